Source: an optimization exercise on an open RTL-to-GDS flow (aim: small area, a short achievable clock period and few clock cycles per item). Production flows keep margins and buffers that such runs may drop.
Where RTL was checked, it was by simulation tests only, not by an equivalence proof against the original.
The runs stand in the order in which they began. Some may have run side by side, so a run need not build on the results above it, and the first need not be the original design.
Some runs may be left out. An edit can pass the tests and still lose a function that they never use.
The RTL of runs 2 to 7 and 10 was laid out without a check of its function.
Power figures rest on the tool's default switching activity, not on a simulated workload.

$ cat flow/design.v
`timescale 1ns/1ps
package cam_cfg_pkg;
  parameter int KEY_WIDTH = 32;
  parameter int KEYS_PER_BEAT = 16;
  parameter int BEAT_WIDTH = KEY_WIDTH * KEYS_PER_BEAT;
  parameter logic [31:0] LOAD_DONE_CODE = 32'd100;
endpackage
`timescale 1ns/1ps
package cam_op_pkg;
  typedef enum logic [2:0] {
    OP_IDLE     = 3'd0,   
    OP_LOAD_ALL = 3'd1,   
    OP_SEARCH   = 3'd2    
  } cam_opcode_e;
endpackage
`timescale 1ns/1ps
import cam_cfg_pkg::*;
import cam_op_pkg::*;
module cam_loader #(
  parameter int CAM_SIZE = 64   
) (
  input  logic                                             aclk,
  input  logic                                             areset,
  input  cam_op_pkg::cam_opcode_e                          opcode,
  input  logic                                             s_tvalid,
  output logic                                             load_fire,
  output logic                                             search_fire,
  output logic                                             load_done,
  output logic [CAM_SIZE/cam_cfg_pkg::KEYS_PER_BEAT-1:0]   block_we,
  output logic [CAM_SIZE/cam_cfg_pkg::KEYS_PER_BEAT-1:0]   block_valid
);
  localparam int NUM_BLOCKS  = CAM_SIZE / KEYS_PER_BEAT;   
  localparam int BLOCK_WIDTH = $clog2(NUM_BLOCKS);
  logic [BLOCK_WIDTH-1:0] write_block;
  assign load_fire   = s_tvalid && (opcode == OP_LOAD_ALL);
  assign search_fire = s_tvalid && (opcode == OP_SEARCH);
  assign load_done = load_fire && (write_block == BLOCK_WIDTH'(NUM_BLOCKS - 1));
  for (genvar b = 0; b < NUM_BLOCKS; b++) begin : gen_we
    assign block_we[b] = load_fire && (write_block == BLOCK_WIDTH'(b));
  end
  always_ff @(posedge aclk) begin
    if (areset) begin
      write_block <= '0;
    end else if (load_fire) begin
      write_block <= write_block + 1'b1;
    end
  end
  always_ff @(posedge aclk) begin
    if (areset) begin
      block_valid <= '0;
    end else begin
      block_valid <= block_valid | block_we;
    end
  end
endmodule
`timescale 1ns/1ps
import cam_cfg_pkg::*;
module cam_cell (
  input  logic                              aclk,
  input  logic                              write_en,
  input  logic [cam_cfg_pkg::KEY_WIDTH-1:0] write_key,
  input  logic [cam_cfg_pkg::KEY_WIDTH-1:0] search_key,
  output logic                              equal
);
  logic [KEY_WIDTH-1:0] entry;   
  always_ff @(posedge aclk) begin
    if (write_en) begin
      entry <= write_key;
    end
  end
  assign equal = (entry == search_key);
endmodule
`timescale 1ns/1ps
import cam_cfg_pkg::*;
module cam_match_encoder #(
  parameter int CAM_SIZE = 64    
) (
  input  logic [CAM_SIZE-1:0]          match,
  output logic [$clog2(CAM_SIZE):0]    result
);
  localparam int W = $clog2(CAM_SIZE);
  logic [CAM_SIZE-1:0] any [W+1];
  logic [W-1:0]        idx [W+1][CAM_SIZE];
  always_comb begin
    for (int l = 0; l <= W; l++) begin
      for (int n = 0; n < CAM_SIZE; n++) begin
        idx[l][n] = '0;
      end
      any[l] = '0;
    end
    for (int n = 0; n < CAM_SIZE; n++) begin
      any[0][n] = match[n];
    end
    for (int l = 1; l <= W; l++) begin
      for (int n = 0; n < (CAM_SIZE >> l); n++) begin
        any[l][n] = any[l-1][2*n] | any[l-1][2*n+1];
        idx[l][n] = any[l-1][2*n] ? idx[l-1][2*n] : idx[l-1][2*n+1];
        idx[l][n][l-1] = ~any[l-1][2*n];
      end
    end
    result = any[W][0] ? {1'b0, idx[W][0]} : '1;
  end
endmodule
`timescale 1ns/1ps
import cam_cfg_pkg::*;
module cam_top #(
  parameter int CAM_SIZE = 64    
) (
  input  logic                               aclk,
  input  logic                               areset,
  input  logic [2:0]                         opcode,
  input  logic                               s_tvalid,
  input  logic [cam_cfg_pkg::BEAT_WIDTH-1:0] s_tdata,
  output logic                               update_all_end,
  output logic                               m_tvalid,
  output logic [cam_cfg_pkg::KEY_WIDTH-1:0]  m_tdata
);
  localparam int NUM_BLOCKS   = CAM_SIZE / KEYS_PER_BEAT;
  localparam int RESULT_WIDTH = $clog2(CAM_SIZE) + 1;
  logic                    load_fire;
  logic                    search_fire;
  logic                    load_done;
  logic [NUM_BLOCKS-1:0]   block_we;
  logic [NUM_BLOCKS-1:0]   block_valid;
  logic [CAM_SIZE-1:0]     equal;
  logic [CAM_SIZE-1:0]     match;
  logic [RESULT_WIDTH-1:0] result_next;
  logic [RESULT_WIDTH-1:0] result;         
  logic                    result_valid;
  cam_loader #(
    .CAM_SIZE    (CAM_SIZE)
  ) u_loader (
    .aclk        (aclk),
    .areset      (areset),
    .opcode      (cam_op_pkg::cam_opcode_e'(opcode)),
    .s_tvalid    (s_tvalid),
    .load_fire   (load_fire),
    .search_fire (search_fire),
    .load_done   (load_done),
    .block_we    (block_we),
    .block_valid (block_valid)
  );
  for (genvar i = 0; i < CAM_SIZE; i++) begin : gen_cell
    cam_cell u_cell (
      .aclk       (aclk),
      .write_en   (block_we[i / KEYS_PER_BEAT]),
      .write_key  (s_tdata[(i % KEYS_PER_BEAT)*KEY_WIDTH +: KEY_WIDTH]),
      .search_key (s_tdata[KEY_WIDTH-1:0]),
      .equal      (equal[i])
    );
    assign match[i] = equal[i] && block_valid[i / KEYS_PER_BEAT];
  end
  cam_match_encoder #(
    .CAM_SIZE (CAM_SIZE)
  ) u_encoder (
    .match    (match),
    .result   (result_next)
  );
  always_ff @(posedge aclk) begin
    if (areset) begin
      result_valid <= 1'b0;
      result       <= '0;
    end else begin
      result_valid <= search_fire;
      result       <= search_fire ? result_next : '0;
    end
  end
  assign update_all_end = load_done;
  assign m_tvalid       = load_done | result_valid;
  assign m_tdata        = load_done ? KEY_WIDTH'(LOAD_DONE_CODE) : KEY_WIDTH'(result);
endmodule
$ cat flow/run.sh
#!/bin/bash
# synth_recipe.tcl (not shown) runs the flow's synth.tcl, then flattens the netlist and writes it again
# the make line also repeats each setting of config.mk as NAME=value (left out here)
make -C /OpenROAD-flow-scripts/flow DESIGN_CONFIG=/design/flow/config.mk WORK_HOME=/design/flow/orfs CLKGATE_MAP_FILE= SYNTH_SCRIPT=/design/flow/synth_recipe.tcl finish
$ cat flow/config.mk
export PLATFORM = sky130hd
export DESIGN_NAME = cam_top
export DESIGN_NICKNAME = cam_top
export VERILOG_FILES = /design/flow/design.v
export SDC_FILE = /design/flow/constraint.sdc
export NUM_CORES = 4
export LEC_CHECK = 0
export CAP_MARGIN = 20
export CORE_MARGIN = 2
export CORE_UTILIZATION = 40
export SLEW_MARGIN = 20
$ cat flow/constraint.sdc
create_clock -name core_clock -period 4.0 [get_ports {aclk}]
set_input_delay 0.8000 -clock core_clock [delete_from_list [all_inputs] [get_ports {aclk}]]
set_output_delay 0.8000 -clock core_clock [all_outputs]
set_load 0.01 [all_outputs]
==> results of run 1 <==
==> cells in the final DEF, fill, tap and decap left out, types with 8 or more instances in the layout <==
cell type / n
buf_12: 121
nand2b_1: 19
clkinv_2: 33
nor3_1: 67
clkbuf_16: 217
or4_1: 12
xor2_1: 860
clkinv_1: 45
or3_1: 13
dfxtp_1: 12
bufinv_16: 14
clkbuf_1: 65
buf_6: 32
nand4_1: 331
nor4_1: 264
and3_1: 9
edfxtp_1: 2048
diode_2: 20
clkdlybuf4s50_1: 494
inv_1: 17
buf_4: 285
nand3_1: 98
xnor2_1: 1182
nand2_1: 32
nor2_1: 38
and2_1: 8
conb_1: 25
==> critical path, stage by stage (launching register included) <==
cell and delay, ps:
dfxtp_1 340, ha_1 330, nand2_2 430, clkinvlp_4 430, clkdlybuf4s50_1 580
==> routing by layer <==
metal | vias to the layer above | share of wire [%] | track usage [%]
li1 | 21570 | - | -
met5 | - | 0.024 | 0
met3 | 378 | 7.7 | 3.787
met2 | 2711 | 48 | 45.46
met4 | 10 | 2.3 | 6.676
met1 | 27040 | 42 | 38.70
==> through the flow <==
stage,setup slack (ps),hold WS [ps],instance area [sq um]
after CTS,48.57,325.6,106100
after global placement,-365.5,537.5,99340
after floorplan,-5247,513.6,88110
after global routing,125.6,335.4,106100
after detailed placement,-356.5,573.4,99340
final,181.7,376.2,106100
==> registers in the layout (all words and copies together), names as in the netlist <==
signal and count:
gen_cell.u_cell.entry 2048, result 7, result_valid 1, u_loader.block_valid 4, u_loader.write_block 2
==> power by group through the flow <==
stage,registers [W],clock network [W],logic [W]
2_1_floorplan,0.0244,0,0.00161
3_3_place_gp,0.0244,0,0.00363
3_5_place_dp,0.0244,0,0.00364
4_1_cts,0.0239,0.0197,0.00366
5_1_grt,0.0239,0.0205,0.00380
6_report,0.0239,0.0195,0.00368
==> logic make-up (layout without fill, tap and decap cells) <==
| logic type | Yosys count | count (layout) |
|---|---|---|
| other cells | 1 | 45 |
| buf+inv | 275 | 1346 |
| flops | 2062 | 2062 |
| simple gates | 932 | 932 |
| fa+ha+maj | 4 | 4 |
| xor+xnor | 2043 | 2043 |
| mux | 1 | 1 |
| compound gates | 51 | 51 |
==> worst min path at each step <==
| stage | start | endpoint | slack [ps] | cells after the start |
|---|---|---|---|---|
| CTS | s_tdata[6] | gen_cell[16].u_cell.entry[6] | 330 | 1 |
| floorplan | u_loader.write_block[1] | u_loader.write_block[1] | 510 | 2 |
| global placement | u_loader.write_block[1] | u_loader.write_block[1] | 540 | 2 |
| finish | s_tdata[6] | gen_cell[16].u_cell.entry[6] | 380 | 1 |
| detailed placement | u_loader.write_block[1] | u_loader.write_block[1] | 570 | 2 |
| global route | s_tdata[6] | gen_cell[16].u_cell.entry[6] | 340 | 1 |
==> area by class of cell <==
cell class,instances,area (sq um)
Clock buffer,282,5674
Antenna cell,20,50.05
Inverter,19,75.07
Multi-Input combinational cell,3056,24020
Sequential cell,2062,61780
Clock inverter,113,1067
Fill cell,18590,113000
Tap cell,2871,3592
Timing Repair Buffer,932,9867
==> out/metrics.yaml, run 1 <==
grt_overflow: 0
grt_pass1_vias: 50150
clk_latency_ps: 870
r2r-start: "gen_cell[25].u_cell.entry[6]"
die_width_um: 473.0
power_frac_seq_pct: 50.8
p_sw_w: 0.01091
drtAntennaViolNets: 0
synthTopCellsByArea: "edfxtp_1, xnor2_1, xor2_1, nand4_1, nor4_1"
cp_max_fo: 10
finalHoldViolCount: 0
period_share_pct: 95.46
vdd_ir_drop_max_v: 0.0005071
critPathCaptureType: "output pin"
synth_cell_types: 73
avgSynthCellArea_sq_um: 16.39
nets: 6807
finClkSkew_ps: 43.82
maxCapViolCount: 0
p_leak_nw: 33.77
pwr-share-clk_pct: 41.4
core_sq_um: 219100
timing.rr.end: "result[0]"
max_freq_mhz: 261.9
dieArea_sq_um: 223700
pwr-share-comb_pct: 7.8
synth-seq-area-share_pct: 70.21
synth_comb_area_leader: "XOR/XNOR gates"
cts_max_level: 4
clk_path_buf_depth: 3
yosys.area_share.adder_pct: 0.05688
hpwl_mm: 225.2
final_util_pct: 48.44
power.density_nw_per_um2: 443.9
cp.required_ps: 3200
min_period_ps: 3818
rows: 172
tightest_slew_ps: 1064
cts_repair_resize_count: 0
syn_area_sq_um: 87990
drt-initial-drc-count: 6854
synth_compound_area_share_pct: 0.4337
viasPerCell: 5.528
setup.worst_path.start_class: "register"
drive_gt1_share_pct: 11.62
p_int_w: 0.03620
num_io_pins: 552
final_cells: 9355
critPathLaunch: "u_loader.write_block[0]"
grt_max_degree: 104
via_count: 51710
synth.area.mux_share_pct: 0.01138
async_flop_share_pct: 0
syn2layout_area_growth_pct: 20.62
cp.arrival_ps: 3020
finalPower_w: 0.04711
reg2reg_slack_ps: 540
swShare_pct: 23.17
portBuffers: 526
fin_tns_setup_ps: 0
ys_warn_count: 6
ys.flop_type: "edfxtp_1"
ys_top_cells_by_count: "edfxtp_1, xnor2_1, xor2_1"
synth_top_area_share_pct: 69.89
grt_pass1_wl_mm: 424.2
status: "timing/DRC/antenna clean"
grt_usage_pct: 27.61
synthCells: 5369
initial_core_util_pct: 40.16
synth_top_cell_by_area: "edfxtp_1"
finalMaxSlewViolations: 0
routed_wirelength_mm: 314.0
relSlewSlack_pct: 28.15
synthSimpleGateAreaFrac_pct: 6.302
clkTransAtPathRegs_ps: 60
drc: 0
critical_path_class: "register to output pin"
min_path_type: "input pin to register"
cts_tree: "built"
yosys.area_share.xor_xnor_pct: 20.34
die_h_um: 473.0
clkSinkCount: 2062
cts_post_setup_buffers_inserted: 0
synth_most_common_cell: "edfxtp_1"
setup-violations-final: 0
cts_buffers: 214
crit_end: "update_all_end"
synth-edff-count: 2048
root_buffer: "clkbuf_16"
gp_congestion: 0.9135
firstDrtPassIters: 5
grt_antenna_before_repair: 36
synth-seq-cells: 2062
cts_hold_buf: 0
wire_per_inst_um: 33.56
placed_cells: 8940
rsz0062_at_grt: "false"
reg2regPathDepth: 10
Testbench counts, summed over its fixed seeds: cycles 2,880, searches 2,048.
==> inputs of run 2 (changes only) <==
--- a/flow/design.v
+++ b/flow/design.v
@@ -30,19 +30,16 @@
   output logic [CAM_SIZE/cam_cfg_pkg::KEYS_PER_BEAT-1:0]   block_valid
 );
   localparam int NUM_BLOCKS  = CAM_SIZE / KEYS_PER_BEAT;   
-  localparam int BLOCK_WIDTH = $clog2(NUM_BLOCKS);
-  logic [BLOCK_WIDTH-1:0] write_block;
+  logic [NUM_BLOCKS-1:0] write_block;   
   assign load_fire   = s_tvalid && (opcode == OP_LOAD_ALL);
   assign search_fire = s_tvalid && (opcode == OP_SEARCH);
-  assign load_done = load_fire && (write_block == BLOCK_WIDTH'(NUM_BLOCKS - 1));
-  for (genvar b = 0; b < NUM_BLOCKS; b++) begin : gen_we
-    assign block_we[b] = load_fire && (write_block == BLOCK_WIDTH'(b));
-  end
+  assign load_done = load_fire && write_block[NUM_BLOCKS-1];
+  assign block_we  = load_fire ? write_block : '0;
   always_ff @(posedge aclk) begin
     if (areset) begin
-      write_block <= '0;
+      write_block <= NUM_BLOCKS'(1);
     end else if (load_fire) begin
-      write_block <= write_block + 1'b1;
+      write_block <= {write_block[NUM_BLOCKS-2:0], write_block[NUM_BLOCKS-1]};
     end
   end
   always_ff @(posedge aclk) begin
@@ -167,5 +164,5 @@
   end
   assign update_all_end = load_done;
   assign m_tvalid       = load_done | result_valid;
-  assign m_tdata        = load_done ? KEY_WIDTH'(LOAD_DONE_CODE) : KEY_WIDTH'(result);
+  assign m_tdata        = (load_done ? KEY_WIDTH'(LOAD_DONE_CODE) : '0) | KEY_WIDTH'(result);
 endmodule
--- a/flow/config.mk
+++ b/flow/config.mk
@@ -7,5 +7,7 @@
 export LEC_CHECK = 0
 export CAP_MARGIN = 20
 export CORE_MARGIN = 2
-export CORE_UTILIZATION = 40
+export CORE_UTILIZATION = 65
+export SETUP_SLACK_MARGIN = 2.0
 export SLEW_MARGIN = 20
+export TNS_END_PERCENT = 100
==> out/metrics.yaml, run 2 <==
finalHoldViolCount: 0
cts_max_level: 4
largest_reg_flops: 2048
syn_area_sq_um: 87750
relSlewSlack_pct: 50.10
synth-seq-area-share_pct: 70.45
avgSynthCellArea_sq_um: 16.57
firstDrtPassIters: 5
core_sq_um: 133800
placed_cells: 7735
synth_top_area_share_pct: 70.08
power.density_nw_per_um2: 433.3
post_dp_cell_area_sq_um: 97410
max_freq_mhz: 332.0
rsz0062_at_grt: "true"
finClkSkew_ps: 34.21
whs_ps: 481.7
routed_wirelength_mm: 271.4
fin_tns_setup_ps: 0
die_width_um: 371.4
status: "timing/DRC/antenna clean"
grt_usage_pct: 39.16
clk_latency_ps: 820
finalMaxSlewViolations: 0
ys_warn_count: 6
finish.instance_area_sq_um: 106300
root_buffer: "clkbuf_16"
die_h_um: 371.4
grt_pass1_vias: 50740
syn2layout_area_growth_pct: 21.14
maxCapViolCount: 0
final_cells: 8204
min_period_ps: 3012
cp.required_ps: 4730
dieArea_sq_um: 138000
rows: 134
p_leak_nw: 34.96
mostFrequentLayoutCells: "edfxtp_1, xor2_1, xnor2_1, clkdlybuf4s50_1, buf_4"
critPathCaptureType: "register"
largestRegisters: "gen_cell.u_cell.entry: 2048 flops, result: 7 flops"
cp.arrival_ps: 3740
cts_buffers: 201
setup-violations-final: 0
grt_overflow: 0
grt_antenna_before_repair: 34
setup.worst_path.start_class: "input pin"
cp_max_fo: 15
period_share_pct: 75.31
async_flop_share_pct: 0
hpwl_mm: 182.4
ys.flop_type: "edfxtp_1"
synthTopCellsByArea: "edfxtp_1, xor2_1, xnor2_1, nor4_1, nand4_1"
synth_cell_types: 57
tightest_slew_ps: 748.5
grt_pass1_wl_mm: 374.5
num_io_pins: 552
clk_path_buf_depth: 3
synth-edff-count: 2048
via_count: 51440
synthCells: 5297
drc: 0
ys_top_cells_by_count: "edfxtp_1, xor2_1, xnor2_1"
portBuffers: 526
cts_tree: "built"
grt_max_degree: 113
nets: 6777
drt-initial-drc-count: 7581
layout_commonest_cell: "edfxtp_1"
initial_core_util_pct: 65.59
gp_congestion: 0.9211
viasPerCell: 6.270
synth-seq-cells: 2064
clkSinkCount: 2064
synth_most_common_cell: "edfxtp_1"
vdd_ir_drop_max_v: 0.0004376
synth_top_cell_by_area: "edfxtp_1"
critical_path_class: "input pin to register"
clkTransAtPathRegs_ps: 70
wire_per_inst_um: 33.08
drive_gt1_share_pct: 14.56
regMostFlops: "gen_cell.u_cell.entry"
cts_hold_buf: 0
final_util_pct: 79.46
drtAntennaViolNets: 0
min_path_type: "register to register"
run 2: cell types whose count changed after synthesis, sizes merged, moves of 6 or more:
cell and change:
and3 +11, nand2b -12, nand3 +12, nand4 -71, nor2 -11, nor4 +10
o21ai +7, or3 +7, or3b -6, or4 -10, xnor2 -181, xor2 +183
run 2: through the flow:
stage          power (W)  setup WS (ps)
3_3_place_gp     0.02771         -261.1
2_1_floorplan    0.02602          -5211
6_report         0.04606          987.7
4_1_cts          0.04602           1102
3_5_place_dp     0.02774         -332.0
5_1_grt          0.04702          983.7
run 2: power by group:
group,switching [W],internal (W),leakage (nW),total (W)
Sequential,0.0000531,0.0239,18.6,0.0239
Clock,0.00804,0.0105,3.11,0.0185
Combinational,0.00210,0.00147,13.3,0.00357
Total,0.0102,0.0359,35.0,0.0461
run 2: path summary, 6_finish.rpt:
path / slack, ps / startpoint / cells after the start / to
worst max-delay path: 990 / s_tdata[18] / 13 / result[1]
worst min-delay path: 480 / u_loader.write_block[0] / 2 / u_loader.write_block[0]
worst max register to register: 1060 / gen_cell[10].u_cell.entry[5] / 10 / result[1]
worst min register to register: 480 / u_loader.write_block[0] / 2 / u_loader.write_block[0]
run 2: repair_timing:
action                     4_1_cts  5_1_grt
gates resized for setup        217       67
pin swaps                       32       27
cloned                          10       13
setup endpoints to repair     1871      627
setup buffers                   42       24
run 2: layout make-up:
type | count | area [sq um]
clock buffers | 244 | 5361
clock inverters | 121 | 1002
repair buffers | 995 | 11470
flip-flops and latches | 2064 | 61840
fillers | 7436 | 27490
diodes | 15 | 37.54
well taps | 1768 | 2212
multi-input cells | 2980 | 24300
inverters | 17 | 75.07
run 2: worst max-delay path: stages:
cell       delay, ps
buf_6            220
buf_12           220
buf_12           190
xor2_1           120
nor4_2           320
nand4_1          250
or3_4            510
nand2_1          140
nor3_4            70
o31a_1           300
a311oi_2         380
a2111oi_4         60
nor2_1           100
run 2: cells by family (layout without fill, tap and decap cells):
family / Yosys count / in the layout / share of synthesized area, %
flops: 2064 / 2064 / 70.45
buf+inv: 277 / 1377 / 2.954
mux: 2 / 2 / 0.02424
xor+xnor: 2045 / 2045 / 20.42
compound gates: 62 / 62 / 0.4934
simple gates: 846 / 846 / 5.656
other cells: 1 / 40 / 0.004273
run 2: layer usage:
layer	wire [um]	global-route usage, %	vias to the layer above
met5	291	0	-
met1	98970	53.33	25970
met3	30790	8.136	641
li1	-	-	21300
met2	129500	62.88	3484
met4	11830	14.77	42
==> inputs of run 3 (changes only) <==
--- a/flow/config.mk
+++ b/flow/config.mk
@@ -7,7 +7,7 @@
 export LEC_CHECK = 0
 export CAP_MARGIN = 20
 export CORE_MARGIN = 2
-export CORE_UTILIZATION = 65
+export CORE_UTILIZATION = 40
 export SETUP_SLACK_MARGIN = 2.0
 export SLEW_MARGIN = 20
 export TNS_END_PERCENT = 100
==> out/metrics.yaml, run 3 <==
status: "timing/DRC/antenna clean"
place_ws_ps: -360.4
clk_path_buf_depth: 3
finalHoldViolCount: 0
timing.rr.end: "result[1]"
drc: 0
hp-start: "s_tdata[5]"
synth-seq-area-share_pct: 70.45
root_buffer: "clkbuf_16"
dieArea_sq_um: 223100
synthCells: 5297
finish.instance_area_sq_um: 108300
cp_common_cell: "buf_4"
final_util_pct: 49.77
die_h_um: 472.4
ys_top_cells_by_count: "edfxtp_1, xor2_1, xnor2_1"
finClkSkew_ps: 42.38
initial_core_util_pct: 40.33
cts_buffers: 213
grt_usage_pct: 26.08
cp.required_ps: 4780
grt_pass1_wl_mm: 403.7
finalMaxSlewViolations: 0
placed_cells: 8868
regMostFlops: "gen_cell.u_cell.entry"
avgSynthCellArea_sq_um: 16.57
tightest_slew_ps: 759.6
grt_antenna_before_repair: 47
r2r-start: "gen_cell[14].u_cell.entry[31]"
critPathCaptureType: "register"
critical_path_class: "input pin to register"
num-fill-cells: 18180
grt_overflow: 0
p_leak_nw: 35.30
die_width_um: 472.4
grt_max_degree: 128
reg2reg_slack_ps: 1090
synthTopCellsByArea: "edfxtp_1, xor2_1, xnor2_1, nor4_1, nand4_1"
async_flop_share_pct: 0
cp_max_fo: 13
ys.flop_type: "edfxtp_1"
whs_endpoint: "gen_cell[32].u_cell.entry[5]"
via_count: 50620
firstDrtPassIters: 6
synth-seq-cells: 2064
synth_most_common_cell: "edfxtp_1"
rows: 171
maxCapViolCount: 0
clkSinkCount: 2064
cts_hold_buf: 0
synth_cell_types: 57
portBuffers: 526
wire_per_inst_um: 32.05
power.density_nw_per_um2: 432.6
drt-initial-drc-count: 5491
gp_congestion: 0.9102
min_path_cells: 1
syn_area_sq_um: 87750
drtAntennaViolNets: 0
num_io_pins: 552
cts_max_level: 4
period_share_pct: 74.73
drive_gt1_share_pct: 15.58
viasPerCell: 5.410
ys_warn_count: 6
largestRegisters: "gen_cell.u_cell.entry: 2048 flops, result: 7 flops"
setup-violations-final: 0
cts_tree: "built"
layout_commonest_cell: "edfxtp_1"
relSlewSlack_pct: 48.89
synth_top_area_share_pct: 70.08
min_path_type: "input pin to register"
syn2layout_area_growth_pct: 23.41
synth-edff-count: 2048
setup_ws_ps: 1011
reg2regPathDepth: 11
setup.worst_path.start_class: "input pin"
clkTransAtPathRegs_ps: 60
nets: 6837
rsz0062_at_grt: "true"
core_sq_um: 217600
clk_latency_ps: 850
cp.arrival_ps: 3770
slowest_delay_ps: 460
min_period_ps: 2989
synth_top_cell_by_area: "edfxtp_1"
final_cells: 9357
grt_pass1_vias: 49740
vdd_ir_drop_max_v: 0.0004923
post_dp_cell_area_sq_um: 99040
path_cells: "buf_6 -> buf_12 -> buf_4 -> xor2_1 -> nor4_1 -> nand4_1 -> or3_4 -> o41ai_2 -> buf_4 -> nor3_4 -> o31a_1 -> a311oi_2 -> a2111oi_4 -> nor2_1"
max_freq_mhz: 334.5
hpwl_mm: 208.3
whs_ps: 281.7
largest_reg_flops: 2048
slowest_stage: "or3_4"
routed_wirelength_mm: 299.9
mostFrequentLayoutCells: "edfxtp_1, xor2_1, xnor2_1, clkdlybuf4s50_1, buf_4"
## run 3: worst max path at each step
stage,from,endpoint,cells after the start
detailed placement,s_tdata[24],result[0],14
finish,s_tdata[11],result[1],14
floorplan,opcode[2],gen_cell[48].u_cell.entry[0],4
global placement,s_tdata[29],result[1],14
CTS,gen_cell[23].u_cell.entry[13],result[1],11
global route,s_tdata[1],result[1],15
## run 3: per-stage QoR
stage	setup TNS, ps	power, W
finish	0	0.04685
floorplan	-8745460	0.02602
detailed placement	-1379	0.02792
global placement	-3809	0.02791
global route	0	0.04799
CTS	0	0.04695
## run 3: final cells by class
class | count | area [sq um] | area share, %
well taps | 2854 | 3571 | 3.297
clock buffers | 270 | 5618 | 5.188
inverters | 17 | 70.07 | 0.06470
multi-input cells | 2980 | 24510 | 22.64
diodes | 20 | 50.05 | 0.04621
clock inverters | 109 | 977.2 | 0.9023
flip-flops and latches | 2064 | 61850 | 57.11
repair buffers | 1043 | 11650 | 10.76
## run 3: worst max-delay path, delay by kind of cell
family                    cells  cell delay, ps
AOI/OAI and AO/OA             4             790
buffers and inverters         4             690
and+or+nand+nor               5            1270
xor gates and xnor gates      1             180
## run 3: kinds of logic (layout without fill, tap and decap cells)
logic type / count (synthesis) / in the layout / synth area share, %
XOR/XNOR: 2045 / 2045 / 20.42
other: 1 / 45 / 0.004273
AO/OA/AOI/OAI: 62 / 62 / 0.4934
flip-flops: 2064 / 2064 / 70.45
buffers and inverters: 277 / 1439 / 2.954
AND/OR/NAND/NOR: 846 / 846 / 5.656
multiplexers: 2 / 2 / 0.02424
## run 3: report_power, final
part / internal [W] / leakage (nW) / switching, W
Clock: 0.0107 / 3.21 / 0.00851
Combinational: 0.00152 / 13.5 / 0.00220
Sequential: 0.0239 / 18.6 / 0.0000494
Total: 0.0361 / 35.3 / 0.0108
## run 3: per-layer routing
layer | global-route usage, % | wire length, um
met2 | 43.34 | 145500
met4 | 8.137 | 10330
met1 | 35.34 | 122500
met5 | 0 | 129
met3 | 3.746 | 21440
## run 3: what timing repair did
action / in CTS / in global routing
cloned: 9 / 9
pin swaps: 51 / 18
setup endpoints to repair: 1978 / 382
gates resized for setup: 242 / 92
setup buffers: 25 / 47
==> inputs of run 4 (changes only) <==
--- a/flow/design.v
+++ b/flow/design.v
@@ -75,11 +75,12 @@
   input  logic [CAM_SIZE-1:0]          match,
   output logic [$clog2(CAM_SIZE):0]    result
 );
-  localparam int W = $clog2(CAM_SIZE);
-  logic [CAM_SIZE-1:0] any [W+1];
-  logic [W-1:0]        idx [W+1][CAM_SIZE];
+  localparam int W      = $clog2(CAM_SIZE);
+  localparam int LEVELS = W / 2;
+  logic [CAM_SIZE-1:0] any [LEVELS+1];
+  logic [W-1:0]        idx [LEVELS+1][CAM_SIZE];
   always_comb begin
-    for (int l = 0; l <= W; l++) begin
+    for (int l = 0; l <= LEVELS; l++) begin
       for (int n = 0; n < CAM_SIZE; n++) begin
         idx[l][n] = '0;
       end
@@ -88,14 +89,25 @@
     for (int n = 0; n < CAM_SIZE; n++) begin
       any[0][n] = match[n];
     end
-    for (int l = 1; l <= W; l++) begin
-      for (int n = 0; n < (CAM_SIZE >> l); n++) begin
-        any[l][n] = any[l-1][2*n] | any[l-1][2*n+1];
-        idx[l][n] = any[l-1][2*n] ? idx[l-1][2*n] : idx[l-1][2*n+1];
-        idx[l][n][l-1] = ~any[l-1][2*n];
+    for (int l = 1; l <= LEVELS; l++) begin
+      for (int n = 0; n < (CAM_SIZE >> (2*l)); n++) begin
+        any[l][n] = |any[l-1][4*n +: 4];
+        if (any[l-1][4*n]) begin
+          idx[l][n] = idx[l-1][4*n];
+          idx[l][n][2*l-1 -: 2] = 2'd0;
+        end else if (any[l-1][4*n+1]) begin
+          idx[l][n] = idx[l-1][4*n+1];
+          idx[l][n][2*l-1 -: 2] = 2'd1;
+        end else if (any[l-1][4*n+2]) begin
+          idx[l][n] = idx[l-1][4*n+2];
+          idx[l][n][2*l-1 -: 2] = 2'd2;
+        end else begin
+          idx[l][n] = idx[l-1][4*n+3];
+          idx[l][n][2*l-1 -: 2] = 2'd3;
+        end
       end
     end
-    result = any[W][0] ? {1'b0, idx[W][0]} : '1;
+    result = any[LEVELS][0] ? {1'b0, idx[LEVELS][0]} : '1;
   end
 endmodule
 `timescale 1ns/1ps
--- a/flow/config.mk
+++ b/flow/config.mk
@@ -5,9 +5,11 @@
 export SDC_FILE = /design/flow/constraint.sdc
 export NUM_CORES = 4
 export LEC_CHECK = 0
+export ABC_CLOCK_PERIOD_IN_PS = 1800
 export CAP_MARGIN = 20
 export CORE_MARGIN = 2
-export CORE_UTILIZATION = 40
+export CORE_UTILIZATION = 55
+export CTS_CLUSTER_SIZE = 30
 export SETUP_SLACK_MARGIN = 2.0
 export SLEW_MARGIN = 20
 export TNS_END_PERCENT = 100
==> out/metrics.yaml, run 4 <==
critical_path_class: "input pin to register"
synth_top_cell_by_area: "edfxtp_1"
die_h_um: 411.9
core_sq_um: 165200
drive_gt1_share_pct: 19.83
synth-edff-count: 2048
clkSinkCount: 2064
setup-violations-final: 0
grt_usage_pct: 41.12
wire_per_inst_um: 35.76
mostFrequentLayoutCells: "edfxtp_1, xor2_1, xnor2_1, buf_4, clkdlybuf4s50_1"
synthTopCellsByArea: "edfxtp_1, xnor2_1, xor2_1, nor4_1, nand4_1"
maxCapViolCount: 0
finalMaxSlewViolations: 0
synth-seq-area-share_pct: 67.55
synth_top_area_share_pct: 67.20
routed_wirelength_mm: 352.8
async_flop_share_pct: 0
viasPerCell: 6.301
tightest_slew_ps: 762.1
grt_pass1_vias: 59580
relSlewSlack_pct: 48.73
largest_reg_flops: 2048
via_count: 62160
grt_overflow: 0
power.density_nw_per_um2: 418.3
min_path_type: "input pin to register"
vdd_ir_drop_max_v: 0.0004829
p_leak_nw: 38.41
ys_top_cells_by_count: "edfxtp_1, xnor2_1, xor2_1"
clk_path_buf_depth: 3
ys_warn_count: 6
final_util_pct: 69.85
grt_antenna_before_repair: 30
synth_cell_types: 70
regMostFlops: "gen_cell.u_cell.entry"
grt_pass1_wl_mm: 477.0
nets: 8002
grt_max_degree: 99
synthCells: 5965
portBuffers: 526
period_share_pct: 80.37
setup.worst_path.start_class: "input pin"
syn_area_sq_um: 91520
fin_tns_setup_ps: 0
status: "timing/DRC/antenna clean"
finalHoldViolCount: 0
slowest_delay_ps: 660
rows: 149
num_io_pins: 552
clk_latency_ps: 880
num-fill-cells: 11400
cts_tree: "built"
firstDrtPassIters: 8
syn2layout_area_growth_pct: 26.07
synth_most_common_cell: "edfxtp_1"
largestRegisters: "gen_cell.u_cell.entry: 2048 flops, result: 7 flops"
finClkSkew_ps: 28.93
path_cells: "buf_8 -> buf_16 -> buf_4 -> buf_6 -> xor2_1 -> nor4_1 -> nand4_1 -> or4_4 -> o211ai_1 -> a31o_2 -> a311o_1 -> o2111ai_2 -> nand3b_1 -> o21ai_2"
rsz0062_at_grt: "true"
cts_max_level: 4
cp.required_ps: 4750
hpwl_mm: 258.3
min_period_ps: 3215
root_buffer: "clkbuf_16"
avgSynthCellArea_sq_um: 15.34
die_width_um: 411.9
drt-initial-drc-count: 9674
layout_commonest_cell: "edfxtp_1"
cp_max_fo: 9
gp_congestion: 1.042
critPathCaptureType: "register"
dieArea_sq_um: 169700
synth-seq-cells: 2064
drtAntennaViolNets: 0
slowest_stage: "or4_4"
initial_core_util_pct: 55.41
drc: 0
ys.flop_type: "edfxtp_1"
max_freq_mhz: 311.1
cts_buffers: 212
cp.arrival_ps: 3970
cts_hold_buf: 0
clkTransAtPathRegs_ps: 60
## run 4: path summary, 6_finish.rpt
check | start | slack (ps) | endpoint | cells after the start
max | s_tdata[5] | 790 | result[0] | 14
min | opcode[0] | 320 | result_valid | 3
max reg2reg | gen_cell[47].u_cell.entry[0] | 890 | result[0] | 10
min reg2reg | u_loader.write_block[1] | 490 | u_loader.write_block[1] | 2
## run 4: area by class of cell
type	count	area (sq um)	share of cell area, %
Sequential cell	2064	61850	53.61
Inverter	28	108.9	0.09435
Clock inverter	129	1126	0.9760
Tap cell	2189	2739	2.374
Timing Repair Buffer	1549	15500	13.44
Antenna cell	16	40.04	0.03470
Clock buffer	260	5623	4.874
Multi-Input combinational cell	3629	28390	24.61
## run 4: metal layers
| layer | global-route usage (%) | vias to the layer above | share of wire [%] |
|---|---|---|---|
| li1 | - | 25430 | - |
| met1 | 55.09 | 31340 | 37 |
| met2 | 63.42 | 4439 | 45 |
| met3 | 9.235 | 927 | 12 |
| met4 | 20.92 | 14 | 6.2 |
| met5 | 0 | - | 0.025 |
## run 4: repair_timing
action                                  4_1_cts  5_1_grt
endpoints found under the setup margin     2003      622
pin swaps                                    40       13
hold endpoints to repair                      0        0
gates resized for setup                     237       40
setup buffers                                57       14
cloned                                        3        3
## run 4: stage by stage
| stage | worst slack (ps) | cell area (sq um) | std cells | total power [W] | hold slack (ps) |
|---|---|---|---|---|---|
| 6_report | 785.2 | 115400 | 9864 | 0.04826 | 319.4 |
| 3_5_place_dp | -686.6 | 106600 | 9382 | 0.02879 | 474.3 |
| 2_1_floorplan | -5211 | 91640 | 5989 | 0.02621 | 429.1 |
| 5_1_grt | 776.5 | 115400 | 9859 | 0.04917 | 325.2 |
| 3_3_place_gp | -722.4 | 106600 | 9382 | 0.02879 | 450.1 |
| 4_1_cts | 979.8 | 114900 | 9831 | 0.04814 | 282.7 |
## run 4: worst max-delay path: cells and delay by family
kind	cells	cell delay, ps
compound gates	5	950
simple gates	4	1330
xor+xnor	1	210
buf+inv	4	640
## run 4: kinds of logic (layout without fill, tap and decap cells)
group	after synthesis	in the layout	synth area share (%)
AOI/OAI and AO/OA	88	88	0.6863
xor gates and xnor gates	2043	2043	19.59
buffers and inverters	296	1966	2.434
DFF	2064	2064	67.55
other	1	41	0.004098
and+or+nand+nor	1473	1473	9.738
## run 4: where the power goes
part | internal, W | total (W) | switching (W) | leakage [nW]
Sequential | 0.0239 | 0.0240 | 0.0000555 | 18.6
Clock | 0.0110 | 0.0196 | 0.00859 | 3.30
Combinational | 0.00190 | 0.00467 | 0.00277 | 16.5
==> inputs of run 5 (changes only) <==
--- a/flow/config.mk
+++ b/flow/config.mk
@@ -5,7 +5,6 @@
 export SDC_FILE = /design/flow/constraint.sdc
 export NUM_CORES = 4
 export LEC_CHECK = 0
-export ABC_CLOCK_PERIOD_IN_PS = 1800
 export CAP_MARGIN = 20
 export CORE_MARGIN = 2
 export CORE_UTILIZATION = 55
==> out/metrics.yaml, run 5 <==
status: "timing/DRC/antenna clean"
synth-seq-area-share_pct: 67.55
max_freq_mhz: 311.1
drtAntennaViolNets: 0
top_usage_layer: "met2"
synth_most_common_cell: "edfxtp_1"
hp-start: "opcode[0]"
largest_reg_flops: 2048
cts_tree: "built"
grt_overflow: 0
root_buffer: "clkbuf_16"
via_count: 62160
setup-violations-final: 0
drive_gt1_share_pct: 19.83
gr-usage-met2_pct: 63.42
cts_buffers: 212
ys_top_cells_by_count: "edfxtp_1, xnor2_1, xor2_1"
power_frac_seq_pct: 49.6
routed_wirelength_mm: 352.8
mostFrequentLayoutCells: "edfxtp_1, xor2_1, xnor2_1, buf_4, clkdlybuf4s50_1"
layout_commonest_cell: "edfxtp_1"
p_leak_nw: 38.41
num_io_pins: 552
maxCapViolCount: 0
finalHoldViolCount: 0
grt_usage_pct: 41.12
syn_area_sq_um: 91520
synth_top_area_share_pct: 67.20
synthCells: 5965
ys_warn_count: 6
met1_usage_pct: 55.09
grt_max_degree: 99
cp.required_ps: 4750
vdd_ir_drop_max_v: 0.0004829
grt_antenna_before_repair: 30
drt-initial-drc-count: 9674
nets: 8002
initial_core_util_pct: 55.41
relSlewSlack_pct: 48.73
wire_per_inst_um: 35.76
critPathCaptureType: "register"
core_sq_um: 165200
p_sw_w: 0.01141
hpwl_mm: 258.3
async_flop_share_pct: 0
fin_tns_setup_ps: 0
largestRegisters: "gen_cell.u_cell.entry: 2048 flops, result: 7 flops"
finalPower_w: 0.04826
use_met3_pct: 9.235
pwr-share-comb_pct: 9.7
clk_latency_ps: 880
reg2reg_slack_ps: 890
synth_top_cell_by_area: "edfxtp_1"
power.density_nw_per_um2: 418.3
finClkSkew_ps: 28.93
cp_max_fo: 9
synth_cell_types: 70
viasPerCell: 6.301
r2r-start: "gen_cell[47].u_cell.entry[0]"
synth-seq-cells: 2064
pwr-share-clk_pct: 40.7
min_period_ps: 3215
critical_path_class: "input pin to register"
setup.worst_path.start_class: "input pin"
reg2regPathDepth: 10
synthTopCellsByArea: "edfxtp_1, xnor2_1, xor2_1, nor4_1, nand4_1"
grt_pass1_wl_mm: 477.0
regMostFlops: "gen_cell.u_cell.entry"
die_width_um: 411.9
synth-edff-count: 2048
grt_pass1_vias: 59580
tightest_slew_ps: 762.1
min_path_cells: 3
period_share_pct: 80.37
clkTransAtPathRegs_ps: 60
p_int_w: 0.03684
firstDrtPassIters: 8
min_path_type: "input pin to register"
dieArea_sq_um: 169700
whs_endpoint: "result_valid"
drc: 0
ys.flop_type: "edfxtp_1"
clkSinkCount: 2064
rsz0062_at_grt: "true"
clk_path_buf_depth: 3
gp_congestion: 1.042
timing.rr.end: "result[0]"
swShare_pct: 23.65
cts_max_level: 4
syn2layout_area_growth_pct: 26.07
die_h_um: 411.9
cp.arrival_ps: 3970
rows: 149
finalMaxSlewViolations: 0
avgSynthCellArea_sq_um: 15.34
portBuffers: 526
-- run 5: cell counts in the layout (fill, tap and decap cells not counted) --
No cell type changed its count.
-- run 5: routing by layer --
| layer | up-vias | part of all wire, % |
|---|---|---|
| met5 | - | 0.025 |
| met4 | 14 | 6.2 |
| met3 | 927 | 12 |
| met2 | 4439 | 45 |
| met1 | 31340 | 37 |
| li1 | 25430 | - |
-- run 5: final cells by class --
class,count,area (sq um)
clock inverter,129,1126
antenna,16,40.04
inverter,28,108.9
clock buffer,260,5623
fill,11400,49800
sequential,2064,61850
multi-input combinational,3629,28390
tap,2189,2739
timing repair buffer,1549,15500
-- run 5: critical path, cell delays in order --
cell and delay (ps):
buf_8 150, buf_16 180, buf_4 150, buf_6 160, xor2_1 210, nor4_1 360
nand4_1 190, or4_4 660, o211ai_1 320, a31o_2 250, a311o_1 210, o2111ai_2 120
nand3b_1 120, o21ai_2 50
-- run 5: worst max-delay path by stage --
| stage | startpoint | to | slack [ps] | cells after the start |
|---|---|---|---|---|
| detailed placement | s_tdata[20] | result[0] | -690 | 14 |
| finish | s_tdata[5] | result[0] | 790 | 14 |
| CTS | gen_cell[51].u_cell.entry[8] | result[1] | 980 | 11 |
| global placement | s_tdata[3] | result[0] | -720 | 13 |
| global route | s_tdata[16] | result[0] | 780 | 15 |
| floorplan | opcode[2] | gen_cell[48].u_cell.entry[0] | -5210 | 4 |
-- run 5: what timing repair did --
item                                    in CTS  in global routing
pin swaps                                   40                 13
endpoints found under the setup margin    2003                622
setup buffers                               57                 14
resized for setup                          237                 40
cloned                                       3                  3
hold buffers                                 0                  0
-- run 5: power groups by stage --
stage	clock (W)	sequential [W]	combinational (W)
after CTS	0.0197	0.0240	0.00454
after floorplan	0	0.0244	0.00178
final	0.0196	0.0240	0.00467
after global routing	0.0205	0.0239	0.00475
after detailed placement	0	0.0244	0.00438
after global placement	0	0.0244	0.00438
-- run 5: cells by family (layout without fill, tap and decap cells) --
logic type,after synthesis,in the layout,share of synthesized area (%)
xor gates and xnor gates,2043,2043,19.59
other,1,41,0.004098
AOI/OAI and AO/OA,88,88,0.6863
buffers and inverters,296,1966,2.434
and+or+nand+nor,1473,1473,9.738
DFF,2064,2064,67.55
-- run 5: stage by stage --
stage / cell area (sq um) / util [%] / hold WS, ps / setup slack (ps) / std cells
final: 115400 / 69.85 / 319.4 / 785.2 / 9864
after global routing: 115400 / 69.84 / 325.2 / 776.5 / 9859
after CTS: 114900 / 69.58 / 282.7 / 979.8 / 9831
after detailed placement: 106600 / 64.52 / 474.3 / -686.6 / 9382
after global placement: 106600 / 64.52 / 450.1 / -722.4 / 9382
after floorplan: 91640 / - / 429.1 / -5211 / 5989
==> inputs of run 6 (changes only) <==
--- a/flow/design.v
+++ b/flow/design.v
@@ -133,6 +133,8 @@
   logic [NUM_BLOCKS-1:0]   block_valid;
   logic [CAM_SIZE-1:0]     equal;
   logic [CAM_SIZE-1:0]     match;
+  logic [CAM_SIZE-1:0]     match_q;        
+  logic                    match_valid;
   logic [RESULT_WIDTH-1:0] result_next;
   logic [RESULT_WIDTH-1:0] result;         
   logic                    result_valid;
@@ -159,10 +161,20 @@
     );
     assign match[i] = equal[i] && block_valid[i / KEYS_PER_BEAT];
   end
+  always_ff @(posedge aclk) begin
+    if (areset) begin
+      match_valid <= 1'b0;
+    end else begin
+      match_valid <= search_fire;
+    end
+  end
+  always_ff @(posedge aclk) begin
+    match_q <= match;
+  end
   cam_match_encoder #(
     .CAM_SIZE (CAM_SIZE)
   ) u_encoder (
-    .match    (match),
+    .match    (match_q),
     .result   (result_next)
   );
   always_ff @(posedge aclk) begin
@@ -170,8 +182,8 @@
       result_valid <= 1'b0;
       result       <= '0;
     end else begin
-      result_valid <= search_fire;
-      result       <= search_fire ? result_next : '0;
+      result_valid <= match_valid;
+      result       <= match_valid ? result_next : '0;
     end
   end
   assign update_all_end = load_done;
--- a/flow/config.mk
+++ b/flow/config.mk
@@ -8,7 +8,6 @@
 export CAP_MARGIN = 20
 export CORE_MARGIN = 2
 export CORE_UTILIZATION = 55
-export CTS_CLUSTER_SIZE = 30
-export SETUP_SLACK_MARGIN = 2.0
+export SETUP_SLACK_MARGIN = 1.9
 export SLEW_MARGIN = 20
 export TNS_END_PERCENT = 100
==> out/metrics.yaml, run 6 <==
cts_max_level: 4
drc: 0
clk_latency_ps: 840
p_leak_nw: 33.01
cp.required_ps: 3200
critPathCaptureType: "output pin"
reg2reg_slack_ps: 1550
wire_per_inst_um: 32.78
mostFrequentLayoutCells: "edfxtp_1, xnor2_1, clkdlybuf4s50_1, nand4_1, xor2_1"
final_util_pct: 67.26
async_flop_share_pct: 0
viasPerCell: 5.939
drive_gt1_share_pct: 12.79
finClkSkew_ps: 27.21
clkTransAtPathRegs_ps: 60
period_share_pct: 66.82
synthTopCellsByArea: "edfxtp_1, xnor2_1, xor2_1, nand4_1, dfxtp_1"
maxCapViolCount: 0
cp.arrival_ps: 1870
timing.rr.end: "result[1]"
layout_commonest_cell: "edfxtp_1"
grt_overflow: 0
avgSynthCellArea_sq_um: 16.48
power.density_nw_per_um2: 456.4
core_sq_um: 158200
portBuffers: 526
finalHoldViolCount: 0
ys_top_cells_by_count: "edfxtp_1, xnor2_1, nand4_1"
largest_reg_flops: 2048
relSlewSlack_pct: 45.40
synth_top_cell_by_area: "edfxtp_1"
root_buffer: "clkbuf_16"
initial_core_util_pct: 55.26
tightest_slew_ps: 819.0
place_ws_ps: 264.4
hp-start: "s_tvalid"
r2r-start: "match_q[59]"
nets: 6690
routed_wirelength_mm: 276.6
regMostFlops: "gen_cell.u_cell.entry"
setup_ws_ps: 1327
hpwl_mm: 188.4
finalMaxSlewViolations: 0
syn2layout_area_growth_pct: 21.72
vdd_ir_drop_max_v: 0.0004378
die_h_um: 402.7
min_path_cells: 2
max_freq_mhz: 374.1
slowest_delay_ps: 370
grt_usage_pct: 33.79
gp_congestion: 0.8775
synth-edff-count: 2048
rsz0062_at_grt: "true"
cts_tree: "built"
min_period_ps: 2673
drtAntennaViolNets: 0
synthCells: 5304
cts_buffers: 216
ys.flop_type: "edfxtp_1"
finalPower_w: 0.04856
path_cells: "buf_6 -> nor4bb_4 -> nand2_2 -> buf_6 -> clkinvlp_4 -> buf_12 -> buf_6"
die_width_um: 402.7
setup.worst_path.start_class: "input pin"
clkSinkCount: 2129
ys_warn_count: 6
synth_top_area_share_pct: 70.35
cp_max_fo: 3
slowest_stage: "nor4bb_4"
via_count: 50110
grt_max_degree: 95
firstDrtPassIters: 5
drt-initial-drc-count: 6669
reg2regPathDepth: 6
syn_area_sq_um: 87420
critical_path_class: "input pin to output pin"
setup-violations-final: 0
num_io_pins: 552
synth_most_common_cell: "edfxtp_1"
grt_antenna_before_repair: 21
min_path_type: "input pin to register"
status: "timing/DRC/antenna clean"
grt_pass1_vias: 48310
cp_common_cell: "buf_6"
rows: 146
largestRegisters: "gen_cell.u_cell.entry: 2048 flops, match_q: 64 flops, result: 7 flops"
grt_pass1_wl_mm: 379.5
synth_cell_types: 47
whs_endpoint: "match_valid"
clk_path_buf_depth: 3
synth-seq-area-share_pct: 72.20
dieArea_sq_um: 162200
critPathLaunch: "opcode[1]"
synth-seq-cells: 2129
==> run 6: changes by cell type in the layout (fill, tap and decap cells not counted), sizes merged, moves of 26 or more <==
cell | previous run | this run
xnor2 | 1025 | 1717
xor2 | 1018 | 328
buf | 1061 | 398
nor4 | 432 | 217
nand2 | 121 | 10
nor3 | 78 | 9
dfxtp | 16 | 81
nand4b | 50 | 0
clkbuf | 264 | 308
nand3 | 107 | 65
nor4b | 38 | 1
nor2 | 70 | 34
or4 | 36 | 2
nand4 | 409 | 435
==> run 6: layout make-up <==
class                      instances  area (sq um)
antenna                            6         15.01
clock inverter                   103          1101
timing repair buffer             889          9676
tap                             2072          2592
inverter                          16         63.81
fill                           11040         51790
sequential                      2129         63170
clock buffer                     302          6046
multi-input combinational       2920         23750
==> run 6: through the flow <==
stage          TNS (ps)  std cells  cell area, sq um  hold slack, ps
2_1_floorplan  -8761720       5328             87540           429.1
3_3_place_gp          0       7972             97660           467.3
3_5_place_dp          0       7972             97660           463.9
4_1_cts               0       8396            105600           228.3
5_1_grt               0       8432            106400           256.3
6_report              0       8437            106400           273.4
==> run 6: repair_timing <==
| action | 4_1_cts | 5_1_grt |
|---|---|---|
| endpoints found under the setup margin | 1599 | 267 |
| hold buffers | 0 | 0 |
| pin swaps | 10 | 14 |
| gates resized for setup | 175 | 75 |
| setup buffers | 18 | 30 |
| gates cloned | 1 | 5 |
==> run 6: worst max-delay path by stage <==
stage | to | slack, ps
CTS | update_all_end | 1320
finish | update_all_end | 1330
detailed placement | match_q[2] | 260
floorplan | gen_cell[48].u_cell.entry[0] | -5210
global route | update_all_end | 1290
global placement | update_all_end | 260
==> run 6: critical path: cells and delay by family <==
| kind | cells | cell delay [ps] |
|---|---|---|
| buffers and inverters | 5 | 580 |
| AND/OR/NAND/NOR | 2 | 470 |
==> run 6: layer usage <==
layer  track usage, %  vias to the layer above  wire length [um]
met1            50.03                    25730            114900
met2            52.93                     2803            128700
met5                0                        -               126
li1                 -                    21210                 -
met4            7.931                       20              6099
met3            5.504                      345             26810
==> run 6: power breakdown <==
group,switching [W],internal [W],total (W)
Sequential,0.0000478,0.0245,0.0246
Clock,0.00845,0.0119,0.0204
Combinational,0.00211,0.00148,0.00359
Total,0.0106,0.0379,0.0486
==> run 6: cell families (layout without fill, tap and decap cells) <==
logic type             after synthesis  in the layout  synth area share [%]
XOR/XNOR                          2045           2045                 20.49
other                                1             31              0.004290
flip-flops                        2129           2129                 72.20
AND/OR/NAND/NOR                    794            794                 5.515
buffers and inverters              279           1310                 1.381
AO/OA/AOI/OAI                       56             56                0.4079
==> inputs of run 7 (changes only) <==
--- a/flow/config.mk
+++ b/flow/config.mk
@@ -8,6 +8,4 @@
 export CAP_MARGIN = 20
 export CORE_MARGIN = 2
 export CORE_UTILIZATION = 55
-export SETUP_SLACK_MARGIN = 1.9
 export SLEW_MARGIN = 20
-export TNS_END_PERCENT = 100
==> out/metrics.yaml, run 7 <==
status: "timing/DRC/antenna clean"
synth_compound_area_share_pct: 0.4079
setup_ws_ps: 256.9
setup-violations-final: 0
hpwl_mm: 188.4
place_ws_ps: 264.4
viasPerCell: 5.912
synth_top_cell_by_area: "edfxtp_1"
finClkSkew_ps: 25.72
power_frac_seq_pct: 50.8
nets: 6636
synthCells: 5304
cts_tree: "built"
min_path_type: "input pin to register"
synth.area.mux_share_pct: 0
critPathCaptureType: "output pin"
cp.arrival_ps: 2940
cts_repair_resize_count: 0
min_period_ps: 3743
tightest_slew_ps: 1191
die_h_um: 402.7
avgSynthCellArea_sq_um: 16.48
initial_core_util_pct: 55.26
clk_path_buf_depth: 3
cts_buffers: 216
pwr-share-comb_pct: 7.1
period_share_pct: 93.58
core_sq_um: 158200
yosys.area_share.adder_pct: 0
min_path_cells: 1
layout_commonest_cell: "edfxtp_1"
ys_warn_count: 6
final_cells: 8380
critical_path_class: "input pin to output pin"
ys_top_cells_by_count: "edfxtp_1, xnor2_1, nand4_1"
regMostFlops: "gen_cell.u_cell.entry"
cts_max_level: 4
synthSimpleGateAreaFrac_pct: 5.515
dieArea_sq_um: 162200
wire_per_inst_um: 32.50
firstDrtPassIters: 6
gp_congestion: 0.8775
die_width_um: 402.7
root_buffer: "clkbuf_16"
ys.flop_type: "edfxtp_1"
cp_max_fo: 5
routed_wirelength_mm: 272.4
hp-start: "s_tdata[12]"
drive_gt1_share_pct: 10.58
clk_latency_ps: 840
synth-edff-count: 2048
p_int_w: 0.03786
critPathBufInv: 3
largestRegisters: "gen_cell.u_cell.entry: 2048 flops, match_q: 64 flops, result: 7 flops"
grt_pass1_vias: 47970
path_delay_family: "buffers and inverters"
finalMaxSlewViolations: 0
via_count: 49550
synth-seq-cells: 2129
whs_endpoint: "gen_cell[16].u_cell.entry[12]"
grt_max_degree: 95
portBuffers: 526
grt_usage_pct: 33.59
p_leak_nw: 32.31
rows: 146
cp.required_ps: 3200
drt-initial-drc-count: 6729
async_flop_share_pct: 0
synth_top_area_share_pct: 70.35
num_io_pins: 552
mostFrequentLayoutCells: "edfxtp_1, xnor2_1, clkdlybuf4s50_1, nand4_1, xor2_1"
cts_post_setup_buffers_inserted: 0
cts_hold_buf: 0
path_cells: "clkdlybuf4s50_1 -> nor4bb_4 -> nand2_2 -> clkinvlp_4 -> clkdlybuf4s50_1"
power.density_nw_per_um2: 462.0
slowest_delay_ps: 620
rsz0062_at_grt: "false"
syn_area_sq_um: 87420
clkSinkCount: 2129
syn2layout_area_growth_pct: 19.90
grt_pass1_wl_mm: 376.4
max_freq_mhz: 267.2
synth-seq-area-share_pct: 72.20
slowest_stage: "clkdlybuf4s50_1"
vdd_ir_drop_max_v: 0.0004358
timing.rr.end: "result[1]"
maxCapViolCount: 0
synthTopCellsByArea: "edfxtp_1, xnor2_1, xor2_1, nand4_1, dfxtp_1"
relSlewSlack_pct: 19.84
r2r-start: "match_q[45]"
drtAntennaViolNets: 0
drc: 0
placed_cells: 7972
p_sw_w: 0.01056
synth_most_common_cell: "edfxtp_1"
reg2regPathDepth: 6
pwr-share-clk_pct: 42.1
reg2reg_slack_ps: 1200
grt_overflow: 0
finalHoldViolCount: 0
setup.worst_path.start_class: "input pin"
clkTransAtPathRegs_ps: 60
swShare_pct: 21.80
cp_common_cell: "clkdlybuf4s50_1"
yosys.area_share.xor_xnor_pct: 20.49
grt_antenna_before_repair: 25
largest_reg_flops: 2048
synth_comb_area_leader: "XOR/XNOR gates"
synth_cell_types: 47
==> run 7: worst max-delay path by stage <==
stage,start,to,slack [ps],depth (start not counted)
global route,s_tvalid,update_all_end,210,5
floorplan,s_tvalid,gen_cell[48].u_cell.entry[0],-5210,3
finish,s_tvalid,update_all_end,260,5
CTS,s_tvalid,update_all_end,260,5
global placement,opcode[1],update_all_end,260,5
detailed placement,s_tdata[15],match_q[2],260,8
==> run 7: routing by layer <==
metal  track usage (%)  part of all wire (%)
met5                 0                 0.045
met4             7.872                   2.3
met3             5.643                   9.8
met2             52.46                    46
met1             49.77                    42
==> run 7: power by group through the flow <==
| stage | clock (W) | sequential (W) | combinational, W |
|---|---|---|---|
| 2_1_floorplan | 0 | 0.0251 | 0.00149 |
| 3_3_place_gp | 0 | 0.0251 | 0.00342 |
| 3_5_place_dp | 0 | 0.0251 | 0.00344 |
| 4_1_cts | 0.0205 | 0.0246 | 0.00346 |
| 5_1_grt | 0.0214 | 0.0246 | 0.00361 |
| 6_report | 0.0204 | 0.0246 | 0.00346 |
==> run 7: through the flow <==
step                      area, sq um  hold WS, ps  util, %  setup TNS [ps]  total power [W]
final                          104800        392.1    66.25               0          0.04842
after global routing           104800        349.7    66.25               0          0.04961
after CTS                      104800        325.4    66.25               0          0.04859
after detailed placement        97660        463.9    61.73               0          0.02850
after global placement          97660        467.3    61.73               0          0.02849
after floorplan                 87540        429.1        -        -8761720          0.02659
==> run 7: kinds of logic after synthesis <==
| logic type | count (synthesis) |
|---|---|
| compound gates | 56 |
| simple gates | 794 |
| xor+xnor | 2045 |
| buf+inv | 279 |
| flops | 2129 |
| other cells | 1 |
==> run 7: cell type report <==
class | count | area [sq um]
sequential | 2129 | 63130
fill | 11180 | 53380
multi-input combinational | 2920 | 23210
timing repair buffer | 835 | 8663
clock buffer | 302 | 6046
tap | 2072 | 2592
clock inverter | 103 | 1101
inverter | 16 | 63.81
antenna | 3 | 7.507
==> inputs of run 8 (changes only) <==
--- a/flow/design.v
+++ b/flow/design.v
@@ -30,15 +30,22 @@
   output logic [CAM_SIZE/cam_cfg_pkg::KEYS_PER_BEAT-1:0]   block_valid
 );
   localparam int NUM_BLOCKS  = CAM_SIZE / KEYS_PER_BEAT;   
-  logic [NUM_BLOCKS-1:0] write_block;   
+  localparam int BLOCK_WIDTH = $clog2(NUM_BLOCKS);
+  logic [BLOCK_WIDTH-1:0] write_ptr;     
+  logic                   write_last;    
+  logic [NUM_BLOCKS-1:0]  write_block;   
   assign load_fire   = s_tvalid && (opcode == OP_LOAD_ALL);
   assign search_fire = s_tvalid && (opcode == OP_SEARCH);
-  assign load_done = load_fire && write_block[NUM_BLOCKS-1];
+  assign load_done = load_fire && write_last;
   assign block_we  = load_fire ? write_block : '0;
   always_ff @(posedge aclk) begin
     if (areset) begin
+      write_ptr   <= '0;
+      write_last  <= 1'b0;
       write_block <= NUM_BLOCKS'(1);
     end else if (load_fire) begin
+      write_ptr   <= write_ptr + 1'b1;
+      write_last  <= (write_ptr == BLOCK_WIDTH'(NUM_BLOCKS - 2));
       write_block <= {write_block[NUM_BLOCKS-2:0], write_block[NUM_BLOCKS-1]};
     end
   end
==> flow/flow/run.sh (new file) <==
#!/bin/bash
# Layout flow: the standard ORFS flow (standard.sh), with these changes:
#  - slow 3/4-input OR and 4-input NOR cells are not used (synthesis maps the
#    encoder and compare trees to faster NAND/NOR/AOI forms instead);
#  - ports are buffered with buf_2 instead of the delay buffer buffer_ports picks.
# Registers, the power grid, tap cells, SDC and clock period are the standard ones.
set -uo pipefail
DU="sky130_fd_sc_hd__probe_p_8 sky130_fd_sc_hd__probec_p_8 sky130_fd_sc_hd__lpflow_bleeder_1 sky130_fd_sc_hd__lpflow_clkbufkapwr_1 sky130_fd_sc_hd__lpflow_clkbufkapwr_16 sky130_fd_sc_hd__lpflow_clkbufkapwr_2 sky130_fd_sc_hd__lpflow_clkbufkapwr_4 sky130_fd_sc_hd__lpflow_clkbufkapwr_8 sky130_fd_sc_hd__lpflow_clkinvkapwr_1 sky130_fd_sc_hd__lpflow_clkinvkapwr_16 sky130_fd_sc_hd__lpflow_clkinvkapwr_2 sky130_fd_sc_hd__lpflow_clkinvkapwr_4 sky130_fd_sc_hd__lpflow_clkinvkapwr_8 sky130_fd_sc_hd__lpflow_decapkapwr_12 sky130_fd_sc_hd__lpflow_decapkapwr_3 sky130_fd_sc_hd__lpflow_decapkapwr_4 sky130_fd_sc_hd__lpflow_decapkapwr_6 sky130_fd_sc_hd__lpflow_decapkapwr_8 sky130_fd_sc_hd__lpflow_inputiso0n_1 sky130_fd_sc_hd__lpflow_inputiso0p_1 sky130_fd_sc_hd__lpflow_inputiso1n_1 sky130_fd_sc_hd__lpflow_inputiso1p_1 sky130_fd_sc_hd__lpflow_inputisolatch_1 sky130_fd_sc_hd__lpflow_isobufsrc_1 sky130_fd_sc_hd__lpflow_isobufsrc_16 sky130_fd_sc_hd__lpflow_isobufsrc_2 sky130_fd_sc_hd__lpflow_isobufsrc_4 sky130_fd_sc_hd__lpflow_isobufsrc_8 sky130_fd_sc_hd__lpflow_isobufsrckapwr_16 sky130_fd_sc_hd__lpflow_lsbuf_lh_hl_isowell_tap_1 sky130_fd_sc_hd__lpflow_lsbuf_lh_hl_isowell_tap_2 sky130_fd_sc_hd__lpflow_lsbuf_lh_hl_isowell_tap_4 sky130_fd_sc_hd__lpflow_lsbuf_lh_isowell_4 sky130_fd_sc_hd__lpflow_lsbuf_lh_isowell_tap_1 sky130_fd_sc_hd__lpflow_lsbuf_lh_isowell_tap_2 sky130_fd_sc_hd__lpflow_lsbuf_lh_isowell_tap_4  sky130_fd_sc_hd__or4_1 sky130_fd_sc_hd__or4_2 sky130_fd_sc_hd__or4_4 sky130_fd_sc_hd__or4b_1 sky130_fd_sc_hd__or4b_2 sky130_fd_sc_hd__or4b_4 sky130_fd_sc_hd__or4bb_1 sky130_fd_sc_hd__or4bb_2 sky130_fd_sc_hd__or4bb_4 sky130_fd_sc_hd__or3_1 sky130_fd_sc_hd__or3_2 sky130_fd_sc_hd__or3_4 sky130_fd_sc_hd__or3b_1 sky130_fd_sc_hd__or3b_2 sky130_fd_sc_hd__or3b_4 sky130_fd_sc_hd__nor4_1 sky130_fd_sc_hd__nor4_2 sky130_fd_sc_hd__nor4_4 sky130_fd_sc_hd__nor4b_1 sky130_fd_sc_hd__nor4b_2 sky130_fd_sc_hd__nor4b_4 sky130_fd_sc_hd__nor4bb_1 sky130_fd_sc_hd__nor4bb_2 sky130_fd_sc_hd__nor4bb_4"
bash standard.sh \
  "DONT_USE_CELLS=$DU" \
  "BUFFER_PORTS_ARGS=-buffer_cell sky130_fd_sc_hd__buf_2" \
  finish > standard.log 2>&1
==> flow/standard.sh (new file) <==
#!/bin/bash
# synth_recipe.tcl (not shown) runs the flow's synth.tcl, then flattens the netlist and writes it again
# the make line also repeats each setting of config.mk as NAME=value (left out here)
make -C /OpenROAD-flow-scripts/flow DESIGN_CONFIG=/design/flow/config.mk WORK_HOME=/design/flow/orfs CLKGATE_MAP_FILE= SYNTH_SCRIPT=/design/flow/synth_recipe.tcl "${@:-finish}"
--- a/flow/config.mk
+++ b/flow/config.mk
@@ -8,4 +8,8 @@
 export CAP_MARGIN = 20
 export CORE_MARGIN = 2
 export CORE_UTILIZATION = 55
+export CTS_CLUSTER_DIAMETER = 100
+export CTS_CLUSTER_SIZE = 30
+export SETUP_SLACK_MARGIN = 1.9
 export SLEW_MARGIN = 20
+export TNS_END_PERCENT = 100
removed: flow/run.sh
==> out/metrics.yaml, run 8 <==
gp_congestion: 0.8780
clk_path_buf_depth: 3
tightest_slew_ps: 905.0
syn_area_sq_um: 88530
firstDrtPassIters: 6
mostFrequentLayoutCells: "edfxtp_1, xnor2_1, buf_2, nand4_1, nor2_1"
cts_max_level: 3
portBuffers: 526
critPathBufInv: 2
power.density_nw_per_um2: 392.6
synth_top_area_share_pct: 69.47
cp.arrival_ps: 1470
setup-violations-final: 0
finish.instance_area_sq_um: 98060
clk_latency_ps: 750
min_period_ps: 2266
routed_wirelength_mm: 269.5
rsz0062_at_grt: "true"
num_io_pins: 552
wire_per_inst_um: 32.01
p_leak_nw: 29.52
rows: 147
max_freq_mhz: 441.4
nets: 6706
cts_hold_buf: 0
die_h_um: 405.2
root_buffer: "clkbuf_16"
synth_top_cell_by_area: "edfxtp_1"
synth_most_common_cell: "edfxtp_1"
num-fill-cells: 12330
path_cells: "buf_2 -> and3b_4 -> nand2_4 -> nand2b_1 -> buf_2"
avgSynthCellArea_sq_um: 15.86
relSlewSlack_pct: 39.66
die_width_um: 405.2
async_flop_share_pct: 0
post_dp_cell_area_sq_um: 95320
ys_top_cells_by_count: "edfxtp_1, xnor2_1, nand4_1"
synth-seq-area-share_pct: 71.37
path_delay_family: "simple AND/OR/NAND/NOR gates"
ys.flop_type: "edfxtp_1"
ys_warn_count: 6
via_count: 49200
slowest_delay_ps: 310
final_util_pct: 61.21
largestRegisters: "gen_cell.u_cell.entry: 2048 flops, match_q: 64 flops, result: 7 flops"
finalHoldViolCount: 0
viasPerCell: 5.843
synth_cell_types: 56
drive_gt1_share_pct: 14.35
dieArea_sq_um: 164200
whs_ps: 268.8
grt_pass1_vias: 46910
layout_commonest_cell: "edfxtp_1"
critPathCaptureType: "output pin"
largest_reg_flops: 2048
grt_usage_pct: 32.61
finalMaxSlewViolations: 0
synthTopCellsByArea: "edfxtp_1, xnor2_1, nand4_1, dfxtp_1, buf_2"
cts_tree: "built"
fin_tns_setup_ps: 0
min_path_type: "input pin to register"
clkTransAtPathRegs_ps: 120
drc: 0
core_sq_um: 160200
drt-initial-drc-count: 6114
synthCells: 5581
cp_common_cell: "buf_2"
status: "timing/DRC/antenna clean"
slowest_stage: "and3b_4"
cp_max_fo: 5
vdd_ir_drop_max_v: 0.0003928
initial_core_util_pct: 55.26
cp.required_ps: 3200
cts_buffers: 81
hpwl_mm: 182.4
syn2layout_area_growth_pct: 10.76
clkSinkCount: 2132
finClkSkew_ps: 28.12
period_share_pct: 56.64
synth-seq-cells: 2132
regMostFlops: "gen_cell.u_cell.entry"
maxCapViolCount: 0
synth-edff-count: 2048
drtAntennaViolNets: 0
setup.worst_path.start_class: "input pin"
grt_pass1_wl_mm: 369.6
grt_antenna_before_repair: 34
grt_max_degree: 96
critical_path_class: "input pin to output pin"
grt_overflow: 0
[run 8: cell types whose count changed in the layout (fill, tap and decap cells not counted), moves of 22 or more]
cell / before / now
nor4_1: 213 / 0
xor2_1: 328 / 122
nor2_1: 34 / 240
nand2_1: 9 / 130
bufinv_16: 22 / 0
clkdlybuf4s50_1: 494 / 0
buf_2: 0 / 488
clkbuf_16: 222 / 81
nor3_1: 9 / 121
buf_4: 226 / 155
clkinv_2: 30 / 0
xnor2_1: 1717 / 1920
clkinv_1: 37 / 1
[run 8: worst paths after layout]
kind | startpoint | end | slack (ps) | cells after the start
setup / recovery | opcode[1] | m_tvalid | 1730 | 5
hold / removal | s_tdata[315] | gen_cell[57].u_cell.entry[27] | 270 | 1
setup reg to reg | match_q[14] | result[1] | 1900 | 6
hold reg to reg | u_loader.write_ptr[0] | u_loader.write_ptr[0] | 530 | 2
[run 8: stage by stage]
stage | instances | setup WS (ps) | total power, W
final | 8420 | 1734 | 0.03850
after global placement | 8243 | 959.7 | 0.02823
after global routing | 8418 | 1706 | 0.03940
after floorplan | 5605 | -1313 | 0.02667
after detailed placement | 8243 | 957.6 | 0.02824
after CTS | 8398 | 1741 | 0.03861
[run 8: cell families (layout without fill, tap and decap cells)]
| logic type | count (synthesis) | count (layout) | share of synthesized area, % |
|---|---|---|---|
| compound gates | 56 | 56 | 0.4269 |
| xor+xnor | 2042 | 2042 | 20.20 |
| fa+ha+maj | 1 | 1 | 0.01413 |
| buf+inv | 280 | 927 | 1.630 |
| flops | 2132 | 2132 | 71.37 |
| mux | 4 | 4 | 0.04523 |
| other cells | 1 | 32 | 0.004236 |
| simple gates | 1065 | 1066 | 6.313 |
[run 8: layer usage]
layer	vias up	part of all wire, %	track usage (%)
li1	21090	-	-
met1	25600	42	47.92
met2	2215	48	52.69
met3	278	7.8	4.242
met4	20	2.2	6.455
met5	-	0.047	0
[run 8: cell type report]
class                      instances  area [sq um]  share of cell area, %
sequential                      2132         63210                  64.46
antenna                            7         17.52                0.01786
timing repair buffer             761          5625                  5.737
multi-input combinational       3194         24080                  24.55
clock inverter                     9         110.1                 0.1123
clock buffer                     140          2258                  2.303
tap                             2160          2703                  2.756
inverter                          17         63.81                0.06507
[run 8: report_power, final]
group | leakage [nW] | switching [W] | internal (W)
Combinational | 9.26 | 0.00205 | 0.00112
Clock | 1.12 | 0.00676 | 0.00398
Sequential | 19.1 | 0.0000499 | 0.0245
[run 8: repair_timing]
item	in CTS	in global routing
setup buffers	6	14
endpoints found under the setup margin	393	348
resized for setup	29	12
cloned	0	1
pin swaps	3	4
Testbench counts for the RTL of run 8, summed over its fixed seeds: cycles 3,456, searches 2,048.
==> inputs of run 9 (changes only) <==
==> flow/flow/run.sh (replaced) <==
#!/bin/bash
# Layout flow: the standard ORFS flow (standard.sh), with these changes:
#  - slow 3/4-input OR and 4-input NOR cells are not used (synthesis maps the
#    encoder and compare trees to faster NAND/NOR/AOI forms instead);
#  - ports are buffered with buf_1 instead of the delay buffer buffer_ports picks;
#  - clock tree sinks are clustered 25 to a leaf buffer within 100 um, with no
#    dummy loads (a smaller, shallower tree).
# Registers, the power grid, tap cells, SDC and clock period are the standard ones.
set -uo pipefail
DU="sky130_fd_sc_hd__probe_p_8 sky130_fd_sc_hd__probec_p_8 sky130_fd_sc_hd__lpflow_bleeder_1 sky130_fd_sc_hd__lpflow_clkbufkapwr_1 sky130_fd_sc_hd__lpflow_clkbufkapwr_16 sky130_fd_sc_hd__lpflow_clkbufkapwr_2 sky130_fd_sc_hd__lpflow_clkbufkapwr_4 sky130_fd_sc_hd__lpflow_clkbufkapwr_8 sky130_fd_sc_hd__lpflow_clkinvkapwr_1 sky130_fd_sc_hd__lpflow_clkinvkapwr_16 sky130_fd_sc_hd__lpflow_clkinvkapwr_2 sky130_fd_sc_hd__lpflow_clkinvkapwr_4 sky130_fd_sc_hd__lpflow_clkinvkapwr_8 sky130_fd_sc_hd__lpflow_decapkapwr_12 sky130_fd_sc_hd__lpflow_decapkapwr_3 sky130_fd_sc_hd__lpflow_decapkapwr_4 sky130_fd_sc_hd__lpflow_decapkapwr_6 sky130_fd_sc_hd__lpflow_decapkapwr_8 sky130_fd_sc_hd__lpflow_inputiso0n_1 sky130_fd_sc_hd__lpflow_inputiso0p_1 sky130_fd_sc_hd__lpflow_inputiso1n_1 sky130_fd_sc_hd__lpflow_inputiso1p_1 sky130_fd_sc_hd__lpflow_inputisolatch_1 sky130_fd_sc_hd__lpflow_isobufsrc_1 sky130_fd_sc_hd__lpflow_isobufsrc_16 sky130_fd_sc_hd__lpflow_isobufsrc_2 sky130_fd_sc_hd__lpflow_isobufsrc_4 sky130_fd_sc_hd__lpflow_isobufsrc_8 sky130_fd_sc_hd__lpflow_isobufsrckapwr_16 sky130_fd_sc_hd__lpflow_lsbuf_lh_hl_isowell_tap_1 sky130_fd_sc_hd__lpflow_lsbuf_lh_hl_isowell_tap_2 sky130_fd_sc_hd__lpflow_lsbuf_lh_hl_isowell_tap_4 sky130_fd_sc_hd__lpflow_lsbuf_lh_isowell_4 sky130_fd_sc_hd__lpflow_lsbuf_lh_isowell_tap_1 sky130_fd_sc_hd__lpflow_lsbuf_lh_isowell_tap_2 sky130_fd_sc_hd__lpflow_lsbuf_lh_isowell_tap_4  sky130_fd_sc_hd__or4_1 sky130_fd_sc_hd__or4_2 sky130_fd_sc_hd__or4_4 sky130_fd_sc_hd__or4b_1 sky130_fd_sc_hd__or4b_2 sky130_fd_sc_hd__or4b_4 sky130_fd_sc_hd__or4bb_1 sky130_fd_sc_hd__or4bb_2 sky130_fd_sc_hd__or4bb_4 sky130_fd_sc_hd__or3_1 sky130_fd_sc_hd__or3_2 sky130_fd_sc_hd__or3_4 sky130_fd_sc_hd__or3b_1 sky130_fd_sc_hd__or3b_2 sky130_fd_sc_hd__or3b_4 sky130_fd_sc_hd__nor4_1 sky130_fd_sc_hd__nor4_2 sky130_fd_sc_hd__nor4_4 sky130_fd_sc_hd__nor4b_1 sky130_fd_sc_hd__nor4b_2 sky130_fd_sc_hd__nor4b_4 sky130_fd_sc_hd__nor4bb_1 sky130_fd_sc_hd__nor4bb_2 sky130_fd_sc_hd__nor4bb_4"
bash standard.sh \
  "DONT_USE_CELLS=$DU" \
  "BUFFER_PORTS_ARGS=-buffer_cell sky130_fd_sc_hd__buf_1" \
  "CTS_ARGS=-sink_clustering_enable -sink_clustering_size 25 -sink_clustering_max_diameter 100 -repair_clock_nets -dont_use_dummy_load" \
  finish > standard.log 2>&1
--- a/flow/config.mk
+++ b/flow/config.mk
@@ -8,8 +8,6 @@
 export CAP_MARGIN = 20
 export CORE_MARGIN = 2
 export CORE_UTILIZATION = 55
-export CTS_CLUSTER_DIAMETER = 100
-export CTS_CLUSTER_SIZE = 30
 export SETUP_SLACK_MARGIN = 1.9
 export SLEW_MARGIN = 20
 export TNS_END_PERCENT = 100
==> out/metrics.yaml, run 9 <==
synth.area.mux_share_pct: 0.04523
cp.arrival_ps: 1480
portBuffers: 526
die_h_um: 405.2
synthCells: 5581
min_path_cells: 1
finalHoldViolCount: 0
mostFrequentLayoutCells: "edfxtp_1, xnor2_1, buf_1, nand4_1, nor2_1"
grt_usage_pct: 32.99
avgSynthCellArea_sq_um: 15.86
layout_commonest_cell: "edfxtp_1"
slowest_delay_ps: 220
period_share_pct: 57.12
firstDrtPassIters: 6
synth_most_common_cell: "edfxtp_1"
min_path_type: "input pin to register"
yosys.area_share.adder_pct: 0.01413
yosys.area_share.xor_xnor_pct: 20.20
cp.required_ps: 3200
hpwl_mm: 186.7
drc: 0
final_util_pct: 61.06
finClkSkew_ps: 50.63
wire_per_inst_um: 32.55
clkTransAtPathRegs_ps: 100
clkSinkCount: 2132
critPathLaunch: "opcode[2]"
async_flop_share_pct: 0
viasPerCell: 5.884
nets: 6742
maxCapViolCount: 0
critPathCaptureType: "output pin"
dieArea_sq_um: 164200
r2r-start: "match_q[60]"
critical_path_class: "input pin to output pin"
via_count: 49390
finalMaxSlewViolations: 0
rsz0062_at_grt: "true"
grt_antenna_before_repair: 40
drtAntennaViolNets: 0
whs_ps: 305.2
largestRegisters: "gen_cell.u_cell.entry: 2048 flops, match_q: 64 flops, result: 7 flops"
synthSimpleGateAreaFrac_pct: 6.313
gp_congestion: 0.8913
vdd_ir_drop_max_v: 0.0003422
use_met3_pct: 4.545
ys_top_cells_by_count: "edfxtp_1, xnor2_1, nand4_1"
ys_warn_count: 6
relSlewSlack_pct: 32.10
cts_hold_buf: 0
regMostFlops: "gen_cell.u_cell.entry"
grt_pass1_wl_mm: 373.5
slowest_stage: "and3b_4"
synth-seq-area-share_pct: 71.37
synth_compound_area_share_pct: 0.4268
rows: 147
top_usage_layer: "met2"
drt-initial-drc-count: 5892
clk_latency_ps: 750
setup-violations-final: 0
num-fill-cells: 12290
cp_max_fo: 5
die_width_um: 405.2
routed_wirelength_mm: 273.2
synthTopCellsByArea: "edfxtp_1, xnor2_1, nand4_1, dfxtp_1, buf_2"
synth_top_cell_by_area: "edfxtp_1"
min_period_ps: 2285
cts_tree: "built"
path_cells: "buf_1 -> nor2b_4 -> and3b_4 -> nand2_4 -> nand2b_1 -> buf_2"
reg2regPathDepth: 6
reg2reg_slack_ps: 1990
synth_cell_types: 56
root_buffer: "clkbuf_16"
grt_max_degree: 105
grt_overflow: 0
initial_core_util_pct: 55.26
grt_pass1_vias: 47290
synth_comb_area_leader: "XOR/XNOR gates"
timing.rr.end: "result[1]"
setup.worst_path.start_class: "input pin"
p_leak_nw: 28.45
clk_path_buf_depth: 3
num_io_pins: 552
hp-start: "s_tdata[88]"
core_sq_um: 160200
syn2layout_area_growth_pct: 10.50
drive_gt1_share_pct: 7.089
synth-seq-cells: 2132
gr-usage-met2_pct: 52.59
power.density_nw_per_um2: 395.0
synth_top_area_share_pct: 69.47
synth-edff-count: 2048
whs_endpoint: "gen_cell[2].u_cell.entry[24]"
max_freq_mhz: 437.7
status: "timing/DRC/antenna clean"
syn_area_sq_um: 88530
cts_buffers: 95
cts_max_level: 3
ys.flop_type: "edfxtp_1"
largest_reg_flops: 2048
tightest_slew_ps: 1018
met1_usage_pct: 48.44
==> run 9: per-stage QoR <==
| step | setup WS, ps | total power (W) | cell area (sq um) | cells | setup TNS (ps) |
|---|---|---|---|---|---|
| 6_report | 1715 | 0.03864 | 97820 | 8393 | 0 |
| 5_1_grt | 1683 | 0.03959 | 97820 | 8391 | 0 |
| 4_1_cts | 1729 | 0.03875 | 97560 | 8369 | 0 |
| 3_5_place_dp | 563.3 | 0.02817 | 94910 | 8271 | 0 |
| 3_3_place_gp | 576.8 | 0.02815 | 94910 | 8271 | 0 |
| 2_1_floorplan | -1313 | 0.02667 | 88640 | 5605 | -2555680 |
==> run 9: report_power, final <==
group	internal (W)	total, W	switching [W]
logic	0.00108	0.00312	0.00204
registers	0.0245	0.0246	0.0000522
clock network	0.00426	0.0109	0.00668
total	0.0299	0.0386	0.00876
==> run 9: worst max-delay path by stage <==
stage | end | cells after the start
after global placement | match_q[26] | 7
after floorplan | gen_cell[16].u_cell.entry[0] | 4
after CTS | m_tdata[2] | 6
after detailed placement | match_q[26] | 7
after global routing | m_tvalid | 6
final | m_tdata[2] | 6
==> run 9: area by class of cell <==
class,instances,area (sq um),area share (%)
Tap cell,2160,2703,2.763
Sequential cell,2132,63210,64.61
Multi-Input combinational cell,3195,24100,24.64
Timing Repair Buffer,782,5339,5.458
Antenna cell,12,30.03,0.03070
Inverter,17,63.81,0.06523
Clock buffer,95,2377,2.430
==> run 9: cells by family after synthesis <==
kind of cell    after synthesis
xor+xnor                   2042
compound gates               56
other cells                   1
simple gates               1065
mux                           4
fa+ha+maj                     1
flops                      2132
buf+inv                     280
==> run 9: worst max-delay path, delay by kind of cell <==
family / cells / cell delay (ps)
buffers and inverters: 2 / 220
AND/OR/NAND/NOR: 4 / 470
==> run 9: repair_timing <==
action	CTS	global route
endpoints found under the setup margin	351	365
pin swaps	4	3
setup buffers	1	8
cloned	2	4
gates resized for setup	60	20
==> run 9: metal layers <==
layer  part of all wire, %  vias up
met5                 0.059        -
met4                   2.7       28
met3                   8.1      345
met2                    47     2389
met1                    42    25520
li1                      -    21110
==> inputs of run 10 (changes only) <==
--- a/flow/design.v
+++ b/flow/design.v
@@ -83,9 +83,12 @@
   output logic [$clog2(CAM_SIZE):0]    result
 );
   localparam int W      = $clog2(CAM_SIZE);
-  localparam int LEVELS = W / 2;
+  localparam int LEVELS = W / 2;            
+  localparam int TOP    = CAM_SIZE >> (2*LEVELS);   
   logic [CAM_SIZE-1:0] any [LEVELS+1];
   logic [W-1:0]        idx [LEVELS+1][CAM_SIZE];
+  logic                top_any;
+  logic [W-1:0]        top_idx;
   always_comb begin
     for (int l = 0; l <= LEVELS; l++) begin
       for (int n = 0; n < CAM_SIZE; n++) begin
@@ -114,7 +117,20 @@
         end
       end
     end
-    result = any[LEVELS][0] ? {1'b0, idx[LEVELS][0]} : '1;
+    if (TOP == 1) begin
+      top_any = any[LEVELS][0];
+      top_idx = idx[LEVELS][0];
+    end else begin
+      top_any = any[LEVELS][0] | any[LEVELS][1];
+      if (any[LEVELS][0]) begin
+        top_idx = idx[LEVELS][0];
+        top_idx[W-1] = 1'b0;
+      end else begin
+        top_idx = idx[LEVELS][1];
+        top_idx[W-1] = 1'b1;
+      end
+    end
+    result = top_any ? {1'b0, top_idx} : '1;
   end
 endmodule
 `timescale 1ns/1ps
@@ -140,9 +156,6 @@
   logic [NUM_BLOCKS-1:0]   block_valid;
   logic [CAM_SIZE-1:0]     equal;
   logic [CAM_SIZE-1:0]     match;
-  logic [CAM_SIZE-1:0]     match_q;        
-  logic                    match_valid;
-  logic [RESULT_WIDTH-1:0] result_next;
   logic [RESULT_WIDTH-1:0] result;         
   logic                    result_valid;
   cam_loader #(
@@ -168,31 +181,46 @@
     );
     assign match[i] = equal[i] && block_valid[i / KEYS_PER_BEAT];
   end
-  always_ff @(posedge aclk) begin
-    if (areset) begin
-      match_valid <= 1'b0;
-    end else begin
-      match_valid <= search_fire;
-    end
-  end
-  always_ff @(posedge aclk) begin
-    match_q <= match;
-  end
+  localparam int HALF       = CAM_SIZE / 2;
+  localparam int HALF_WIDTH = $clog2(HALF);
+  logic [HALF_WIDTH:0]   enc_lo;
+  logic [HALF_WIDTH:0]   enc_hi;
+  logic                  any_lo;
+  logic                  any_hi;
+  logic [HALF_WIDTH-1:0] part_lo;    
+  logic [HALF_WIDTH-1:0] part_hi;    
+  logic                  sel_hi;     
+  logic                  no_hit;     
   cam_match_encoder #(
-    .CAM_SIZE (CAM_SIZE)
-  ) u_encoder (
-    .match    (match_q),
-    .result   (result_next)
+    .CAM_SIZE (HALF)
+  ) u_encoder_lo (
+    .match    (match[HALF-1:0]),
+    .result   (enc_lo)
   );
+  cam_match_encoder #(
+    .CAM_SIZE (HALF)
+  ) u_encoder_hi (
+    .match    (match[CAM_SIZE-1:HALF]),
+    .result   (enc_hi)
+  );
+  assign any_lo = ~enc_lo[HALF_WIDTH];
+  assign any_hi = ~enc_hi[HALF_WIDTH];
   always_ff @(posedge aclk) begin
     if (areset) begin
       result_valid <= 1'b0;
-      result       <= '0;
+      part_lo      <= '0;
+      part_hi      <= '0;
+      sel_hi       <= 1'b0;
+      no_hit       <= 1'b0;
     end else begin
-      result_valid <= match_valid;
-      result       <= match_valid ? result_next : '0;
-    end
-  end
+      result_valid <= search_fire;
+      part_lo      <= (search_fire && any_lo) ? enc_lo[HALF_WIDTH-1:0] : '0;
+      part_hi      <= (search_fire && !any_lo) ? enc_hi[HALF_WIDTH-1:0] : '0;
+      sel_hi       <= search_fire && !any_lo;
+      no_hit       <= search_fire && !any_lo && !any_hi;
+    end
+  end
+  assign result = {no_hit, sel_hi, part_lo | part_hi};
   assign update_all_end = load_done;
   assign m_tvalid       = load_done | result_valid;
   assign m_tdata        = (load_done ? KEY_WIDTH'(LOAD_DONE_CODE) : '0) | KEY_WIDTH'(result);
--- a/flow/config.mk
+++ b/flow/config.mk
@@ -8,6 +8,6 @@
 export CAP_MARGIN = 20
 export CORE_MARGIN = 2
 export CORE_UTILIZATION = 55
-export SETUP_SLACK_MARGIN = 1.9
+export SETUP_SLACK_MARGIN = 1.5
 export SLEW_MARGIN = 20
 export TNS_END_PERCENT = 100
==> out/metrics.yaml, run 10 <==
rows: 146
synth_comb_area_leader: "XOR/XNOR gates"
power_frac_seq_pct: 62.6
wl_met3_mm: 25.02
tightest_slew_ps: 1008
drtAntennaViolNets: 0
yosys.area_share.xor_xnor_pct: 20.26
firstDrtPassIters: 5
min_period_ps: 2689
dieArea_sq_um: 163600
syn2layout_area_growth_pct: 13.54
final_cells: 8373
synth_top_cell_by_area: "edfxtp_1"
drt-initial-drc-count: 6666
portBuffers: 526
synth-seq-cells: 2072
synth_cell_types: 56
ys.flop_type: "edfxtp_1"
place_ws_ps: -151.0
vdd_ir_drop_max_v: 0.0003851
gp_congestion: 0.8875
clkTransAtPathRegs_ps: 100
largestRegisters: "gen_cell.u_cell.entry: 2048 flops, part_hi: 5 flops, part_lo: 5 flops"
synthTopCellsByArea: "edfxtp_1, xnor2_1, nand4_1, buf_6, nor2_1"
synthCells: 5452
swShare_pct: 23.09
synth_top_area_share_pct: 69.74
rsz0062_at_grt: "true"
grt_usage_pct: 35.11
cp_max_fo: 2
root_buffer: "clkbuf_16"
cp.arrival_ps: 3360
cts_max_level: 3
path_cells: "xnor2_2 -> nand4_1 -> nor3_4 -> nand4_1 -> nand2b_4 -> a21bo_4 -> a21bo_1 -> a21boi_2 -> o21ai_1 -> a211o_1 -> a21oi_2"
status: "timing/DRC/antenna clean"
wl_met1_mm: 118.4
hpwl_mm: 191.9
core_sq_um: 158700
power.density_nw_per_um2: 382.9
num-fill-cells: 11940
grt_overflow: 0
cp_common_cell: "nand4_1"
fin_tns_setup_ps: 0
clk_latency_ps: 740
synth.area.mux_share_pct: 0.04540
grt_pass1_wl_mm: 394.4
die_width_um: 404.4
largest_reg_flops: 2048
clkSinkCount: 2072
syn_area_sq_um: 88190
ys_top_cells_by_count: "edfxtp_1, xnor2_1, nand4_1"
p_leak_nw: 29.78
pwr-share-comb_pct: 9.5
synth-edff-count: 2048
finalPower_w: 0.03834
layout_commonest_cell: "edfxtp_1"
critPathCaptureType: "register"
finalMaxSlewViolations: 0
placed_cells: 8102
relSlewSlack_pct: 32.81
finalHoldViolCount: 0
pwr-share-clk_pct: 28.0
via_count: 50830
drc: 0
initial_core_util_pct: 55.55
async_flop_share_pct: 0
cts_hold_buf: 0
grt_pass1_vias: 48300
cp.required_ps: 4670
grt_max_degree: 127
cts_buffers: 92
synth-seq-area-share_pct: 70.28
p_int_w: 0.02949
num_io_pins: 552
regMostFlops: "gen_cell.u_cell.entry"
synthSimpleGateAreaFrac_pct: 6.057
synth_compound_area_share_pct: 0.4881
routed_wirelength_mm: 289.4
viasPerCell: 6.070
finClkSkew_ps: 22.86
setup_ws_ps: 1311
setup.worst_path.start_class: "register"
grt_antenna_before_repair: 30
avgSynthCellArea_sq_um: 16.18
yosys.area_share.adder_pct: 0.01419
max_freq_mhz: 371.8
path_delay_family: "compound AO/OA/AOI/OAI gates"
wire_per_inst_um: 34.56
mostFrequentLayoutCells: "edfxtp_1, xnor2_1, nand4_1, buf_1, buf_4"
drive_gt1_share_pct: 11.41
nets: 6805
critPathBufInv: 0
clk_path_buf_depth: 3
die_h_um: 404.4
slowest_stage: "edfxtp_1"
ys_warn_count: 6
setup-violations-final: 0
wl_met2_mm: 136.8
slowest_delay_ps: 430
cts_tree: "built"
period_share_pct: 67.24
synth_most_common_cell: "edfxtp_1"
p_sw_w: 0.008854
highest_layer: "met5"
maxCapViolCount: 0
critical_path_class: "register to register"
min_path_type: "input pin to register"
## run 10: cell types whose count changed in the layout (fill, tap and decap cells not counted), moves of 51 or more
cell	delta
nand4_1	+58
xnor2_1	+68
xor2_1	-116
nor3_1	-78
buf_4	+82
dfxtp_1	-51
## run 10: cell families after synthesis
group	count (synthesis)
fa+ha+maj	1
simple gates	991
buf+inv	279
compound gates	64
xor+xnor	2040
other cells	1
flops	2072
mux	4
## run 10: what timing repair did
item	in CTS	in global routing
gates cloned	20	1
resized for setup	230	59
pin swaps	71	35
hold endpoints to repair	0	0
setup buffers	124	17
setup endpoints to repair	17	17
## run 10: power by group through the flow
| stage | clock network (W) | logic, W | registers (W) |
|---|---|---|---|
| 3_3_place_gp | 0 | 0.00315 | 0.0245 |
| 6_report | 0.0107 | 0.00363 | 0.0240 |
| 4_1_cts | 0.0108 | 0.00356 | 0.0240 |
| 2_1_floorplan | 0 | 0.00171 | 0.0245 |
| 3_5_place_dp | 0 | 0.00316 | 0.0245 |
| 5_1_grt | 0.0114 | 0.00374 | 0.0240 |
## run 10: worst register-to-register path: cells and delay by family (launching register included)
kind            cells  cell delay (ps)
compound gates      6             1120
xor+xnor            1              240
flops               1              430
simple gates        4              840
## run 10: per-stage QoR
stage                     util (%)  hold WS, ps  instance area [sq um]
after global routing         63.06        315.5                 100100
final                        63.08        333.2                 100100
after floorplan                  -        457.8                  88300
after detailed placement     59.33        481.3                  94180
after global placement       59.33        473.1                  94180
after CTS                    62.77        280.2                  99650
## run 10: worst paths after layout
check,start,end,slack (ps),cells after the start
setup / recovery,gen_cell[27].u_cell.entry[11],part_lo[0],1310,11
hold / removal,s_tdata[348],gen_cell[58].u_cell.entry[28],330,1
setup reg to reg,gen_cell[27].u_cell.entry[11],part_lo[0],1310,11
hold reg to reg,u_loader.write_block[3],u_loader.write_block[0],520,1
## run 10: layer usage
metal / track usage (%) / up-vias
met5: 0 / -
met4: 9.250 / 22
met3: 5.230 / 384
met2: 56.11 / 2556
met1: 50.75 / 26660
li1: - / 21200
## run 10: cell type report
cell class / instances / area, sq um / area share [%]
sequential: 2072 / 61990 / 61.91
multi-input combinational: 3125 / 24580 / 24.55
timing repair buffer: 975 / 8543 / 8.532
tap: 2072 / 2592 / 2.589
clock buffer: 92 / 2302 / 2.299
inverter: 20 / 75.07 / 0.07497
antenna: 17 / 42.54 / 0.04249
==> inputs of run 11 (changes only) <==
==> flow/design.v: back to that of run 8 <==
--- a/flow/config.mk
+++ b/flow/config.mk
@@ -7,7 +7,8 @@
 export LEC_CHECK = 0
 export CAP_MARGIN = 20
 export CORE_MARGIN = 2
-export CORE_UTILIZATION = 55
-export SETUP_SLACK_MARGIN = 1.5
+export CORE_UTILIZATION = 62
+export PLACE_DENSITY = 0.68
+export SETUP_SLACK_MARGIN = 1.9
 export SLEW_MARGIN = 20
 export TNS_END_PERCENT = 100
==> out/metrics.yaml, run 11 <==
cp.arrival_ps: 1500
synth-seq-area-share_pct: 71.37
path_delay_family: "simple AND/OR/NAND/NOR gates"
post_dp_cell_area_sq_um: 94210
mostFrequentLayoutCells: "edfxtp_1, xnor2_1, buf_1, nand4_1, nor2_1"
power.density_nw_per_um2: 396.2
synth_top_area_share_pct: 69.47
yosys.area_share.xor_xnor_pct: 20.20
finClkSkew_ps: 65.55
via_count: 49840
num_io_pins: 552
setup_ws_ps: 1697
viasPerCell: 6.156
clk_latency_ps: 760
whs_endpoint: "gen_cell[2].u_cell.entry[10]"
synthCells: 5581
clkTransAtPathRegs_ps: 90
relSlewSlack_pct: 30.26
synthSimpleGateAreaFrac_pct: 6.313
grt_max_degree: 100
root_buffer: "clkbuf_16"
die_h_um: 381.9
slowest_stage: "and3b_2"
hpwl_mm: 179.1
drc: 0
cts_tree: "built"
yosys.area_share.adder_pct: 0.01413
grt_pass1_wl_mm: 364.2
critPathBufInv: 2
vdd_ir_drop_max_v: 0.0003547
nets: 6715
synth_comb_area_leader: "XOR/XNOR gates"
gp_congestion: 0.8989
drive_gt1_share_pct: 6.571
cts_max_level: 3
core_sq_um: 141600
synth-seq-cells: 2132
clkSinkCount: 2132
cp.required_ps: 3200
rsz0062_at_grt: "true"
cp_max_fo: 5
portBuffers: 526
tightest_slew_ps: 1046
slowest_delay_ps: 220
largestRegisters: "gen_cell.u_cell.entry: 2048 flops, match_q: 64 flops, result: 7 flops"
cts_hold_buf: 0
syn_area_sq_um: 88530
ys_warn_count: 6
place_ws_ps: 778.7
layout_commonest_cell: "edfxtp_1"
firstDrtPassIters: 6
syn2layout_area_growth_pct: 9.691
ys_top_cells_by_count: "edfxtp_1, xnor2_1, nand4_1"
grt_antenna_before_repair: 31
reg2reg_slack_ps: 1970
min_path_type: "input pin to register"
reg2regPathDepth: 6
synth-edff-count: 2048
min_path_cells: 1
timing.rr.end: "result[0]"
routed_wirelength_mm: 263.3
ys.flop_type: "edfxtp_1"
drtAntennaViolNets: 0
fin_tns_setup_ps: 0
wire_per_inst_um: 32.52
max_freq_mhz: 434.2
drt-initial-drc-count: 6842
grt_pass1_vias: 47720
final_util_pct: 68.59
finalMaxSlewViolations: 0
dieArea_sq_um: 145800
avgSynthCellArea_sq_um: 15.86
placed_cells: 7966
critPathCaptureType: "output pin"
die_width_um: 381.9
hp-start: "s_tdata[74]"
initial_core_util_pct: 62.53
critical_path_class: "input pin to output pin"
rows: 138
finalHoldViolCount: 0
synthTopCellsByArea: "edfxtp_1, xnor2_1, nand4_1, dfxtp_1, buf_2"
setup.worst_path.start_class: "input pin"
setup-violations-final: 0
finish.instance_area_sq_um: 97110
p_leak_nw: 28.23
maxCapViolCount: 0
regMostFlops: "gen_cell.u_cell.entry"
cts_buffers: 95
clk_path_buf_depth: 3
async_flop_share_pct: 0
r2r-start: "match_q[30]"
final_cells: 8097
grt_usage_pct: 35.88
synth_most_common_cell: "edfxtp_1"
synth_cell_types: 56
period_share_pct: 57.57
synth.area.mux_share_pct: 0.04523
synth_compound_area_share_pct: 0.4268
synth_top_cell_by_area: "edfxtp_1"
largest_reg_flops: 2048
min_period_ps: 2303
status: "timing/DRC/antenna clean"
grt_overflow: 0
path_cells: "buf_1 -> nor2b_2 -> and3b_2 -> nand2_4 -> nand2b_1 -> buf_2"
run 11: cell count changes after synthesis, sizes merged, moves of 5 or more:
| cell | change |
|---|---|
| xor2 | +116 |
| xnor2 | -114 |
| dfxtp | +60 |
| nor3 | +60 |
| nand4 | -56 |
| nand2 | +43 |
| nor2 | +35 |
| o21ai | -10 |
| a21oi | +8 |
| a21boi | -5 |
| clkbuf | +5 |
| o31ai | +5 |
run 11: logic make-up (layout without fill, tap and decap cells):
logic type,count (synthesis),after routing
AO/OA/AOI/OAI,56,56
XOR/XNOR,2042,2042
adder cells (fa/ha/maj),1,1
buffers and inverters,280,867
flip-flops,2132,2132
multiplexers,4,4
other,1,38
AND/OR/NAND/NOR,1065,1067
run 11: how the worst max path moves through the flow:
stage,from,to,cells after the start
detailed placement,s_tdata[6],match_q[2],7
global route,s_tvalid,m_tdata[5],6
floorplan,s_tvalid,gen_cell[16].u_cell.entry[0],4
global placement,s_tdata[6],match_q[2],7
CTS,s_tvalid,m_tdata[6],6
finish,s_tvalid,m_tdata[6],6
run 11: what timing repair did:
action	CTS	global route
setup endpoints to repair	30	652
pin swaps	2	4
gates cloned	0	6
setup buffers	1	16
gates resized for setup	34	25
run 11: per-layer routing:
layer  share of wire [%]  up-vias  GRT usage (%)
met5               0.064        -              0
met4                 3.2       26          9.631
met3                  10      380          6.111
met2                  47     2954          56.71
met1                  39    25430          52.16
li1                    -    21060              -
run 11: power by group:
| part | switching (W) | internal (W) |
|---|---|---|
| clock | 0.00659 | 0.00426 |
| combinational | 0.00201 | 0.00104 |
| sequential | 0.0000502 | 0.0245 |
| total | 0.00864 | 0.0298 |
run 11: final cells by class:
type	instances	area, sq um
Inverter	17	63.81
Clock buffer	95	2377
Tap cell	1890	2365
Antenna cell	13	32.53
Sequential cell	2132	63190
Timing Repair Buffer	755	4991
Multi-Input combinational cell	3195	24090
Fill cell	9894	44480
run 11: through the flow:
stage / hold WS (ps) / power (W)
after floorplan: 457.8 / 0.02667
after global placement: 475.6 / 0.02806
after detailed placement: 495.3 / 0.02809
after CTS: 269.2 / 0.03852
after global routing: 284.6 / 0.03936
final: 307.4 / 0.03848
Testbench counts for the RTL of run 11, summed over its fixed seeds: cycles 3,456, searches 2,048.
==> inputs of run 12 (changes only) <==
--- a/flow/config.mk
+++ b/flow/config.mk
@@ -7,8 +7,8 @@
 export LEC_CHECK = 0
 export CAP_MARGIN = 20
 export CORE_MARGIN = 2
-export CORE_UTILIZATION = 62
-export PLACE_DENSITY = 0.68
+export CORE_UTILIZATION = 70
+export PLACE_DENSITY = 0.76
 export SETUP_SLACK_MARGIN = 1.9
 export SLEW_MARGIN = 20
 export TNS_END_PERCENT = 100
==> out/metrics.yaml, run 12 <==
status: "timing/DRC/antenna clean"
multiInputGateArea_sq_um: 24050
drive_gt1_share_pct: 6.067
maxCapViolCount: 0
min_path_type: "input pin to register"
ys_warn_count: 6
dieArea_sq_um: 129300
largestRegisters: "gen_cell.u_cell.entry: 2048 flops, match_q: 64 flops, result: 7 flops"
drc: 0
viasPerCell: 6.371
ys_top_cells_by_count: "edfxtp_1, xnor2_1, nand4_1"
wire_per_inst_um: 31.80
cp.arrival_ps: 1620
num-fill-cells: 7495
slowest_delay_ps: 270
synth-seq-cells: 2132
cp_max_fo: 5
cp.required_ps: 3200
critical_path_class: "input pin to output pin"
avgSynthCellArea_sq_um: 15.86
hpwl_mm: 167.2
gr-usage-met2_pct: 60.35
p_leak_nw: 28.10
setup.worst_path.start_class: "input pin"
die_h_um: 359.6
initial_core_util_pct: 70.50
largest_reg_flops: 2048
synth_most_common_cell: "edfxtp_1"
clk_path_buf_depth: 3
cts_buffers: 95
num_io_pins: 552
clkTransAtPathRegs_ps: 100
min_path_cells: 1
synth-edff-count: 2048
grt_pass1_wl_mm: 348.5
clkSinkCount: 2132
hp-start: "s_tdata[67]"
grt_overflow: 0
routed_wirelength_mm: 249.1
synthTopCellsByArea: "edfxtp_1, xnor2_1, nand4_1, dfxtp_1, buf_2"
cts_tree: "built"
grt_pass1_vias: 48350
synthCells: 5581
r2r-start: "u_loader.block_valid[0]"
final_util_pct: 76.98
min_period_ps: 2424
grt_usage_pct: 38.33
synth_cell_types: 56
nets: 6685
finalMaxSlewViolations: 0
synth-seq-area-share_pct: 71.37
setup-violations-final: 0
via_count: 49910
met1_usage_pct: 54.76
rows: 130
ys.flop_type: "edfxtp_1"
clk_latency_ps: 740
synth_top_cell_by_area: "edfxtp_1"
root_buffer: "clkbuf_16"
regMostFlops: "gen_cell.u_cell.entry"
rsz0062_at_grt: "true"
layout_commonest_cell: "edfxtp_1"
reg2regPathDepth: 2
top_usage_layer: "met2"
whs_endpoint: "gen_cell[2].u_cell.entry[3]"
gp_congestion: 0.9113
vdd_ir_drop_max_v: 0.0003846
drt-initial-drc-count: 7746
power.density_nw_per_um2: 396.4
synth_top_area_share_pct: 69.47
firstDrtPassIters: 6
timing.rr.end: "match_q[2]"
relSlewSlack_pct: 23.00
max_freq_mhz: 412.6
whs_ps: 331.9
portBuffers: 526
grt_antenna_before_repair: 27
tightest_slew_ps: 1155
critPathCaptureType: "output pin"
path_cells: "clkbuf_2 -> nor2b_4 -> and3b_4 -> nand2_8 -> nand2b_4 -> buf_6"
core_sq_um: 125600
syn2layout_area_growth_pct: 9.182
reg2reg_slack_ps: 2020
finalHoldViolCount: 0
drtAntennaViolNets: 0
finClkSkew_ps: 48.11
use_met3_pct: 7.244
slowest_stage: "and3b_4"
period_share_pct: 60.59
grt_max_degree: 143
die_width_um: 359.6
async_flop_share_pct: 0
cts_max_level: 3
regArea_sq_um: 63200
mostFrequentLayoutCells: "edfxtp_1, xnor2_1, buf_1, nand4_1, nor2_1"
cts_hold_buf: 0
syn_area_sq_um: 88530
==> run 12: cell counts after synthesis <==
Identical to the previous run, type by type.
==> run 12: final cells by class <==
class                      instances  area share (%)
sequential                      2132           65.38
multi-input combinational       3193           24.88
timing repair buffer             727           5.021
clock buffer                      95           2.459
tap                             1650           2.136
inverter                          17         0.06602
antenna                           20         0.05178
==> run 12: through the flow <==
stage	setup TNS (ps)	area (sq um)	setup WS (ps)	power [W]	cells
2_1_floorplan	-2555680	88640	-1313	0.02667	5605
3_3_place_gp	0	93790	994.0	0.02798	7701
3_5_place_dp	0	93790	970.0	0.02804	7701
4_1_cts	0	96290	1591	0.03828	7797
5_1_grt	0	96640	1562	0.03913	7825
6_report	0	96660	1576	0.03832	7834
==> run 12: where the power goes <==
part	internal, W	switching (W)	leakage, nW
logic	0.00104	0.00196	7.79
clock network	0.00426	0.00647	1.17
registers	0.0245	0.0000529	19.1
total	0.0298	0.00848	28.1
==> run 12: worst max-delay path: cells and delay by family <==
| family | cells | cell delay, ps |
|---|---|---|
| buffers and inverters | 2 | 220 |
| and+or+nand+nor | 4 | 600 |
==> run 12: per-layer routing <==
metal | vias up | share of wire (%)
met1 | 25290 | 37
li1 | 21000 | -
met4 | 22 | 3.7
met2 | 3140 | 47
met5 | - | 0.053
met3 | 453 | 12
==> run 12: how the worst max path moves through the flow <==
| stage | start | end | cells after the start |
|---|---|---|---|
| floorplan | s_tvalid | gen_cell[16].u_cell.entry[0] | 4 |
| global placement | s_tvalid | m_tdata[2] | 6 |
| detailed placement | s_tvalid | m_tdata[2] | 6 |
| CTS | s_tvalid | m_tdata[2] | 6 |
| global route | s_tvalid | m_tdata[2] | 6 |
| finish | opcode[2] | m_tdata[2] | 6 |
==> run 12: cell families (layout without fill, tap and decap cells) <==
family / count (synthesis) / in the layout / share of synthesized area, %
and+or+nand+nor: 1065 / 1065 / 6.313
adders and majority gates: 1 / 1 / 0.01413
other: 1 / 45 / 0.004236
buffers and inverters: 280 / 839 / 1.630
DFF: 2132 / 2132 / 71.37
muxes: 4 / 4 / 0.04523
AOI/OAI and AO/OA: 56 / 56 / 0.4269
xor gates and xnor gates: 2042 / 2042 / 20.20
==> run 12: timing repair <==
item,in CTS,in global routing
endpoints found under the hold margin,0,0
endpoints found under the setup margin,17,563
setup buffers,1,13
gates cloned,0,4
pin swaps,2,5
resized for setup,35,17
==> inputs of run 13 (changes only) <==
--- a/flow/design.v
+++ b/flow/design.v
@@ -83,9 +83,12 @@
   output logic [$clog2(CAM_SIZE):0]    result
 );
   localparam int W      = $clog2(CAM_SIZE);
-  localparam int LEVELS = W / 2;
+  localparam int LEVELS = W / 2;            
+  localparam int TOP    = CAM_SIZE >> (2*LEVELS);   
   logic [CAM_SIZE-1:0] any [LEVELS+1];
   logic [W-1:0]        idx [LEVELS+1][CAM_SIZE];
+  logic                top_any;
+  logic [W-1:0]        top_idx;
   always_comb begin
     for (int l = 0; l <= LEVELS; l++) begin
       for (int n = 0; n < CAM_SIZE; n++) begin
@@ -114,13 +117,27 @@
         end
       end
     end
-    result = any[LEVELS][0] ? {1'b0, idx[LEVELS][0]} : '1;
+    if (TOP == 1) begin
+      top_any = any[LEVELS][0];
+      top_idx = idx[LEVELS][0];
+    end else begin
+      top_any = any[LEVELS][0] | any[LEVELS][1];
+      if (any[LEVELS][0]) begin
+        top_idx = idx[LEVELS][0];
+        top_idx[W-1] = 1'b0;
+      end else begin
+        top_idx = idx[LEVELS][1];
+        top_idx[W-1] = 1'b1;
+      end
+    end
+    result = top_any ? {1'b0, top_idx} : '1;
   end
 endmodule
 `timescale 1ns/1ps
 import cam_cfg_pkg::*;
 module cam_top #(
-  parameter int CAM_SIZE = 64    
+  parameter int CAM_SIZE = 64,   
+  parameter int GROUPS   = 4     
 ) (
   input  logic                               aclk,
   input  logic                               areset,
@@ -140,9 +157,6 @@
   logic [NUM_BLOCKS-1:0]   block_valid;
   logic [CAM_SIZE-1:0]     equal;
   logic [CAM_SIZE-1:0]     match;
-  logic [CAM_SIZE-1:0]     match_q;        
-  logic                    match_valid;
-  logic [RESULT_WIDTH-1:0] result_next;
   logic [RESULT_WIDTH-1:0] result;         
   logic                    result_valid;
   cam_loader #(
@@ -168,30 +182,73 @@
     );
     assign match[i] = equal[i] && block_valid[i / KEYS_PER_BEAT];
   end
-  always_ff @(posedge aclk) begin
-    if (areset) begin
-      match_valid <= 1'b0;
-    end else begin
-      match_valid <= search_fire;
-    end
-  end
-  always_ff @(posedge aclk) begin
-    match_q <= match;
-  end
-  cam_match_encoder #(
-    .CAM_SIZE (CAM_SIZE)
-  ) u_encoder (
-    .match    (match_q),
-    .result   (result_next)
-  );
+  localparam int GSIZE  = CAM_SIZE / GROUPS;
+  localparam int GWIDTH = $clog2(GSIZE);
+  localparam int SWIDTH = (GROUPS > 1) ? $clog2(GROUPS) : 1;
+  logic [GWIDTH:0]       grp_enc [GROUPS];
+  logic [GROUPS-1:0]     grp_any;
+  logic [GROUPS-1:0]     grp_first;               
+  logic                  any_hit;
+  logic [SWIDTH-1:0]     sel_next;
+  logic [GWIDTH-1:0]     part [GROUPS];           
+  logic [SWIDTH-1:0]     sel;                     
+  logic                  no_hit;                  
+  logic [GWIDTH-1:0]     low_idx;
+  for (genvar g = 0; g < GROUPS; g++) begin : gen_grp
+    cam_match_encoder #(
+      .CAM_SIZE (GSIZE)
+    ) u_encoder (
+      .match    (match[g*GSIZE +: GSIZE]),
+      .result   (grp_enc[g])
+    );
+    assign grp_any[g] = ~grp_enc[g][GWIDTH];
+  end
+  always_comb begin
+    sel_next = '0;
+    for (int g = 0; g < GROUPS; g++) begin
+      grp_first[g] = grp_any[g];
+      for (int h = 0; h < g; h++) begin
+        grp_first[g] = grp_first[g] & ~grp_any[h];
+      end
+      if (grp_first[g]) begin
+        sel_next = sel_next | SWIDTH'(g);
+      end
+    end
+    any_hit = |grp_any;
+  end
   always_ff @(posedge aclk) begin
     if (areset) begin
       result_valid <= 1'b0;
-      result       <= '0;
+      sel          <= '0;
+      no_hit       <= 1'b0;
+      for (int g = 0; g < GROUPS; g++) begin
+        part[g] <= '0;
+      end
     end else begin
-      result_valid <= match_valid;
-      result       <= match_valid ? result_next : '0;
-    end
+      result_valid <= search_fire;
+      sel          <= !search_fire ? '0 : (any_hit ? sel_next : '1);
+      no_hit       <= search_fire && !any_hit;
+      for (int g = 0; g < GROUPS; g++) begin
+        if (search_fire && grp_first[g]) begin
+          part[g] <= grp_enc[g][GWIDTH-1:0];
+        end else if (search_fire && !any_hit && g == 0) begin
+          part[g] <= '1;
+        end else begin
+          part[g] <= '0;
+        end
+      end
+    end
+  end
+  always_comb begin
+    low_idx = '0;
+    for (int g = 0; g < GROUPS; g++) begin
+      low_idx = low_idx | part[g];
+    end
+  end
+  if (GROUPS > 1) begin : gen_result
+    assign result = {no_hit, sel, low_idx};
+  end else begin : gen_result_one
+    assign result = {no_hit, low_idx};
   end
   assign update_all_end = load_done;
   assign m_tvalid       = load_done | result_valid;
--- a/flow/config.mk
+++ b/flow/config.mk
@@ -7,8 +7,8 @@
 export LEC_CHECK = 0
 export CAP_MARGIN = 20
 export CORE_MARGIN = 2
-export CORE_UTILIZATION = 70
-export PLACE_DENSITY = 0.76
-export SETUP_SLACK_MARGIN = 1.9
+export CORE_UTILIZATION = 62
+export PLACE_DENSITY = 0.68
+export SETUP_SLACK_MARGIN = 1.6
 export SLEW_MARGIN = 20
 export TNS_END_PERCENT = 100
==> out/metrics.yaml, run 13 <==
maxCapViolCount: 0
ys_top_cells_by_count: "edfxtp_1, xnor2_1, nand4_1"
finalPower_w: 0.03837
p_sw_w: 0.008720
die_width_um: 381.7
synth_cell_types: 54
ys.flop_type: "edfxtp_1"
path_depth: 14
largest_reg_flops: 2048
min_path_type: "input pin to register"
swShare_pct: 22.73
power.density_nw_per_um2: 378.8
critPathLaunch: "s_tdata[19]"
syn_area_sq_um: 88440
rows: 138
period_share_pct: 63.52
syn2layout_area_growth_pct: 14.53
synth_top_cell_by_area: "edfxtp_1"
synthTopCellsByArea: "edfxtp_1, xnor2_1, nand4_1, buf_6, buf_4"
reg2regPathDepth: 10
status: "timing/DRC/antenna clean"
root_buffer: "clkbuf_16"
synth_top_area_share_pct: 69.54
path_delay_family: "simple AND/OR/NAND/NOR gates"
drtAntennaViolNets: 0
die_h_um: 381.7
pwr-share-clk_pct: 27.7
r2r-start: "u_loader.block_valid[3]"
pwr-share-comb_pct: 9.6
cp.required_ps: 4650
largestRegisters: "gen_cell.u_cell.entry: 2048 flops, part: 16 flops"
via_count: 51940
async_flop_share_pct: 0
crit_end: "part[0][3]"
drive_gt1_share_pct: 12.75
layout_commonest_cell: "edfxtp_1"
hpwl_mm: 179.7
routed_wirelength_mm: 282.8
whs_ps: 316.1
num_io_pins: 552
placed_cells: 7928
gp_congestion: 0.9104
power_frac_seq_pct: 62.7
firstDrtPassIters: 5
grt_antenna_before_repair: 49
setup.worst_path.start_class: "input pin"
finalHoldViolCount: 0
cts_buffers: 93
cts_tree: "built"
ys_warn_count: 9
critical_path_class: "input pin to register"
grt_pass1_wl_mm: 384.9
mostFrequentLayoutCells: "edfxtp_1, xnor2_1, nand4_1, buf_1, buf_4"
grt_max_degree: 83
core_sq_um: 141600
slowest_delay_ps: 350
max_freq_mhz: 393.6
drt-initial-drc-count: 7495
hp-start: "s_tdata[264]"
wire_per_inst_um: 34.12
p_leak_nw: 30.47
cts_max_level: 3
clkTransAtPathRegs_ps: 100
min_period_ps: 2541
portBuffers: 526
p_int_w: 0.02965
regMostFlops: "gen_cell.u_cell.entry"
nets: 6897
clk_path_buf_depth: 3
drc: 0
clk_latency_ps: 740
finalMaxSlewViolations: 0
synth-seq-cells: 2079
grt_overflow: 0
path_cells: "clkbuf_16 -> buf_16 -> buf_16 -> buf_16 -> xnor2_2 -> nand4_1 -> nor2_4 -> nand4_1 -> nand4_4 -> nand4bb_4 -> nor3b_4 -> buf_12 -> nand4b_4 -> o21ai_1"
synth_most_common_cell: "edfxtp_1"
dieArea_sq_um: 145700
synth-seq-area-share_pct: 70.24
final_cells: 8287
clkSinkCount: 2079
avgSynthCellArea_sq_um: 16.18
initial_core_util_pct: 62.46
setup-violations-final: 0
rsz0062_at_grt: "true"
slowest_stage: "nor3b_4"
timing.rr.end: "part[0][3]"
relSlewSlack_pct: 48.02
cp_common_cell: "buf_16"
tightest_slew_ps: 779.7
critPathBufInv: 5
synth-edff-count: 2048
critPathCaptureType: "register"
grt_pass1_vias: 49260
synthCells: 5466
reg2reg_slack_ps: 1560
cp.arrival_ps: 3190
finClkSkew_ps: 50.74
viasPerCell: 6.268
cp_max_fo: 5
vdd_ir_drop_max_v: 0.0003798
grt_usage_pct: 38.45
[run 13: cell count changes after synthesis, sizes merged, moves of 5 or more]
cell / change
dfxtp: -53
nand4: +53
nand3: +7
a21bo: +6
a21oi: -5
and4: +7
nor3: -60
xor2: -115
o21ai: +5
xnor2: +114
nand2: -45
nor2: -33
[run 13: worst min-delay path by stage]
| stage | end | slack (ps) | cells after the start |
|---|---|---|---|
| after floorplan | u_loader.write_block[0] | 460 | 1 |
| after global placement | u_loader.write_last | 470 | 2 |
| after detailed placement | u_loader.write_last | 490 | 2 |
| after CTS | gen_cell[24].u_cell.entry[8] | 280 | 1 |
| after global routing | gen_cell[56].u_cell.entry[10] | 310 | 1 |
| final | gen_cell[24].u_cell.entry[8] | 320 | 1 |
[run 13: worst reg2reg max path, stage by stage, from the launching register on]
cell and delay, ps:
dfxtp_4 530, buf_4 280, nand2_1 110, nor2_1 50
nand4_1 100, buf_6 150, and4_4 250, nand3_2 100
a2111o_1 450, nand4b_4 240, o21ai_1 120
[run 13: cells by family after synthesis]
logic type,count (synthesis),synth area share [%]
flip-flops,2079,70.24
XOR/XNOR,2041,20.21
AND/OR/NAND/NOR,996,6.139
buffers and inverters,281,2.835
AO/OA/AOI/OAI,63,0.5093
multiplexers,4,0.04527
adder cells (fa/ha/maj),1,0.01415
other,1,0.004240
[run 13: per-layer routing]
layer / track usage, % / share of wire [%]
met1: 54.18 / 38
met2: 60.08 / 46
met3: 8.297 / 12
met4: 12.98 / 3.9
met5: 0 / 0.066
[run 13: power groups by stage]
stage                     Clock (W)  Sequential (W)  Combinational, W
after global placement            0          0.0246           0.00301
final                        0.0106          0.0241           0.00369
after global routing         0.0113          0.0241           0.00379
after CTS                    0.0107          0.0241           0.00353
after floorplan                   0          0.0246           0.00171
after detailed placement          0          0.0246           0.00303
[run 13: final cells by class]
cell class / count / area [sq um]
diodes: 21 / 52.55
clock buffers: 93 / 2327
fillers: 9322 / 40290
inverters: 18 / 67.56
multi-input cells: 3130 / 24640
flip-flops and latches: 2079 / 62130
well taps: 1890 / 2365
repair buffers: 1056 / 9704
[run 13: per-stage QoR]
| step | setup WS, ps | util (%) | instance area (sq um) | TNS [ps] |
|---|---|---|---|---|
| CTS | 1553 | 70.80 | 100200 | 0 |
| global route | 1437 | 71.53 | 101300 | 0 |
| global placement | 254.8 | 66.45 | 94090 | 0 |
| finish | 1459 | 71.54 | 101300 | 0 |
| detailed placement | 200.7 | 66.45 | 94090 | 0 |
| floorplan | -1304 | - | 88550 | -2536560 |
[run 13: repair_timing]
| action | in CTS | in global routing |
|---|---|---|
| endpoints found under the setup margin | 24 | 30 |
| hold endpoints to repair | 0 | 0 |
| cloned | 33 | 4 |
| hold buffers | 0 | 0 |
| setup buffers | 158 | 50 |
| pin swaps | 73 | 67 |
| resized for setup | 242 | 105 |
Testbench counts for the RTL of run 13, summed over its fixed seeds: cycles 2,880, searches 2,048.
==> inputs of run 14 (changes only) <==
--- a/flow/config.mk
+++ b/flow/config.mk
@@ -9,6 +9,6 @@
 export CORE_MARGIN = 2
 export CORE_UTILIZATION = 62
 export PLACE_DENSITY = 0.68
-export SETUP_SLACK_MARGIN = 1.6
+export SETUP_SLACK_MARGIN = 1.5
 export SLEW_MARGIN = 20
 export TNS_END_PERCENT = 100
==> out/metrics.yaml, run 14 <==
path_delay_family: "buffers and inverters"
largestRegisters: "gen_cell.u_cell.entry: 2048 flops, part: 16 flops"
multiInputGateArea_sq_um: 24480
r2r-start: "u_loader.block_valid[1]"
finalHoldViolCount: 0
rsz0062_at_grt: "true"
grt_antenna_before_repair: 58
post_dp_cell_area_sq_um: 94090
clkTransAtPathRegs_ps: 100
dieArea_sq_um: 145700
grt_pass1_wl_mm: 373.7
p_leak_nw: 30.31
synth_compound_area_share_pct: 0.5093
hpwl_mm: 179.7
cp_max_fo: 10
synthCells: 5466
synth_most_common_cell: "edfxtp_1"
clk_latency_ps: 750
clkSinkCount: 2079
cts_hold_buf: 0
slowest_delay_ps: 660
synth-seq-area-share_pct: 70.24
grt_overflow: 0
critical_path_class: "register to register"
cts_buffers: 93
hp-start: "s_tdata[264]"
mostFrequentLayoutCells: "edfxtp_1, xnor2_1, nand4_1, buf_1, buf_4"
drc: 0
die_width_um: 381.7
finalMaxSlewViolations: 0
synth_top_cell_by_area: "edfxtp_1"
ys_warn_count: 9
critPathLaunch: "u_loader.block_valid[1]"
cp.arrival_ps: 3200
synth-seq-cells: 2079
yosys.area_share.xor_xnor_pct: 20.21
path_cells: "buf_6 -> nand2_1 -> nor2_1 -> nand4_1 -> buf_4 -> buf_4 -> a31oi_1 -> o211ai_1 -> a31oi_1 -> nor2_1"
grt_pass1_vias: 48340
tightest_slew_ps: 734.9
num_io_pins: 552
synthSimpleGateAreaFrac_pct: 6.139
routed_wirelength_mm: 282.5
synth_top_area_share_pct: 69.54
async_flop_share_pct: 0
max_freq_mhz: 387.5
syn2layout_area_growth_pct: 14.21
synthTopCellsByArea: "edfxtp_1, xnor2_1, nand4_1, buf_6, buf_4"
portBuffers: 526
cts_max_level: 3
initial_core_util_pct: 62.46
nets: 6907
min_path_type: "input pin to register"
drtAntennaViolNets: 0
largest_reg_flops: 2048
period_share_pct: 64.51
synth_comb_area_leader: "XOR/XNOR gates"
synth_cell_types: 54
gp_congestion: 0.9104
critPathBufInv: 3
ys.flop_type: "edfxtp_1"
place_ws_ps: 200.7
power.density_nw_per_um2: 379.8
drive_gt1_share_pct: 12.37
core_sq_um: 141600
critPathCaptureType: "register"
synth.area.mux_share_pct: 0.04527
vdd_ir_drop_max_v: 0.0003779
synth-edff-count: 2048
drt-initial-drc-count: 7460
avgSynthCellArea_sq_um: 16.18
root_buffer: "clkbuf_16"
layout_commonest_cell: "edfxtp_1"
syn_area_sq_um: 88440
num-fill-cells: 9436
status: "timing/DRC/antenna clean"
cts_tree: "built"
setup_ws_ps: 1420
ys_top_cells_by_count: "edfxtp_1, xnor2_1, nand4_1"
wire_per_inst_um: 34.04
finish.instance_area_sq_um: 101000
maxCapViolCount: 0
setup-violations-final: 0
clk_path_buf_depth: 3
cp.required_ps: 4620
grt_max_degree: 83
rows: 138
grt_usage_pct: 37.14
regArea_sq_um: 62130
die_h_um: 381.7
finClkSkew_ps: 55.71
min_period_ps: 2580
firstDrtPassIters: 5
yosys.area_share.adder_pct: 0.01415
slowest_stage: "dfxtp_4"
via_count: 51950
setup.worst_path.start_class: "register"
relSlewSlack_pct: 51.01
regMostFlops: "gen_cell.u_cell.entry"
viasPerCell: 6.259
-- run 14: layout make-up --
type / instances / share of cell area, %
inverters: 18 / 0.06689
repair buffers: 1066 / 9.474
flip-flops and latches: 2079 / 61.52
multi-input cells: 3130 / 24.24
diodes: 23 / 0.05698
clock buffers: 93 / 2.304
well taps: 1890 / 2.341
-- run 14: logic make-up after synthesis --
| group | Yosys count |
|---|---|
| AO/OA/AOI/OAI | 63 |
| XOR/XNOR | 2041 |
| adder cells (fa/ha/maj) | 1 |
| buffers and inverters | 281 |
| flip-flops | 2079 |
| multiplexers | 4 |
| other | 1 |
| AND/OR/NAND/NOR | 996 |
-- run 14: stage by stage --
step / TNS, ps / hold WS (ps) / cells / util, % / power [W]
after global routing: 0 / 312.2 / 8290 / 71.32 / 0.03914
after CTS: 0 / 277.1 / 8132 / 69.61 / 0.03803
after global placement: 0 / 471.9 / 7928 / 66.45 / 0.02756
final: 0 / 311.0 / 8299 / 71.34 / 0.03836
after floorplan: -2536560 / 457.8 / 5490 / - / 0.02628
after detailed placement: 0 / 491.0 / 7928 / 66.45 / 0.02759
-- run 14: path summary, 6_finish.rpt --
| kind | slack [ps] | cells after the start | to |
|---|---|---|---|
| min | 310 | 1 | gen_cell[24].u_cell.entry[8] |
| max | 1420 | 10 | part[1][1] |
| max reg2reg | 1420 | 10 | part[1][1] |
| min reg2reg | 510 | 2 | u_loader.write_ptr[1] |
-- run 14: where the power goes --
part | total, W | switching (W) | internal (W)
logic | 0.00367 | 0.00222 | 0.00145
registers | 0.0241 | 0.0000475 | 0.0240
clock network | 0.0106 | 0.00646 | 0.00417
-- run 14: what timing repair did --
item / in CTS / in global routing
pin swaps: 47 / 58
gates resized for setup: 129 / 200
endpoints found under the setup margin: 24 / 23
gates cloned: 18 / 22
setup buffers: 93 / 122
-- run 14: metal layers --
metal / up-vias / GRT usage (%) / share of wire [%]
met3: 507 / 7.788 / 12
met5: - / 0 / 0.088
li1: 21440 / - / -
met1: 26540 / 52.67 / 38
met2: 3423 / 58.17 / 46
met4: 36 / 11.83 / 3.8
==> inputs of run 15 (changes only) <==
--- a/flow/config.mk
+++ b/flow/config.mk
@@ -9,6 +9,6 @@
 export CORE_MARGIN = 2
 export CORE_UTILIZATION = 62
 export PLACE_DENSITY = 0.68
-export SETUP_SLACK_MARGIN = 1.5
+export SETUP_SLACK_MARGIN = 1.7
 export SLEW_MARGIN = 20
 export TNS_END_PERCENT = 100
==> out/metrics.yaml, run 15 <==
regMostFlops: "gen_cell.u_cell.entry"
cts_tree: "built"
finish.instance_area_sq_um: 102600
syn2layout_area_growth_pct: 16.02
cts_buffers: 93
routed_wirelength_mm: 287.5
finalMaxSlewViolations: 0
cp_max_fo: 6
grt_antenna_before_repair: 50
layout_commonest_cell: "edfxtp_1"
synth.area.mux_share_pct: 0.04527
synth_top_area_share_pct: 69.54
finalHoldViolCount: 0
grt_usage_pct: 39.25
syn_area_sq_um: 88440
period_share_pct: 63.30
synth-seq-area-share_pct: 70.24
synth_most_common_cell: "edfxtp_1"
path_cells: "clkbuf_16 -> buf_16 -> buf_8 -> buf_8 -> buf_12 -> xnor2_4 -> nand4_1 -> nor3_2 -> nand4_1 -> buf_6 -> buf_6 -> nand2b_1 -> a21bo_2 -> a21bo_2 -> a21bo_2 -> a21oi_2"
slowest_delay_ps: 230
viasPerCell: 6.257
synthTopCellsByArea: "edfxtp_1, xnor2_1, nand4_1, buf_6, buf_4"
pwr-share-comb_pct: 9.9
nets: 6954
synth-seq-cells: 2079
p_int_w: 0.02972
grt_pass1_vias: 49710
rsz0062_at_grt: "true"
largestRegisters: "gen_cell.u_cell.entry: 2048 flops, part: 16 flops"
swShare_pct: 22.81
grt_max_degree: 83
r2r-start: "gen_cell[6].u_cell.entry[7]"
finalPower_w: 0.03851
vdd_ir_drop_max_v: 0.0003790
core_sq_um: 141600
yosys.area_share.xor_xnor_pct: 20.21
gp_congestion: 0.9104
clkSinkCount: 2079
placed_cells: 7928
rows: 138
min_path_type: "input pin to register"
synth_top_cell_by_area: "edfxtp_1"
clk_path_buf_depth: 3
async_flop_share_pct: 0
drc: 0
finClkSkew_ps: 55.24
synth_comb_area_leader: "XOR/XNOR gates"
root_buffer: "clkbuf_16"
tightest_slew_ps: 816.8
maxCapViolCount: 0
synthSimpleGateAreaFrac_pct: 6.139
largest_reg_flops: 2048
synth_cell_types: 54
whs_endpoint: "gen_cell[24].u_cell.entry[8]"
pwr-share-clk_pct: 27.6
grt_overflow: 0
synth_compound_area_share_pct: 0.5093
hpwl_mm: 179.7
critical_path_class: "input pin to register"
synth-edff-count: 2048
max_freq_mhz: 394.9
p_sw_w: 0.008783
drtAntennaViolNets: 0
cp.required_ps: 4660
timing.rr.end: "part[0][1]"
hp-start: "s_tdata[264]"
whs_ps: 306.9
drt-initial-drc-count: 7377
portBuffers: 526
status: "timing/DRC/antenna clean"
ys_top_cells_by_count: "edfxtp_1, xnor2_1, nand4_1"
power_frac_seq_pct: 62.5
clkTransAtPathRegs_ps: 100
ys_warn_count: 9
cts_max_level: 3
firstDrtPassIters: 5
min_period_ps: 2532
reg2regPathDepth: 10
avgSynthCellArea_sq_um: 16.18
mostFrequentLayoutCells: "edfxtp_1, xnor2_1, nand4_1, buf_1, buf_4"
num_io_pins: 552
die_h_um: 381.7
cp.arrival_ps: 3190
die_width_um: 381.7
synthCells: 5466
reg2reg_slack_ps: 1610
ys.flop_type: "edfxtp_1"
post_dp_cell_area_sq_um: 94090
setup-violations-final: 0
critPathCaptureType: "register"
power.density_nw_per_um2: 375.3
grt_pass1_wl_mm: 391.8
p_leak_nw: 31.12
clk_latency_ps: 750
min_path_cells: 1
fin_tns_setup_ps: 0
initial_core_util_pct: 62.46
setup.worst_path.start_class: "input pin"
cp_common_cell: "a21bo_2"
final_cells: 8349
relSlewSlack_pct: 45.55
dieArea_sq_um: 145700
slowest_stage: "a21bo_2"
via_count: 52240
yosys.area_share.adder_pct: 0.01415
wire_per_inst_um: 34.43
drive_gt1_share_pct: 14.35
run 15: cell types whose count changed in the layout (fill, tap and decap cells not counted), sizes merged:
cell,change
buf,+31
bufbuf,+11
clkbuf,+5
diode,+3
run 15: worst max path at each step:
stage	start	to	slack [ps]	depth (start not counted)
6_report	s_tdata[11]	part[1][0]	1470	16
5_1_grt	s_tdata[11]	part[1][0]	1450	16
2_1_floorplan	s_tvalid	gen_cell[16].u_cell.entry[0]	-1300	4
3_5_place_dp	s_tdata[15]	part[3][1]	200	12
4_1_cts	s_tvalid	m_tvalid	1550	6
3_3_place_gp	s_tdata[15]	part[3][1]	250	12
run 15: cells by family (layout without fill, tap and decap cells):
family                   Yosys count  count (layout)
multiplexers                       4               4
adder cells (fa/ha/maj)            1               1
other                              1              51
flip-flops                      2079            2079
AND/OR/NAND/NOR                  996             996
AO/OA/AOI/OAI                     63              63
buffers and inverters            281            1224
XOR/XNOR                        2041            2041
run 15: power by group through the flow:
stage / logic (W) / clock network [W] / registers (W)
after floorplan: 0.00171 / 0 / 0.0246
after global placement: 0.00301 / 0 / 0.0246
after detailed placement: 0.00303 / 0 / 0.0246
after CTS: 0.00371 / 0.0107 / 0.0241
after global routing: 0.00392 / 0.0113 / 0.0241
final: 0.00382 / 0.0106 / 0.0241
run 15: stage by stage:
step / util (%) / setup WS (ps)
detailed placement: 66.45 / 200.7
floorplan: - / -1304
finish: 72.47 / 1468
global placement: 66.45 / 254.8
global route: 72.45 / 1455
CTS: 72.02 / 1553
run 15: layout make-up:
type	count	area [sq um]
sequential	2079	62140
antenna	26	65.06
inverter	18	67.56
clock buffer	93	2327
tap	1890	2365
multi-input combinational	3130	24990
timing repair buffer	1113	10650
fill	9149	38980
run 15: what timing repair did:
| action | in CTS | in global routing |
|---|---|---|
| gates resized for setup | 409 | 57 |
| hold buffers | 0 | 0 |
| hold endpoints to repair | 0 | 0 |
| cloned | 38 | 1 |
| pin swaps | 152 | 52 |
| endpoints found under the setup margin | 27 | 181 |
| setup buffers | 229 | 34 |
run 15: layer usage:
metal / part of all wire (%) / track usage [%] / vias to the layer above / wire length, um
met5: 0.069 / 0 / - / 197
met4: 4.4 / 14.56 / 30 / 12650
met3: 12 / 8.492 / 520 / 35710
met2: 46 / 60.66 / 3425 / 132500
met1: 37 / 55.34 / 26730 / 106400
li1: - / - / 21540 / -
run 15: critical path: cells and delay by family:
family / cells / cell delay [ps]
buf+inv: 7 / 1050
simple gates: 4 / 370
xor+xnor: 1 / 120
compound gates: 4 / 790
==> inputs of run 16 (changes only) <==
--- a/flow/design.v
+++ b/flow/design.v
@@ -25,18 +25,16 @@
   input  logic                                             s_tvalid,
   output logic                                             load_fire,
   output logic                                             search_fire,
-  output logic                                             load_done,
+  output logic                                             write_last,
   output logic [CAM_SIZE/cam_cfg_pkg::KEYS_PER_BEAT-1:0]   block_we,
   output logic [CAM_SIZE/cam_cfg_pkg::KEYS_PER_BEAT-1:0]   block_valid
 );
   localparam int NUM_BLOCKS  = CAM_SIZE / KEYS_PER_BEAT;   
   localparam int BLOCK_WIDTH = $clog2(NUM_BLOCKS);
   logic [BLOCK_WIDTH-1:0] write_ptr;     
-  logic                   write_last;    
   logic [NUM_BLOCKS-1:0]  write_block;   
   assign load_fire   = s_tvalid && (opcode == OP_LOAD_ALL);
   assign search_fire = s_tvalid && (opcode == OP_SEARCH);
-  assign load_done = load_fire && write_last;
   assign block_we  = load_fire ? write_block : '0;
   always_ff @(posedge aclk) begin
     if (areset) begin
@@ -135,6 +133,25 @@
 endmodule
 `timescale 1ns/1ps
 import cam_cfg_pkg::*;
+import cam_op_pkg::*;
+module cam_out #(
+  parameter int RESULT_WIDTH = 7
+) (
+  input  logic                               s_tvalid,
+  input  logic [2:0]                         opcode,
+  input  logic                               write_last,
+  input  logic                               result_valid,
+  input  logic [RESULT_WIDTH-1:0]            result,
+  output logic                               update_all_end,
+  output logic                               m_tvalid,
+  output logic [cam_cfg_pkg::KEY_WIDTH-1:0]  m_tdata
+);
+  logic load_done;
+  assign load_done      = s_tvalid && (opcode == 3'(OP_LOAD_ALL)) && write_last;
+  assign update_all_end = load_done;
+  assign m_tvalid       = load_done | result_valid;
+  assign m_tdata        = (load_done ? KEY_WIDTH'(LOAD_DONE_CODE) : '0) | KEY_WIDTH'(result);
+endmodule
 module cam_top #(
   parameter int CAM_SIZE = 64,   
   parameter int GROUPS   = 4     
@@ -152,7 +169,7 @@
   localparam int RESULT_WIDTH = $clog2(CAM_SIZE) + 1;
   logic                    load_fire;
   logic                    search_fire;
-  logic                    load_done;
+  logic                    write_last;
   logic [NUM_BLOCKS-1:0]   block_we;
   logic [NUM_BLOCKS-1:0]   block_valid;
   logic [CAM_SIZE-1:0]     equal;
@@ -168,7 +185,7 @@
     .s_tvalid    (s_tvalid),
     .load_fire   (load_fire),
     .search_fire (search_fire),
-    .load_done   (load_done),
+    .write_last  (write_last),
     .block_we    (block_we),
     .block_valid (block_valid)
   );
@@ -250,7 +267,16 @@
   end else begin : gen_result_one
     assign result = {no_hit, low_idx};
   end
-  assign update_all_end = load_done;
-  assign m_tvalid       = load_done | result_valid;
-  assign m_tdata        = (load_done ? KEY_WIDTH'(LOAD_DONE_CODE) : '0) | KEY_WIDTH'(result);
-endmodule
+  cam_out #(
+    .RESULT_WIDTH   (RESULT_WIDTH)
+  ) u_out (
+    .s_tvalid       (s_tvalid),
+    .opcode         (opcode),
+    .write_last     (write_last),
+    .result_valid   (result_valid),
+    .result         (result),
+    .update_all_end (update_all_end),
+    .m_tvalid       (m_tvalid),
+    .m_tdata        (m_tdata)
+  );
+endmodule
--- a/flow/config.mk
+++ b/flow/config.mk
@@ -9,6 +9,7 @@
 export CORE_MARGIN = 2
 export CORE_UTILIZATION = 62
 export PLACE_DENSITY = 0.68
-export SETUP_SLACK_MARGIN = 1.7
+export SETUP_SLACK_MARGIN = 1.6
 export SLEW_MARGIN = 20
+export SYNTH_HIERARCHICAL = 1
 export TNS_END_PERCENT = 100
==> out/metrics.yaml, run 16 <==
synth_top_cell_by_area: "edfxtp_1"
regMostFlops: "gen_cell.u_cell.entry"
die_width_um: 378.3
relSlewSlack_pct: 37.16
drive_gt1_share_pct: 14.24
cts_hold_buf: 0
final_util_pct: 72.79
min_period_ps: 2511
cts_max_level: 3
grt_overflow: 0
setup.worst_path.start_class: "input pin"
largestRegisters: "gen_cell.u_cell.entry: 2048 flops, part: 16 flops"
finalHoldViolCount: 0
synthSimpleGateAreaFrac_pct: 6.822
synth.area.mux_share_pct: 0.08356
period_share_pct: 62.78
grt_pass1_vias: 47750
tightest_slew_ps: 942.6
viasPerCell: 5.962
hp-start: "s_tdata[59]"
avgSynthCellArea_sq_um: 16.53
syn2layout_area_growth_pct: 16.65
slowest_stage: "nor3_4"
r2r-start: "gen_cell[6].u_cell.entry[24]"
finClkSkew_ps: 41.64
synth-seq-cells: 2079
grt_max_degree: 109
reg2regPathDepth: 10
critical_path_class: "input pin to register"
whs_endpoint: "gen_cell[33].u_cell.entry[27]"
synth_top_area_share_pct: 70.82
max_freq_mhz: 398.2
grt_antenna_before_repair: 85
synthTopCellsByArea: "edfxtp_1, xnor2_1, nand4_1, nor2_1, dfxtp_1"
clk_path_buf_depth: 3
portBuffers: 526
die_h_um: 378.3
critPathLaunch: "s_tdata[12]"
async_flop_share_pct: 0
finalMaxSlewViolations: 0
ys_warn_count: 15
cp.arrival_ps: 3180
critPathCaptureType: "register"
num-fill-cells: 9090
status: "timing/DRC/antenna clean"
num_io_pins: 552
ys_top_cells_by_count: "edfxtp_1, xnor2_1, nand4_1"
min_path_cells: 1
firstDrtPassIters: 5
cts_tree: "built"
power.density_nw_per_um2: 374.2
path_cells: "clkbuf_16 -> buf_16 -> buf_4 -> xnor2_1 -> nand4_1 -> nor2_4 -> and4_4 -> and2_1 -> nor2_1 -> nand2_2 -> nor3_4 -> nand4b_4 -> buf_8 -> nor3b_2"
root_buffer: "clkbuf_16"
drt-initial-drc-count: 5680
grt_pass1_wl_mm: 346.4
clk_latency_ps: 730
nets: 6890
synth_cell_types: 39
setup_ws_ps: 1489
cts_buffers: 93
rsz0062_at_grt: "true"
whs_ps: 322.4
setup-violations-final: 0
synth-edff-count: 2048
hpwl_mm: 167.5
clkTransAtPathRegs_ps: 100
yosys.area_share.xor_xnor_pct: 20.65
maxCapViolCount: 0
largest_reg_flops: 2048
slowest_delay_ps: 270
drc: 0
min_path_type: "input pin to register"
layout_commonest_cell: "edfxtp_1"
reg2reg_slack_ps: 1560
p_leak_nw: 30.21
routed_wirelength_mm: 249.6
yosys.area_share.adder_pct: 0.01441
cp.required_ps: 4660
mostFrequentLayoutCells: "edfxtp_1, xnor2_1, nand4_1, buf_1, buf_4"
via_count: 49370
rows: 137
dieArea_sq_um: 143100
grt_usage_pct: 34.75
gp_congestion: 0.8966
drtAntennaViolNets: 0
syn_area_sq_um: 86840
synth-seq-area-share_pct: 71.53
synth_compound_area_share_pct: 0.4726
place_ws_ps: 82.70
initial_core_util_pct: 62.39
wire_per_inst_um: 30.14
synth_comb_area_leader: "XOR/XNOR gates"
cp_max_fo: 22
timing.rr.end: "part[0][0]"
vdd_ir_drop_max_v: 0.0003946
synthCells: 5255
clkSinkCount: 2079
core_sq_um: 139200
ys.flop_type: "edfxtp_1"
[run 16: changes by cell type in the layout (fill, tap and decap cells not counted), sizes merged, moves of 14 or more]
| cell | before | now |
|---|---|---|
| and2 | 7 | 73 |
| and4 | 13 | 64 |
| buf | 1062 | 980 |
| nand2 | 86 | 20 |
| nand3 | 75 | 0 |
| nor2 | 220 | 305 |
| nor3 | 67 | 9 |
| o21ai | 17 | 0 |
| xnor2 | 2034 | 2048 |
[run 16: worst max path at each step]
stage,end,cells after the start
6_report,part[2][0],14
5_1_grt,part[2][0],15
4_1_cts,m_tdata[2],4
3_5_place_dp,part[3][0],13
3_3_place_gp,part[3][0],13
2_1_floorplan,gen_cell[0].u_cell.entry[0],4
[run 16: through the flow]
step	total power, W	TNS [ps]	area, sq um	std cells
after global placement	0.02735	0	95000	7970
after detailed placement	0.02740	0	95000	7970
final	0.03791	0	101300	8280
after CTS	0.03793	0	100700	8208
after global routing	0.03880	0	101300	8260
after floorplan	0.02572	-2597460	86940	5279
[run 16: what timing repair did]
item                       CTS  global route
cloned                      33             2
gates resized for setup    337            95
setup endpoints to repair   26           129
setup buffers              112            35
pin swaps                   77            55
[run 16: modules after synthesis (local to each module, per instance), excerpt]
module    area [sq um]  flops+latches  copies in the design
cam_top           1091             20                     1
cam_cell          1315             32                    64
[run 16: cell families after synthesis]
family / Yosys count
mux: 7
fa+ha+maj: 1
buf+inv: 60
other cells: 1
compound gates: 48
xor+xnor: 2048
flops: 2079
simple gates: 1011
[run 16: area by class of cell]
| type | instances | area (sq um) | area share (%) |
|---|---|---|---|
| multi-input cells | 3142 | 25300 | 24.97 |
| repair buffers | 1032 | 9031 | 8.915 |
| inverters | 23 | 91.34 | 0.09016 |
| flip-flops and latches | 2079 | 62120 | 61.32 |
| well taps | 1876 | 2347 | 2.317 |
| diodes | 35 | 87.58 | 0.08645 |
| clock buffers | 93 | 2327 | 2.297 |
[run 16: critical path, delay by kind of cell]
kind	cells	cell delay, ps
AND/OR/NAND/NOR	9	1430
XOR/XNOR	1	120
buffers and inverters	4	730
[run 16: routing by layer]
layer / global-route usage, % / wire length (um) / vias up
met5: 0 / 360 / -
met4: 11.44 / 8797 / 60
met3: 6.872 / 23140 / 426
met1: 48.25 / 98010 / 25140
met2: 55.66 / 119300 / 2287
li1: - / - / 21460
[run 16: power by group]
| part | total [W] | internal [W] | switching (W) | leakage, nW |
|---|---|---|---|---|
| Clock | 0.0105 | 0.00417 | 0.00635 | 1.15 |
| Sequential | 0.0241 | 0.0240 | 0.0000481 | 18.7 |
| Combinational | 0.00334 | 0.00148 | 0.00186 | 10.4 |
Testbench counts for the RTL of run 16, summed over its fixed seeds: cycles 2,880, searches 2,048.
==> inputs of run 17 (changes only) <==
--- a/flow/design.v
+++ b/flow/design.v
@@ -60,9 +60,10 @@
 module cam_cell (
   input  logic                              aclk,
   input  logic                              write_en,
+  input  logic                              valid,
   input  logic [cam_cfg_pkg::KEY_WIDTH-1:0] write_key,
   input  logic [cam_cfg_pkg::KEY_WIDTH-1:0] search_key,
-  output logic                              equal
+  output logic                              match
 );
   logic [KEY_WIDTH-1:0] entry;   
   always_ff @(posedge aclk) begin
@@ -70,7 +71,7 @@
       entry <= write_key;
     end
   end
-  assign equal = (entry == search_key);
+  assign match = valid && (entry == search_key);
 endmodule
 `timescale 1ns/1ps
 import cam_cfg_pkg::*;
@@ -172,7 +173,6 @@
   logic                    write_last;
   logic [NUM_BLOCKS-1:0]   block_we;
   logic [NUM_BLOCKS-1:0]   block_valid;
-  logic [CAM_SIZE-1:0]     equal;
   logic [CAM_SIZE-1:0]     match;
   logic [RESULT_WIDTH-1:0] result;         
   logic                    result_valid;
@@ -193,11 +193,11 @@
     cam_cell u_cell (
       .aclk       (aclk),
       .write_en   (block_we[i / KEYS_PER_BEAT]),
+      .valid      (block_valid[i / KEYS_PER_BEAT]),
       .write_key  (s_tdata[(i % KEYS_PER_BEAT)*KEY_WIDTH +: KEY_WIDTH]),
       .search_key (s_tdata[KEY_WIDTH-1:0]),
-      .equal      (equal[i])
+      .match      (match[i])
     );
-    assign match[i] = equal[i] && block_valid[i / KEYS_PER_BEAT];
   end
   localparam int GSIZE  = CAM_SIZE / GROUPS;
   localparam int GWIDTH = $clog2(GSIZE);
==> out/metrics.yaml, run 17 <==
grt_max_degree: 92
grt_overflow: 0
cp.arrival_ps: 3210
clkSinkCount: 2079
cp_max_fo: 18
tightest_slew_ps: 824.9
status: "timing/DRC/antenna clean"
root_buffer: "clkbuf_16"
finClkSkew_ps: 46.36
largest_reg_flops: 2048
p_leak_nw: 29.06
rsz0062_at_grt: "true"
drive_gt1_share_pct: 11.15
dieArea_sq_um: 142800
gp_congestion: 0.8726
ys_top_cells_by_count: "edfxtp_1, xnor2_1, nand4_1"
layout_commonest_cell: "edfxtp_1"
nets: 6736
hpwl_mm: 160.2
finish.instance_area_sq_um: 98990
vdd_ir_drop_max_v: 0.0004522
synthTopCellsByArea: "edfxtp_1, xnor2_1, nand4_1, nor2_1, dfxtp_1"
synth-seq-area-share_pct: 71.68
min_path_type: "input pin to register"
regMostFlops: "gen_cell.u_cell.entry"
syn2layout_area_growth_pct: 14.22
power_frac_seq_pct: 64.3
slowest_delay_ps: 480
post_dp_cell_area_sq_um: 94560
cts_hold_buf: 0
viasPerCell: 5.829
place_ws_ps: -217.4
wire_per_inst_um: 28.00
path_cells: "clkbuf_8 -> buf_12 -> xnor2_1 -> nand3_1 -> nor3_4 -> and4_4 -> nor2_2 -> nand2_2 -> nor3_4 -> nand4b_4 -> clkinv_2 -> a32o_1"
ys.flop_type: "edfxtp_1"
setup.worst_path.start_class: "input pin"
firstDrtPassIters: 6
pwr-share-clk_pct: 27.9
critical_path_class: "input pin to register"
grt_antenna_before_repair: 89
die_h_um: 377.9
core_sq_um: 139200
setup-violations-final: 0
clk_path_buf_depth: 3
synth-edff-count: 2048
grt_pass1_wl_mm: 321.7
grt_usage_pct: 31.82
relSlewSlack_pct: 45.01
mostFrequentLayoutCells: "edfxtp_1, xnor2_1, buf_1, nand4_1, buf_4"
grt_pass1_vias: 46090
swShare_pct: 21.31
num_io_pins: 552
slowest_stage: "nor3_4"
num-fill-cells: 9335
drtAntennaViolNets: 0
max_freq_mhz: 386.6
cts_tree: "built"
synthCells: 5252
synth_top_cell_by_area: "edfxtp_1"
clkTransAtPathRegs_ps: 100
finalPower_w: 0.03739
die_width_um: 377.9
p_sw_w: 0.007969
syn_area_sq_um: 86660
cp.required_ps: 4630
min_period_ps: 2587
clk_latency_ps: 730
finalHoldViolCount: 0
async_flop_share_pct: 0
p_int_w: 0.02942
setup_ws_ps: 1413
finalMaxSlewViolations: 0
synth-seq-cells: 2079
portBuffers: 526
via_count: 47380
rows: 137
drt-initial-drc-count: 4824
cts_max_level: 3
synth_cell_types: 41
power.density_nw_per_um2: 377.7
period_share_pct: 64.67
pwr-share-comb_pct: 7.7
routed_wirelength_mm: 227.6
cp_common_cell: "nor3_4"
synth_top_area_share_pct: 70.96
critPathCaptureType: "register"
drc: 0
initial_core_util_pct: 62.26
maxCapViolCount: 0
cts_buffers: 93
largestRegisters: "gen_cell.u_cell.entry: 2048 flops, part: 16 flops"
ys_warn_count: 15
avgSynthCellArea_sq_um: 16.50
## run 17: worst max-delay path: cells and delay by family
| kind | cells | cell delay, ps |
|---|---|---|
| and+or+nand+nor | 7 | 1430 |
| buffers and inverters | 3 | 510 |
| xor gates and xnor gates | 1 | 140 |
| AOI/OAI and AO/OA | 1 | 290 |
## run 17: power by group through the flow
stage / sequential [W] / combinational, W / clock, W
global route: 0.0241 / 0.00309 / 0.0112
detailed placement: 0.0246 / 0.00270 / 0
floorplan: 0.0246 / 0.00114 / 0
CTS: 0.0241 / 0.00289 / 0.0106
finish: 0.0241 / 0.00289 / 0.0104
global placement: 0.0246 / 0.00266 / 0
## run 17: final timing paths
path	end	cells after the start	slack, ps	start
worst min-delay path	gen_cell[62].u_cell.entry[0]	1	320	s_tdata[448]
worst max register to register	part[3][0]	9	1490	gen_cell[53].u_cell.entry[20]
worst min register to register	u_loader.block_valid[0]	2	520	u_loader.write_block[0]
worst max-delay path	part[0][1]	12	1410	s_tdata[28]
## run 17: layout make-up
cell class / instances / area [sq um] / area share (%)
antenna: 37 / 92.59 / 0.09353
clock buffer: 93 / 2327 / 2.351
inverter: 24 / 97.59 / 0.09859
multi-input combinational: 3140 / 25130 / 25.38
sequential: 2079 / 62140 / 62.77
tap: 1876 / 2347 / 2.371
timing repair buffer: 878 / 6858 / 6.928
timing repair inverter: 1 / 5.005 / 0.005056
## run 17: kinds of logic after synthesis
logic type / Yosys count / synth area share (%)
xor+xnor: 2048 / 20.70
flops: 2079 / 71.68
other cells: 1 / 0.004327
mux: 7 / 0.08374
simple gates: 1010 / 6.644
buf+inv: 57 / 0.4028
fa+ha+maj: 1 / 0.01444
compound gates: 49 / 0.4735
## run 17: per-layer routing
metal / up-vias / wire length (um) / track usage [%]
li1: 21110 / - / -
met2: 1871 / 110500 / 51.70
met1: 24000 / 91680 / 44.74
met4: 64 / 5442 / 7.344
met5: - / 377 / 0
met3: 328 / 19620 / 6.451
## run 17: through the flow
step | TNS (ps) | utilization, % | instances | hold WS, ps
2_1_floorplan | -2597460 | - | 5276 | 482.8
3_3_place_gp | -2068 | 67.93 | 7951 | 503.8
3_5_place_dp | -2122 | 67.94 | 7951 | 518.4
4_1_cts | 0 | 70.86 | 8085 | 263.9
5_1_grt | 0 | 71.07 | 8101 | 295.5
6_report | 0 | 71.12 | 8128 | 315.6
## run 17: repair_timing
item	4_1_cts	5_1_grt
setup endpoints to repair	27	25
gates resized for setup	266	55
setup buffers	29	2
pin swaps	36	17
gates cloned	12	4
## run 17: modules after synthesis, one instance, submodules excluded, a selection
module / area [sq um] / cells inside / flip-flops and latches
cam_cell: 1319 / 78 / 32
cam_top: 669.4 / 63 / 20
Testbench counts for the RTL of run 17, summed over its fixed seeds: cycles 2,880, searches 2,048.

## afterwards: timing with drivers on the ports
The flow's constraints put no driver on any port. The routed layouts listed below were extracted and timed again, unchanged, in two steps. Step 1 sets driving cells, clkbuf_16 on the clock port and buf_2 on the other inputs (assumed; they add their load-dependent delay and slew). Step 2 times the ports against the registers' clock, not the clock port: input delays grow and output delays shrink by t, the midpoint of the rising clock arrivals with the driver on. a / b / c = ideal ports / drivers / drivers and shift; a / b = the first two.
run	t (ns)	setup slack, ns	worst setup path after step 2	slew at the worst register clock pin (ns)	pins driven straight from the clock port
run 1	0.944	0.182 / 0.091 / -0.482	input to register	0.07 / 0.07	1
run 2	0.887	0.988 / 1.023 / 0.136	input to register	0.07 / 0.07	1
run 3	0.929	1.011 / 1.053 / 0.123	input to register	0.07 / 0.07	1
run 4	0.947	0.785 / 0.835 / -0.112	input to register	0.07 / 0.07	1
run 5	0.947	0.785 / 0.835 / -0.112	input to register	0.07 / 0.07	1
run 6	0.921	1.327 / 1.292 / 0.877	input to register	0.06 / 0.06	1
run 7	0.914	0.257 / 0.230 / 0.132	input to register	0.06 / 0.06	1
run 8	0.828	1.734 / 1.678 / 1.076	input to register	0.12 / 0.12	1
run 9	0.823	1.715 / 1.691 / 1.096	input to register	0.11 / 0.11	1
run 10	0.821	1.311 / 1.293 / 0.473	input to register	0.11 / 0.11	1
run 11	0.818	1.697 / 1.676 / 0.978	input to register	0.11 / 0.11	1
run 12	0.804	1.576 / 1.552 / 1.089	input to register	0.10 / 0.10	1
run 13	0.807	1.459 / 1.392 / 0.585	input to register	0.11 / 0.11	1
run 14	0.816	1.420 / 1.420 / 0.639	input to register	0.10 / 0.10	1
run 15	0.811	1.468 / 1.458 / 0.687	input to register	0.11 / 0.11	1
run 16	0.801	1.489 / 1.505 / 0.708	input to register	0.11 / 0.11	1
run 17	0.797	1.413 / 1.449 / 0.651	input to register	0.10 / 0.10	1
Met with ideal ports but missed after step 2: setup timing in run 1, run 4 and run 5.
